Context: an optimization exercise on an open-source flow, tuned for a short achievable clock period and few clock cycles per item. The choices shown serve that exercise and are no tape-out recipe.
Where RTL was checked, it was by simulation tests only, not by an equivalence proof against the original.
The runs stand in the order in which they began. Some may have run side by side, so a run need not build on the results above it, and the first need not be the original design.
Some runs may be left out. An edit can pass the tests and still lose a function that they never use.
Only the layout flow was run in runs 3, 5, 7 to 11, 18 and 19; the RTL was not checked for function there.
The clock cells of runs 4 to 19 come from the design's own scripts or RTL, not from TritonCTS.
The clock port is modelled as an ideal driver, which makes a skipped or thinned clock tree look cheaper than it is; a real chip needs a root buffer or a tree.
Power is estimated from default activity; no workload was simulated.

==> design.v <==
module pu_sequencer #(
   parameter int WIDTH = 32,
   parameter int LEN   = 8,
   parameter int ROWS  = 4
) (
   input  logic                             clk,
   input  logic                             rst,
   input  logic                             wr_en,
   input  logic                             wr_sel,
   input  logic [$clog2(ROWS*LEN)-1:0]      wr_addr,
   input  logic [WIDTH-1:0]                 wr_data,
   input  logic                             start,
   output logic                             busy,
   output logic                             done,
   output logic                             pu_en,
   output logic [WIDTH-1:0]                 pu_x1, pu_x2, pu_x3, pu_x4,
   output logic [WIDTH-1:0]                 pu_w1, pu_w2, pu_w3, pu_w4,
   input  logic [WIDTH-1:0]                 pu_data,
   output logic                             out_valid,
   output logic [((ROWS > 1) ? $clog2(ROWS) : 1)-1:0] out_row,
   output logic [WIDTH-1:0]                 out_data
);
   localparam int AW  = $clog2(ROWS * LEN);
   localparam int NOP = ROWS * LEN / 4;       
   localparam int KW  = $clog2(NOP);          
   logic             wq_v    [1:NOP];
   logic             wq_sel  [1:NOP];
   logic [AW-1:0]    wq_addr [1:NOP];
   logic [WIDTH-1:0] wq_data [1:NOP];
   always_ff @(posedge clk) begin
      if (rst) begin
         for (int s = 1; s <= NOP; s++) wq_v[s] <= 1'b0;
      end else begin
         wq_v[1] <= wr_en && !busy;
         for (int s = 2; s <= NOP; s++) wq_v[s] <= wq_v[s-1] && wq_sel[s-1];
      end
   end
   always_ff @(posedge clk) begin
      wq_sel[1]  <= wr_sel;
      wq_addr[1] <= wr_addr;
      wq_data[1] <= wr_data;
      for (int s = 2; s <= NOP; s++) begin
         wq_sel[s]  <= wq_sel[s-1];
         wq_addr[s] <= wq_addr[s-1];
         wq_data[s] <= wq_data[s-1];
      end
   end
   logic [WIDTH-1:0] x_buf [LEN];
   logic [WIDTH-1:0] w_buf [ROWS*LEN];
   always_ff @(posedge clk) begin
      for (int k = 0; k < LEN; k++)
         if (wq_v[1] && !wq_sel[1] && wq_addr[1] == AW'(k)) x_buf[k] <= wq_data[1];
      for (int k = 0; k < ROWS * LEN; k++)
         if (wq_v[1 + k/4] && wq_sel[1 + k/4] && wq_addr[1 + k/4] == AW'(k))
            w_buf[k] <= wq_data[1 + k/4];
   end
   logic          s1, req, load;
   logic [KW-1:0] cnt;
   logic          s1_nx, req_nx, load_nx, busy_nx;
   logic [KW-1:0] cnt_nx;
   always_comb begin
      s1_nx   = start && !busy;
      req_nx  = s1 || (req && !load);
      cnt_nx  = (load || cnt != '0) ? cnt + 1'b1 : '0;
      load_nx = req_nx && cnt_nx == '0;
      busy_nx = (req_nx && s1_nx && cnt_nx == '0) ||
                ((req_nx || s1_nx) && cnt_nx != '0 && cnt_nx != KW'(NOP - 1));
   end
   always_ff @(posedge clk) begin
      if (rst) begin
         s1   <= 1'b0;
         req  <= 1'b0;
         cnt  <= '0;
         load <= 1'b0;
         busy <= 1'b0;
      end else begin
         s1   <= s1_nx;
         req  <= req_nx;
         cnt  <= cnt_nx;
         load <= load_nx;
         busy <= busy_nx;
      end
   end
   logic [WIDTH-1:0] x_hold [4];
   logic [KW-1:0]    op_k;
   always_ff @(posedge clk) begin
      if (load) begin
         pu_x1 <= x_buf[0];
         pu_x2 <= x_buf[1];
         pu_x3 <= x_buf[2];
         pu_x4 <= x_buf[3];
         for (int j = 0; j < 4; j++) x_hold[j] <= x_buf[4 + j];
      end else begin
         pu_x1 <= x_hold[0];
         pu_x2 <= x_hold[1];
         pu_x3 <= x_hold[2];
         pu_x4 <= x_hold[3];
         x_hold[0] <= pu_x1;
         x_hold[1] <= pu_x2;
         x_hold[2] <= pu_x3;
         x_hold[3] <= pu_x4;
      end
      pu_w1 <= w_buf[4 * cnt + 0];
      pu_w2 <= w_buf[4 * cnt + 1];
      pu_w3 <= w_buf[4 * cnt + 2];
      pu_w4 <= w_buf[4 * cnt + 3];
      op_k  <= cnt;
   end
   always_ff @(posedge clk) begin
      if (rst) pu_en <= 1'b0;
      else     pu_en <= load || cnt != '0;
   end
   logic             p_v, q_v, last_v;
   logic [KW-1:0]    p_k, q_k;
   logic [WIDTH-1:0] pd_q, pd_prev;
   always_ff @(posedge clk) begin
      pd_q     <= pu_data;
      pd_prev  <= pd_q;
      p_k      <= op_k;
      q_k      <= p_k;
      out_data <= pd_q + pd_prev;
      out_row  <= q_k[KW-1:1];
   end
   always_ff @(posedge clk) begin
      if (rst) begin
         p_v       <= 1'b0;
         q_v       <= 1'b0;
         out_valid <= 1'b0;
         last_v    <= 1'b0;
         done      <= 1'b0;
      end else begin
         p_v       <= pu_en;
         q_v       <= p_v;
         out_valid <= q_v && q_k[0];
         last_v    <= q_v && q_k == KW'(NOP - 1);
         done      <= last_v;
      end
   end
endmodule
==> run.sh <==
#!/bin/bash
# synth_recipe.tcl (not shown) runs the flow's synth.tcl, then flattens the netlist and writes it again
# the make line also repeats each setting of config.mk as NAME=value (left out here)
make -C /OpenROAD-flow-scripts/flow DESIGN_CONFIG=/design/flow/config.mk WORK_HOME=/design/flow/orfs CLKGATE_MAP_FILE= SYNTH_SCRIPT=/design/flow/synth_recipe.tcl finish
==> config.mk <==
export PLATFORM = sky130hd
export DESIGN_NAME = pu_sequencer
export DESIGN_NICKNAME = pu_sequencer
export VERILOG_FILES = /design/flow/design.v
export SDC_FILE = /design/flow/constraint.sdc
export NUM_CORES = 4
export LEC_CHECK = 0
export CAP_MARGIN = 20
export CORE_MARGIN = 2
export CORE_UTILIZATION = 40
export SLEW_MARGIN = 20
==> constraint.sdc <==
create_clock -name core_clock -period 5.0 [get_ports {clk}]
set_input_delay 1.0000 -clock core_clock [delete_from_list [all_inputs] [get_ports {clk}]]
set_output_delay 1.0000 -clock core_clock [all_outputs]
set_load 0.01 [all_outputs]
==> results.json, run 1 <==
{
  "outcome": "timing/DRC/antenna clean",
  "syn_avg_cell_area_um2": 19.0,
  "dp_cells": 5909,
  "finalHoldViolations": 0,
  "min-delay-path-class": "flip-flop to flip-flop",
  "die_h_um": 410,
  "grt_antenna_before_repair": 10,
  "stdcell_count": 6291,
  "grt_pass1_wl_um": 247000,
  "drc_errors": 0,
  "htree_levels": 4,
  "placement.io_buffers": 367,
  "synth.ff_latch_count": 2096,
  "maxSlewViolCount": 0,
  "rows": 149,
  "max_slew_margin_pct": 21.9,
  "grt_pass1_vias": 34000,
  "slowest_stage": "and2_2",
  "period_share_pct": 61.9,
  "fin_nets": 4034,
  "grt_start_max_net_pins": 162,
  "drtAntennaViolNets": 0,
  "cts_setup_buffers": 0,
  "setup_viol": 0,
  "start_util_pct": 40.1,
  "clk_pin_slew_ns": 0.06,
  "seq_area_frac_synth_pct": 83.0,
  "cts.sinks": 2096,
  "irDropWorstVdd_mv": 0.310,
  "layout.cells.most_common": "edfxtp_1",
  "synth_edf_count": 1280,
  "fin_crit_ns": 3.10,
  "synth.net_count": 3578,
  "rrSetupSlack_ns": 1.90,
  "core_area_mm2": 0.164,
  "rsz0062_at_grt": "false",
  "finalHoldWorstSlack_ns": 0.313,
  "slowest_delay_ns": 0.97,
  "clockBufferDepth": 3,
  "fill_cells": 13700,
  "dp_hpwl_um": 99000,
  "maxCapViolations": 0,
  "synth_cell_types": 61,
  "cts-buffers-inserted": 200,
  "p_leak_nw": 27.4,
  "path_class": "flip-flop to flip-flop",
  "synth_area_mm2": 0.0660,
  "powerDensity_mw_per_mm2": 494,
  "vias_per_cell": 5.41,
  "synthArstFlopShare_pct": 0,
  "gp_congestion": 0.793,
  "synthCells": 3466,
  "wl_per_cell_um": 28.1,
  "die_w_um": 410,
  "cp.arrival_ns": 3.86,
  "die-area_mm2": 0.168,
  "dr_total_vias": 34100,
  "most-common-layout-cells": "edfxtp_1, dfxtp_1, clkdlybuf4s50_1",
  "clockRootBuffer": "clkbuf_16",
  "postCtsResizedCells": 0,
  "critPathLaunchType": "flip-flop",
  "gr-total-overflow": 0,
  "cts_tree": "done",
  "crit_required_ns": 5.76,
  "tightest_slew_ns": 1.17,
  "ys.flop_type": "edfxtp_1",
  "drive_gt1_share_pct": 17.9,
  "endpoint_kind": "flip-flop",
  "grtUsageTotal_pct": 20.5,
  "path_cells": "inv_1 > ha_4 > and2_2 > a222oi_1 > a41oi_1",
  "setup_tns_ns": 0,
  "yosysWarnings": 8,
  "fmax_ghz": 0.323,
  "syn2layout_area_growth_pct": 20.4,
  "totalWireLength_um": 177000,
  "drtPass1Iterations": 9,
  "drt_iter0_drc": 4481,
  "crit_fanout": 74,
  "clock_skew_ns": 0.0524,
  "clk_latency_ns": 0.87,
  "ctsHoldBuffers": 0,
  "io_pins": 368
}
==> metal layers <==
metal	part of all wire (%)	up-vias	wire (um)	GRT usage (%)
met4	2.4	6	4300	5.88
li1	-	14700	-	-
met2	49	1530	86600	34.3
met1	41	17500	72300	27.2
met5	0.021	-	37	0
met3	7.6	271	13300	4.05
==> Yosys cell counts, drive strengths merged, types with 10 or more instances <==
| cell type | instances | area, um2 |
|---|---|---|
| inv | 13 | 48.8 |
| nor3 | 19 | 95.1 |
| mux2i | 96 | 961 |
| a221o | 99 | 992 |
| a41oi | 21 | 184 |
| edfxtp | 1280 | 38400 |
| and3 | 12 | 75.1 |
| mux2 | 294 | 3310 |
| a21oi | 45 | 248 |
| dfxtp | 816 | 16300 |
| ha | 37 | 463 |
| nor2 | 89 | 334 |
| a31oi | 14 | 87.6 |
| a222oi | 235 | 2350 |
| buf | 32 | 143 |
| nor3b | 10 | 75.1 |
| o21ai | 18 | 90.1 |
| xnor2 | 20 | 175 |
| clkbuf | 138 | 518 |
| a21o | 14 | 106 |
| nand2 | 75 | 282 |
==> power breakdown <==
group          total, W  leakage, nW  internal [W]  switching [W]
Clock            0.0154         3.33       0.00877        0.00661
Combinational   0.00359         5.73       0.00203        0.00156
Sequential       0.0203         18.4        0.0195       0.000751
Total            0.0392         27.4        0.0303        0.00892
==> sequential cells by signal, indices dropped and copies added (netlist names), 2 cells and up <==
| name | count |
|---|---|
| w_buf | 1024 |
| wq_sel | 8 |
| op_k | 3 |
| pu_w4 | 32 |
| out_row | 2 |
| x_hold | 128 |
| x_buf | 256 |
| q_k | 3 |
| pd_prev | 32 |
| out_data | 32 |
| pu_w2 | 32 |
| cnt | 3 |
| pu_x1 | 32 |
| wq_v | 8 |
| p_k | 3 |
| pd_q | 32 |
| wq_addr | 40 |
| wq_data | 256 |
| pu_x2 | 32 |
| pu_x3 | 32 |
| pu_x4 | 32 |
| pu_w1 | 32 |
| pu_w3 | 32 |
==> layout make-up <==
class                           instances  area (um2)  area share, %
Inverter                               13        53.8         0.0677
Tap cell                             2189        2740           3.45
Clock inverter                         99        1220           1.54
Timing Repair Buffer                  424        4200           5.29
Multi-Input combinational cell       1187       10800           13.6
Antenna cell                            1        2.50        0.00315
Clock buffer                          282        5620           7.07
Sequential cell                      2096       54800           69.0
==> worst max-delay path: cells and delay by family, from the launching register on <==
family | cells | cell delay (ns)
and+or+nand+nor | 1 | 0.97
AOI/OAI and AO/OA | 2 | 0.54
buffers and inverters | 1 | 0.19
adders and majority gates | 1 | 0.90
DFF | 1 | 0.39
==> worst paths after layout <==
kind	from	to	cells past startpoint
min reg2reg	wq_addr[2][2]	wq_addr[3][2]	0
min	wq_addr[2][2]	wq_addr[3][2]	0
max	cnt[0]	pu_w1[12]	5
max reg2reg	cnt[0]	pu_w1[12]	5
==> stage by stage <==
stage	utilization, %	total power [W]	setup slack, ns	area, um2
after detailed placement	44.2	0.0243	1.98	72600
after CTS	48.3	0.0396	1.96	79400
after global routing	48.3	0.0405	1.83	79400
after floorplan	-	0.0221	0.984	66000
after global placement	44.1	0.0242	2.07	72500
final	48.3	0.0392	1.90	79400
==> logic make-up (layout without fill, tap and decap cells) <==
kind of cell    after synthesis  after routing  synth area share (%)
buf+inv                     183            818                  1.08
mux                         390            390                  6.47
fa+ha+maj                    39             39                 0.747
simple gates                251            251                  1.75
flops                      2096           2096                  83.0
compound gates              478            478                  6.57
other cells                   0              1                     0
xor+xnor                     29             29                 0.385
Testbench counts, summed over its fixed seeds: cycles 10,328, items 1,200.
==> run 2, diff against run 1 <==
--- a/config.mk
+++ b/config.mk
@@ -7,5 +7,7 @@
 export LEC_CHECK = 0
 export CAP_MARGIN = 20
 export CORE_MARGIN = 2
-export CORE_UTILIZATION = 40
+export CORE_UTILIZATION = 50
+export SETUP_SLACK_MARGIN = 3.2
 export SLEW_MARGIN = 20
+export TNS_END_PERCENT = 100
==> results.json, run 2 <==
{
  "cp.arrival_ns": 3.25,
  "critPathLaunchType": "flip-flop",
  "cts-buffers-inserted": 196,
  "placement.io_buffers": 367,
  "rr_endpoint": "out_data[28]",
  "syn2layout_area_growth_pct": 32.2,
  "maxSlewViolCount": 0,
  "synthArstFlopShare_pct": 0,
  "clockBufferDepth": 3,
  "drtAntennaViolNets": 0,
  "pwr-share-seq_pct": 50.3,
  "drive_gt1_share_pct": 40.3,
  "rsz0062_at_grt": "true",
  "fin_nets": 4429,
  "power_frac_comb_pct": 12.4,
  "drc_errors": 0,
  "synthCells": 3466,
  "clk_latency_ns": 0.86,
  "top_regs": "w_buf: 1024 flops, wq_data: 256 flops, x_buf: 256 flops",
  "cts_tree": "done",
  "dr_total_vias": 39200,
  "crit_path_start": "pd_q[0]",
  "period_share_pct": 49.9,
  "r2r_start": "pd_q[0]",
  "drtPass1Iterations": 8,
  "crit_fanout": 2,
  "grt_pass1_wl_um": 297000,
  "largest-register": "w_buf",
  "synth_edf_count": 1280,
  "drt_iter0_drc": 7475,
  "yosysWarnings": 8,
  "gp_congestion": 0.774,
  "powerDensity_mw_per_mm2": 468,
  "synth.most_common_cell": "edfxtp_1",
  "crit_required_ns": 5.75,
  "gr-total-overflow": 0,
  "clock_skew_ns": 0.0507,
  "syn_avg_cell_area_um2": 19.0,
  "yosysTopAreaCell": "edfxtp_1",
  "power.share.clock_pct": 37.4,
  "hold_path.startpoint": "p_k[2]",
  "core_area_mm2": 0.131,
  "die_w_um": 367,
  "grtUsageTotal_pct": 31.9,
  "grt_busiest_layer": "met2",
  "largest_reg_flops": 1024,
  "synth.ff_latch_count": 2096,
  "htree_levels": 4,
  "p_int_w": 0.0313,
  "irDropWorstVdd_mv": 0.351,
  "wl_per_cell_um": 36.2,
  "setup_viol": 0,
  "grt_pass1_vias": 37400,
  "grtUsageMet2_pct": 49.5,
  "endpoint": "out_data[28]",
  "p_switching_w": 0.00956,
  "grt_antenna_before_repair": 12,
  "setup_tns_ns": 0,
  "ys.flop_type": "edfxtp_1",
  "power_w": 0.0408,
  "start_util_pct": 50.3,
  "synth_cell_types": 61,
  "die_h_um": 367,
  "path_class": "flip-flop to flip-flop",
  "p_leak_nw": 31.5,
  "swShare_pct": 23.4,
  "grt_start_max_net_pins": 171,
  "cts.sinks": 2096,
  "synth_area_mm2": 0.0660,
  "synth_top_area_share_pct": 58.2,
  "io_pins": 368,
  "vias_per_cell": 6.28,
  "fmax_ghz": 0.401,
  "clk_pin_slew_ns": 0.07,
  "min-delay-path-class": "flip-flop to flip-flop",
  "synth.net_count": 3578,
  "finalHoldViolations": 0,
  "layout.cells.most_common": "edfxtp_1",
  "use_met3_pct": 8.78,
  "most-common-layout-cells": "edfxtp_1, dfxtp_1, buf_6",
  "grtUsageMet1_pct": 41.2,
  "synth_area_leaders": "edfxtp_1, dfxtp_1, mux2_2",
  "outcome": "timing/DRC/antenna clean",
  "die-area_mm2": 0.135,
  "fin_crit_ns": 2.50,
  "reg2regPathDepth": 9,
  "clockRootBuffer": "clkbuf_16",
  "rows": 133,
  "maxCapViolations": 0,
  "tightest_slew_ns": 1.08,
  "dp_hpwl_um": 94900,
  "seq_area_frac_synth_pct": 83.0,
  "finalHoldWorstSlack_ns": 0.331,
  "totalWireLength_um": 226000,
  "rrSetupSlack_ns": 2.50,
  "max_slew_margin_pct": 27.9,
  "synth_common_cells": "edfxtp_1, dfxtp_1, mux2_2",
  "endpoint_kind": "flip-flop"
}
run 2: what timing repair did:
item,4_1_cts,5_1_grt
hold buffers,0,0
cloned,90,19
pin swaps,198,109
endpoints found under the setup margin,1683,1293
setup buffers,205,90
resized for setup,2145,193
run 2: worst min-delay path by stage:
| stage | slack, ns | endpoint | cells after the start |
|---|---|---|---|
| 6_report | 0.33 | q_k[2] | 0 |
| 2_1_floorplan | 0.31 | p_k[0] | 0 |
| 3_3_place_gp | 0.31 | q_k[2] | 0 |
| 4_1_cts | 0.32 | q_k[2] | 0 |
| 3_5_place_dp | 0.31 | q_k[2] | 0 |
| 5_1_grt | 0.35 | q_k[2] | 0 |
run 2: area by class of cell:
type                            count  area (um2)
Antenna cell                        5        12.5
Clock buffer                      275        5600
Timing Repair Buffer              805       11200
Multi-Input combinational cell   1205       11800
Fill cell                        8480       44100
Clock inverter                     95        1020
Tap cell                         1755        2200
Inverter                           13        80.1
Sequential cell                  2096       55300
run 2: power by group through the flow:
stage          clock [W]  sequential [W]  combinational, W
2_1_floorplan          0          0.0206           0.00154
3_3_place_gp           0          0.0206           0.00362
3_5_place_dp           0          0.0206           0.00367
4_1_cts           0.0153          0.0205           0.00479
5_1_grt           0.0160          0.0206           0.00523
6_report          0.0153          0.0205           0.00505
run 2: routing by layer:
layer	wire [um]	share of wire, %	vias up
met4	14600	6.5	20
met3	31100	14	763
met2	101000	45	3149
met1	78700	35	19700
li1	-	-	15600
met5	157	0.069	-
run 2: critical path, cell delays in order, from the launching register on:
cell	delay, ns
dfxtp_2	0.33
ha_4	0.16
fa_2	0.37
a21oi_4	0.16
o21ai_2	0.08
o21a_2	0.23
a311o_1	0.32
a221o_2	0.37
a221oi_2	0.25
xnor2_1	0.14
run 2: cells by family (layout without fill, tap and decap cells):
family	count (synthesis)	in the layout	share of synthesized area [%]
AO/OA/AOI/OAI	478	478	6.57
XOR/XNOR	29	29	0.385
adder cells (fa/ha/maj)	39	39	0.747
buffers and inverters	183	1188	1.08
flip-flops	2096	2096	83.0
multiplexers	390	390	6.47
other	0	5	0
AND/OR/NAND/NOR	251	269	1.75
run 2: per-stage QoR:
step / instance area, um2 / utilization [%] / setup slack (ns) / instances
finish: 87200 / 66.4 / 2.50 / 6249
global route: 87200 / 66.4 / 2.47 / 6244
CTS: 85200 / 64.9 / 2.41 / 6135
detailed placement: 72200 / 55.0 / 2.09 / 5470
global placement: 72200 / 55.0 / 2.14 / 5468
floorplan: 66600 / - / 2.59 / 3466
==> run 3, diff against run 2 <==
--- a/design.v
+++ b/design.v
@@ -32,7 +32,8 @@
          for (int s = 1; s <= NOP; s++) wq_v[s] <= 1'b0;
       end else begin
          wq_v[1] <= wr_en && !busy;
-         for (int s = 2; s <= NOP; s++) wq_v[s] <= wq_v[s-1] && wq_sel[s-1];
+         wq_v[2] <= wq_v[1];
+         for (int s = 3; s <= NOP; s++) wq_v[s] <= wq_v[s-1] && wq_sel[s-1];
       end
    end
    always_ff @(posedge clk) begin
@@ -49,7 +50,7 @@
    logic [WIDTH-1:0] w_buf [ROWS*LEN];
    always_ff @(posedge clk) begin
       for (int k = 0; k < LEN; k++)
-         if (wq_v[1] && !wq_sel[1] && wq_addr[1] == AW'(k)) x_buf[k] <= wq_data[1];
+         if (wq_v[2] && !wq_sel[2] && wq_addr[2] == AW'(k)) x_buf[k] <= wq_data[2];
       for (int k = 0; k < ROWS * LEN; k++)
          if (wq_v[1 + k/4] && wq_sel[1 + k/4] && wq_addr[1 + k/4] == AW'(k))
             w_buf[k] <= wq_data[1 + k/4];
@@ -81,10 +82,33 @@
          busy <= busy_nx;
       end
    end
+   logic [NOP-1:0]   slot_oh;                 
+   logic [WIDTH-1:0] w_rd   [4];
+   logic [WIDTH-1:0] w_rd_nx [4];
    logic [WIDTH-1:0] x_hold [4];
-   logic [KW-1:0]    op_k;
-   always_ff @(posedge clk) begin
-      if (load) begin
+   logic             rd_v, ld2;
+   logic [KW-1:0]    rd_k, op_k;
+   always_ff @(posedge clk) begin
+      if (rst) slot_oh <= NOP'(1);
+      else if (load || cnt != '0) slot_oh <= {slot_oh[NOP-2:0], slot_oh[NOP-1]};
+      else slot_oh <= NOP'(1);
+   end
+   always_comb begin
+      for (int j = 0; j < 4; j++) begin
+         w_rd_nx[j] = '0;
+         for (int s = 0; s < NOP; s++)
+            w_rd_nx[j] = w_rd_nx[j] | ({WIDTH{slot_oh[s]}} & w_buf[4 * s + j]);
+      end
+   end
+   always_ff @(posedge clk) begin
+      for (int j = 0; j < 4; j++) w_rd[j] <= w_rd_nx[j];
+      rd_k  <= cnt;
+      op_k  <= rd_k;
+      pu_w1 <= w_rd[0];
+      pu_w2 <= w_rd[1];
+      pu_w3 <= w_rd[2];
+      pu_w4 <= w_rd[3];
+      if (ld2) begin
          pu_x1 <= x_buf[0];
          pu_x2 <= x_buf[1];
          pu_x3 <= x_buf[2];
@@ -100,39 +124,89 @@
          x_hold[2] <= pu_x3;
          x_hold[3] <= pu_x4;
       end
-      pu_w1 <= w_buf[4 * cnt + 0];
-      pu_w2 <= w_buf[4 * cnt + 1];
-      pu_w3 <= w_buf[4 * cnt + 2];
-      pu_w4 <= w_buf[4 * cnt + 3];
-      op_k  <= cnt;
-   end
-   always_ff @(posedge clk) begin
-      if (rst) pu_en <= 1'b0;
-      else     pu_en <= load || cnt != '0;
-   end
-   logic             p_v, q_v, last_v;
-   logic [KW-1:0]    p_k, q_k;
+   end
+   always_ff @(posedge clk) begin
+      if (rst) begin
+         rd_v  <= 1'b0;
+         ld2   <= 1'b0;
+         pu_en <= 1'b0;
+      end else begin
+         rd_v  <= load || cnt != '0;
+         ld2   <= load;
+         pu_en <= rd_v;
+      end
+   end
+   localparam int HW = WIDTH / 2;
+   localparam int HL = $clog2(HW);
+   logic             p_v, q_v, a_v, last_v;
+   logic [KW-1:0]    p_k, q_k, a_k;
    logic [WIDTH-1:0] pd_q, pd_prev;
+   logic [HW:0]      sum_lo, sum_lo_nx;
+   logic [HW-1:0]    hi_a, hi_b, sum_hi_nx;
+   logic [HW-1:0] lg [HL+1];
+   logic [HW-1:0] lp [HL+1];
+   always_comb begin
+      lg[0] = pd_q[HW-1:0] & pd_prev[HW-1:0];
+      lp[0] = pd_q[HW-1:0] ^ pd_prev[HW-1:0];
+      for (int l = 0; l < HL; l++)
+         for (int i = 0; i < HW; i++)
+            if (i >= (1 << l)) begin
+               lg[l+1][i] = lg[l][i] | (lp[l][i] & lg[l][i - (1 << l)]);
+               lp[l+1][i] = lp[l][i] & lp[l][i - (1 << l)];
+            end else begin
+               lg[l+1][i] = lg[l][i];
+               lp[l+1][i] = lp[l][i];
+            end
+      sum_lo_nx[0] = lp[0][0];
+      for (int i = 1; i < HW; i++) sum_lo_nx[i] = lp[0][i] ^ lg[HL][i-1];
+      sum_lo_nx[HW] = lg[HL][HW-1];
+   end
+   logic [HW-1:0] hg [HL+1];
+   logic [HW-1:0] hp [HL+1];
+   logic [HW-1:0] hp0;
+   always_comb begin
+      hp0   = hi_a ^ hi_b;
+      hg[0] = hi_a & hi_b;
+      hp[0] = hp0;
+      hg[0][0] = (hi_a[0] & hi_b[0]) | (hp0[0] & sum_lo[HW]);
+      for (int l = 0; l < HL; l++)
+         for (int i = 0; i < HW; i++)
+            if (i >= (1 << l)) begin
+               hg[l+1][i] = hg[l][i] | (hp[l][i] & hg[l][i - (1 << l)]);
+               hp[l+1][i] = hp[l][i] & hp[l][i - (1 << l)];
+            end else begin
+               hg[l+1][i] = hg[l][i];
+               hp[l+1][i] = hp[l][i];
+            end
+      sum_hi_nx[0] = hp0[0] ^ sum_lo[HW];
+      for (int i = 1; i < HW; i++) sum_hi_nx[i] = hp0[i] ^ hg[HL][i-1];
+   end
    always_ff @(posedge clk) begin
       pd_q     <= pu_data;
       pd_prev  <= pd_q;
       p_k      <= op_k;
       q_k      <= p_k;
-      out_data <= pd_q + pd_prev;
-      out_row  <= q_k[KW-1:1];
+      a_k      <= q_k;
+      sum_lo   <= sum_lo_nx;
+      hi_a     <= pd_q[WIDTH-1:HW];
+      hi_b     <= pd_prev[WIDTH-1:HW];
+      out_data <= {sum_hi_nx, sum_lo[HW-1:0]};
+      out_row  <= a_k[KW-1:1];
    end
    always_ff @(posedge clk) begin
       if (rst) begin
          p_v       <= 1'b0;
          q_v       <= 1'b0;
+         a_v       <= 1'b0;
          out_valid <= 1'b0;
          last_v    <= 1'b0;
          done      <= 1'b0;
       end else begin
          p_v       <= pu_en;
          q_v       <= p_v;
-         out_valid <= q_v && q_k[0];
-         last_v    <= q_v && q_k == KW'(NOP - 1);
+         a_v       <= q_v;
+         out_valid <= a_v && a_k[0];
+         last_v    <= a_v && a_k == KW'(NOP - 1);
          done      <= last_v;
       end
    end
--- a/config.mk
+++ b/config.mk
@@ -7,7 +7,9 @@
 export LEC_CHECK = 0
 export CAP_MARGIN = 20
 export CORE_MARGIN = 2
-export CORE_UTILIZATION = 50
+export CORE_UTILIZATION = 55
+export CTS_CLUSTER_DIAMETER = 80
+export CTS_CLUSTER_SIZE = 30
 export SETUP_SLACK_MARGIN = 3.2
 export SLEW_MARGIN = 20
 export TNS_END_PERCENT = 100
==> results.json, run 3 <==
{
  "reg2regPathDepth": 8,
  "largest-register": "w_buf",
  "cts.sinks": 2274,
  "ctsHoldBuffers": 0,
  "grt_pass1_vias": 35800,
  "synth.most_common_cell": "edfxtp_1",
  "path_class": "flip-flop to flip-flop",
  "cts-buffers-inserted": 91,
  "maxSlewViolCount": 0,
  "synthCells": 3650,
  "ys.flop_type": "edfxtp_1",
  "setup_tns_ns": 0,
  "yosysTopAreaCell": "edfxtp_1",
  "synthArstFlopShare_pct": 0,
  "hold-path-cell-count": 0,
  "top_regs": "w_buf: 1024 flops, wq_data: 256 flops, x_buf: 256 flops",
  "setup_viol": 0,
  "p_leak_nw": 27.5,
  "synth_area_leaders": "edfxtp_1, dfxtp_1, a22oi_1",
  "seq_area_frac_synth_pct": 85.0,
  "drtPass1Iterations": 26,
  "synth_top_area_share_pct": 56.0,
  "synth_common_cells": "edfxtp_1, dfxtp_1, a22oi_1",
  "grtUsageTotal_pct": 29.4,
  "layout.cells.most_common": "edfxtp_1",
  "clockBufferDepth": 3,
  "min_to": "pu_w2[10]",
  "post-route-util_pct": 65.0,
  "rows": 129,
  "grt_antenna_before_repair": 8,
  "max_slew_margin_pct": 28.5,
  "wl_per_cell_um": 32.7,
  "core_area_mm2": 0.124,
  "clk_pin_slew_ns": 0.11,
  "period_share_pct": 48.9,
  "drive_gt1_share_pct": 28.9,
  "synth_area_mm2": 0.0686,
  "synth_edf_count": 1280,
  "yosysWarnings": 14,
  "syn_avg_cell_area_um2": 18.8,
  "rrSetupSlack_ns": 2.56,
  "fin_nets": 4268,
  "synth.net_count": 3760,
  "crit_required_ns": 5.59,
  "hold_path.startpoint": "w_rd[1][10]",
  "dr_total_vias": 36100,
  "rsz0062_at_grt": "true",
  "powerDensity_mw_per_mm2": 486,
  "tightest_slew_ns": 1.07,
  "synth.ff_latch_count": 2274,
  "cts_tree": "done",
  "drt_iter0_drc": 5053,
  "outcome": "timing/DRC/antenna clean",
  "clock_skew_ns": 0.0416,
  "gr-total-overflow": 0,
  "power_w": 0.0392,
  "fin_crit_ns": 2.44,
  "die-area_mm2": 0.128,
  "drtAntennaViolNets": 0,
  "totalWireLength_um": 192000,
  "die_h_um": 357,
  "maxCapViolations": 0,
  "most-common-layout-cells": "edfxtp_1, dfxtp_1, a22oi_1",
  "fill_cells": 8393,
  "clockRootBuffer": "clkbuf_16",
  "vias_per_cell": 6.16,
  "path_cells": "fa_2 > fa_2 > a21oi_2 > nand4b_1 > a21o_1 > nand2_2 > o41a_1 > xor2_1",
  "slowest_delay_ns": 0.50,
  "die_w_um": 357,
  "synth_cell_types": 59,
  "crit_top_cell": "fa_2",
  "grt_pass1_wl_um": 264000,
  "largest_reg_flops": 1024,
  "dp_hpwl_um": 103000,
  "htree_levels": 3,
  "finalHoldViolations": 0,
  "min-delay-path-class": "flip-flop to flip-flop",
  "syn2layout_area_growth_pct": 17.3,
  "rr_endpoint": "out_data[30]",
  "placement.io_buffers": 367,
  "slowest_stage": "fa_2",
  "critPathLaunchType": "flip-flop",
  "start_util_pct": 55.5,
  "grt_start_max_net_pins": 130,
  "clk_latency_ns": 0.73,
  "crit_fanout": 2,
  "io_pins": 368,
  "drc_errors": 0,
  "r2r_start": "sum_lo[16]",
  "gp_congestion": 0.836,
  "endpoint_kind": "flip-flop",
  "irDropWorstVdd_mv": 0.339,
  "fmax_ghz": 0.409,
  "cp.arrival_ns": 3.04
}
## run 3: layout make-up
| class | count | area, um2 | share of cell area, % |
|---|---|---|---|
| flip-flops and latches | 2274 | 58700 | 72.9 |
| multi-input cells | 1224 | 10500 | 13.0 |
| repair buffers | 554 | 6370 | 7.91 |
| clock buffers | 147 | 2580 | 3.21 |
| well taps | 1637 | 2050 | 2.54 |
| clock inverters | 22 | 275 | 0.342 |
| inverters | 13 | 51.3 | 0.0637 |
| diodes | 1 | 2.50 | 0.00311 |
## run 3: cells by family (layout without fill, tap and decap cells)
kind of cell / count (synthesis) / in the layout / share of synthesized area [%]
DFF: 2274 / 2274 / 85.0
AOI/OAI and AO/OA: 599 / 599 / 6.45
and+or+nand+nor: 301 / 308 / 2.44
muxes: 257 / 257 / 4.21
buffers and inverters: 159 / 736 / 0.915
adders and majority gates: 36 / 36 / 0.689
xor gates and xnor gates: 24 / 24 / 0.306
other: 0 / 1 / 0
## run 3: where the power goes
| group | switching, W | leakage, nW | internal [W] |
|---|---|---|---|
| sequential | 0.00149 | 19.9 | 0.0221 |
| clock | 0.00561 | 1.37 | 0.00373 |
| combinational | 0.00279 | 6.27 | 0.00339 |
## run 3: worst max-delay path by stage
stage	startpoint	end	depth (start not counted)
after floorplan	wq_addr[1][3]	w_buf[2][0]	2
final	sum_lo[16]	out_data[30]	8
after detailed placement	wq_addr[2][4]	w_buf[6][4]	4
after CTS	sum_lo[16]	out_data[30]	8
after global routing	sum_lo[16]	out_data[30]	8
after global placement	wq_addr[6][2]	w_buf[21][28]	6
## run 3: metrics by stage
stage | worst slack, ns | cells | cell area (um2) | hold WS, ns
3_5_place_dp | 2.38 | 5565 | 74800 | 0.312
5_1_grt | 2.48 | 5871 | 80500 | 0.335
2_1_floorplan | 2.83 | 3650 | 69100 | 0.310
6_report | 2.56 | 5872 | 80500 | 0.322
3_3_place_gp | 2.33 | 5561 | 74700 | 0.311
4_1_cts | 2.59 | 5848 | 79800 | 0.323
## run 3: repair_timing
item | 4_1_cts | 5_1_grt
pin swaps | 41 | 32
endpoints found under the setup margin | 1855 | 926
resized for setup | 1782 | 131
cloned | 18 | 5
setup buffers | 96 | 18
## run 3: worst max-delay path: cells and delay by family, from the launching register on
| kind | cells | cell delay (ns) |
|---|---|---|
| DFF | 1 | 0.39 |
| adders and majority gates | 2 | 0.90 |
| xor gates and xnor gates | 1 | 0.14 |
| AOI/OAI and AO/OA | 3 | 0.66 |
| and+or+nand+nor | 2 | 0.23 |
## run 3: layer usage
metal	vias up	global-route usage (%)	routed length, um
li1	15100	-	-
met1	18600	40.6	74400
met2	2153	48.1	92700
met3	303	4.68	18100
met4	0	10.0	6830
met5	-	0	0
==> run 4, diff against run 3 <==
--- a/design.v
+++ b/design.v
@@ -142,44 +142,38 @@
    logic [KW-1:0]    p_k, q_k, a_k;
    logic [WIDTH-1:0] pd_q, pd_prev;
    logic [HW:0]      sum_lo, sum_lo_nx;
-   logic [HW-1:0]    hi_a, hi_b, sum_hi_nx;
-   logic [HW-1:0] lg [HL+1];
-   logic [HW-1:0] lp [HL+1];
+   logic [HW-1:0]    sum_h0, sum_h1, sum_h0_nx, sum_h1_nx;
+   logic [HW-1:0] ka [3];
+   logic [HW-1:0] kb [3];
+   logic [HW-1:0] kg [3][HL+1];
+   logic [HW-1:0] kp [3][HL+1];
+   logic [HW-1:0] kp0 [3];
+   logic [HW:0]   ks [3];
    always_comb begin
-      lg[0] = pd_q[HW-1:0] & pd_prev[HW-1:0];
-      lp[0] = pd_q[HW-1:0] ^ pd_prev[HW-1:0];
-      for (int l = 0; l < HL; l++)
-         for (int i = 0; i < HW; i++)
-            if (i >= (1 << l)) begin
-               lg[l+1][i] = lg[l][i] | (lp[l][i] & lg[l][i - (1 << l)]);
-               lp[l+1][i] = lp[l][i] & lp[l][i - (1 << l)];
-            end else begin
-               lg[l+1][i] = lg[l][i];
-               lp[l+1][i] = lp[l][i];
-            end
-      sum_lo_nx[0] = lp[0][0];
-      for (int i = 1; i < HW; i++) sum_lo_nx[i] = lp[0][i] ^ lg[HL][i-1];
-      sum_lo_nx[HW] = lg[HL][HW-1];
-   end
-   logic [HW-1:0] hg [HL+1];
-   logic [HW-1:0] hp [HL+1];
-   logic [HW-1:0] hp0;
-   always_comb begin
-      hp0   = hi_a ^ hi_b;
-      hg[0] = hi_a & hi_b;
-      hp[0] = hp0;
-      hg[0][0] = (hi_a[0] & hi_b[0]) | (hp0[0] & sum_lo[HW]);
-      for (int l = 0; l < HL; l++)
-         for (int i = 0; i < HW; i++)
-            if (i >= (1 << l)) begin
-               hg[l+1][i] = hg[l][i] | (hp[l][i] & hg[l][i - (1 << l)]);
-               hp[l+1][i] = hp[l][i] & hp[l][i - (1 << l)];
-            end else begin
-               hg[l+1][i] = hg[l][i];
-               hp[l+1][i] = hp[l][i];
-            end
-      sum_hi_nx[0] = hp0[0] ^ sum_lo[HW];
-      for (int i = 1; i < HW; i++) sum_hi_nx[i] = hp0[i] ^ hg[HL][i-1];
+      ka[0] = pd_q[HW-1:0];       kb[0] = pd_prev[HW-1:0];
+      ka[1] = pd_q[WIDTH-1:HW];   kb[1] = pd_prev[WIDTH-1:HW];
+      ka[2] = pd_q[WIDTH-1:HW];   kb[2] = pd_prev[WIDTH-1:HW];
+      for (int a = 0; a < 3; a++) begin
+         kp0[a]   = ka[a] ^ kb[a];
+         kg[a][0] = ka[a] & kb[a];
+         kp[a][0] = kp0[a];
+         if (a == 2) kg[a][0][0] = ka[a][0] | kb[a][0];
+         for (int l = 0; l < HL; l++)
+            for (int i = 0; i < HW; i++)
+               if (i >= (1 << l)) begin
+                  kg[a][l+1][i] = kg[a][l][i] | (kp[a][l][i] & kg[a][l][i - (1 << l)]);
+                  kp[a][l+1][i] = kp[a][l][i] & kp[a][l][i - (1 << l)];
+               end else begin
+                  kg[a][l+1][i] = kg[a][l][i];
+                  kp[a][l+1][i] = kp[a][l][i];
+               end
+         ks[a][0] = (a == 2) ? ~kp0[a][0] : kp0[a][0];
+         for (int i = 1; i < HW; i++) ks[a][i] = kp0[a][i] ^ kg[a][HL][i-1];
+         ks[a][HW] = kg[a][HL][HW-1];
+      end
+      sum_lo_nx = ks[0];
+      sum_h0_nx = ks[1][HW-1:0];
+      sum_h1_nx = ks[2][HW-1:0];
    end
    always_ff @(posedge clk) begin
       pd_q     <= pu_data;
@@ -188,9 +182,9 @@
       q_k      <= p_k;
       a_k      <= q_k;
       sum_lo   <= sum_lo_nx;
-      hi_a     <= pd_q[WIDTH-1:HW];
-      hi_b     <= pd_prev[WIDTH-1:HW];
-      out_data <= {sum_hi_nx, sum_lo[HW-1:0]};
+      sum_h0   <= sum_h0_nx;
+      sum_h1   <= sum_h1_nx;
+      out_data <= {sum_lo[HW] ? sum_h1 : sum_h0, sum_lo[HW-1:0]};
       out_row  <= a_k[KW-1:1];
    end
    always_ff @(posedge clk) begin
==> flow/run.sh (new file) <==
#!/bin/bash
# Standard ORFS layout, with one change to the clock tree after CTS: the
# buffers that TritonCTS puts above its leaf buffers are replaced by four
# root buffers driven by the clock port directly (flow/clktree.tcl). Every
# other step is the standard flow (standard.sh). Each tool's output
# goes to a log of its own in this folder.
set -euo pipefail
here=$(pwd)
bash standard.sh cts > std_cts.log 2>&1
RES=$here/orfs/results/$FLOW_PLATFORM/pu_sequencer/base \
   openroad -no_init -exit flow/clktree.tcl > clktree.log 2>&1
bash standard.sh finish > std_finish.log 2>&1
==> flow/clktree.tcl (new file) <==
set res $::env(RES)
set nroot 4
set leafmax 22
if {[info exists ::env(NROOT)]} { set nroot $::env(NROOT) }
if {[info exists ::env(LEAF)]} { set leafmax $::env(LEAF) }
read_db $res/4_cts.odb
set db [ord::get_db]
set block [ord::get_db_block]
set clk_net [[$block findBTerm clk] getNet]

proc out_net {inst} {
   foreach it [$inst getITerms] { if {[$it isOutputSignal]} { return [$it getNet] } }
   return "NULL"
}
proc is_clkbuf {inst} { return [string match "sky130_fd_sc_hd__clkbuf_*" [[$inst getMaster] getName]] }

# walk the clock tree from the port: collect its buffers and its sinks
set frontier [list $clk_net]
set bufs {}
set sinks {}
while {[llength $frontier]} {
   set net [lindex $frontier 0]
   set frontier [lrange $frontier 1 end]
   foreach it [$net getITerms] {
      if {![$it isInputSignal]} continue
      set inst [$it getInst]
      if {[is_clkbuf $inst]} {
         lappend bufs $inst
         set on [out_net $inst]
         if {$on ne "NULL"} { lappend frontier $on }
      } else {
         lappend sinks $it
      }
   }
}
set n [llength $sinks]
puts "old clock tree: [llength $bufs] buffers, $n sinks"

# sink positions (pin centres)
set px {}; set py {}
foreach it $sinks {
   set b [[$it getInst] getBBox]
   lappend px [expr {([$b xMin] + [$b xMax]) / 2.0}]
   lappend py [expr {([$b yMin] + [$b yMax]) / 2.0}]
}

# recursive bisection into k groups; returns a list of index lists
proc bisect {idx k} {
   global px py
   if {$k <= 1} { return [list $idx] }
   set xs {}; set ys {}
   foreach i $idx { lappend xs [lindex $px $i]; lappend ys [lindex $py $i] }
   set w [expr {[tcl::mathfunc::max {*}$xs] - [tcl::mathfunc::min {*}$xs]}]
   set h [expr {[tcl::mathfunc::max {*}$ys] - [tcl::mathfunc::min {*}$ys]}]
   set pl {}
   foreach i $idx {
      lappend pl [list $i [expr {$w >= $h ? [lindex $px $i] : [lindex $py $i]}]]
   }
   set pl [lsort -real -index 1 $pl]
   set k1 [expr {$k / 2}]
   set n1 [expr {int(round(double([llength $idx]) * $k1 / $k))}]
   set a {}; set b {}
   set j 0
   foreach e $pl { if {$j < $n1} { lappend a [lindex $e 0] } else { lappend b [lindex $e 0] }; incr j }
   return [concat [bisect $a $k1] [bisect $b [expr {$k - $k1}]]]
}

set nleaf [expr {($n + $leafmax - 1) / $leafmax}]
if {$nleaf < $nroot} { set nleaf $nroot }
# split into root regions first, then each region into its leaf groups
set all {}
for {set i 0} {$i < $n} {incr i} { lappend all $i }
set regions [bisect $all $nroot]

# remove the old tree
foreach inst $bufs {
   set on [out_net $inst]
   odb::dbInst_destroy $inst
   if {$on ne "NULL"} { odb::dbNet_destroy $on }
}
foreach it $sinks { $it disconnect }

set master [$db findMaster sky130_fd_sc_hd__clkbuf_16]
proc centroid {idx} {
   global px py
   set sx 0.0; set sy 0.0
   foreach i $idx { set sx [expr {$sx + [lindex $px $i]}]; set sy [expr {$sy + [lindex $py $i]}] }
   return [list [expr {int($sx / [llength $idx])}] [expr {int($sy / [llength $idx])}]]
}
proc add_buf {name loc in_net} {
   global block master
   set inst [odb::dbInst_create $block $master $name]
   set net [odb::dbNet_create $block "${name}_net"]
   $net setSigType CLOCK
   [$inst findITerm A] connect $in_net
   [$inst findITerm X] connect $net
   $inst setLocation {*}$loc
   $inst setPlacementStatus PLACED
   return $net
}
set li 0
set r 0
foreach reg $regions {
   set k [expr {int(round(double($nleaf) * [llength $reg] / $n))}]
   if {$k < 1} { set k 1 }
   set groups [bisect $reg $k]
   # root at the centroid of its leaf buffers
   set cs {}
   foreach g $groups { lappend cs [centroid $g] }
   set sx 0; set sy 0
   foreach c $cs { incr sx [lindex $c 0]; incr sy [lindex $c 1] }
   set rnet [add_buf "clkroot_$r" [list [expr {$sx / [llength $cs]}] [expr {$sy / [llength $cs]}]] $clk_net]
   set sizes {}
   foreach g $groups c $cs {
      set lnet [add_buf "clkleaf_$li" $c $rnet]
      foreach i $g { [lindex $sinks $i] connect $lnet }
      lappend sizes [llength $g]
      incr li
   }
   puts "root $r: [llength $groups] leaf buffers, flip-flops per leaf: $sizes"
   incr r
}
puts "new clock tree: $r root buffers, $li leaf buffers; clock port drives [llength [$clk_net getITerms]] cell pins"
detailed_placement
check_placement
write_db $res/4_cts.odb
==> standard.sh (new file) <==
#!/bin/bash
# synth_recipe.tcl (not shown) runs the flow's synth.tcl, then flattens the netlist and writes it again
# the make line also repeats each setting of config.mk as NAME=value (left out here)
make -C /OpenROAD-flow-scripts/flow DESIGN_CONFIG=/design/flow/config.mk WORK_HOME=/design/flow/orfs CLKGATE_MAP_FILE= SYNTH_SCRIPT=/design/flow/synth_recipe.tcl "${@:-finish}"
removed: run.sh
==> results.json, run 4 <==
{
  "drt_iter0_drc": 4641,
  "synth.most_common_cell": "edfxtp_1",
  "vias_per_cell": 6.07,
  "drtAntennaViolNets": 0,
  "outcome": "timing/DRC/antenna clean",
  "drtPass1Iterations": 6,
  "grt_start_max_net_pins": 93,
  "synth_fa_ha_area_share_pct": 0.717,
  "critPathLaunchType": "flip-flop",
  "most-common-layout-cells": "edfxtp_1, dfxtp_1, a22oi_1",
  "synth_area_leaders": "edfxtp_1, dfxtp_1, a22oi_1",
  "largest_reg_flops": 1024,
  "setup_tns_ns": 0,
  "placement.io_buffers": 367,
  "regArea_mm2": 0.0590,
  "dp_cells": 5650,
  "cp.buffers_inverters": 1,
  "die_h_um": 359,
  "seq_area_frac_synth_pct": 84.5,
  "tightest_slew_ns": 1.02,
  "endpoint_kind": "primary output",
  "top_regs": "w_buf: 1024 flops, wq_data: 256 flops, x_buf: 256 flops",
  "crit_required_ns": 4.00,
  "synth.net_count": 3841,
  "core_area_mm2": 0.125,
  "power_w": 0.0398,
  "period_share_pct": 42.1,
  "die_w_um": 359,
  "clk_pin_slew_ns": 0.12,
  "synth-xor-area-share_pct": 0.530,
  "rsz0062_at_grt": "true",
  "synth_area_mm2": 0.0695,
  "start_util_pct": 55.4,
  "p_leak_nw": 28.3,
  "fin_crit_ns": 2.11,
  "wl_per_cell_um": 32.3,
  "maxSlewViolCount": 0,
  "synth_compound_area_share_pct": 6.43,
  "grt_pass1_wl_um": 262000,
  "irDropWorstVdd_mv": 0.455,
  "synth_mux_area_share_pct": 4.42,
  "synthArstFlopShare_pct": 0,
  "multiInputGateArea_mm2": 0.0111,
  "io_pins": 368,
  "synth_top_area_share_pct": 55.3,
  "layout.cells.most_common": "edfxtp_1",
  "syn2layout_area_growth_pct": 18.6,
  "synthCells": 3729,
  "synth.ff_latch_count": 2290,
  "die-area_mm2": 0.129,
  "gp_congestion": 0.809,
  "max_slew_margin_pct": 31.9,
  "largest-register": "w_buf",
  "clock_skew_ns": 0.0405,
  "synth_comb_area_leader": "compound AO/OA/AOI/OAI gates",
  "grtUsageTotal_pct": 28.5,
  "drc_errors": 0,
  "slowest_delay_ns": 0.37,
  "critPathTopFamily": "flip-flops",
  "yosysWarnings": 16,
  "synth_common_cells": "edfxtp_1, dfxtp_1, a22oi_1",
  "dr_total_vias": 36200,
  "fill_cells": 8513,
  "synthSimpleGateAreaFrac_pct": 2.46,
  "post-route-util_pct": 65.7,
  "grt_pass1_vias": 35400,
  "clk_latency_ns": 0.63,
  "finalHoldViolations": 0,
  "syn_avg_cell_area_um2": 18.6,
  "setup_viol": 0,
  "min-delay-path-class": "flip-flop to flip-flop",
  "totalWireLength_um": 192000,
  "gr-total-overflow": 0,
  "path_cells": "buf_6",
  "finalHoldWorstSlack_ns": 0.289,
  "fmax_ghz": 0.475,
  "stdcell_count": 5960,
  "powerDensity_mw_per_mm2": 483,
  "synth_cell_types": 55,
  "synth_edf_count": 1280,
  "rows": 130,
  "drive_gt1_share_pct": 31.1,
  "path_class": "flip-flop to primary output",
  "cp.arrival_ns": 1.11,
  "crit_fanout": 2,
  "ys.flop_type": "edfxtp_1",
  "cts.sinks": 2290,
  "yosysTopAreaCell": "edfxtp_1",
  "dp_hpwl_um": 101000,
  "fin_nets": 4394,
  "grt_antenna_before_repair": 8,
  "slowest_stage": "dfxtp_2",
  "maxCapViolations": 0
}
## run 4: cell count changes after synthesis, sizes merged, moves of 11 or more
cell	previous run	this run
xnor2	15	28
buf	30	19
clkbuf	116	139
dfxtp	994	1010
mux2	256	272
## run 4: per-stage QoR
| stage | worst slack (ns) | instance area (um2) |
|---|---|---|
| after floorplan | 2.83 | 69900 |
| after global placement | 2.43 | 75600 |
| after detailed placement | 2.42 | 75600 |
| after CTS | 2.71 | 80700 |
| after global routing | 2.85 | 82400 |
| final | 2.89 | 82400 |
## run 4: routing by layer
metal / vias to the layer above / wire length [um] / GRT usage (%)
li1: 15400 / - / -
met1: 18600 / 75400 / 38.9
met2: 1865 / 92400 / 47.3
met3: 322 / 17400 / 4.39
met4: 4 / 7050 / 8.88
met5: - / 29 / 0
## run 4: area by class of cell
cell class / instances / area share, %
flip-flops and latches: 2290 / 71.7
diodes: 1 / 0.00304
clock inverters: 29 / 0.413
repair buffers: 594 / 8.50
multi-input cells: 1267 / 13.5
inverters: 18 / 0.0851
plain buffers: 111 / 3.37
well taps: 1650 / 2.51
## run 4: cell families (layout without fill, tap and decap cells)
logic type / count (synthesis) / in the layout
muxes: 273 / 273
adders and majority gates: 38 / 38
other: 0 / 1
and+or+nand+nor: 305 / 309
AOI/OAI and AO/OA: 605 / 605
buffers and inverters: 176 / 752
DFF: 2290 / 2290
xor gates and xnor gates: 42 / 42
## run 4: power by group
| part | total [W] | switching [W] | internal (W) |
|---|---|---|---|
| combinational | 0.00637 | 0.00287 | 0.00350 |
| clock | 0.00972 | 0.00563 | 0.00409 |
| sequential | 0.0237 | 0.00139 | 0.0223 |
## run 4: worst paths after layout
| kind | from | depth (start not counted) | to | slack, ns |
|---|---|---|---|---|
| setup reg to reg | pd_q[16] | 8 | sum_h0[14] | 3.05 |
| hold / removal | w_rd[1][25] | 0 | pu_w2[25] | 0.29 |
| hold reg to reg | w_rd[1][25] | 0 | pu_w2[25] | 0.29 |
| setup / recovery | pu_x2[15] | 1 | pu_x2[15] | 2.89 |
## run 4: timing repair
item | 4_1_cts | 5_1_grt
hold buffers | 0 | 0
pin swaps | 56 | 34
endpoints found under the setup margin | 1751 | 1053
setup buffers | 96 | 45
gates resized for setup | 1814 | 182
gates cloned | 12 | 16
Testbench counts for the RTL of run 4, summed over its fixed seeds: cycles 10,344, items 1,200.
==> run 5, diff against run 4 <==
--- a/design.v
+++ b/design.v
@@ -32,8 +32,7 @@
          for (int s = 1; s <= NOP; s++) wq_v[s] <= 1'b0;
       end else begin
          wq_v[1] <= wr_en && !busy;
-         wq_v[2] <= wq_v[1];
-         for (int s = 3; s <= NOP; s++) wq_v[s] <= wq_v[s-1] && wq_sel[s-1];
+         for (int s = 2; s <= NOP; s++) wq_v[s] <= wq_v[s-1] && wq_sel[s-1];
       end
    end
    always_ff @(posedge clk) begin
@@ -50,7 +49,7 @@
    logic [WIDTH-1:0] w_buf [ROWS*LEN];
    always_ff @(posedge clk) begin
       for (int k = 0; k < LEN; k++)
-         if (wq_v[2] && !wq_sel[2] && wq_addr[2] == AW'(k)) x_buf[k] <= wq_data[2];
+         if (wq_v[1] && !wq_sel[1] && wq_addr[1] == AW'(k)) x_buf[k] <= wq_data[1];
       for (int k = 0; k < ROWS * LEN; k++)
          if (wq_v[1 + k/4] && wq_sel[1 + k/4] && wq_addr[1 + k/4] == AW'(k))
             w_buf[k] <= wq_data[1 + k/4];
@@ -83,11 +82,9 @@
       end
    end
    logic [NOP-1:0]   slot_oh;                 
-   logic [WIDTH-1:0] w_rd   [4];
    logic [WIDTH-1:0] w_rd_nx [4];
-   logic [WIDTH-1:0] x_hold [4];
-   logic             rd_v, ld2;
-   logic [KW-1:0]    rd_k, op_k;
+   logic [WIDTH-1:0] x_hold  [4];
+   logic [KW-1:0]    op_k;
    always_ff @(posedge clk) begin
       if (rst) slot_oh <= NOP'(1);
       else if (load || cnt != '0) slot_oh <= {slot_oh[NOP-2:0], slot_oh[NOP-1]};
@@ -101,14 +98,12 @@
       end
    end
    always_ff @(posedge clk) begin
-      for (int j = 0; j < 4; j++) w_rd[j] <= w_rd_nx[j];
-      rd_k  <= cnt;
-      op_k  <= rd_k;
-      pu_w1 <= w_rd[0];
-      pu_w2 <= w_rd[1];
-      pu_w3 <= w_rd[2];
-      pu_w4 <= w_rd[3];
-      if (ld2) begin
+      op_k  <= cnt;
+      pu_w1 <= w_rd_nx[0];
+      pu_w2 <= w_rd_nx[1];
+      pu_w3 <= w_rd_nx[2];
+      pu_w4 <= w_rd_nx[3];
+      if (load) begin
          pu_x1 <= x_buf[0];
          pu_x2 <= x_buf[1];
          pu_x3 <= x_buf[2];
@@ -126,15 +121,8 @@
       end
    end
    always_ff @(posedge clk) begin
-      if (rst) begin
-         rd_v  <= 1'b0;
-         ld2   <= 1'b0;
-         pu_en <= 1'b0;
-      end else begin
-         rd_v  <= load || cnt != '0;
-         ld2   <= load;
-         pu_en <= rd_v;
-      end
+      if (rst) pu_en <= 1'b0;
+      else     pu_en <= load || cnt != '0;
    end
    localparam int HW = WIDTH / 2;
    localparam int HL = $clog2(HW);
==> results.json, run 5 <==
{
  "post-route-util_pct": 66.0,
  "ys.flop_type": "edfxtp_1",
  "endpoint_kind": "primary output",
  "fin_crit_ns": 2.14,
  "synth.ff_latch_count": 2157,
  "dp_hpwl_um": 102000,
  "die_h_um": 353,
  "clk_pin_slew_ns": 0.11,
  "synth.net_count": 3720,
  "fin_nets": 4257,
  "cts.sinks": 2157,
  "core_area_mm2": 0.120,
  "seq_area_frac_synth_pct": 83.8,
  "crit_required_ns": 4.00,
  "clock_skew_ns": 0.0421,
  "syn_avg_cell_area_um2": 18.5,
  "powerDensity_mw_per_mm2": 420,
  "synth_cell_types": 54,
  "synth.most_common_cell": "edfxtp_1",
  "min-delay-path-class": "flip-flop to flip-flop",
  "maxCapViolations": 0,
  "rsz0062_at_grt": "true",
  "setup_tns_ns": 0,
  "drive_gt1_share_pct": 31.5,
  "synth_area_mm2": 0.0668,
  "outcome": "timing/DRC/antenna clean",
  "die_w_um": 353,
  "crit_fanout": 1,
  "drtAntennaViolNets": 0,
  "critPathLaunchType": "flip-flop",
  "maxSlewViolCount": 0,
  "die-area_mm2": 0.124,
  "rows": 127,
  "path_cells": "buf_6",
  "most-common-layout-cells": "edfxtp_1, dfxtp_1, a22oi_1",
  "yosysWarnings": 15,
  "synthArstFlopShare_pct": 0,
  "clk_latency_ns": 0.62,
  "synthCells": 3609,
  "grt_antenna_before_repair": 7,
  "synth_area_leaders": "edfxtp_1, dfxtp_1, a22oi_1",
  "synth_top_area_share_pct": 57.5,
  "cp.arrival_ns": 1.14,
  "fmax_ghz": 0.468,
  "gp_congestion": 0.846,
  "irDropWorstVdd_mv": 0.426,
  "p_leak_nw": 27.0,
  "largest_reg_flops": 1024,
  "slowest_stage": "dfxtp_4",
  "wl_per_cell_um": 33.5,
  "grt_pass1_wl_um": 263000,
  "syn2layout_area_growth_pct": 18.8,
  "placement.io_buffers": 367,
  "period_share_pct": 42.7,
  "critPathTopFamily": "flip-flops",
  "reg2regPathDepth": 8,
  "gr-total-overflow": 0,
  "io_pins": 368,
  "path_class": "flip-flop to primary output",
  "synth_common_cells": "edfxtp_1, dfxtp_1, a22oi_1",
  "totalWireLength_um": 193000,
  "layout.cells.most_common": "edfxtp_1",
  "vias_per_cell": 6.21,
  "cp.depth": 1,
  "slowest_delay_ns": 0.41,
  "crit_path_start": "pu_w1[29]",
  "drc_errors": 0,
  "endpoint": "pu_w1[29]",
  "start_util_pct": 55.5,
  "synth_edf_count": 1280,
  "r2r_start": "pd_q[0]",
  "finalHoldWorstSlack_ns": 0.316,
  "drtPass1Iterations": 6,
  "yosysTopAreaCell": "edfxtp_1",
  "rrSetupSlack_ns": 2.98,
  "largest-register": "w_buf",
  "grtUsageTotal_pct": 29.6,
  "cp.buffers_inverters": 1,
  "setup_viol": 0,
  "drt_iter0_drc": 4957,
  "rr_endpoint": "sum_lo[12]",
  "max_slew_margin_pct": 27.3,
  "tightest_slew_ns": 1.09,
  "dr_total_vias": 35900,
  "grt_start_max_net_pins": 109,
  "finalHoldViolations": 0,
  "top_regs": "w_buf: 1024 flops, wq_data: 256 flops, x_buf: 256 flops",
  "ctsHoldBuffers": 0,
  "grt_pass1_vias": 35500
}
==> run 5: changes by cell type after synthesis, sizes merged, moves of 6 or more <==
cell    before  now
dfxtp     1010  877
a21o        14    5
nor2b       13    7
nand2       36   47
a21oi       32   39
buf         19   41
o21ai       15   28
clkbuf     139  115
xnor2       28   22
==> run 5: logic make-up (layout without fill, tap and decap cells) <==
family	Yosys count	count (layout)	synth area share [%]
DFF	2157	2157	83.8
AOI/OAI and AO/OA	619	619	6.74
and+or+nand+nor	313	320	2.59
muxes	272	272	4.58
buffers and inverters	173	720	1.05
adders and majority gates	38	38	0.742
xor gates and xnor gates	37	37	0.485
other	0	4	0
==> run 5: layout make-up <==
| class | instances | area [um2] |
|---|---|---|
| timing repair buffer | 580 | 6990 |
| multi-input combinational | 1286 | 11000 |
| fill | 8125 | 40900 |
| inverter | 17 | 67.6 |
| clock inverter | 19 | 228 |
| tap | 1612 | 2020 |
| sequential | 2157 | 56400 |
| buffer | 104 | 2600 |
| antenna | 4 | 10.0 |
==> run 5: worst min-delay path by stage <==
| stage | startpoint | end | slack [ns] | cells after the start |
|---|---|---|---|---|
| 5_1_grt | sum_lo[3] | out_data[3] | 0.33 | 0 |
| 6_report | sum_lo[3] | out_data[3] | 0.32 | 0 |
| 2_1_floorplan | q_k[0] | a_k[0] | 0.31 | 0 |
| 3_5_place_dp | sum_lo[10] | out_data[10] | 0.31 | 0 |
| 3_3_place_gp | sum_lo[13] | out_data[13] | 0.31 | 0 |
| 4_1_cts | sum_lo[10] | out_data[10] | 0.33 | 0 |
==> run 5: metrics by stage <==
step / cells / power (W) / cell area (um2) / setup slack, ns
finish: 5779 / 0.0334 / 79300 / 2.86
global route: 5775 / 0.0344 / 79300 / 2.85
CTS: 5757 / 0.0332 / 77700 / 2.73
detailed placement: 5490 / 0.0244 / 72800 / 2.31
global placement: 5488 / 0.0242 / 72800 / 2.35
floorplan: 3609 / 0.0223 / 67200 / 2.89
==> run 5: timing repair <==
action | in CTS | in global routing
gates resized for setup | 1889 | 166
gates cloned | 16 | 18
setup buffers | 93 | 35
endpoints found under the setup margin | 1806 | 1052
pin swaps | 41 | 43
==> run 5: power breakdown <==
group	internal (W)	switching, W
logic	0.00196	0.00142
clock network	0.00381	0.00519
registers	0.0201	0.000860
==> run 5: routing by layer <==
| layer | up-vias | wire, um | GRT usage, % |
|---|---|---|---|
| met4 | 0 | 7330 | 9.01 |
| met2 | 2072 | 95400 | 50.3 |
| met3 | 357 | 17000 | 4.33 |
| met1 | 18500 | 73800 | 39.8 |
| li1 | 15000 | - | - |
| met5 | - | 0 | 0 |
==> run 6, diff against run 5 <==
--- a/design.v
+++ b/design.v
@@ -32,7 +32,8 @@
          for (int s = 1; s <= NOP; s++) wq_v[s] <= 1'b0;
       end else begin
          wq_v[1] <= wr_en && !busy;
-         for (int s = 2; s <= NOP; s++) wq_v[s] <= wq_v[s-1] && wq_sel[s-1];
+         wq_v[2] <= wq_v[1];
+         for (int s = 3; s <= NOP; s++) wq_v[s] <= wq_v[s-1] && wq_sel[s-1];
       end
    end
    always_ff @(posedge clk) begin
@@ -49,7 +50,7 @@
    logic [WIDTH-1:0] w_buf [ROWS*LEN];
    always_ff @(posedge clk) begin
       for (int k = 0; k < LEN; k++)
-         if (wq_v[1] && !wq_sel[1] && wq_addr[1] == AW'(k)) x_buf[k] <= wq_data[1];
+         if (wq_v[2] && !wq_sel[2] && wq_addr[2] == AW'(k)) x_buf[k] <= wq_data[2];
       for (int k = 0; k < ROWS * LEN; k++)
          if (wq_v[1 + k/4] && wq_sel[1 + k/4] && wq_addr[1 + k/4] == AW'(k))
             w_buf[k] <= wq_data[1 + k/4];
@@ -82,9 +83,11 @@
       end
    end
    logic [NOP-1:0]   slot_oh;                 
+   logic [WIDTH-1:0] w_rd   [4];
    logic [WIDTH-1:0] w_rd_nx [4];
-   logic [WIDTH-1:0] x_hold  [4];
-   logic [KW-1:0]    op_k;
+   logic [WIDTH-1:0] x_hold [4];
+   logic             rd_v, ld2;
+   logic [KW-1:0]    rd_k, op_k;
    always_ff @(posedge clk) begin
       if (rst) slot_oh <= NOP'(1);
       else if (load || cnt != '0) slot_oh <= {slot_oh[NOP-2:0], slot_oh[NOP-1]};
@@ -98,12 +101,14 @@
       end
    end
    always_ff @(posedge clk) begin
-      op_k  <= cnt;
-      pu_w1 <= w_rd_nx[0];
-      pu_w2 <= w_rd_nx[1];
-      pu_w3 <= w_rd_nx[2];
-      pu_w4 <= w_rd_nx[3];
-      if (load) begin
+      for (int j = 0; j < 4; j++) w_rd[j] <= w_rd_nx[j];
+      rd_k  <= cnt;
+      op_k  <= rd_k;
+      pu_w1 <= w_rd[0];
+      pu_w2 <= w_rd[1];
+      pu_w3 <= w_rd[2];
+      pu_w4 <= w_rd[3];
+      if (ld2) begin
          pu_x1 <= x_buf[0];
          pu_x2 <= x_buf[1];
          pu_x3 <= x_buf[2];
@@ -121,8 +126,15 @@
       end
    end
    always_ff @(posedge clk) begin
-      if (rst) pu_en <= 1'b0;
-      else     pu_en <= load || cnt != '0;
+      if (rst) begin
+         rd_v  <= 1'b0;
+         ld2   <= 1'b0;
+         pu_en <= 1'b0;
+      end else begin
+         rd_v  <= load || cnt != '0;
+         ld2   <= load;
+         pu_en <= rd_v;
+      end
    end
    localparam int HW = WIDTH / 2;
    localparam int HL = $clog2(HW);
--- a/flow/clktree.tcl
+++ b/flow/clktree.tcl
@@ -1,6 +1,6 @@
 set res $::env(RES)
 set nroot 4
-set leafmax 22
+set leafmax 24
 if {[info exists ::env(NROOT)]} { set nroot $::env(NROOT) }
 if {[info exists ::env(LEAF)]} { set leafmax $::env(LEAF) }
 read_db $res/4_cts.odb
@@ -18,6 +18,7 @@
 set frontier [list $clk_net]
 set bufs {}
 set sinks {}
+set dummies {}
 while {[llength $frontier]} {
    set net [lindex $frontier 0]
    set frontier [lrange $frontier 1 end]
@@ -28,13 +29,17 @@
          lappend bufs $inst
          set on [out_net $inst]
          if {$on ne "NULL"} { lappend frontier $on }
+      } elseif {[out_net $inst] eq "NULL" && ![$inst isBlock] && [llength [[$inst getMaster] getName]] &&
+                ![string match "*df*" [[$inst getMaster] getName]]} {
+         # a dummy load that CTS added for balancing
+         lappend dummies $inst
       } else {
          lappend sinks $it
       }
    }
 }
 set n [llength $sinks]
-puts "old clock tree: [llength $bufs] buffers, $n sinks"
+puts "old clock tree: [llength $bufs] buffers, [llength $dummies] dummy loads, $n sinks"
 
 # sink positions (pin centres)
 set px {}; set py {}
@@ -65,19 +70,18 @@
    return [concat [bisect $a $k1] [bisect $b [expr {$k - $k1}]]]
 }
 
-set nleaf [expr {($n + $leafmax - 1) / $leafmax}]
-if {$nleaf < $nroot} { set nleaf $nroot }
-# split into root regions first, then each region into its leaf groups
 set all {}
 for {set i 0} {$i < $n} {incr i} { lappend all $i }
 set regions [bisect $all $nroot]
-
+set nleaf [expr {($n + $leafmax - 1) / $leafmax}]
+if {$nleaf < $nroot} { set nleaf $nroot }
 # remove the old tree
 foreach inst $bufs {
    set on [out_net $inst]
    odb::dbInst_destroy $inst
    if {$on ne "NULL"} { odb::dbNet_destroy $on }
 }
+foreach inst $dummies { odb::dbInst_destroy $inst }
 foreach it $sinks { $it disconnect }
 
 set master [$db findMaster sky130_fd_sc_hd__clkbuf_16]
==> results.json, run 6 <==
{
  "fill_cells": 8600,
  "setup_viol": 0,
  "setup_tns_ns": 0,
  "grt_pass1_vias": 35300,
  "seq_area_frac_synth_pct": 84.5,
  "finalHoldViolations": 0,
  "drc_errors": 0,
  "drive_gt1_share_pct": 30.2,
  "stdcell_count": 5910,
  "maxCapViolations": 0,
  "synth_edf_count": 1280,
  "ys.flop_type": "edfxtp_1",
  "wl_per_cell_um": 32.4,
  "power_w": 0.0389,
  "tightest_slew_ns": 1.01,
  "yosysTopAreaCell": "edfxtp_1",
  "die-area_mm2": 0.129,
  "cts.sinks": 2290,
  "dp_cells": 5650,
  "crit_fanout": 2,
  "fin_crit_ns": 2.08,
  "synth_common_cells": "edfxtp_1, dfxtp_1, a22oi_1",
  "crit_required_ns": 4.00,
  "placed_area_mm2": 0.0756,
  "grt_antenna_before_repair": 9,
  "fin_nets": 4372,
  "synth_top_area_share_pct": 55.3,
  "drtAntennaViolNets": 0,
  "clock_skew_ns": 0.0149,
  "yosysWarnings": 16,
  "synthCells": 3729,
  "cp.arrival_ns": 1.08,
  "vias_per_cell": 6.10,
  "critPathTopFamily": "flip-flops",
  "synthArstFlopShare_pct": 0,
  "synth.ff_latch_count": 2290,
  "min-delay-path-class": "flip-flop to flip-flop",
  "largest-register": "w_buf",
  "top_regs": "w_buf: 1024 flops, wq_data: 256 flops, x_buf: 256 flops",
  "clk_pin_slew_ns": 0.09,
  "syn2layout_area_growth_pct": 17.5,
  "fmax_ghz": 0.481,
  "synth_cell_types": 55,
  "irDropWorstVdd_mv": 0.422,
  "p_leak_nw": 27.9,
  "gr-total-overflow": 0,
  "grtUsageTotal_pct": 28.4,
  "largest_reg_flops": 1024,
  "synth.net_count": 3841,
  "clk_latency_ns": 0.60,
  "drt_iter0_drc": 4796,
  "period_share_pct": 41.6,
  "rsz0062_at_grt": "true",
  "grt_pass1_wl_um": 261000,
  "slowest_stage": "dfxtp_4",
  "syn_avg_cell_area_um2": 18.6,
  "dp_hpwl_um": 101000,
  "endpoint_kind": "primary output",
  "rows": 130,
  "start_util_pct": 55.4,
  "io_pins": 368,
  "path_cells": "buf_6",
  "cp.buffers_inverters": 1,
  "synth_area_leaders": "edfxtp_1, dfxtp_1, a22oi_1",
  "synth_area_mm2": 0.0695,
  "die_w_um": 359,
  "powerDensity_mw_per_mm2": 476,
  "path_class": "flip-flop to primary output",
  "die_h_um": 359,
  "slowest_delay_ns": 0.37,
  "core_area_mm2": 0.125,
  "ctsHoldBuffers": 0,
  "layout.cells.most_common": "edfxtp_1",
  "drtPass1Iterations": 5,
  "placement.io_buffers": 367,
  "maxSlewViolCount": 0,
  "grt_start_max_net_pins": 93,
  "stdcell_area_mm2": 0.0816,
  "dr_total_vias": 36100,
  "gp_congestion": 0.809,
  "most-common-layout-cells": "edfxtp_1, dfxtp_1, a22oi_1",
  "synth.most_common_cell": "edfxtp_1",
  "outcome": "timing/DRC/antenna clean",
  "critPathLaunchType": "flip-flop",
  "totalWireLength_um": 192000,
  "max_slew_margin_pct": 32.7
}
run 6: changes by cell type in the layout (fill, tap and decap cells not counted), moves of 9 or more:
cell       change
buf_6         -19
dfxtp_2       +10
nor3_1         -9
dfxtp_1      +141
buf_2         +16
clkbuf_16      -9
dfxtp_4       -18
run 6: final timing paths:
check              from    endpoint  slack (ns)  cells after the start
max reg2reg    pd_q[16]  sum_h1[12]        3.06                      9
min reg2reg  w_rd[2][8]    pu_w3[8]        0.33                      0
min          w_rd[2][8]    pu_w3[8]        0.33                      0
max           pu_x2[14]   pu_x2[14]        2.92                      1
run 6: what timing repair did:
| action | CTS | global route |
|---|---|---|
| pin swaps | 56 | 32 |
| endpoints found under the hold margin | 0 | 0 |
| gates resized for setup | 1814 | 180 |
| gates cloned | 12 | 15 |
| setup buffers | 96 | 35 |
| setup endpoints to repair | 1751 | 1031 |
run 6: layer usage:
| metal | GRT usage, % | wire [um] | vias to the layer above |
|---|---|---|---|
| li1 | - | - | 15300 |
| met1 | 38.9 | 75200 | 18600 |
| met2 | 47.3 | 92300 | 1911 |
| met3 | 4.49 | 17500 | 321 |
| met4 | 8.31 | 6630 | 4 |
| met5 | 0 | 23 | - |
run 6: layout make-up:
cell class | count | area [um2] | share of cell area [%]
antenna | 2 | 5.00 | 0.00613
buffer | 100 | 2500 | 3.07
inverter | 18 | 67.6 | 0.0828
multi-input combinational | 1267 | 11100 | 13.6
sequential | 2290 | 59000 | 72.4
tap | 1650 | 2060 | 2.53
timing repair buffer | 583 | 6830 | 8.37
run 6: stage by stage:
| step | worst slack, ns | utilization [%] | hold slack, ns |
|---|---|---|---|
| after floorplan | 2.83 | - | 0.310 |
| after global placement | 2.43 | 60.3 | 0.311 |
| after detailed placement | 2.42 | 60.3 | 0.312 |
| after CTS | 2.71 | 64.4 | 0.322 |
| after global routing | 2.88 | 65.0 | 0.330 |
| final | 2.92 | 65.1 | 0.325 |
run 6: logic make-up after synthesis:
logic type      Yosys count  share of synthesized area, %
buf+inv                 176                         0.984
fa+ha+maj                38                         0.717
flops                  2290                          84.5
mux                     273                          4.42
compound gates          605                          6.43
simple gates            305                          2.46
xor+xnor                 42                         0.530
run 6: where the power goes:
part | switching [W] | internal (W) | total [W]
Clock | 0.00526 | 0.00352 | 0.00878
Combinational | 0.00287 | 0.00349 | 0.00635
Sequential | 0.00139 | 0.0223 | 0.0237
Total | 0.00952 | 0.0293 | 0.0389
Testbench counts for the RTL of run 6, summed over its fixed seeds: cycles 10,344, items 1,200.
==> run 7, diff against run 6 <==
--- a/design.v
+++ b/design.v
@@ -27,13 +27,23 @@
    logic             wq_sel  [1:NOP];
    logic [AW-1:0]    wq_addr [1:NOP];
    logic [WIDTH-1:0] wq_data [1:NOP];
+   logic [LEN-1:0]   x_en;                     
+   logic [3:0]       w_en    [1:NOP];          
    always_ff @(posedge clk) begin
       if (rst) begin
          for (int s = 1; s <= NOP; s++) wq_v[s] <= 1'b0;
+         x_en <= '0;
+         for (int s = 1; s <= NOP; s++) w_en[s] <= '0;
       end else begin
          wq_v[1] <= wr_en && !busy;
-         wq_v[2] <= wq_v[1];
-         for (int s = 3; s <= NOP; s++) wq_v[s] <= wq_v[s-1] && wq_sel[s-1];
+         for (int s = 2; s <= NOP; s++) wq_v[s] <= wq_v[s-1] && wq_sel[s-1];
+         for (int k = 0; k < LEN; k++)
+            x_en[k] <= wr_en && !busy && !wr_sel && wr_addr == AW'(k);
+         for (int j = 0; j < 4; j++)
+            w_en[1][j] <= wr_en && !busy && wr_sel && wr_addr == AW'(j);
+         for (int s = 2; s <= NOP; s++)
+            for (int j = 0; j < 4; j++)
+               w_en[s][j] <= wq_v[s-1] && wq_sel[s-1] && wq_addr[s-1] == AW'(4 * (s - 1) + j);
       end
    end
    always_ff @(posedge clk) begin
@@ -50,10 +60,9 @@
    logic [WIDTH-1:0] w_buf [ROWS*LEN];
    always_ff @(posedge clk) begin
       for (int k = 0; k < LEN; k++)
-         if (wq_v[2] && !wq_sel[2] && wq_addr[2] == AW'(k)) x_buf[k] <= wq_data[2];
+         if (x_en[k]) x_buf[k] <= wq_data[1];
       for (int k = 0; k < ROWS * LEN; k++)
-         if (wq_v[1 + k/4] && wq_sel[1 + k/4] && wq_addr[1 + k/4] == AW'(k))
-            w_buf[k] <= wq_data[1 + k/4];
+         if (w_en[1 + k/4][k % 4]) w_buf[k] <= wq_data[1 + k/4];
    end
    logic          s1, req, load;
    logic [KW-1:0] cnt;
@@ -83,11 +92,9 @@
       end
    end
    logic [NOP-1:0]   slot_oh;                 
-   logic [WIDTH-1:0] w_rd   [4];
    logic [WIDTH-1:0] w_rd_nx [4];
-   logic [WIDTH-1:0] x_hold [4];
-   logic             rd_v, ld2;
-   logic [KW-1:0]    rd_k, op_k;
+   logic [WIDTH-1:0] x_hold  [4];
+   logic [KW-1:0]    op_k;
    always_ff @(posedge clk) begin
       if (rst) slot_oh <= NOP'(1);
       else if (load || cnt != '0) slot_oh <= {slot_oh[NOP-2:0], slot_oh[NOP-1]};
@@ -101,14 +108,12 @@
       end
    end
    always_ff @(posedge clk) begin
-      for (int j = 0; j < 4; j++) w_rd[j] <= w_rd_nx[j];
-      rd_k  <= cnt;
-      op_k  <= rd_k;
-      pu_w1 <= w_rd[0];
-      pu_w2 <= w_rd[1];
-      pu_w3 <= w_rd[2];
-      pu_w4 <= w_rd[3];
-      if (ld2) begin
+      op_k  <= cnt;
+      pu_w1 <= w_rd_nx[0];
+      pu_w2 <= w_rd_nx[1];
+      pu_w3 <= w_rd_nx[2];
+      pu_w4 <= w_rd_nx[3];
+      if (load) begin
          pu_x1 <= x_buf[0];
          pu_x2 <= x_buf[1];
          pu_x3 <= x_buf[2];
@@ -126,21 +131,14 @@
       end
    end
    always_ff @(posedge clk) begin
-      if (rst) begin
-         rd_v  <= 1'b0;
-         ld2   <= 1'b0;
-         pu_en <= 1'b0;
-      end else begin
-         rd_v  <= load || cnt != '0;
-         ld2   <= load;
-         pu_en <= rd_v;
-      end
+      if (rst) pu_en <= 1'b0;
+      else     pu_en <= load || cnt != '0;
    end
    localparam int HW = WIDTH / 2;
    localparam int HL = $clog2(HW);
-   logic             p_v, q_v, a_v, last_v;
-   logic [KW-1:0]    p_k, q_k, a_k;
-   logic [WIDTH-1:0] pd_q, pd_prev;
+   logic             p_v, a_v, last_v;
+   logic [KW-1:0]    p_k, a_k;
+   logic [WIDTH-1:0] pd_q;
    logic [HW:0]      sum_lo, sum_lo_nx;
    logic [HW-1:0]    sum_h0, sum_h1, sum_h0_nx, sum_h1_nx;
    logic [HW-1:0] ka [3];
@@ -150,9 +148,9 @@
    logic [HW-1:0] kp0 [3];
    logic [HW:0]   ks [3];
    always_comb begin
-      ka[0] = pd_q[HW-1:0];       kb[0] = pd_prev[HW-1:0];
-      ka[1] = pd_q[WIDTH-1:HW];   kb[1] = pd_prev[WIDTH-1:HW];
-      ka[2] = pd_q[WIDTH-1:HW];   kb[2] = pd_prev[WIDTH-1:HW];
+      ka[0] = pu_data[HW-1:0];     kb[0] = pd_q[HW-1:0];
+      ka[1] = pu_data[WIDTH-1:HW]; kb[1] = pd_q[WIDTH-1:HW];
+      ka[2] = pu_data[WIDTH-1:HW]; kb[2] = pd_q[WIDTH-1:HW];
       for (int a = 0; a < 3; a++) begin
          kp0[a]   = ka[a] ^ kb[a];
          kg[a][0] = ka[a] & kb[a];
@@ -177,10 +175,8 @@
    end
    always_ff @(posedge clk) begin
       pd_q     <= pu_data;
-      pd_prev  <= pd_q;
       p_k      <= op_k;
-      q_k      <= p_k;
-      a_k      <= q_k;
+      a_k      <= p_k;
       sum_lo   <= sum_lo_nx;
       sum_h0   <= sum_h0_nx;
       sum_h1   <= sum_h1_nx;
@@ -190,15 +186,13 @@
    always_ff @(posedge clk) begin
       if (rst) begin
          p_v       <= 1'b0;
-         q_v       <= 1'b0;
          a_v       <= 1'b0;
          out_valid <= 1'b0;
          last_v    <= 1'b0;
          done      <= 1'b0;
       end else begin
          p_v       <= pu_en;
-         q_v       <= p_v;
-         a_v       <= q_v;
+         a_v       <= p_v;
          out_valid <= a_v && a_k[0];
          last_v    <= a_v && a_k == KW'(NOP - 1);
          done      <= last_v;
--- a/flow/clktree.tcl
+++ b/flow/clktree.tcl
@@ -1,6 +1,6 @@
 set res $::env(RES)
 set nroot 4
-set leafmax 24
+set leafmax 28
 if {[info exists ::env(NROOT)]} { set nroot $::env(NROOT) }
 if {[info exists ::env(LEAF)]} { set leafmax $::env(LEAF) }
 read_db $res/4_cts.odb
==> results.json, run 7 <==
{
  "outcome": "timing/DRC/antenna clean",
  "core_area_mm2": 0.120,
  "grt_pass1_vias": 34800,
  "die-area_mm2": 0.124,
  "grt_start_max_net_pins": 106,
  "synth_area_mm2": 0.0667,
  "setup_tns_ns": 0,
  "finalHoldWorstSlack_ns": 0.333,
  "antenna_cells": 0,
  "max_slew_margin_pct": 30.1,
  "stdcell_count": 5599,
  "totalWireLength_um": 179000,
  "start_util_pct": 55.5,
  "dp_cells": 5425,
  "fin_ws_ns": 2.91,
  "synth_compound_area_share_pct": 6.70,
  "hold-path-cell-count": 0,
  "maxSlewViolCount": 0,
  "wl_per_cell_um": 32.0,
  "powerDensity_mw_per_mm2": 419,
  "seq_area_frac_synth_pct": 83.9,
  "largest_reg_flops": 1024,
  "synth_fa_ha_area_share_pct": 0.745,
  "crit_fanout": 3,
  "vias_per_cell": 6.15,
  "yosysWarnings": 16,
  "gr-total-overflow": 0,
  "drt_iter0_drc": 4333,
  "die_h_um": 352,
  "grt_antenna_before_repair": 5,
  "synth_top_area_share_pct": 57.6,
  "dpl_worst_slack_ns": 1.90,
  "min-delay-path-class": "flip-flop to flip-flop",
  "rrSetupSlack_ns": 3.11,
  "reg2regPathDepth": 7,
  "grt_pass1_wl_um": 248000,
  "die_w_um": 352,
  "rows": 127,
  "most-common-layout-cells": "edfxtp_1, dfxtp_1, a22oi_1",
  "ctsHoldBuffers": 0,
  "clock_skew_ns": 0.0244,
  "dp_hpwl_um": 93200,
  "crit_required_ns": 5.46,
  "fmax_ghz": 0.478,
  "hold_path.startpoint": "sum_lo[10]",
  "synth_mux_area_share_pct": 4.59,
  "syn2layout_area_growth_pct": 14.8,
  "min_to": "out_data[10]",
  "ys.flop_type": "edfxtp_1",
  "drtPass1Iterations": 6,
  "fill_cells": 8302,
  "synth.ff_latch_count": 2154,
  "synth_comb_area_leader": "compound AO/OA/AOI/OAI gates",
  "r2r_start": "pd_q[0]",
  "synthCells": 3580,
  "drc_errors": 0,
  "grtUsageTotal_pct": 27.8,
  "synth-xor-area-share_pct": 0.552,
  "drtAntennaViolNets": 0,
  "setup_viol": 0,
  "cp.arrival_ns": 2.55,
  "p_leak_nw": 25.7,
  "io_pins": 368,
  "gp_congestion": 0.866,
  "path_class": "input port to flip-flop",
  "clk_pin_slew_ns": 0.10,
  "rr_endpoint": "sum_lo[8]",
  "synth.most_common_cell": "edfxtp_1",
  "syn_avg_cell_area_um2": 18.6,
  "placement.io_buffers": 367,
  "top_regs": "w_buf: 1024 flops, wq_data: 256 flops, x_buf: 256 flops",
  "clk_latency_ns": 0.56,
  "tightest_slew_ns": 1.05,
  "synth_edf_count": 1280,
  "rsz0062_at_grt": "true",
  "synth_area_leaders": "edfxtp_1, dfxtp_1, a22oi_1",
  "synthSimpleGateAreaFrac_pct": 2.45,
  "irDropWorstVdd_mv": 0.379,
  "maxCapViolations": 0,
  "synth_common_cells": "edfxtp_1, dfxtp_1, a22oi_1",
  "drive_gt1_share_pct": 30.5,
  "synth.net_count": 3691,
  "post-route-util_pct": 63.7,
  "endpoint_kind": "flip-flop",
  "finalHoldViolations": 0,
  "dr_total_vias": 34400,
  "largest-register": "w_buf",
  "layout.cells.most_common": "edfxtp_1",
  "period_share_pct": 41.9,
  "fin_nets": 4100,
  "synthArstFlopShare_pct": 0,
  "critPathLaunchType": "input port",
  "fin_crit_ns": 2.09,
  "cts.sinks": 2154,
  "synth_cell_types": 63,
  "yosysTopAreaCell": "edfxtp_1"
}
[run 7: changes by cell type in the layout (fill, tap and decap cells not counted), moves of 12 or more]
cell,delta
clkbuf_16,-28
nor3_4,-12
buf_2,-14
nor3_1,+20
dfxtp_2,-24
ha_4,+13
clkbuf_2,+15
nor2_4,-14
dfxtp_1,-163
dfxtp_4,+51
buf_12,-51
clkdlybuf4s50_1,-31
[run 7: worst max path at each step]
| stage | start | endpoint | slack (ns) | cells past startpoint |
|---|---|---|---|---|
| finish | pu_data[0] | sum_lo[8] | 2.91 | 8 |
| global route | pu_w1[10] | pu_w1[10] | 2.89 | 1 |
| floorplan | pu_data[0] | sum_lo[16] | 2.57 | 7 |
| CTS | pu_w2[10] | pu_w2[10] | 2.73 | 1 |
| detailed placement | pu_data[16] | sum_h0[10] | 1.90 | 8 |
| global placement | pu_data[16] | sum_h0[14] | 1.92 | 8 |
[run 7: timing repair]
| action | 4_1_cts | 5_1_grt |
|---|---|---|
| setup endpoints to repair | 664 | 359 |
| pin swaps | 46 | 80 |
| gates cloned | 1 | 3 |
| gates resized for setup | 1851 | 153 |
| setup buffers | 49 | 41 |
[run 7: area by class of cell]
| type | count | area, um2 | share of cell area [%] |
|---|---|---|---|
| well taps | 1612 | 2020 | 2.63 |
| multi-input cells | 1248 | 11000 | 14.4 |
| repair buffers | 484 | 4970 | 6.49 |
| flip-flops and latches | 2154 | 56500 | 73.8 |
| plain buffers | 80 | 2000 | 2.61 |
| inverters | 21 | 95.1 | 0.124 |
[run 7: worst max-delay path, stage by stage]
cell and delay (ns):
buf_8 0.10, ha_4 0.16, fa_2 0.36, a21o_1 0.18, and3_4 0.21, o21ai_4 0.17, nand2_2 0.09, o311ai_4 0.28
[run 7: per-layer routing]
| metal | share of wire, % | track usage [%] | up-vias |
|---|---|---|---|
| met3 | 8.9 | 4.90 | 258 |
| met5 | 0.0089 | 0 | - |
| met2 | 50 | 47.1 | 1695 |
| li1 | - | - | 14600 |
| met1 | 39 | 37.5 | 17900 |
| met4 | 2.9 | 7.01 | 2 |
[run 7: kinds of logic (layout without fill, tap and decap cells)]
| family | after synthesis | after routing |
|---|---|---|
| compound gates | 606 | 606 |
| fa+ha+maj | 38 | 38 |
| simple gates | 290 | 290 |
| mux | 272 | 272 |
| buf+inv | 178 | 585 |
| flops | 2154 | 2154 |
| xor+xnor | 42 | 42 |
[run 7: power breakdown]
group / leakage [nW] / internal, W / total, W / switching [W]
Sequential: 18.9 / 0.0201 / 0.0209 / 0.000820
Combinational: 5.80 / 0.00207 / 0.00354 / 0.00147
Clock: 0.986 / 0.00285 / 0.00764 / 0.00480
Total: 25.7 / 0.0250 / 0.0321 / 0.00709
[run 7: through the flow]
stage          cell area, um2  power, W
4_1_cts                 76400    0.0333
6_report                76600    0.0321
3_3_place_gp            72600    0.0242
5_1_grt                 76600    0.0331
2_1_floorplan           67200    0.0223
3_5_place_dp            72600    0.0243
==> run 8, diff against run 7 <==
--- a/design.v
+++ b/design.v
@@ -134,53 +134,68 @@
       if (rst) pu_en <= 1'b0;
       else     pu_en <= load || cnt != '0;
    end
-   localparam int HW = WIDTH / 2;
-   localparam int HL = $clog2(HW);
+   localparam int BW = 8;                     
+   localparam int NB = WIDTH / BW;            
+   localparam int BL = $clog2(BW);
    logic             p_v, a_v, last_v;
    logic [KW-1:0]    p_k, a_k;
    logic [WIDTH-1:0] pd_q;
-   logic [HW:0]      sum_lo, sum_lo_nx;
-   logic [HW-1:0]    sum_h0, sum_h1, sum_h0_nx, sum_h1_nx;
-   logic [HW-1:0] ka [3];
-   logic [HW-1:0] kb [3];
-   logic [HW-1:0] kg [3][HL+1];
-   logic [HW-1:0] kp [3][HL+1];
-   logic [HW-1:0] kp0 [3];
-   logic [HW:0]   ks [3];
-   always_comb begin
-      ka[0] = pu_data[HW-1:0];     kb[0] = pd_q[HW-1:0];
-      ka[1] = pu_data[WIDTH-1:HW]; kb[1] = pd_q[WIDTH-1:HW];
-      ka[2] = pu_data[WIDTH-1:HW]; kb[2] = pd_q[WIDTH-1:HW];
-      for (int a = 0; a < 3; a++) begin
-         kp0[a]   = ka[a] ^ kb[a];
-         kg[a][0] = ka[a] & kb[a];
-         kp[a][0] = kp0[a];
-         if (a == 2) kg[a][0][0] = ka[a][0] | kb[a][0];
-         for (int l = 0; l < HL; l++)
-            for (int i = 0; i < HW; i++)
-               if (i >= (1 << l)) begin
-                  kg[a][l+1][i] = kg[a][l][i] | (kp[a][l][i] & kg[a][l][i - (1 << l)]);
-                  kp[a][l+1][i] = kp[a][l][i] & kp[a][l][i - (1 << l)];
-               end else begin
-                  kg[a][l+1][i] = kg[a][l][i];
-                  kp[a][l+1][i] = kp[a][l][i];
-               end
-         ks[a][0] = (a == 2) ? ~kp0[a][0] : kp0[a][0];
-         for (int i = 1; i < HW; i++) ks[a][i] = kp0[a][i] ^ kg[a][HL][i-1];
-         ks[a][HW] = kg[a][HL][HW-1];
-      end
-      sum_lo_nx = ks[0];
-      sum_h0_nx = ks[1][HW-1:0];
-      sum_h1_nx = ks[2][HW-1:0];
+   logic [BW:0]      bs0 [NB];                
+   logic [BW:0]      bs1 [NB];                
+   logic [BW:0]      bs0_nx [NB];
+   logic [BW:0]      bs1_nx [NB];
+   logic [BW-1:0] bg [2][NB][BL+1];
+   logic [BW-1:0] bp [2][NB][BL+1];
+   logic [BW-1:0] ba [NB];
+   logic [BW-1:0] bb [NB];
+   logic [BW-1:0] bp0 [NB];
+   always_comb begin
+      for (int n = 0; n < NB; n++) begin
+         ba[n]  = pu_data[BW*n +: BW];
+         bb[n]  = pd_q[BW*n +: BW];
+         bp0[n] = ba[n] ^ bb[n];
+         for (int c = 0; c < 2; c++) begin
+            bg[c][n][0] = ba[n] & bb[n];
+            bp[c][n][0] = bp0[n];
+            if (c == 1) bg[c][n][0][0] = ba[n][0] | bb[n][0];
+            for (int l = 0; l < BL; l++)
+               for (int i = 0; i < BW; i++)
+                  if (i >= (1 << l)) begin
+                     bg[c][n][l+1][i] = bg[c][n][l][i] | (bp[c][n][l][i] & bg[c][n][l][i - (1 << l)]);
+                     bp[c][n][l+1][i] = bp[c][n][l][i] & bp[c][n][l][i - (1 << l)];
+                  end else begin
+                     bg[c][n][l+1][i] = bg[c][n][l][i];
+                     bp[c][n][l+1][i] = bp[c][n][l][i];
+                  end
+         end
+         bs0_nx[n][0] = bp0[n][0];
+         bs1_nx[n][0] = ~bp0[n][0];
+         for (int i = 1; i < BW; i++) begin
+            bs0_nx[n][i] = bp0[n][i] ^ bg[0][n][BL][i-1];
+            bs1_nx[n][i] = bp0[n][i] ^ bg[1][n][BL][i-1];
+         end
+         bs0_nx[n][BW] = bg[0][n][BL][BW-1];
+         bs1_nx[n][BW] = bg[1][n][BL][BW-1];
+      end
+   end
+   logic [NB:0]      bc;
+   logic [WIDTH-1:0] sum_nx;
+   always_comb begin
+      bc[0] = 1'b0;
+      for (int n = 0; n < NB; n++) begin
+         sum_nx[BW*n +: BW] = bc[n] ? bs1[n][BW-1:0] : bs0[n][BW-1:0];
+         bc[n+1]            = bc[n] ? bs1[n][BW]     : bs0[n][BW];
+      end
    end
    always_ff @(posedge clk) begin
       pd_q     <= pu_data;
       p_k      <= op_k;
       a_k      <= p_k;
-      sum_lo   <= sum_lo_nx;
-      sum_h0   <= sum_h0_nx;
-      sum_h1   <= sum_h1_nx;
-      out_data <= {sum_lo[HW] ? sum_h1 : sum_h0, sum_lo[HW-1:0]};
+      for (int n = 0; n < NB; n++) begin
+         bs0[n] <= bs0_nx[n];
+         bs1[n] <= bs1_nx[n];
+      end
+      out_data <= sum_nx;
       out_row  <= a_k[KW-1:1];
    end
    always_ff @(posedge clk) begin
==> results.json, run 8 <==
{
  "cp.buffers_inverters": 1,
  "path_cells": "buf_6",
  "top_regs": "w_buf: 1024 flops, wq_data: 256 flops, x_buf: 256 flops",
  "dr_total_vias": 34500,
  "synthCells": 3609,
  "io_pins": 368,
  "synth_edf_count": 1280,
  "reg2regPathDepth": 8,
  "start_util_pct": 55.3,
  "clk_latency_ns": 0.58,
  "fmax_ghz": 0.480,
  "maxSlewViolCount": 0,
  "syn2layout_area_growth_pct": 14.2,
  "finalHoldViolations": 0,
  "yosysTopAreaCell": "edfxtp_1",
  "tightest_slew_ns": 1.09,
  "vias_per_cell": 6.14,
  "largest-register": "w_buf",
  "synth_cell_types": 48,
  "dp_hpwl_um": 93400,
  "synth_common_cells": "edfxtp_1, dfxtp_1, a22oi_1",
  "synth.ff_latch_count": 2166,
  "layout.cells.most_common": "edfxtp_1",
  "path_class": "flip-flop to primary output",
  "ys.flop_type": "edfxtp_1",
  "drt_iter0_drc": 4358,
  "min-delay-path-class": "flip-flop to flip-flop",
  "synth.most_common_cell": "edfxtp_1",
  "grtUsageTotal_pct": 27.8,
  "core_area_mm2": 0.121,
  "max_slew_margin_pct": 26.9,
  "synth.net_count": 3726,
  "die-area_mm2": 0.125,
  "cp.depth": 1,
  "synth_area_leaders": "edfxtp_1, dfxtp_1, a22oi_1",
  "setup_viol": 0,
  "grt_pass1_wl_um": 249000,
  "grt_start_max_net_pins": 125,
  "yosysWarnings": 19,
  "endpoint_kind": "primary output",
  "totalWireLength_um": 179000,
  "placement.io_buffers": 367,
  "drtAntennaViolNets": 0,
  "grt_pass1_vias": 34800,
  "irDropWorstVdd_mv": 0.359,
  "synthArstFlopShare_pct": 0,
  "clk_pin_slew_ns": 0.11,
  "fin_crit_ns": 2.08,
  "maxCapViolations": 0,
  "drtPass1Iterations": 6,
  "rsz0062_at_grt": "true",
  "cts.sinks": 2166,
  "most-common-layout-cells": "edfxtp_1, dfxtp_1, a22oi_1",
  "crit_required_ns": 4.00,
  "period_share_pct": 41.6,
  "synth_area_mm2": 0.0671,
  "synth_top_area_share_pct": 57.3,
  "fin_nets": 4111,
  "syn_avg_cell_area_um2": 18.6,
  "critPathTopFamily": "flip-flops",
  "die_h_um": 353,
  "critPathLaunchType": "flip-flop",
  "finalHoldWorstSlack_ns": 0.328,
  "drive_gt1_share_pct": 29.2,
  "powerDensity_mw_per_mm2": 421,
  "clock_skew_ns": 0.0373,
  "rows": 128,
  "hold-path-cell-count": 0,
  "outcome": "timing/DRC/antenna clean",
  "gr-total-overflow": 0,
  "crit_fanout": 1,
  "setup_tns_ns": 0,
  "die_w_um": 353,
  "seq_area_frac_synth_pct": 83.7,
  "largest_reg_flops": 1024,
  "slowest_stage": "dfxtp_4",
  "gp_congestion": 0.835,
  "cp.arrival_ns": 1.08,
  "grt_antenna_before_repair": 4,
  "drc_errors": 0,
  "wl_per_cell_um": 31.9,
  "p_leak_nw": 25.8,
  "slowest_delay_ns": 0.40
}
==> run 8: cell count changes in the layout (fill, tap and decap cells not counted), sizes merged, moves of 10 or more <==
cell          change
buf              -29
clkbuf           -10
dfxtp            +12
dlymetal6s2s     +11
inv              +18
nand2            -18
==> run 8: kinds of logic after synthesis <==
logic type	Yosys count	synth area share (%)
simple gates	291	2.47
buf+inv	195	1.15
mux	282	4.77
xor+xnor	35	0.457
flops	2166	83.7
fa+ha+maj	43	0.880
compound gates	597	6.54
==> run 8: path summary, 6_finish.rpt <==
check | slack (ns) | to | start
max | 2.92 | pu_w4[6] | pu_w4[6]
min | 0.33 | out_data[1] | bs0[0][1]
max reg2reg | 3.21 | bs1[1][6] | pd_q[8]
min reg2reg | 0.33 | out_data[1] | bs0[0][1]
==> run 8: through the flow <==
stage / instance area, um2 / setup WS (ns) / power (W) / cells / utilization (%)
floorplan: 67700 / 2.68 / 0.0225 / 3609 / -
global placement: 73100 / 1.91 / 0.0243 / 5467 / 60.2
detailed placement: 73100 / 1.86 / 0.0245 / 5467 / 60.2
CTS: 76800 / 2.72 / 0.0334 / 5673 / 63.2
global route: 76600 / 2.88 / 0.0333 / 5618 / 63.1
finish: 76600 / 2.92 / 0.0323 / 5620 / 63.1
==> run 8: cell type report <==
cell class,instances,area (um2)
Sequential cell,2166,56700
Antenna cell,3,7.51
Buffer,82,2050
Inverter,39,188
Timing Repair Buffer,457,4850
Multi-Input combinational cell,1248,10800
Fill cell,8591,44800
Tap cell,1625,2030
==> run 8: repair_timing <==
action,CTS,global route
pin swaps,14,27
hold buffers,0,0
gates cloned,0,1
resized for setup,1825,91
endpoints found under the setup margin,708,376
setup buffers,49,18
==> run 8: power by group <==
part           switching, W  internal [W]
sequential         0.000805        0.0202
combinational       0.00146       0.00207
clock               0.00487       0.00291
==> run 8: layer usage <==
layer	vias to the layer above	GRT usage, %	share of wire (%)	wire length, um
li1	14600	-	-	-
met1	18000	38.0	39	70300
met2	1679	47.7	50	89000
met3	277	3.64	8.2	14600
met4	0	6.94	3.0	5370
met5	-	0	0	0
==> run 9, diff against run 8 <==
--- a/config.mk
+++ b/config.mk
@@ -7,7 +7,7 @@
 export LEC_CHECK = 0
 export CAP_MARGIN = 20
 export CORE_MARGIN = 2
-export CORE_UTILIZATION = 55
+export CORE_UTILIZATION = 62
 export CTS_CLUSTER_DIAMETER = 80
 export CTS_CLUSTER_SIZE = 30
 export SETUP_SLACK_MARGIN = 3.2
==> results.json, run 9 <==
{
  "vias_per_cell": 6.39,
  "synth_area_leaders": "edfxtp_1, dfxtp_1, a22oi_1",
  "fin_crit_ns": 2.07,
  "power.share.clock_pct": 24.0,
  "io_pins": 368,
  "syn2layout_area_growth_pct": 13.7,
  "clock_skew_ns": 0.0277,
  "synthArstFlopShare_pct": 0,
  "post-route-util_pct": 71.1,
  "largest_reg_flops": 1024,
  "power_frac_comb_pct": 10.7,
  "maxCapViolations": 0,
  "synth.net_count": 3726,
  "crit_fanout": 1,
  "pwr-share-seq_pct": 65.4,
  "yosysTopAreaCell": "edfxtp_1",
  "power_w": 0.0321,
  "totalWireLength_um": 172000,
  "drive_gt1_share_pct": 29.4,
  "critPathTopFamily": "flip-flops",
  "clk_pin_slew_ns": 0.11,
  "cp.buffers_inverters": 1,
  "grt_start_max_net_pins": 86,
  "grtUsageTotal_pct": 30.4,
  "p_switching_w": 0.00701,
  "placement.io_buffers": 367,
  "largest-register": "w_buf",
  "min-delay-path-class": "flip-flop to flip-flop",
  "multiInputGateArea_mm2": 0.0108,
  "synth_top_area_share_pct": 57.3,
  "grt_antenna_before_repair": 6,
  "rrSetupSlack_ns": 3.13,
  "swShare_pct": 21.8,
  "finalHoldViolations": 0,
  "maxSlewViolCount": 0,
  "ys.flop_type": "edfxtp_1",
  "start_util_pct": 62.6,
  "irDropWorstVdd_mv": 0.293,
  "period_share_pct": 41.4,
  "drt_iter0_drc": 3937,
  "regArea_mm2": 0.0566,
  "synth_edf_count": 1280,
  "top_regs": "w_buf: 1024 flops, wq_data: 256 flops, x_buf: 256 flops",
  "outcome": "timing/DRC/antenna clean",
  "crit_required_ns": 4.00,
  "seq_area_frac_synth_pct": 83.7,
  "fin_ws_ns": 2.93,
  "wl_per_cell_um": 31.8,
  "path_class": "flip-flop to primary output",
  "powerDensity_mw_per_mm2": 421,
  "fmax_ghz": 0.483,
  "most-common-layout-cells": "edfxtp_1, dfxtp_1, a22oi_1",
  "ctsHoldBuffers": 0,
  "critPathLaunchType": "flip-flop",
  "fin_nets": 4127,
  "synth_cell_types": 48,
  "endpoint_kind": "primary output",
  "synthCells": 3609,
  "die_h_um": 333,
  "core_area_mm2": 0.107,
  "drc_errors": 0,
  "die-area_mm2": 0.111,
  "drtPass1Iterations": 5,
  "stdcell_area_mm2": 0.0762,
  "p_leak_nw": 25.8,
  "gr-total-overflow": 0,
  "cp.arrival_ns": 1.07,
  "rsz0062_at_grt": "true",
  "fill_cells": 6678,
  "grt_pass1_wl_um": 243000,
  "rows": 120,
  "drtAntennaViolNets": 0,
  "slowest_stage": "dfxtp_4",
  "yosysWarnings": 19,
  "setup_tns_ns": 0,
  "dpl_worst_slack_ns": 1.88,
  "clk_latency_ns": 0.56,
  "synth_common_cells": "edfxtp_1, dfxtp_1, a22oi_1",
  "path_cells": "buf_6",
  "synth_area_mm2": 0.0671,
  "max_slew_margin_pct": 27.1,
  "tightest_slew_ns": 1.09,
  "syn_avg_cell_area_um2": 18.6,
  "placed_area_mm2": 0.0730,
  "gp_congestion": 0.846,
  "synth.most_common_cell": "edfxtp_1",
  "dr_total_vias": 34600,
  "cts.sinks": 2166,
  "die_w_um": 333,
  "layout.cells.most_common": "edfxtp_1",
  "setup_viol": 0,
  "dp_hpwl_um": 93500,
  "p_int_w": 0.0251,
  "grt_pass1_vias": 34700,
  "slowest_delay_ns": 0.40,
  "synth.ff_latch_count": 2166
}
[run 9: cell counts after synthesis]
No cell type changed its count.
[run 9: path summary, 6_finish.rpt]
| check | startpoint | endpoint | cells past startpoint |
|---|---|---|---|
| max reg2reg | pd_q[8] | bs1[1][6] | 8 |
| max | pu_w1[26] | pu_w1[26] | 1 |
| min reg2reg | bs0[0][0] | out_data[0] | 0 |
| min | bs0[0][0] | out_data[0] | 0 |
[run 9: power by group through the flow]
stage               clock network, W  logic (W)  registers, W
CTS                          0.00847    0.00338        0.0210
floorplan                          0    0.00133        0.0212
detailed placement                 0    0.00322        0.0212
global placement                   0    0.00314        0.0211
global route                 0.00837    0.00362        0.0211
finish                       0.00769    0.00343        0.0210
[run 9: timing repair]
| item | in CTS | in global routing |
|---|---|---|
| resized for setup | 1815 | 95 |
| cloned | 1 | 0 |
| setup endpoints to repair | 790 | 371 |
| pin swaps | 13 | 26 |
| setup buffers | 30 | 18 |
[run 9: cells by family after synthesis]
family	count (synthesis)	synth area share, %
adder cells (fa/ha/maj)	43	0.880
buffers and inverters	195	1.15
AO/OA/AOI/OAI	597	6.54
AND/OR/NAND/NOR	291	2.47
multiplexers	282	4.77
XOR/XNOR	35	0.457
flip-flops	2166	83.7
[run 9: layout make-up]
cell class	count	area share [%]
buffer	82	2.69
multi-input combinational	1248	14.2
inverter	39	0.246
sequential	2166	74.3
tap	1403	2.30
antenna	1	0.00328
timing repair buffer	473	6.32
[run 9: layer usage]
metal / track usage (%) / vias up / part of all wire, % / wire (um)
met1: 42.1 / 17800 / 39 / 66500
met3: 4.44 / 237 / 8.9 / 15300
li1: - / 14700 / - / -
met4: 7.50 / 4 / 2.8 / 4740
met2: 51.5 / 1843 / 50 / 85500
met5: 0 / - / 0.016 / 27
[run 9: stage by stage]
step	instances	hold slack [ns]
final	5412	0.330
after global routing	5411	0.341
after CTS	5463	0.341
after detailed placement	5280	0.315
after global placement	5280	0.313
after floorplan	3609	0.310
==> run 10, diff against run 9 <==
--- a/design.v
+++ b/design.v
@@ -23,6 +23,7 @@
    localparam int AW  = $clog2(ROWS * LEN);
    localparam int NOP = ROWS * LEN / 4;       
    localparam int KW  = $clog2(NOP);          
+   logic             busy_c;                   
    logic             wq_v    [1:NOP];
    logic             wq_sel  [1:NOP];
    logic [AW-1:0]    wq_addr [1:NOP];
@@ -35,12 +36,12 @@
          x_en <= '0;
          for (int s = 1; s <= NOP; s++) w_en[s] <= '0;
       end else begin
-         wq_v[1] <= wr_en && !busy;
+         wq_v[1] <= wr_en && !busy_c;
          for (int s = 2; s <= NOP; s++) wq_v[s] <= wq_v[s-1] && wq_sel[s-1];
          for (int k = 0; k < LEN; k++)
-            x_en[k] <= wr_en && !busy && !wr_sel && wr_addr == AW'(k);
+            x_en[k] <= wr_en && !busy_c && !wr_sel && wr_addr == AW'(k);
          for (int j = 0; j < 4; j++)
-            w_en[1][j] <= wr_en && !busy && wr_sel && wr_addr == AW'(j);
+            w_en[1][j] <= wr_en && !busy_c && wr_sel && wr_addr == AW'(j);
          for (int s = 2; s <= NOP; s++)
             for (int j = 0; j < 4; j++)
                w_en[s][j] <= wq_v[s-1] && wq_sel[s-1] && wq_addr[s-1] == AW'(4 * (s - 1) + j);
@@ -69,12 +70,14 @@
    logic          s1_nx, req_nx, load_nx, busy_nx;
    logic [KW-1:0] cnt_nx;
    always_comb begin
-      s1_nx   = start && !busy;
+      s1_nx   = start && !busy_c;
       req_nx  = s1 || (req && !load);
       cnt_nx  = (load || cnt != '0) ? cnt + 1'b1 : '0;
       load_nx = req_nx && cnt_nx == '0;
       busy_nx = (req_nx && s1_nx && cnt_nx == '0) ||
                 ((req_nx || s1_nx) && cnt_nx != '0 && cnt_nx != KW'(NOP - 1));
+      busy_c  = (req && s1 && cnt == '0) ||
+                ((req || s1) && cnt != '0 && cnt != KW'(NOP - 1));
    end
    always_ff @(posedge clk) begin
       if (rst) begin
--- a/flow/clktree.tcl
+++ b/flow/clktree.tcl
@@ -13,6 +13,29 @@
    return "NULL"
 }
 proc is_clkbuf {inst} { return [string match "sky130_fd_sc_hd__clkbuf_*" [[$inst getMaster] getName]] }
+
+# Move each flip-flop that drives an output port's buffer (and nothing
+# else) next to that buffer, so the register-to-output path has no long
+# wire; detailed placement below makes the placement legal again.
+set moved 0
+foreach bt [$block getBTerms] {
+   if {[$bt getIoType] ne "OUTPUT"} continue
+   set net [$bt getNet]
+   if {$net eq "NULL"} continue
+   set obuf ""
+   foreach it [$net getITerms] { if {[$it isOutputSignal]} { set obuf [$it getInst] } }
+   if {$obuf eq ""} continue
+   set a "NULL"
+   foreach it [$obuf getITerms] { if {[$it isInputSignal]} { set a [$it getNet] } }
+   if {$a eq "NULL" || [llength [$a getITerms]] != 2} continue
+   set src ""
+   foreach it [$a getITerms] { if {[$it isOutputSignal]} { set src [$it getInst] } }
+   if {$src eq "" || ![string match "*__df*" [[$src getMaster] getName]]} continue
+   set ob [$obuf getBBox]
+   $src setLocation [$ob xMin] [$ob yMin]
+   incr moved
+}
+puts "moved $moved output flip-flops next to their output buffers"
 
 # walk the clock tree from the port: collect its buffers and its sinks
 set frontier [list $clk_net]
--- a/config.mk
+++ b/config.mk
@@ -7,7 +7,7 @@
 export LEC_CHECK = 0
 export CAP_MARGIN = 20
 export CORE_MARGIN = 2
-export CORE_UTILIZATION = 62
+export CORE_UTILIZATION = 55
 export CTS_CLUSTER_DIAMETER = 80
 export CTS_CLUSTER_SIZE = 30
 export SETUP_SLACK_MARGIN = 3.2
==> results.json, run 10 <==
{
  "outcome": "timing/DRC/antenna clean",
  "fill_cells": 8324,
  "dp_cells": 5429,
  "dr_total_vias": 34300,
  "gp_congestion": 0.822,
  "synth_top_area_share_pct": 57.4,
  "dp_hpwl_um": 93100,
  "synth.ff_latch_count": 2166,
  "rrSetupSlack_ns": 3.24,
  "synth_edf_count": 1280,
  "synthArstFlopShare_pct": 0,
  "finalHoldViolations": 0,
  "clock_skew_ns": 0.0224,
  "layout.cells.most_common": "edfxtp_1",
  "yosysTopAreaCell": "edfxtp_1",
  "cts.sinks": 2166,
  "p_switching_w": 0.00706,
  "grt_pass1_wl_um": 247000,
  "max_slew_margin_pct": 26.4,
  "crit_required_ns": 4.00,
  "swShare_pct": 22.0,
  "setup_tns_ns": 0,
  "cp.buffers_inverters": 1,
  "wl_per_cell_um": 32.3,
  "start_util_pct": 55.6,
  "reg2regPathDepth": 7,
  "path_cells": "buf_6",
  "crit_path_start": "pu_en",
  "synth_area_leaders": "edfxtp_1, dfxtp_1, a22oi_1",
  "setup_viol": 0,
  "powerDensity_mw_per_mm2": 419,
  "fin_ws_ns": 2.96,
  "grtUsageTotal_pct": 27.9,
  "slowest_stage": "dfxtp_4",
  "syn2layout_area_growth_pct": 14.6,
  "power_frac_comb_pct": 10.9,
  "min-delay-path-class": "flip-flop to flip-flop",
  "drtAntennaViolNets": 0,
  "drt_iter0_drc": 4137,
  "fin_nets": 4084,
  "die-area_mm2": 0.124,
  "r2r_start": "pd_q[0]",
  "fmax_ghz": 0.489,
  "power_w": 0.0321,
  "slowest_delay_ns": 0.38,
  "vias_per_cell": 6.15,
  "clk_latency_ns": 0.56,
  "period_share_pct": 40.9,
  "synth_common_cells": "edfxtp_1, dfxtp_1, a22oi_1",
  "io_pins": 368,
  "drtPass1Iterations": 5,
  "cp.depth": 1,
  "hold_path.startpoint": "bs0[0][1]",
  "tightest_slew_ns": 1.10,
  "post-route-util_pct": 63.7,
  "most-common-layout-cells": "edfxtp_1, dfxtp_1, a22oi_1",
  "p_leak_nw": 25.9,
  "synthCells": 3586,
  "maxCapViolations": 0,
  "syn_avg_cell_area_um2": 18.7,
  "pwr-share-seq_pct": 65.1,
  "p_int_w": 0.0251,
  "drive_gt1_share_pct": 29.7,
  "path_class": "flip-flop to primary output",
  "die_h_um": 353,
  "largest_reg_flops": 1024,
  "cp.arrival_ns": 1.04,
  "core_area_mm2": 0.120,
  "die_w_um": 353,
  "gr-total-overflow": 0,
  "power.share.clock_pct": 24.1,
  "top_regs": "w_buf: 1024 flops, wq_data: 256 flops, x_buf: 256 flops",
  "drc_errors": 0,
  "critPathTopFamily": "flip-flops",
  "largest-register": "w_buf",
  "stdcell_count": 5578,
  "crit_fanout": 2,
  "endpoint": "pu_en",
  "synth.net_count": 3704,
  "grt_pass1_vias": 34100,
  "seq_area_frac_synth_pct": 83.9,
  "grt_antenna_before_repair": 4,
  "grt_start_max_net_pins": 101,
  "irDropWorstVdd_mv": 0.398,
  "clk_pin_slew_ns": 0.10,
  "placement.io_buffers": 367,
  "synth.most_common_cell": "edfxtp_1",
  "critPathLaunchType": "flip-flop",
  "dpl_worst_slack_ns": 1.93,
  "fin_crit_ns": 2.04,
  "endpoint_kind": "primary output",
  "totalWireLength_um": 180000,
  "synth_area_mm2": 0.0669,
  "yosysWarnings": 19,
  "maxSlewViolCount": 0,
  "rr_endpoint": "bs0[0][8]",
  "synth_cell_types": 39,
  "rows": 127,
  "rsz0062_at_grt": "true",
  "ys.flop_type": "edfxtp_1"
}
[run 10: cell types whose count changed in the layout (fill, tap and decap cells not counted), moves of 8 or more]
cell / previous run / this run
dfxtp_2: 264 / 256
a21o_1: 8 / 18
a21oi_1: 13 / 4
dfxtp_1: 587 / 564
buf_6: 260 / 281
buf_2: 46 / 20
nand3_1: 22 / 7
nand2_1: 14 / 22
buf_16: 2 / 10
buf_4: 79 / 53
dfxtp_4: 35 / 66
[run 10: worst min-delay path by stage]
stage,slack (ns),to,cells past startpoint
final,0.34,out_data[1],0
after global routing,0.35,out_data[5],0
after CTS,0.34,out_data[5],0
after detailed placement,0.32,out_data[5],0
after global placement,0.31,out_data[2],0
after floorplan,0.31,a_k[0],0
[run 10: area by class of cell]
| cell class | count | area [um2] | share of cell area [%] |
|---|---|---|---|
| Inverter | 41 | 179 | 0.233 |
| Sequential cell | 2166 | 56700 | 74.0 |
| Multi-Input combinational cell | 1223 | 10700 | 13.9 |
| Tap cell | 1612 | 2020 | 2.63 |
| Antenna cell | 2 | 5.00 | 0.00653 |
| Timing Repair Buffer | 452 | 4990 | 6.51 |
| Buffer | 82 | 2050 | 2.68 |
[run 10: through the flow]
step	cell area, um2	hold WS [ns]
2_1_floorplan	67500	0.310
3_3_place_gp	72800	0.311
3_5_place_dp	72800	0.316
4_1_cts	76200	0.341
5_1_grt	76700	0.349
6_report	76700	0.340
[run 10: power groups by stage]
stage	logic [W]	clock network, W	registers, W
2_1_floorplan	0.00128	0	0.0211
3_3_place_gp	0.00310	0	0.0211
3_5_place_dp	0.00317	0	0.0211
4_1_cts	0.00331	0.00891	0.0209
5_1_grt	0.00367	0.00844	0.0210
6_report	0.00349	0.00774	0.0209
[run 10: routing by layer]
| metal | wire [um] | part of all wire [%] | vias to the layer above | global-route usage [%] |
|---|---|---|---|---|
| met1 | 70200 | 39 | 17900 | 37.3 |
| met3 | 14800 | 8.2 | 284 | 4.97 |
| met5 | 0 | 0 | - | 0 |
| li1 | - | - | 14500 | - |
| met2 | 88800 | 49 | 1664 | 47.0 |
| met4 | 6600 | 3.7 | 0 | 8.56 |
[run 10: repair_timing]
action | in CTS | in global routing
endpoints found under the setup margin | 714 | 431
hold buffers | 0 | 0
gates resized for setup | 1821 | 177
pin swaps | 12 | 37
setup buffers | 29 | 34
gates cloned | 1 | 1
[run 10: kinds of logic (layout without fill, tap and decap cells)]
group	after synthesis	after routing	share of synthesized area, %
DFF	2166	2166	83.9
xor gates and xnor gates	43	43	0.563
adders and majority gates	44	44	0.901
other	0	2	0
and+or+nand+nor	275	275	2.29
AOI/OAI and AO/OA	579	579	6.35
muxes	282	282	4.78
buffers and inverters	197	575	1.16
==> run 11, diff against run 10 <==
--- a/config.mk
+++ b/config.mk
@@ -7,7 +7,7 @@
 export LEC_CHECK = 0
 export CAP_MARGIN = 20
 export CORE_MARGIN = 2
-export CORE_UTILIZATION = 55
+export CORE_UTILIZATION = 62
 export CTS_CLUSTER_DIAMETER = 80
 export CTS_CLUSTER_SIZE = 30
 export SETUP_SLACK_MARGIN = 3.2
==> results.json, run 11 <==
{
  "irDropWorstVdd_mv": 0.458,
  "io_pins": 368,
  "totalWireLength_um": 175000,
  "fin_nets": 4084,
  "drive_gt1_share_pct": 29.3,
  "endpoint": "pu_x4[8]",
  "die-area_mm2": 0.111,
  "die_h_um": 333,
  "synth_common_cells": "edfxtp_1, dfxtp_1, a22oi_1",
  "critPathLaunchType": "flip-flop",
  "slowest_stage": "dfxtp_4",
  "grt_pass1_wl_um": 242000,
  "rows": 120,
  "start_util_pct": 62.5,
  "period_share_pct": 40.7,
  "yosysTopAreaCell": "edfxtp_1",
  "fmax_ghz": 0.491,
  "syn_avg_cell_area_um2": 18.7,
  "cp.buffers_inverters": 1,
  "ys.flop_type": "edfxtp_1",
  "crit_path_start": "pu_x4[8]",
  "dpl_worst_slack_ns": 1.93,
  "grt_antenna_before_repair": 8,
  "gr-total-overflow": 0,
  "synth_area_mm2": 0.0669,
  "drc_errors": 0,
  "path_class": "flip-flop to primary output",
  "drtPass1Iterations": 6,
  "grt_pass1_vias": 34300,
  "drt_iter0_drc": 4079,
  "fin_ws_ns": 2.96,
  "clock_skew_ns": 0.0419,
  "p_leak_nw": 25.9,
  "dp_hpwl_um": 91300,
  "grtUsageTotal_pct": 30.7,
  "synth_area_leaders": "edfxtp_1, dfxtp_1, a22oi_1",
  "synthArstFlopShare_pct": 0,
  "core_area_mm2": 0.107,
  "setup_viol": 0,
  "synth.net_count": 3704,
  "top_regs": "w_buf: 1024 flops, wq_data: 256 flops, x_buf: 256 flops",
  "cts.sinks": 2166,
  "wl_per_cell_um": 32.6,
  "rr_endpoint": "pu_w4[22]",
  "clk_pin_slew_ns": 0.10,
  "reg2regPathDepth": 3,
  "max_slew_margin_pct": 26.5,
  "cp.arrival_ns": 1.04,
  "seq_area_frac_synth_pct": 83.9,
  "synth.ff_latch_count": 2166,
  "hold_path.startpoint": "p_k[0]",
  "crit_fanout": 2,
  "slowest_delay_ns": 0.37,
  "die_w_um": 333,
  "powerDensity_mw_per_mm2": 421,
  "most-common-layout-cells": "edfxtp_1, dfxtp_1, a22oi_1",
  "layout.cells.most_common": "edfxtp_1",
  "min-delay-path-class": "flip-flop to flip-flop",
  "path_cells": "buf_6",
  "tightest_slew_ns": 1.10,
  "rrSetupSlack_ns": 3.22,
  "gp_congestion": 0.833,
  "synth_top_area_share_pct": 57.4,
  "synth_edf_count": 1280,
  "clk_latency_ns": 0.57,
  "cp.depth": 1,
  "rsz0062_at_grt": "true",
  "dr_total_vias": 34300,
  "crit_required_ns": 4.00,
  "synth.most_common_cell": "edfxtp_1",
  "drtAntennaViolNets": 0,
  "setup_tns_ns": 0,
  "power_w": 0.0321,
  "outcome": "timing/DRC/antenna clean",
  "maxCapViolations": 0,
  "fin_crit_ns": 2.04,
  "grt_start_max_net_pins": 80,
  "maxSlewViolCount": 0,
  "largest-register": "w_buf",
  "yosysWarnings": 19,
  "vias_per_cell": 6.39,
  "largest_reg_flops": 1024,
  "r2r_start": "slot_oh[4]",
  "placement.io_buffers": 367,
  "finalHoldViolations": 0,
  "critPathTopFamily": "flip-flops",
  "synthCells": 3586,
  "synth_cell_types": 39,
  "endpoint_kind": "primary output",
  "syn2layout_area_growth_pct": 13.9
}
-- run 11: cell count changes in the layout (fill, tap and decap cells not counted), sizes merged --
cell	delta
dlygate4sd2	+1
clkdlybuf4s50	-1
clkbuf	-1
bufbuf	+1
buf	+1
diode	-1
clkdlybuf4s15	-1
-- run 11: worst min path at each step --
stage,endpoint,depth (start not counted)
floorplan,a_k[0],0
global placement,out_data[5],0
detailed placement,out_data[4],0
CTS,out_data[4],0
global route,out_data[6],0
finish,a_k[0],0
-- run 11: final cells by class --
cell class / count / area, um2
inverters: 41 / 179
multi-input cells: 1223 / 10600
flip-flops and latches: 2166 / 56700
plain buffers: 82 / 2050
repair buffers: 452 / 4900
well taps: 1403 / 1760
fillers: 6525 / 30800
diodes: 1 / 2.50
-- run 11: logic make-up (layout without fill, tap and decap cells) --
group,after synthesis,in the layout,synth area share (%)
buf+inv,197,575,1.16
xor+xnor,43,43,0.563
mux,282,282,4.78
fa+ha+maj,44,44,0.901
other cells,0,1,0
simple gates,275,275,2.29
flops,2166,2166,83.9
compound gates,579,579,6.35
-- run 11: per-stage QoR --
stage	instances	area, um2	hold slack (ns)	util, %
finish	5368	76200	0.336	71.2
detailed placement	5222	72500	0.316	67.8
floorplan	3586	67500	0.310	-
CTS	5402	75700	0.335	70.7
global route	5367	76200	0.347	71.2
global placement	5222	72500	0.311	67.8
-- run 11: layer usage --
metal	track usage, %	wire length (um)	part of all wire, %	vias to the layer above
met4	8.91	6040	3.5	4
met2	52.3	86700	50	1973
li1	-	-	-	14500
met5	0	27	0.015	-
met1	39.6	63300	36	17600
met3	7.14	18600	11	317
-- run 11: power by group --
group | switching (W) | total (W) | internal [W]
Sequential | 0.000761 | 0.0209 | 0.0201
Combinational | 0.00147 | 0.00349 | 0.00203
Clock | 0.00481 | 0.00772 | 0.00291
Total | 0.00704 | 0.0321 | 0.0251
-- run 11: timing repair --
item                       in CTS  in global routing
cloned                          1                  2
gates resized for setup      1779                169
hold buffers                    0                  0
pin swaps                       7                 29
setup endpoints to repair     737                412
hold endpoints to repair        0                  0
setup buffers                  28                 32
==> run 12, diff against run 11 <==
--- a/design.v
+++ b/design.v
@@ -137,7 +137,7 @@
       if (rst) pu_en <= 1'b0;
       else     pu_en <= load || cnt != '0;
    end
-   localparam int BW = 8;                     
+   localparam int BW = 4;                     
    localparam int NB = WIDTH / BW;            
    localparam int BL = $clog2(BW);
    logic             p_v, a_v, last_v;
@@ -181,14 +181,29 @@
          bs1_nx[n][BW] = bg[1][n][BL][BW-1];
       end
    end
+   localparam int NL = $clog2(NB);
+   logic [NB-1:0]    cg [NL+1];
+   logic [NB-1:0]    cp [NL+1];
    logic [NB:0]      bc;
    logic [WIDTH-1:0] sum_nx;
    always_comb begin
+      for (int n = 0; n < NB; n++) begin
+         cg[0][n] = bs0[n][BW];
+         cp[0][n] = bs1[n][BW];
+      end
+      for (int l = 0; l < NL; l++)
+         for (int n = 0; n < NB; n++)
+            if (n >= (1 << l)) begin
+               cg[l+1][n] = cg[l][n] | (cp[l][n] & cg[l][n - (1 << l)]);
+               cp[l+1][n] = cp[l][n] & cp[l][n - (1 << l)];
+            end else begin
+               cg[l+1][n] = cg[l][n];
+               cp[l+1][n] = cp[l][n];
+            end
       bc[0] = 1'b0;
-      for (int n = 0; n < NB; n++) begin
+      for (int n = 0; n < NB; n++) bc[n+1] = cg[NL][n];
+      for (int n = 0; n < NB; n++)
          sum_nx[BW*n +: BW] = bc[n] ? bs1[n][BW-1:0] : bs0[n][BW-1:0];
-         bc[n+1]            = bc[n] ? bs1[n][BW]     : bs0[n][BW];
-      end
    end
    always_ff @(posedge clk) begin
       pd_q     <= pu_data;
--- a/config.mk
+++ b/config.mk
@@ -7,7 +7,7 @@
 export LEC_CHECK = 0
 export CAP_MARGIN = 20
 export CORE_MARGIN = 2
-export CORE_UTILIZATION = 62
+export CORE_UTILIZATION = 55
 export CTS_CLUSTER_DIAMETER = 80
 export CTS_CLUSTER_SIZE = 30
 export SETUP_SLACK_MARGIN = 3.2
==> results.json, run 12 <==
{
  "period_share_pct": 40.7,
  "synth_area_leaders": "edfxtp_1, dfxtp_1, a22oi_1",
  "synth_cell_types": 45,
  "vias_per_cell": 6.22,
  "clk_pin_slew_ns": 0.11,
  "path_cells": "buf_6",
  "finalHoldWorstSlack_ns": 0.338,
  "min-delay-path-class": "flip-flop to flip-flop",
  "syn2layout_area_growth_pct": 14.0,
  "gp_congestion": 0.829,
  "grt_pass1_wl_um": 259000,
  "crit_fanout": 1,
  "syn_avg_cell_area_um2": 18.6,
  "synth.net_count": 3767,
  "ys.flop_type": "edfxtp_1",
  "endpoint_kind": "primary output",
  "wl_per_cell_um": 33.0,
  "placed_area_mm2": 0.0735,
  "ctsHoldBuffers": 0,
  "fin_nets": 4168,
  "seq_area_frac_synth_pct": 83.6,
  "irDropWorstVdd_mv": 0.377,
  "grt_start_max_net_pins": 86,
  "outcome": "timing/DRC/antenna clean",
  "critPathLaunchType": "flip-flop",
  "drc_errors": 0,
  "crit_required_ns": 4.00,
  "fmax_ghz": 0.492,
  "fin_crit_ns": 2.03,
  "synth.most_common_cell": "edfxtp_1",
  "core_area_mm2": 0.122,
  "path_class": "flip-flop to primary output",
  "powerDensity_mw_per_mm2": 418,
  "cts.sinks": 2178,
  "rsz0062_at_grt": "true",
  "top_regs": "w_buf: 1024 flops, wq_data: 256 flops, x_buf: 256 flops",
  "rows": 128,
  "setup_viol": 0,
  "grt_pass1_vias": 35500,
  "cp.arrival_ns": 1.03,
  "clock_skew_ns": 0.0338,
  "dr_total_vias": 35200,
  "drtAntennaViolNets": 0,
  "largest_reg_flops": 1024,
  "synthArstFlopShare_pct": 0,
  "die-area_mm2": 0.126,
  "synth_area_mm2": 0.0675,
  "slowest_delay_ns": 0.35,
  "setup_tns_ns": 0,
  "regArea_mm2": 0.0569,
  "fill_cells": 8437,
  "drt_iter0_drc": 4730,
  "layout.cells.most_common": "edfxtp_1",
  "io_pins": 368,
  "p_leak_nw": 26.2,
  "stdcell_area_mm2": 0.0769,
  "slowest_stage": "dfxtp_4",
  "tightest_slew_ns": 1.05,
  "grtUsageTotal_pct": 29.1,
  "antenna_cells": 0,
  "multiInputGateArea_mm2": 0.0105,
  "synth_top_area_share_pct": 57.0,
  "largest-register": "w_buf",
  "placement.io_buffers": 367,
  "synthCells": 3637,
  "cp.buffers_inverters": 1,
  "drtPass1Iterations": 8,
  "gr-total-overflow": 0,
  "max_slew_margin_pct": 29.9,
  "yosysTopAreaCell": "edfxtp_1",
  "finalHoldViolations": 0,
  "die_w_um": 354,
  "synth_edf_count": 1280,
  "most-common-layout-cells": "edfxtp_1, dfxtp_1, a22oi_1",
  "maxSlewViolCount": 0,
  "critPathTopFamily": "flip-flops",
  "maxCapViolations": 0,
  "dp_hpwl_um": 100000,
  "die_h_um": 354,
  "synth_common_cells": "edfxtp_1, dfxtp_1, a22oi_1",
  "synth.ff_latch_count": 2178,
  "start_util_pct": 55.4,
  "grt_antenna_before_repair": 10,
  "clk_latency_ns": 0.57,
  "yosysWarnings": 21,
  "totalWireLength_um": 187000,
  "drive_gt1_share_pct": 28.2
}
-- run 12: changes by cell type after synthesis, sizes merged, moves of 8 or more --
| cell | before | now |
|---|---|---|
| a31oi | 10 | 1 |
| clkbuf | 128 | 116 |
| inv | 41 | 73 |
| nand3 | 8 | 20 |
| xor2 | 18 | 8 |
| dfxtp | 886 | 898 |
| nor3 | 42 | 24 |
| fa | 7 | 15 |
| a21o | 18 | 28 |
-- run 12: final timing paths --
| kind | from | end | slack [ns] | depth (start not counted) |
|---|---|---|---|---|
| min reg2reg | bs0[0][1] | out_data[1] | 0.34 | 0 |
| max reg2reg | cnt[0] | busy | 3.24 | 6 |
| min | bs0[0][1] | out_data[1] | 0.34 | 0 |
| max | pu_w2[7] | pu_w2[7] | 2.97 | 1 |
-- run 12: metrics by stage --
stage                     total power (W)  util (%)  worst slack, ns  instances
after floorplan                    0.0225         -             3.03       3637
after global placement             0.0243      60.4             2.20       5532
after detailed placement           0.0244      60.4             2.13       5533
after CTS                          0.0334      63.4             2.69       5729
after global routing               0.0332      63.2             2.93       5661
final                              0.0322      63.2             2.97       5661
-- run 12: routing by layer --
metal | vias to the layer above | wire length, um | global-route usage [%]
met4 | 2 | 5340 | 7.18
met5 | - | 1 | 0
li1 | 14700 | - | -
met2 | 1810 | 90800 | 48.4
met1 | 18500 | 74200 | 40.4
met3 | 263 | 16400 | 4.83
-- run 12: final cells by class --
cell class                      count  share of cell area (%)
Tap cell                         1625                    2.64
Timing Repair Buffer              465                    6.52
Multi-Input combinational cell   1238                    13.7
Buffer                             82                    2.67
Inverter                           73                   0.441
Sequential cell                  2178                    74.0
-- run 12: cells by family (layout without fill, tap and decap cells) --
logic type,after synthesis,after routing,share of synthesized area (%)
adder cells (fa/ha/maj),57,57,1.22
flip-flops,2178,2178,83.6
multiplexers,276,276,4.61
buffers and inverters,221,620,1.28
AO/OA/AOI/OAI,589,589,6.49
AND/OR/NAND/NOR,285,285,2.42
XOR/XNOR,31,31,0.402
-- run 12: power by group --
part	internal (W)	switching [W]
registers	0.0202	0.000777
logic	0.00194	0.00145
clock network	0.00291	0.00488
-- run 12: what timing repair did --
item	4_1_cts	5_1_grt
setup endpoints to repair	913	416
setup buffers	31	12
pin swaps	1	3
hold endpoints to repair	0	0
cloned	1	2
gates resized for setup	1794	111
Testbench counts for the RTL of run 12, summed over its fixed seeds: cycles 10,328, items 1,200.
==> run 13, diff against run 12 <==
--- a/config.mk
+++ b/config.mk
@@ -7,7 +7,7 @@
 export LEC_CHECK = 0
 export CAP_MARGIN = 20
 export CORE_MARGIN = 2
-export CORE_UTILIZATION = 55
+export CORE_UTILIZATION = 62
 export CTS_CLUSTER_DIAMETER = 80
 export CTS_CLUSTER_SIZE = 30
 export SETUP_SLACK_MARGIN = 3.2
==> results.json, run 13 <==
{
  "outcome": "timing/DRC/antenna clean",
  "slowest_stage": "dfxtp_4",
  "irDropWorstVdd_mv": 0.336,
  "vias_per_cell": 6.41,
  "ctsHoldBuffers": 0,
  "synthArstFlopShare_pct": 0,
  "period_share_pct": 40.7,
  "maxCapViolations": 0,
  "drc_errors": 0,
  "grtUsageMet1_pct": 42.2,
  "ys.flop_type": "edfxtp_1",
  "die_w_um": 334,
  "grt_pass1_vias": 34900,
  "fin_nets": 4152,
  "synth.most_common_cell": "edfxtp_1",
  "synth_area_mm2": 0.0675,
  "die_h_um": 334,
  "crit_fanout": 2,
  "setup_viol": 0,
  "synth_common_cells": "edfxtp_1, dfxtp_1, a22oi_1",
  "clk_latency_ns": 0.55,
  "gp_congestion": 0.830,
  "use_met3_pct": 6.19,
  "core_area_mm2": 0.108,
  "tightest_slew_ns": 1.10,
  "swShare_pct": 21.9,
  "setup_tns_ns": 0,
  "min-delay-path-class": "flip-flop to flip-flop",
  "cp.arrival_ns": 1.03,
  "synth_edf_count": 1280,
  "rsz0062_at_grt": "true",
  "p_int_w": 0.0251,
  "grtUsageTotal_pct": 31.1,
  "layout.cells.most_common": "edfxtp_1",
  "path_class": "flip-flop to primary output",
  "endpoint_kind": "primary output",
  "grt_busiest_layer": "met2",
  "p_leak_nw": 26.1,
  "rows": 121,
  "placement.io_buffers": 367,
  "syn2layout_area_growth_pct": 13.3,
  "totalWireLength_um": 177000,
  "cp.buffers_inverters": 1,
  "grtUsageMet2_pct": 52.3,
  "stdcell_count": 5438,
  "clock_skew_ns": 0.0223,
  "p_switching_w": 0.00701,
  "die-area_mm2": 0.112,
  "power_w": 0.0321,
  "drt_iter0_drc": 4495,
  "largest-register": "w_buf",
  "io_pins": 368,
  "synth.net_count": 3767,
  "grt_pass1_wl_um": 247000,
  "synth.ff_latch_count": 2178,
  "max_slew_margin_pct": 26.7,
  "wl_per_cell_um": 32.6,
  "drive_gt1_share_pct": 27.9,
  "dr_total_vias": 34900,
  "most-common-layout-cells": "edfxtp_1, dfxtp_1, a22oi_1",
  "syn_avg_cell_area_um2": 18.6,
  "synth_area_leaders": "edfxtp_1, dfxtp_1, a22oi_1",
  "clk_pin_slew_ns": 0.11,
  "synth_cell_types": 45,
  "synthCells": 3637,
  "fin_crit_ns": 2.03,
  "crit_required_ns": 4.00,
  "critPathLaunchType": "flip-flop",
  "seq_area_frac_synth_pct": 83.6,
  "power.share.clock_pct": 24.2,
  "powerDensity_mw_per_mm2": 419,
  "grt_antenna_before_repair": 7,
  "top_regs": "w_buf: 1024 flops, wq_data: 256 flops, x_buf: 256 flops",
  "path_cells": "buf_6",
  "cts.sinks": 2178,
  "yosysTopAreaCell": "edfxtp_1",
  "grt_start_max_net_pins": 125,
  "finalHoldViolations": 0,
  "start_util_pct": 62.3,
  "critPathTopFamily": "flip-flops",
  "synth_top_area_share_pct": 57.0,
  "largest_reg_flops": 1024,
  "maxSlewViolCount": 0,
  "pwr-share-seq_pct": 65.5,
  "fmax_ghz": 0.492,
  "dp_hpwl_um": 92800,
  "slowest_delay_ns": 0.38,
  "yosysWarnings": 21,
  "dp_cells": 5301,
  "power_frac_comb_pct": 10.4,
  "drtAntennaViolNets": 0,
  "rrSetupSlack_ns": 3.24,
  "drtPass1Iterations": 7,
  "gr-total-overflow": 0,
  "post-route-util_pct": 70.6
}
==> run 13: cell types whose count changed in the layout (fill, tap and decap cells not counted), moves of 3 or more <==
cell | previous run | this run
dfxtp_4 | 50 | 53
diode_2 | 0 | 4
buf_6 | 266 | 274
dfxtp_1 | 584 | 587
dfxtp_2 | 264 | 258
buf_4 | 66 | 46
buf_16 | 8 | 5
==> run 13: power groups by stage <==
stage / sequential (W) / combinational, W / clock (W)
2_1_floorplan: 0.0212 / 0.00124 / 0
3_3_place_gp: 0.0212 / 0.00299 / 0
3_5_place_dp: 0.0213 / 0.00307 / 0
4_1_cts: 0.0210 / 0.00323 / 0.00858
5_1_grt: 0.0211 / 0.00351 / 0.00841
6_report: 0.0210 / 0.00332 / 0.00775
==> run 13: stage by stage <==
stage | setup slack [ns] | hold slack [ns] | cell area (um2)
final | 2.97 | 0.335 | 76500
after global routing | 2.93 | 0.340 | 76500
after CTS | 2.74 | 0.338 | 76300
after detailed placement | 2.19 | 0.312 | 73100
after global placement | 2.23 | 0.313 | 73100
after floorplan | 3.03 | 0.310 | 67800
==> run 13: worst paths after layout <==
path,from,depth (start not counted),to
hold reg to reg,p_k[1],0,a_k[1]
hold / removal,p_k[1],0,a_k[1]
setup reg to reg,slot_oh[7],3,pu_w4[11]
setup / recovery,pu_x3[14],1,pu_x3[14]
==> run 13: layer usage <==
metal | vias to the layer above | wire length (um) | share of wire [%]
li1 | 14600 | - | -
met1 | 18000 | 67700 | 38
met2 | 1952 | 86800 | 49
met3 | 293 | 17300 | 9.8
met4 | 0 | 5370 | 3.0
met5 | - | 0 | 0
==> run 13: logic make-up after synthesis <==
| logic type | count (synthesis) | synth area share, % |
|---|---|---|
| compound gates | 589 | 6.49 |
| xor+xnor | 31 | 0.402 |
| fa+ha+maj | 57 | 1.22 |
| buf+inv | 221 | 1.28 |
| flops | 2178 | 83.6 |
| mux | 276 | 4.61 |
| simple gates | 285 | 2.42 |
==> run 13: repair_timing <==
action                                   CTS  global route
resized for setup                       1780            96
cloned                                     0             2
pin swaps                                  1             5
endpoints found under the setup margin   705           516
setup buffers                             30            19
==> run 13: layout make-up <==
| cell class | instances | area, um2 |
|---|---|---|
| fillers | 6721 | 31900 |
| multi-input cells | 1238 | 10500 |
| flip-flops and latches | 2178 | 56900 |
| plain buffers | 82 | 2050 |
| well taps | 1414 | 1770 |
| repair buffers | 449 | 4840 |
| inverters | 73 | 339 |
| diodes | 4 | 10.0 |
==> run 14, diff against run 13 <==
--- a/flow/clktree.tcl
+++ b/flow/clktree.tcl
@@ -1,6 +1,6 @@
 set res $::env(RES)
 set nroot 4
-set leafmax 28
+set leafmax 24
 if {[info exists ::env(NROOT)]} { set nroot $::env(NROOT) }
 if {[info exists ::env(LEAF)]} { set leafmax $::env(LEAF) }
 read_db $res/4_cts.odb
@@ -12,7 +12,10 @@
    foreach it [$inst getITerms] { if {[$it isOutputSignal]} { return [$it getNet] } }
    return "NULL"
 }
-proc is_clkbuf {inst} { return [string match "sky130_fd_sc_hd__clkbuf_*" [[$inst getMaster] getName]] }
+proc is_clkbuf {inst} {
+   set m [[$inst getMaster] getName]
+   return [expr {[string match "sky130_fd_sc_hd__clkbuf_*" $m] || [string match "sky130_fd_sc_hd__buf_*" $m]}]
+}
 
 # Move each flip-flop that drives an output port's buffer (and nothing
 # else) next to that buffer, so the register-to-output path has no long
@@ -107,15 +110,19 @@
 foreach inst $dummies { odb::dbInst_destroy $inst }
 foreach it $sinks { $it disconnect }
 
-set master [$db findMaster sky130_fd_sc_hd__clkbuf_16]
+# root buffers: the strongest plain buffer (the port drives them directly);
+# leaf buffers: a plain buffer with a smaller input, so that the root
+# buffers see less load, that still keeps the flip-flop clock slew low
+set root_master [$db findMaster sky130_fd_sc_hd__buf_16]
+set leaf_master [$db findMaster sky130_fd_sc_hd__buf_12]
 proc centroid {idx} {
    global px py
    set sx 0.0; set sy 0.0
    foreach i $idx { set sx [expr {$sx + [lindex $px $i]}]; set sy [expr {$sy + [lindex $py $i]}] }
    return [list [expr {int($sx / [llength $idx])}] [expr {int($sy / [llength $idx])}]]
 }
-proc add_buf {name loc in_net} {
-   global block master
+proc add_buf {name loc in_net master} {
+   global block
    set inst [odb::dbInst_create $block $master $name]
    set net [odb::dbNet_create $block "${name}_net"]
    $net setSigType CLOCK
@@ -136,10 +143,10 @@
    foreach g $groups { lappend cs [centroid $g] }
    set sx 0; set sy 0
    foreach c $cs { incr sx [lindex $c 0]; incr sy [lindex $c 1] }
-   set rnet [add_buf "clkroot_$r" [list [expr {$sx / [llength $cs]}] [expr {$sy / [llength $cs]}]] $clk_net]
+   set rnet [add_buf "clkroot_$r" [list [expr {$sx / [llength $cs]}] [expr {$sy / [llength $cs]}]] $clk_net $root_master]
    set sizes {}
    foreach g $groups c $cs {
-      set lnet [add_buf "clkleaf_$li" $c $rnet]
+      set lnet [add_buf "clkleaf_$li" $c $rnet $leaf_master]
       foreach i $g { [lindex $sinks $i] connect $lnet }
       lappend sizes [llength $g]
       incr li
==> results.json, run 14 <==
{
  "setup_tns_ns": 0,
  "fin_nets": 4167,
  "synth_compound_area_share_pct": 6.49,
  "drtAntennaViolNets": 0,
  "gp_congestion": 0.830,
  "synth_comb_area_leader": "compound AO/OA/AOI/OAI gates",
  "fin_crit_ns": 2.00,
  "grt_busiest_layer": "met2",
  "io_pins": 368,
  "max_slew_margin_pct": 27.1,
  "seq_area_frac_synth_pct": 83.6,
  "grt_antenna_before_repair": 5,
  "grt_start_max_net_pins": 125,
  "maxCapViolations": 0,
  "tightest_slew_ns": 1.09,
  "syn_avg_cell_area_um2": 18.6,
  "die_h_um": 334,
  "maxSlewViolCount": 0,
  "irDropWorstVdd_mv": 0.402,
  "multiInputGateArea_mm2": 0.0105,
  "cts.sinks": 2178,
  "dp_hpwl_um": 92800,
  "ctsHoldBuffers": 0,
  "grtUsageTotal_pct": 31.1,
  "synthArstFlopShare_pct": 0,
  "top_regs": "w_buf: 1024 flops, wq_data: 256 flops, x_buf: 256 flops",
  "synth.ff_latch_count": 2178,
  "clk_pin_slew_ns": 0.09,
  "p_leak_nw": 26.0,
  "vias_per_cell": 6.41,
  "path_cells": "buf_6",
  "dr_total_vias": 34900,
  "drtPass1Iterations": 6,
  "grtUsageMet2_pct": 52.1,
  "grt_pass1_wl_um": 247000,
  "min-delay-path-class": "flip-flop to flip-flop",
  "yosysWarnings": 21,
  "synth_cell_types": 45,
  "path_class": "flip-flop to primary output",
  "endpoint_kind": "primary output",
  "setup_viol": 0,
  "synthCells": 3637,
  "core_area_mm2": 0.108,
  "slowest_delay_ns": 0.37,
  "synth.net_count": 3767,
  "wl_per_cell_um": 32.4,
  "synth_edf_count": 1280,
  "drc_errors": 0,
  "layout.cells.most_common": "edfxtp_1",
  "drive_gt1_share_pct": 28.3,
  "start_util_pct": 62.3,
  "ys.flop_type": "edfxtp_1",
  "placement.io_buffers": 367,
  "rsz0062_at_grt": "true",
  "slowest_stage": "dfxtp_4",
  "die-area_mm2": 0.112,
  "crit_fanout": 2,
  "largest_reg_flops": 1024,
  "cp.buffers_inverters": 1,
  "outcome": "timing/DRC/antenna clean",
  "synth_common_cells": "edfxtp_1, dfxtp_1, a22oi_1",
  "use_met3_pct": 5.46,
  "critPathTopFamily": "flip-flops",
  "synth_area_mm2": 0.0675,
  "finalHoldViolations": 0,
  "synth-xor-area-share_pct": 0.402,
  "regArea_mm2": 0.0569,
  "powerDensity_mw_per_mm2": 424,
  "crit_required_ns": 4.00,
  "period_share_pct": 40.0,
  "clock_skew_ns": 0.0300,
  "yosysTopAreaCell": "edfxtp_1",
  "most-common-layout-cells": "edfxtp_1, dfxtp_1, a22oi_1",
  "synthSimpleGateAreaFrac_pct": 2.42,
  "clk_latency_ns": 0.53,
  "rows": 121,
  "fmax_ghz": 0.499,
  "synth_mux_area_share_pct": 4.61,
  "fill_cells": 6730,
  "largest-register": "w_buf",
  "grt_pass1_vias": 35000,
  "gr-total-overflow": 0,
  "syn2layout_area_growth_pct": 13.1,
  "synth_area_leaders": "edfxtp_1, dfxtp_1, a22oi_1",
  "cp.arrival_ns": 1.00,
  "synth.most_common_cell": "edfxtp_1",
  "drt_iter0_drc": 4617,
  "totalWireLength_um": 177000,
  "die_w_um": 334,
  "synth_top_area_share_pct": 57.0,
  "critPathLaunchType": "flip-flop",
  "synth_fa_ha_area_share_pct": 1.22,
  "grtUsageMet1_pct": 42.8,
  "post-route-util_pct": 70.4
}
==> run 14: final cells by class <==
type / instances / share of cell area, %
sequential: 2178 / 74.6
multi-input combinational: 1238 / 13.8
timing repair buffer: 450 / 6.32
buffer: 96 / 2.56
tap: 1414 / 2.32
inverter: 73 / 0.444
antenna: 1 / 0.00328
==> run 14: routing by layer <==
metal	vias up	wire, um	part of all wire [%]
met1	18000	67600	38
li1	14700	-	-
met5	-	22	0.012
met2	1971	86700	49
met4	4	5290	3.0
met3	291	17200	9.7
==> run 14: where the power goes <==
part / internal (W) / switching [W] / total [W]
clock: 0.00301 / 0.00501 / 0.00802
combinational: 0.00193 / 0.00139 / 0.00333
sequential: 0.0202 / 0.000784 / 0.0210
total: 0.0252 / 0.00719 / 0.0324
==> run 14: path summary, 6_finish.rpt <==
path,endpoint,start,slack [ns],cells after the start
worst min register to register,a_k[1],p_k[1],0.33,0
worst min-delay path,a_k[1],p_k[1],0.33,0
worst max register to register,pu_w4[7],slot_oh[2],3.24,3
worst max-delay path,pu_x3[14],pu_x3[14],3.00,1
==> run 14: repair_timing <==
item | in CTS | in global routing
resized for setup | 1780 | 101
pin swaps | 1 | 4
gates cloned | 0 | 2
endpoints found under the setup margin | 705 | 519
setup buffers | 30 | 20
==> run 14: logic make-up after synthesis <==
kind of cell               count (synthesis)
AOI/OAI and AO/OA                        589
xor gates and xnor gates                  31
adders and majority gates                 57
buffers and inverters                    221
DFF                                     2178
muxes                                    276
and+or+nand+nor                          285
==> run 14: per-stage QoR <==
stage | hold slack (ns) | worst slack (ns) | total power [W] | cell area (um2) | cells
after floorplan | 0.310 | 3.03 | 0.0225 | 67800 | 3637
after global placement | 0.313 | 2.23 | 0.0242 | 73100 | 5301
after detailed placement | 0.312 | 2.19 | 0.0243 | 73100 | 5301
after CTS | 0.338 | 2.74 | 0.0328 | 76300 | 5482
after global routing | 0.339 | 2.96 | 0.0334 | 76400 | 5449
final | 0.333 | 3.00 | 0.0324 | 76400 | 5450
==> run 15, diff against run 14 <==
--- a/flow/clktree.tcl
+++ b/flow/clktree.tcl
@@ -1,6 +1,6 @@
 set res $::env(RES)
 set nroot 4
-set leafmax 24
+set leafmax 28
 if {[info exists ::env(NROOT)]} { set nroot $::env(NROOT) }
 if {[info exists ::env(LEAF)]} { set leafmax $::env(LEAF) }
 read_db $res/4_cts.odb
==> results.json, run 15 <==
{
  "irDropWorstVdd_mv": 0.365,
  "synth_cell_types": 45,
  "synth_area_leaders": "edfxtp_1, dfxtp_1, a22oi_1",
  "clock_skew_ns": 0.0175,
  "syn_avg_cell_area_um2": 18.6,
  "tightest_slew_ns": 1.12,
  "dr_total_vias": 34800,
  "synthCells": 3637,
  "period_share_pct": 39.9,
  "dpl_worst_slack_ns": 2.19,
  "ctsHoldBuffers": 0,
  "grtUsageMet1_pct": 42.3,
  "seq_area_frac_synth_pct": 83.6,
  "rows": 121,
  "top_regs": "w_buf: 1024 flops, wq_data: 256 flops, x_buf: 256 flops",
  "rsz0062_at_grt": "true",
  "finalHoldViolations": 0,
  "wl_per_cell_um": 32.5,
  "grt_antenna_before_repair": 5,
  "rrSetupSlack_ns": 3.23,
  "synth_common_cells": "edfxtp_1, dfxtp_1, a22oi_1",
  "cp.arrival_ns": 0.99,
  "fin_crit_ns": 1.99,
  "critPathLaunchType": "flip-flop",
  "min-delay-path-class": "flip-flop to flip-flop",
  "most-common-layout-cells": "edfxtp_1, dfxtp_1, a22oi_1",
  "drtPass1Iterations": 6,
  "path_cells": "buf_6",
  "clk_pin_slew_ns": 0.11,
  "vias_per_cell": 6.40,
  "slowest_delay_ns": 0.38,
  "ys.flop_type": "edfxtp_1",
  "largest_reg_flops": 1024,
  "fin_ws_ns": 3.01,
  "clk_latency_ns": 0.51,
  "grt_start_max_net_pins": 125,
  "synthSimpleGateAreaFrac_pct": 2.42,
  "cts.sinks": 2178,
  "r2r_start": "slot_oh[0]",
  "start_util_pct": 62.3,
  "maxCapViolations": 0,
  "synth_edf_count": 1280,
  "path_class": "flip-flop to primary output",
  "cp.buffers_inverters": 1,
  "yosysWarnings": 21,
  "synth.ff_latch_count": 2178,
  "synthArstFlopShare_pct": 0,
  "fin_nets": 4152,
  "use_met3_pct": 5.86,
  "synth_top_area_share_pct": 57.0,
  "layout.cells.most_common": "edfxtp_1",
  "endpoint_kind": "primary output",
  "fill_cells": 6770,
  "drc_errors": 0,
  "placement.io_buffers": 367,
  "synth.most_common_cell": "edfxtp_1",
  "grt_pass1_vias": 34900,
  "die_h_um": 334,
  "max_slew_margin_pct": 25.3,
  "drt_iter0_drc": 4558,
  "synth_mux_area_share_pct": 4.61,
  "crit_required_ns": 4.00,
  "maxSlewViolCount": 0,
  "synth.net_count": 3767,
  "gp_congestion": 0.830,
  "rr_endpoint": "pu_w1[22]",
  "critPathTopFamily": "flip-flops",
  "io_pins": 368,
  "endpoint": "pu_x4[19]",
  "setup_viol": 0,
  "synth_compound_area_share_pct": 6.49,
  "syn2layout_area_growth_pct": 12.8,
  "synth_area_mm2": 0.0675,
  "synth_fa_ha_area_share_pct": 1.22,
  "core_area_mm2": 0.108,
  "die_w_um": 334,
  "grt_pass1_wl_um": 247000,
  "fmax_ghz": 0.502,
  "powerDensity_mw_per_mm2": 418,
  "gr-total-overflow": 0,
  "drive_gt1_share_pct": 28.1,
  "p_leak_nw": 25.8,
  "grt_busiest_layer": "met2",
  "grtUsageTotal_pct": 31.1,
  "synth_comb_area_leader": "compound AO/OA/AOI/OAI gates",
  "outcome": "timing/DRC/antenna clean",
  "drtAntennaViolNets": 0,
  "totalWireLength_um": 177000,
  "die-area_mm2": 0.112,
  "reg2regPathDepth": 3,
  "grtUsageMet2_pct": 52.3,
  "slowest_stage": "dfxtp_4",
  "cp.depth": 1,
  "crit_fanout": 2,
  "yosysTopAreaCell": "edfxtp_1",
  "crit_path_start": "pu_x4[19]",
  "setup_tns_ns": 0,
  "dp_hpwl_um": 92800,
  "largest-register": "w_buf",
  "synth-xor-area-share_pct": 0.402
}
## run 15: where the power goes
part | internal [W] | switching (W)
combinational | 0.00193 | 0.00139
clock | 0.00259 | 0.00490
sequential | 0.0202 | 0.000783
total | 0.0247 | 0.00707
## run 15: metal layers
| metal | wire length (um) | vias to the layer above |
|---|---|---|
| met4 | 5310 | 4 |
| li1 | - | 14600 |
| met1 | 67400 | 18000 |
| met2 | 86800 | 1902 |
| met3 | 17300 | 285 |
| met5 | 17 | - |
## run 15: final cells by class
type	instances	area, um2	area share, %
flip-flops and latches	2178	56900	74.8
multi-input cells	1238	10600	13.9
repair buffers	449	4840	6.36
well taps	1414	1770	2.32
plain buffers	82	1670	2.20
inverters	73	339	0.446
diodes	1	2.50	0.00329
## run 15: cells by family (layout without fill, tap and decap cells)
| kind of cell | after synthesis | after routing |
|---|---|---|
| flops | 2178 | 2178 |
| compound gates | 589 | 589 |
| simple gates | 285 | 285 |
| mux | 276 | 276 |
| buf+inv | 221 | 604 |
| fa+ha+maj | 57 | 57 |
| xor+xnor | 31 | 31 |
| other cells | 0 | 1 |
## run 15: worst min-delay path by stage
stage / cells after the start / startpoint / endpoint
3_5_place_dp: 0 / p_k[0] / a_k[0]
2_1_floorplan: 0 / p_k[0] / a_k[0]
4_1_cts: 0 / p_k[0] / a_k[0]
6_report: 0 / p_k[0] / a_k[0]
5_1_grt: 0 / p_k[1] / a_k[1]
3_3_place_gp: 0 / bs0[0][0] / out_data[0]
## run 15: what timing repair did
item	CTS	global route
cloned	0	2
resized for setup	1780	103
endpoints found under the setup margin	705	525
pin swaps	1	4
setup buffers	30	19
## run 15: per-stage QoR
stage	total power [W]	utilization, %	area (um2)	hold slack [ns]	cells
after floorplan	0.0225	-	67800	0.310	3637
after global placement	0.0242	67.4	73100	0.313	5301
after detailed placement	0.0243	67.4	73100	0.312	5301
after CTS	0.0328	70.4	76300	0.338	5482
after global routing	0.0328	70.2	76100	0.341	5434
final	0.0318	70.2	76100	0.334	5435
==> run 16, diff against run 15 <==
--- a/config.mk
+++ b/config.mk
@@ -7,7 +7,7 @@
 export LEC_CHECK = 0
 export CAP_MARGIN = 20
 export CORE_MARGIN = 2
-export CORE_UTILIZATION = 62
+export CORE_UTILIZATION = 68
 export CTS_CLUSTER_DIAMETER = 80
 export CTS_CLUSTER_SIZE = 30
 export SETUP_SLACK_MARGIN = 3.2
==> results.json, run 16 <==
{
  "ys.flop_type": "edfxtp_1",
  "synth.ff_latch_count": 2178,
  "crit_path_start": "pu_w1[27]",
  "maxSlewViolCount": 0,
  "syn2layout_area_growth_pct": 12.6,
  "synth_fa_ha_area_share_pct": 1.22,
  "drt_iter0_drc": 5371,
  "synth.net_count": 3767,
  "slowest_delay_ns": 0.38,
  "synth-xor-area-share_pct": 0.402,
  "placement.io_buffers": 367,
  "period_share_pct": 40.8,
  "yosysTopAreaCell": "edfxtp_1",
  "tightest_slew_ns": 1.15,
  "core_area_mm2": 0.0984,
  "start_util_pct": 68.6,
  "min-delay-path-class": "flip-flop to flip-flop",
  "synth_comb_area_leader": "compound AO/OA/AOI/OAI gates",
  "fin_nets": 4165,
  "cp.depth": 1,
  "clk_pin_slew_ns": 0.11,
  "synthSimpleGateAreaFrac_pct": 2.42,
  "placed_area_mm2": 0.0730,
  "powerDensity_mw_per_mm2": 419,
  "rsz0062_at_grt": "true",
  "synth_compound_area_share_pct": 6.49,
  "setup_viol": 0,
  "fin_crit_ns": 2.04,
  "vias_per_cell": 6.68,
  "synthCells": 3637,
  "reg2regPathDepth": 1,
  "stdcell_area_mm2": 0.0760,
  "irDropWorstVdd_mv": 0.393,
  "cp.buffers_inverters": 1,
  "endpoint": "pu_w1[27]",
  "most-common-layout-cells": "edfxtp_1, dfxtp_1, a22oi_1",
  "max_slew_margin_pct": 23.3,
  "gr-total-overflow": 0,
  "die-area_mm2": 0.102,
  "synth_edf_count": 1280,
  "synth_common_cells": "edfxtp_1, dfxtp_1, a22oi_1",
  "drtPass1Iterations": 6,
  "grtUsageTotal_pct": 33.6,
  "io_pins": 368,
  "synth_top_area_share_pct": 57.0,
  "critPathLaunchType": "flip-flop",
  "dr_total_vias": 35600,
  "clock_skew_ns": 0.0350,
  "drc_errors": 0,
  "dp_cells": 5195,
  "synth_area_leaders": "edfxtp_1, dfxtp_1, a22oi_1",
  "slowest_stage": "dfxtp_1",
  "top_regs": "w_buf: 1024 flops, wq_data: 256 flops, x_buf: 256 flops",
  "stdcell_count": 5324,
  "synth.most_common_cell": "edfxtp_1",
  "outcome": "timing/DRC/antenna clean",
  "rr_endpoint": "w_buf[10][5]",
  "largest-register": "w_buf",
  "power_w": 0.0318,
  "p_leak_nw": 25.9,
  "cp.arrival_ns": 1.04,
  "p_int_w": 0.0248,
  "syn_avg_cell_area_um2": 18.6,
  "maxCapViolations": 0,
  "drtAntennaViolNets": 0,
  "path_class": "flip-flop to primary output",
  "synth_area_mm2": 0.0675,
  "synth_cell_types": 45,
  "fin_ws_ns": 2.96,
  "grt_antenna_before_repair": 7,
  "power_frac_comb_pct": 10.5,
  "p_switching_w": 0.00706,
  "crit_required_ns": 4.00,
  "largest_reg_flops": 1024,
  "path_cells": "buf_2",
  "grt_pass1_wl_um": 244000,
  "wl_per_cell_um": 32.8,
  "seq_area_frac_synth_pct": 83.6,
  "swShare_pct": 22.2,
  "critPathTopFamily": "flip-flops",
  "fmax_ghz": 0.490,
  "power.share.clock_pct": 23.4,
  "die_w_um": 319,
  "die_h_um": 319,
  "rows": 115,
  "rrSetupSlack_ns": 3.13,
  "dpl_worst_slack_ns": 2.16,
  "synthArstFlopShare_pct": 0,
  "drive_gt1_share_pct": 28.5,
  "finalHoldViolations": 0,
  "synth_mux_area_share_pct": 4.61,
  "r2r_start": "w_en[3][2]",
  "endpoint_kind": "primary output",
  "gp_congestion": 0.827,
  "layout.cells.most_common": "edfxtp_1",
  "totalWireLength_um": 175000,
  "grt_start_max_net_pins": 88,
  "setup_tns_ns": 0,
  "ctsHoldBuffers": 0,
  "pwr-share-seq_pct": 66.1,
  "yosysWarnings": 21,
  "grt_pass1_vias": 35100,
  "cts.sinks": 2178,
  "crit_fanout": 1,
  "dp_hpwl_um": 91100,
  "clk_latency_ns": 0.52
}
-- run 16: cell counts after synthesis --
Identical to the previous run, type by type.
-- run 16: worst min-delay path by stage --
stage / slack, ns / to / cells after the start / from
2_1_floorplan: 0.31 / a_k[0] / 0 / p_k[0]
3_3_place_gp: 0.31 / out_data[0] / 0 / bs0[0][0]
3_5_place_dp: 0.31 / out_data[0] / 0 / bs0[0][0]
4_1_cts: 0.34 / out_data[2] / 0 / bs0[0][2]
5_1_grt: 0.35 / a_k[0] / 0 / p_k[0]
6_report: 0.34 / a_k[0] / 0 / p_k[0]
-- run 16: area by class of cell --
class | instances | area (um2)
Fill cell | 5323 | 22400
Multi-Input combinational cell | 1238 | 10500
Antenna cell | 4 | 10.0
Sequential cell | 2178 | 56900
Timing Repair Buffer | 462 | 4940
Buffer | 82 | 1670
Inverter | 73 | 339
Tap cell | 1287 | 1610
-- run 16: metal layers --
metal	track usage (%)	vias up	part of all wire (%)
met4	10.9	0	3.7
li1	-	14700	-
met1	46.1	18100	37
met2	55.8	2374	49
met3	5.53	388	11
met5	0	-	0
-- run 16: cells by family after synthesis --
kind of cell | after synthesis
DFF | 2178
AOI/OAI and AO/OA | 589
and+or+nand+nor | 285
muxes | 276
buffers and inverters | 221
adders and majority gates | 57
xor gates and xnor gates | 31
-- run 16: power groups by stage --
stage | sequential (W) | clock (W) | combinational, W
3_3_place_gp | 0.0212 | 0 | 0.00295
6_report | 0.0211 | 0.00744 | 0.00335
4_1_cts | 0.0211 | 0.00838 | 0.00324
3_5_place_dp | 0.0213 | 0 | 0.00305
5_1_grt | 0.0212 | 0.00806 | 0.00352
2_1_floorplan | 0.0212 | 0 | 0.00124
-- run 16: timing repair --
item	in CTS	in global routing
resized for setup	1782	121
gates cloned	1	0
setup buffers	33	9
pin swaps	1	3
hold endpoints to repair	0	0
setup endpoints to repair	724	423
-- run 16: metrics by stage --
step	utilization, %	hold slack (ns)
5_1_grt	77.2	0.346
2_1_floorplan	-	0.310
3_5_place_dp	74.2	0.312
3_3_place_gp	74.2	0.313
6_report	77.2	0.339
4_1_cts	77.5	0.338
==> run 17, diff against run 16 <==
--- a/flow/clktree.tcl
+++ b/flow/clktree.tcl
@@ -17,9 +17,10 @@
    return [expr {[string match "sky130_fd_sc_hd__clkbuf_*" $m] || [string match "sky130_fd_sc_hd__buf_*" $m]}]
 }
 
-# Move each flip-flop that drives an output port's buffer (and nothing
-# else) next to that buffer, so the register-to-output path has no long
-# wire; detailed placement below makes the placement legal again.
+# Move each flip-flop that drives an output port's buffer (and at most a
+# few other cells, which go with it) next to that buffer, so the
+# register-to-output path has no long wire; detailed placement below makes
+# the placement legal again.
 set moved 0
 foreach bt [$block getBTerms] {
    if {[$bt getIoType] ne "OUTPUT"} continue
@@ -30,12 +31,17 @@
    if {$obuf eq ""} continue
    set a "NULL"
    foreach it [$obuf getITerms] { if {[$it isInputSignal]} { set a [$it getNet] } }
-   if {$a eq "NULL" || [llength [$a getITerms]] != 2} continue
+   if {$a eq "NULL" || [llength [$a getITerms]] > 4} continue
    set src ""
-   foreach it [$a getITerms] { if {[$it isOutputSignal]} { set src [$it getInst] } }
+   set others {}
+   foreach it [$a getITerms] {
+      if {[$it isOutputSignal]} { set src [$it getInst] } elseif {[$it getInst] ne $obuf} { lappend others [$it getInst] }
+   }
    if {$src eq "" || ![string match "*__df*" [[$src getMaster] getName]]} continue
    set ob [$obuf getBBox]
    $src setLocation [$ob xMin] [$ob yMin]
+   # the flip-flop's other loads (at most a few) go with it
+   foreach o $others { $o setLocation [$ob xMin] [$ob yMin] }
    incr moved
 }
 puts "moved $moved output flip-flops next to their output buffers"
--- a/config.mk
+++ b/config.mk
@@ -7,7 +7,7 @@
 export LEC_CHECK = 0
 export CAP_MARGIN = 20
 export CORE_MARGIN = 2
-export CORE_UTILIZATION = 68
+export CORE_UTILIZATION = 62
 export CTS_CLUSTER_DIAMETER = 80
 export CTS_CLUSTER_SIZE = 30
 export SETUP_SLACK_MARGIN = 3.2
==> results.json, run 17 <==
{
  "grt_antenna_before_repair": 4,
  "max_slew_margin_pct": 27.5,
  "cp.arrival_ns": 0.99,
  "synth.net_count": 3767,
  "clock_skew_ns": 0.0215,
  "gr-total-overflow": 0,
  "rows": 121,
  "outcome": "timing/DRC/antenna clean",
  "grt_start_max_net_pins": 125,
  "drt_iter0_drc": 4632,
  "synthArstFlopShare_pct": 0,
  "fin_nets": 4156,
  "grt_pass1_wl_um": 254000,
  "die_h_um": 334,
  "rsz0062_at_grt": "true",
  "antenna_cells": 0,
  "finalHoldViolations": 0,
  "slowest_stage": "dfxtp_2",
  "stdcell_count": 5438,
  "dr_total_vias": 35200,
  "totalWireLength_um": 182000,
  "irDropWorstVdd_mv": 0.368,
  "setup_tns_ns": 0,
  "drtPass1Iterations": 6,
  "cp.buffers_inverters": 1,
  "path_cells": "buf_6",
  "path_class": "flip-flop to primary output",
  "synth_top_area_share_pct": 57.0,
  "min-delay-path-class": "flip-flop to flip-flop",
  "wl_per_cell_um": 33.5,
  "synth_area_leaders": "edfxtp_1, dfxtp_1, a22oi_1",
  "layout.cells.most_common": "edfxtp_1",
  "core_area_mm2": 0.108,
  "top_regs": "w_buf: 1024 flops, wq_data: 256 flops, x_buf: 256 flops",
  "most-common-layout-cells": "edfxtp_1, dfxtp_1, a22oi_1",
  "tightest_slew_ns": 1.09,
  "synth.most_common_cell": "edfxtp_1",
  "finalHoldWorstSlack_ns": 0.335,
  "largest-register": "w_buf",
  "yosysWarnings": 21,
  "powerDensity_mw_per_mm2": 421,
  "maxCapViolations": 0,
  "ys.flop_type": "edfxtp_1",
  "syn_avg_cell_area_um2": 18.6,
  "fin_crit_ns": 1.99,
  "synth_common_cells": "edfxtp_1, dfxtp_1, a22oi_1",
  "grtUsageTotal_pct": 32.0,
  "drive_gt1_share_pct": 28.2,
  "critPathLaunchType": "flip-flop",
  "slowest_delay_ns": 0.36,
  "crit_fanout": 2,
  "maxSlewViolCount": 0,
  "cts.sinks": 2178,
  "vias_per_cell": 6.46,
  "dp_cells": 5301,
  "start_util_pct": 62.3,
  "synthCells": 3637,
  "placement.io_buffers": 367,
  "critPathTopFamily": "flip-flops",
  "syn2layout_area_growth_pct": 12.8,
  "setup_viol": 0,
  "drc_errors": 0,
  "clk_latency_ns": 0.51,
  "yosysTopAreaCell": "edfxtp_1",
  "ctsHoldBuffers": 0,
  "synth_edf_count": 1280,
  "seq_area_frac_synth_pct": 83.6,
  "endpoint_kind": "primary output",
  "drtAntennaViolNets": 0,
  "die-area_mm2": 0.112,
  "crit_required_ns": 4.00,
  "io_pins": 368,
  "synth_cell_types": 45,
  "fmax_ghz": 0.503,
  "clk_pin_slew_ns": 0.10,
  "die_w_um": 334,
  "dp_hpwl_um": 92800,
  "synth.ff_latch_count": 2178,
  "largest_reg_flops": 1024,
  "period_share_pct": 39.7,
  "gp_congestion": 0.830,
  "grt_pass1_vias": 35300,
  "synth_area_mm2": 0.0675,
  "p_leak_nw": 25.8
}
-- run 17: cell counts after synthesis --
No cell type changed its count.
-- run 17: metrics by stage --
step                      cell area [um2]  total power (W)  utilization, %  setup WS (ns)
after floorplan                     67800           0.0225               -           3.03
after global placement              73100           0.0242            67.4           2.23
after detailed placement            73100           0.0243            67.4           2.19
after CTS                           76300           0.0328            70.4           2.74
after global routing                76100           0.0330            70.2           2.98
final                               76100           0.0320            70.2           3.01
-- run 17: cell families (layout without fill, tap and decap cells) --
kind of cell    after synthesis  count (layout)  share of synthesized area [%]
flops                      2178            2178                           83.6
compound gates              589             589                           6.49
simple gates                285             285                           2.42
mux                         276             276                           4.61
buf+inv                     221             608                           1.28
fa+ha+maj                    57              57                           1.22
xor+xnor                     31              31                          0.402
-- run 17: path summary, 6_finish.rpt --
check	from	slack (ns)	end	cells past startpoint
worst min register to register	p_k[1]	0.33	a_k[1]	0
worst max register to register	slot_oh[0]	3.20	pu_w1[22]	3
worst min-delay path	p_k[1]	0.33	a_k[1]	0
worst max-delay path	pu_x3[29]	3.01	pu_x3[29]	1
-- run 17: cell type report --
| type | count | area [um2] |
|---|---|---|
| inverters | 73 | 339 |
| fillers | 6764 | 32300 |
| repair buffers | 453 | 4850 |
| multi-input cells | 1238 | 10500 |
| plain buffers | 82 | 1670 |
| well taps | 1414 | 1770 |
| flip-flops and latches | 2178 | 56900 |
-- run 17: repair_timing --
action | in CTS | in global routing
endpoints found under the setup margin | 705 | 549
pin swaps | 1 | 4
gates cloned | 0 | 2
setup buffers | 30 | 23
resized for setup | 1780 | 104
-- run 17: metal layers --
metal  track usage (%)  routed length, um  up-vias
met5                 0                  0        -
met4              7.90               5320        0
met1              43.8              69700    18200
li1                  -                  -    14600
met2              53.4              89100     2048
met3              6.23              18100      294
-- run 17: worst register-to-register path, delay by kind of cell (launching register included) --
kind,cells,cell delay [ns]
AOI/OAI and AO/OA,1,0.21
buffers and inverters,1,0.51
DFF,1,0.74
and+or+nand+nor,1,0.24
-- run 17: where the power goes --
group | total, W | switching (W) | internal [W]
Clock | 0.00751 | 0.00492 | 0.00259
Sequential | 0.0210 | 0.000804 | 0.0202
Combinational | 0.00348 | 0.00152 | 0.00196
Total | 0.0320 | 0.00725 | 0.0248
==> run 18, diff against run 17 <==
--- a/design.v
+++ b/design.v
@@ -96,7 +96,9 @@
    end
    logic [NOP-1:0]   slot_oh;                 
    logic [WIDTH-1:0] w_rd_nx [4];
-   logic [WIDTH-1:0] x_hold  [4];
+   logic [WIDTH-1:0] x_lo    [4];
+   logic [WIDTH-1:0] x_hi    [4];
+   logic [WIDTH-1:0] x_lane  [4];
    logic [KW-1:0]    op_k;
    always_ff @(posedge clk) begin
       if (rst) slot_oh <= NOP'(1);
@@ -108,6 +110,9 @@
          w_rd_nx[j] = '0;
          for (int s = 0; s < NOP; s++)
             w_rd_nx[j] = w_rd_nx[j] | ({WIDTH{slot_oh[s]}} & w_buf[4 * s + j]);
+         if (load)        x_lane[j] = x_buf[j];
+         else if (cnt[0]) x_lane[j] = x_hi[j];
+         else             x_lane[j] = x_lo[j];
       end
    end
    always_ff @(posedge clk) begin
@@ -116,22 +121,15 @@
       pu_w2 <= w_rd_nx[1];
       pu_w3 <= w_rd_nx[2];
       pu_w4 <= w_rd_nx[3];
-      if (load) begin
-         pu_x1 <= x_buf[0];
-         pu_x2 <= x_buf[1];
-         pu_x3 <= x_buf[2];
-         pu_x4 <= x_buf[3];
-         for (int j = 0; j < 4; j++) x_hold[j] <= x_buf[4 + j];
-      end else begin
-         pu_x1 <= x_hold[0];
-         pu_x2 <= x_hold[1];
-         pu_x3 <= x_hold[2];
-         pu_x4 <= x_hold[3];
-         x_hold[0] <= pu_x1;
-         x_hold[1] <= pu_x2;
-         x_hold[2] <= pu_x3;
-         x_hold[3] <= pu_x4;
-      end
+      pu_x1 <= x_lane[0];
+      pu_x2 <= x_lane[1];
+      pu_x3 <= x_lane[2];
+      pu_x4 <= x_lane[3];
+      if (load)
+         for (int j = 0; j < 4; j++) begin
+            x_lo[j] <= x_buf[j];
+            x_hi[j] <= x_buf[4 + j];
+         end
    end
    always_ff @(posedge clk) begin
       if (rst) pu_en <= 1'b0;
==> results.json, run 18 <==
{
  "outcome": "timing/DRC/antenna clean",
  "maxSlewViolCount": 0,
  "cp.arrival_ns": 1.01,
  "endpoint_kind": "primary output",
  "die-area_mm2": 0.119,
  "gp_congestion": 0.802,
  "drive_gt1_share_pct": 20.0,
  "ctsHoldBuffers": 0,
  "synth_top_area_share_pct": 63.9,
  "gr-total-overflow": 0,
  "rows": 125,
  "fmax_ghz": 0.497,
  "maxCapViolations": 0,
  "grtUsageTotal_pct": 30.0,
  "seq_area_frac_synth_pct": 85.3,
  "yosysWarnings": 23,
  "min-delay-path-class": "flip-flop to flip-flop",
  "grt_antenna_before_repair": 10,
  "io_pins": 368,
  "clk_pin_slew_ns": 0.11,
  "fin_ws_ns": 2.99,
  "synth.net_count": 4037,
  "powerDensity_mw_per_mm2": 395,
  "critPathLaunchType": "flip-flop",
  "largest-register": "w_buf",
  "synth.most_common_cell": "edfxtp_1",
  "rsz0062_at_grt": "true",
  "most-common-layout-cells": "edfxtp_1, a22oi_1, dfxtp_1",
  "critPathTopFamily": "flip-flops",
  "syn2layout_area_growth_pct": 12.1,
  "die_h_um": 345,
  "syn_avg_cell_area_um2": 18.5,
  "crit_fanout": 1,
  "largest_reg_flops": 1024,
  "path_cells": "buf_8",
  "slowest_delay_ns": 0.35,
  "stdcell_count": 5780,
  "placement.io_buffers": 367,
  "cp.buffers_inverters": 1,
  "period_share_pct": 40.2,
  "fin_nets": 4387,
  "wl_per_cell_um": 31.8,
  "finalHoldViolations": 0,
  "slowest_stage": "dfxtp_2",
  "dr_total_vias": 36600,
  "synth_edf_count": 1536,
  "layout.cells.most_common": "edfxtp_1",
  "clock_skew_ns": 0.0291,
  "dpl_worst_slack_ns": 2.25,
  "grt_pass1_wl_um": 254000,
  "totalWireLength_um": 184000,
  "die_w_um": 345,
  "ys.flop_type": "edfxtp_1",
  "start_util_pct": 62.3,
  "yosysTopAreaCell": "edfxtp_1",
  "fill_cells": 7405,
  "setup_viol": 0,
  "p_leak_nw": 26.8,
  "drtPass1Iterations": 5,
  "dp_cells": 5665,
  "setup_tns_ns": 0,
  "synth_common_cells": "edfxtp_1, dfxtp_1, a22oi_1",
  "dp_hpwl_um": 92200,
  "drt_iter0_drc": 4768,
  "core_area_mm2": 0.116,
  "fin_crit_ns": 2.01,
  "path_class": "flip-flop to primary output",
  "max_slew_margin_pct": 30.2,
  "synthCells": 3907,
  "drtAntennaViolNets": 0,
  "crit_required_ns": 4.00,
  "grt_pass1_vias": 35400,
  "drc_errors": 0,
  "grt_start_max_net_pins": 203,
  "synth_area_mm2": 0.0722,
  "vias_per_cell": 6.33,
  "irDropWorstVdd_mv": 0.434,
  "synth.ff_latch_count": 2306,
  "top_regs": "w_buf: 1024 flops, wq_data: 256 flops, x_buf: 256 flops",
  "synth_cell_types": 45,
  "synthArstFlopShare_pct": 0,
  "synth_area_leaders": "edfxtp_1, dfxtp_1, a22oi_1",
  "tightest_slew_ns": 1.05,
  "cts.sinks": 2306,
  "clk_latency_ns": 0.54
}
## run 18: cell count changes after synthesis, moves of 5 or more
cell / previous run / this run
mux2_2: 272 / 16
edfxtp_1: 1280 / 1536
buf_2: 27 / 22
dfxtp_1: 898 / 770
nand2_1: 23 / 148
nor3_1: 24 / 29
clkbuf_1: 116 / 131
mux2i_1: 0 / 128
o21ai_0: 8 / 136
## run 18: worst paths after layout
check	end	depth (start not counted)	slack, ns	startpoint
setup / recovery	pu_w1[22]	1	2.99	pu_w1[22]
hold / removal	p_k[2]	0	0.33	op_k[2]
setup reg to reg	pu_w3[21]	3	3.18	slot_oh[1]
hold reg to reg	p_k[2]	0	0.33	op_k[2]
## run 18: cell families (layout without fill, tap and decap cells)
kind of cell,Yosys count,after routing,synth area share [%]
flip-flops,2306,2306,85.3
multiplexers,148,148,2.09
adder cells (fa/ha/maj),57,57,1.14
XOR/XNOR,31,31,0.376
AND/OR/NAND/NOR,410,410,2.90
other,0,1,0
AO/OA/AOI/OAI,718,718,6.96
buffers and inverters,237,585,1.27
## run 18: where the power goes
group	total, W	switching [W]	leakage [nW]	internal, W
clock network	0.00797	0.00520	0.840	0.00277
registers	0.0216	0.000548	20.4	0.0211
logic	0.00235	0.00123	5.56	0.00112
## run 18: what timing repair did
action | in CTS | in global routing
setup buffers | 15 | 6
cloned | 1 | 4
resized for setup | 1606 | 239
pin swaps | 1 | 4
endpoints found under the setup margin | 592 | 546
## run 18: through the flow
stage / util [%] / total power, W / area, um2 / hold slack (ns)
3_3_place_gp: 67.2 / 0.0240 / 77900 / 0.313
4_1_cts: 69.7 / 0.0328 / 80700 / 0.339
2_1_floorplan: - / 0.0228 / 72700 / 0.310
3_5_place_dp: 67.2 / 0.0241 / 77900 / 0.314
6_report: 69.8 / 0.0319 / 80900 / 0.327
5_1_grt: 69.8 / 0.0328 / 80900 / 0.330
## run 18: layout make-up
type	count	area, um2	share of cell area (%)
antenna	1	2.50	0.00309
sequential	2306	62100	76.7
tap	1524	1910	2.36
multi-input combinational	1364	10000	12.4
buffer	88	1790	2.21
inverter	75	357	0.441
timing repair buffer	422	4730	5.84
## run 18: routing by layer
metal	up-vias	track usage [%]	routed length, um
li1	15600	-	-
met1	18800	42.3	73000
met2	1870	48.2	88100
met3	295	5.04	16400
met4	0	10.2	6670
met5	-	0	0
==> run 19, diff against run 18 <==
--- a/design.v
+++ b/design.v
@@ -23,36 +23,40 @@
    localparam int AW  = $clog2(ROWS * LEN);
    localparam int NOP = ROWS * LEN / 4;       
    localparam int KW  = $clog2(NOP);          
-   logic             busy_c;                   
-   logic             wq_v    [1:NOP];
-   logic             wq_sel  [1:NOP];
-   logic [AW-1:0]    wq_addr [1:NOP];
-   logic [WIDTH-1:0] wq_data [1:NOP];
-   logic [LEN-1:0]   x_en;                     
-   logic [3:0]       w_en    [1:NOP];          
+   localparam int ND = NOP - 2;               
+   logic             take_wr;                 
+   logic             wq_v    [1:ND];
+   logic [AW-1:0]    wq_addr [1:ND];
+   logic [WIDTH-1:0] wq_data [1:ND];
+   logic [3:0]       w_en    [1:ND];          
+   logic [LEN-1:0]   x_we;                    
+   logic [3:0]       w_we    [2];             
+   always_comb begin
+      take_wr = wr_en && !busy && !rst;
+      for (int k = 0; k < LEN; k++)
+         x_we[k] = take_wr && !wr_sel && wr_addr == AW'(k);
+      for (int k = 0; k < 2; k++)
+         for (int j = 0; j < 4; j++)
+            w_we[k][j] = take_wr && wr_sel && wr_addr == AW'(4 * k + j);
+   end
    always_ff @(posedge clk) begin
       if (rst) begin
-         for (int s = 1; s <= NOP; s++) wq_v[s] <= 1'b0;
-         x_en <= '0;
-         for (int s = 1; s <= NOP; s++) w_en[s] <= '0;
-      end else begin
-         wq_v[1] <= wr_en && !busy_c;
-         for (int s = 2; s <= NOP; s++) wq_v[s] <= wq_v[s-1] && wq_sel[s-1];
-         for (int k = 0; k < LEN; k++)
-            x_en[k] <= wr_en && !busy_c && !wr_sel && wr_addr == AW'(k);
+         for (int s = 1; s <= ND; s++) wq_v[s] <= 1'b0;
+         for (int s = 1; s <= ND; s++) w_en[s] <= '0;
+      end else begin
+         wq_v[1] <= take_wr && wr_sel;
+         for (int s = 2; s <= ND; s++) wq_v[s] <= wq_v[s-1];
          for (int j = 0; j < 4; j++)
-            w_en[1][j] <= wr_en && !busy_c && wr_sel && wr_addr == AW'(j);
-         for (int s = 2; s <= NOP; s++)
+            w_en[1][j] <= take_wr && wr_sel && wr_addr == AW'(8 + j);
+         for (int s = 2; s <= ND; s++)
             for (int j = 0; j < 4; j++)
-               w_en[s][j] <= wq_v[s-1] && wq_sel[s-1] && wq_addr[s-1] == AW'(4 * (s - 1) + j);
-      end
-   end
-   always_ff @(posedge clk) begin
-      wq_sel[1]  <= wr_sel;
+               w_en[s][j] <= wq_v[s-1] && wq_addr[s-1] == AW'(4 * (s + 1) + j);
+      end
+   end
+   always_ff @(posedge clk) begin
       wq_addr[1] <= wr_addr;
       wq_data[1] <= wr_data;
-      for (int s = 2; s <= NOP; s++) begin
-         wq_sel[s]  <= wq_sel[s-1];
+      for (int s = 2; s <= ND; s++) begin
          wq_addr[s] <= wq_addr[s-1];
          wq_data[s] <= wq_data[s-1];
       end
@@ -61,44 +65,31 @@
    logic [WIDTH-1:0] w_buf [ROWS*LEN];
    always_ff @(posedge clk) begin
       for (int k = 0; k < LEN; k++)
-         if (x_en[k]) x_buf[k] <= wq_data[1];
-      for (int k = 0; k < ROWS * LEN; k++)
-         if (w_en[1 + k/4][k % 4]) w_buf[k] <= wq_data[1 + k/4];
-   end
-   logic          s1, req, load;
+         if (x_we[k]) x_buf[k] <= wr_data;
+      for (int k = 0; k < 8; k++)
+         if (w_we[k/4][k % 4]) w_buf[k] <= wr_data;
+      for (int k = 8; k < ROWS * LEN; k++)
+         if (w_en[k/4 - 1][k % 4]) w_buf[k] <= wq_data[k/4 - 1];
+   end
+   logic          take_start, load;
    logic [KW-1:0] cnt;
-   logic          s1_nx, req_nx, load_nx, busy_nx;
-   logic [KW-1:0] cnt_nx;
-   always_comb begin
-      s1_nx   = start && !busy_c;
-      req_nx  = s1 || (req && !load);
-      cnt_nx  = (load || cnt != '0) ? cnt + 1'b1 : '0;
-      load_nx = req_nx && cnt_nx == '0;
-      busy_nx = (req_nx && s1_nx && cnt_nx == '0) ||
-                ((req_nx || s1_nx) && cnt_nx != '0 && cnt_nx != KW'(NOP - 1));
-      busy_c  = (req && s1 && cnt == '0) ||
-                ((req || s1) && cnt != '0 && cnt != KW'(NOP - 1));
+   always_comb begin
+      take_start = start && !busy && !rst;
+      load       = (take_start || busy) && cnt == '0;
    end
    always_ff @(posedge clk) begin
       if (rst) begin
-         s1   <= 1'b0;
-         req  <= 1'b0;
          cnt  <= '0;
-         load <= 1'b0;
          busy <= 1'b0;
       end else begin
-         s1   <= s1_nx;
-         req  <= req_nx;
-         cnt  <= cnt_nx;
-         load <= load_nx;
-         busy <= busy_nx;
+         cnt  <= (load || cnt != '0) ? cnt + 1'b1 : '0;
+         busy <= (take_start || busy) && cnt != '0;
       end
    end
    logic [NOP-1:0]   slot_oh;                 
    logic [WIDTH-1:0] w_rd_nx [4];
-   logic [WIDTH-1:0] x_lo    [4];
-   logic [WIDTH-1:0] x_hi    [4];
-   logic [WIDTH-1:0] x_lane  [4];
+   logic [WIDTH-1:0] x_nx    [LEN];
+   logic [WIDTH-1:0] x_hold  [4];
    logic [KW-1:0]    op_k;
    always_ff @(posedge clk) begin
       if (rst) slot_oh <= NOP'(1);
@@ -106,13 +97,15 @@
       else slot_oh <= NOP'(1);
    end
    always_comb begin
+      for (int k = 0; k < LEN; k++) x_nx[k] = x_we[k] ? wr_data : x_buf[k];
       for (int j = 0; j < 4; j++) begin
-         w_rd_nx[j] = '0;
-         for (int s = 0; s < NOP; s++)
-            w_rd_nx[j] = w_rd_nx[j] | ({WIDTH{slot_oh[s]}} & w_buf[4 * s + j]);
-         if (load)        x_lane[j] = x_buf[j];
-         else if (cnt[0]) x_lane[j] = x_hi[j];
-         else             x_lane[j] = x_lo[j];
+         if (load) begin
+            w_rd_nx[j] = w_we[0][j] ? wr_data : w_buf[j];
+         end else begin
+            w_rd_nx[j] = '0;
+            for (int s = 1; s < NOP; s++)
+               w_rd_nx[j] = w_rd_nx[j] | ({WIDTH{slot_oh[s]}} & w_buf[4 * s + j]);
+         end
       end
    end
    always_ff @(posedge clk) begin
@@ -121,15 +114,22 @@
       pu_w2 <= w_rd_nx[1];
       pu_w3 <= w_rd_nx[2];
       pu_w4 <= w_rd_nx[3];
-      pu_x1 <= x_lane[0];
-      pu_x2 <= x_lane[1];
-      pu_x3 <= x_lane[2];
-      pu_x4 <= x_lane[3];
-      if (load)
-         for (int j = 0; j < 4; j++) begin
-            x_lo[j] <= x_buf[j];
-            x_hi[j] <= x_buf[4 + j];
-         end
+      if (load) begin
+         pu_x1 <= x_nx[0];
+         pu_x2 <= x_nx[1];
+         pu_x3 <= x_nx[2];
+         pu_x4 <= x_nx[3];
+         for (int j = 0; j < 4; j++) x_hold[j] <= x_nx[4 + j];
+      end else begin
+         pu_x1 <= x_hold[0];
+         pu_x2 <= x_hold[1];
+         pu_x3 <= x_hold[2];
+         pu_x4 <= x_hold[3];
+         x_hold[0] <= pu_x1;
+         x_hold[1] <= pu_x2;
+         x_hold[2] <= pu_x3;
+         x_hold[3] <= pu_x4;
+      end
    end
    always_ff @(posedge clk) begin
       if (rst) pu_en <= 1'b0;
--- a/flow/clktree.tcl
+++ b/flow/clktree.tcl
@@ -17,10 +17,9 @@
    return [expr {[string match "sky130_fd_sc_hd__clkbuf_*" $m] || [string match "sky130_fd_sc_hd__buf_*" $m]}]
 }
 
-# Move each flip-flop that drives an output port's buffer (and at most a
-# few other cells, which go with it) next to that buffer, so the
-# register-to-output path has no long wire; detailed placement below makes
-# the placement legal again.
+# Move each flip-flop that drives an output port's buffer (and nothing
+# else) next to that buffer, so the register-to-output path has no long
+# wire; detailed placement below makes the placement legal again.
 set moved 0
 foreach bt [$block getBTerms] {
    if {[$bt getIoType] ne "OUTPUT"} continue
@@ -31,17 +30,12 @@
    if {$obuf eq ""} continue
    set a "NULL"
    foreach it [$obuf getITerms] { if {[$it isInputSignal]} { set a [$it getNet] } }
-   if {$a eq "NULL" || [llength [$a getITerms]] > 4} continue
+   if {$a eq "NULL" || [llength [$a getITerms]] != 2} continue
    set src ""
-   set others {}
-   foreach it [$a getITerms] {
-      if {[$it isOutputSignal]} { set src [$it getInst] } elseif {[$it getInst] ne $obuf} { lappend others [$it getInst] }
-   }
+   foreach it [$a getITerms] { if {[$it isOutputSignal]} { set src [$it getInst] } }
    if {$src eq "" || ![string match "*__df*" [[$src getMaster] getName]]} continue
    set ob [$obuf getBBox]
    $src setLocation [$ob xMin] [$ob yMin]
-   # the flip-flop's other loads (at most a few) go with it
-   foreach o $others { $o setLocation [$ob xMin] [$ob yMin] }
    incr moved
 }
 puts "moved $moved output flip-flops next to their output buffers"
==> results.json, run 19 <==
{
  "cp.depth": 9,
  "gr-total-overflow": 0,
  "syn_avg_cell_area_um2": 15.4,
  "fin_nets": 5001,
  "powerDensity_mw_per_mm2": 395,
  "die_h_um": 333,
  "p_int_w": 0.0244,
  "setup_tns_ns": 0,
  "core_area_mm2": 0.107,
  "yosysTopAreaCell": "edfxtp_1",
  "synthCells": 4358,
  "grtUsageTotal_pct": 34.3,
  "synth_edf_count": 896,
  "dr_total_vias": 40000,
  "placement.io_buffers": 367,
  "drtPass1Iterations": 9,
  "synth.net_count": 4487,
  "io_pins": 368,
  "rr_endpoint": "pu_w3[2]",
  "fin_crit_ns": 2.46,
  "path_cells": "buf_8 > nor4bb_4 > buf_6 > buf_4 > nand3_4 > buf_12 > clkbuf_16 > mux2_2 > mux2_2",
  "top_regs": "w_buf: 1024 flops, x_buf: 256 flops, wq_data: 192 flops",
  "slowest_delay_ns": 0.29,
  "drt_iter0_drc": 5651,
  "layout.cells.most_common": "edfxtp_1",
  "drc_errors": 0,
  "drtAntennaViolNets": 0,
  "cp.buffers_inverters": 5,
  "most-common-layout-cells": "edfxtp_1, dfxtp_1, mux2_2",
  "maxSlewViolCount": 0,
  "start_util_pct": 62.6,
  "grt_pass1_vias": 38700,
  "endpoint_kind": "flip-flop",
  "reg2regPathDepth": 9,
  "dp_hpwl_um": 94500,
  "dp_cells": 5963,
  "synth.ff_latch_count": 2076,
  "grt_antenna_before_repair": 7,
  "clock_skew_ns": 0.0305,
  "grt_pass1_wl_um": 275000,
  "p_switching_w": 0.00781,
  "rsz0062_at_grt": "true",
  "finalHoldViolations": 0,
  "wl_per_cell_um": 31.6,
  "r2r_start": "busy",
  "die-area_mm2": 0.111,
  "min-delay-path-class": "flip-flop to flip-flop",
  "synthArstFlopShare_pct": 0,
  "grt_start_max_net_pins": 60,
  "swShare_pct": 24.2,
  "setup_viol": 0,
  "cts.sinks": 2076,
  "stdcell_count": 6275,
  "path_class": "input port to flip-flop",
  "drive_gt1_share_pct": 40.0,
  "gp_congestion": 0.791,
  "synth_top_area_share_pct": 40.0,
  "max_slew_margin_pct": 20.2,
  "synth.most_common_cell": "dfxtp_1",
  "critPathTopFamily": "buffers and inverters",
  "rrSetupSlack_ns": 2.67,
  "crit_required_ns": 5.39,
  "critPathLaunchType": "input port",
  "seq_area_frac_synth_pct": 75.2,
  "synth_cell_types": 42,
  "rows": 120,
  "fmax_ghz": 0.407,
  "largest-register": "w_buf",
  "syn2layout_area_growth_pct": 21.4,
  "synth_area_mm2": 0.0672,
  "slowest_stage": "nor4bb_4",
  "power_frac_comb_pct": 15.1,
  "finalHoldWorstSlack_ns": 0.336,
  "maxCapViolations": 0,
  "p_leak_nw": 31.6,
  "largest_reg_flops": 1024,
  "ys.flop_type": "dfxtp_1",
  "cp.arrival_ns": 2.85,
  "crit_top_cell": "mux2_2",
  "synth_area_leaders": "edfxtp_1, dfxtp_1, mux2_2",
  "crit_fanout": 5,
  "power.share.clock_pct": 22.7,
  "synth_common_cells": "dfxtp_1, edfxtp_1, mux2_2",
  "crit_path_start": "rst",
  "totalWireLength_um": 198000,
  "endpoint": "pu_w3[2]",
  "period_share_pct": 49.2,
  "clk_latency_ns": 0.52,
  "outcome": "timing/DRC/antenna clean",
  "ctsHoldBuffers": 0,
  "clk_pin_slew_ns": 0.11,
  "die_w_um": 333,
  "pwr-share-seq_pct": 62.3,
  "irDropWorstVdd_mv": 0.397,
  "yosysWarnings": 22,
  "tightest_slew_ns": 1.20,
  "vias_per_cell": 6.37
}
[run 19: area by class of cell]
type	instances	area, um2
well taps	1403	1760
repair buffers	680	8580
fillers	6284	25800
multi-input cells	1965	18200
plain buffers	80	1630
inverters	69	334
diodes	2	5.00
flip-flops and latches	2076	51000
[run 19: through the flow]
| step | total power (W) | setup WS (ns) | instance area (um2) | util [%] |
|---|---|---|---|---|
| floorplan | 0.0220 | 2.13 | 67900 | - |
| global placement | 0.0240 | 0.936 | 72900 | 67.9 |
| detailed placement | 0.0241 | 0.852 | 72900 | 67.9 |
| CTS | 0.0326 | 2.72 | 80300 | 74.8 |
| global route | 0.0332 | 2.52 | 81600 | 76.0 |
| finish | 0.0322 | 2.54 | 81600 | 76.0 |
[run 19: what timing repair did]
action,CTS,global route
resized for setup,2330,438
endpoints found under the setup margin,1274,1270
cloned,57,6
pin swaps,255,185
setup buffers,134,33
[run 19: how the worst min path moves through the flow]
stage                     slack, ns       endpoint  cells after the start           from
after CTS                      0.32  wq_addr[5][3]                      0  wq_addr[4][3]
final                          0.34    out_data[1]                      0      bs0[0][1]
after detailed placement       0.31    out_data[0]                      0      bs0[0][0]
after global placement         0.31    out_data[1]                      0      bs0[0][1]
after global routing           0.34         p_k[2]                      0        op_k[2]
after floorplan                0.31         a_k[0]                      0         p_k[0]
[run 19: cells by family (layout without fill, tap and decap cells)]
logic type / count (synthesis) / after routing / share of synthesized area, %
buffers and inverters: 319 / 829 / 2.08
AOI/OAI and AO/OA: 573 / 574 / 6.54
adders and majority gates: 55 / 55 / 1.19
other: 0 / 2 / 0
DFF: 2076 / 2076 / 75.2
xor gates and xnor gates: 32 / 32 / 0.417
muxes: 536 / 536 / 9.47
and+or+nand+nor: 767 / 768 / 5.11
[run 19: routing by layer]
metal	part of all wire, %	track usage [%]	vias up
met3	9.6	5.13	312
met5	0.029	0	-
met2	47	54.8	2205
met1	40	49.5	20400
met4	3.4	9.65	8
li1	-	-	17000
[run 19: power by group through the flow]
stage / clock [W] / combinational, W / sequential [W]
after detailed placement: 0 / 0.00396 / 0.0202
final: 0.00730 / 0.00486 / 0.0201
after global placement: 0 / 0.00390 / 0.0201
after CTS: 0.00811 / 0.00448 / 0.0200
after global routing: 0.00788 / 0.00512 / 0.0202
after floorplan: 0 / 0.00184 / 0.0202

re-timing with driven ports:
Ports are ideal in the flow. The routed layouts listed here were re-timed in OpenROAD.
Step 1 assumes that a clkbuf_16 drives the clock port and a buf_2 every other input.
Step 2 times the ports against the registers' clock, not the clock port: input delays grow and output delays shrink by t, the midpoint of the rising clock arrivals with the driver on.
Slacks: ideal / step 1 / step 2; pairs: ideal / step 1.
run	shift t [ns]	setup WS [ns]	worst setup path at the end	worst data-port slew with drivers (ns)
run 1	0.920	1.903 / 1.903 / 1.903	register to register	0.10
run 2	0.923	2.503 / 2.496 / 2.503	register to register	0.09
run 3	0.784	2.555 / 2.555 / 2.555	register to register	0.10
run 4	0.779	2.895 / 2.731 / 2.740	input to register	0.09
run 5	0.757	2.864 / 2.702 / 2.751	input to register	0.07
run 6	0.752	2.920 / 2.754 / 2.760	input to register	0.10
run 7	0.704	2.906 / 2.764 / 2.321	input to register	0.09
run 8	0.722	2.918 / 2.754 / 2.411	input to register	0.09
run 9	0.704	2.928 / 2.769 / 2.384	input to register	0.08
run 10	0.718	2.955 / 2.788 / 2.469	input to register	0.06
run 11	0.705	2.964 / 2.806 / 2.542	input to register	0.08
run 12	0.714	2.966 / 2.805 / 2.636	input to register	0.10
run 13	0.703	2.966 / 2.811 / 2.651	input to register	0.07
run 14	0.692	2.998 / 2.824 / 2.681	input to register	0.06
run 15	0.673	3.007 / 2.835 / 2.691	input to register	0.07
run 16	0.666	2.960 / 2.791 / 2.699	input to register	0.07
run 17	0.673	3.013 / 2.841 / 2.680	input to register	0.07
run 18	0.699	2.989 / 2.816 / 2.630	input to register	0.07
run 19	0.676	2.541 / 2.669 / 2.003	input to register	0.10
After both steps setup and hold are still met in every run listed. The setup slack of run 7, which loses most, moves by -0.142 ns with the drivers and by -0.585 ns with both steps.
